Background: an optimization exercise with open tools, aiming at a short achievable clock period. Do not read the settings as production practice. The RTL was checked by simulation tests, not by an equivalence proof against the original design. Order is by start time. A run may have started before the one above it ended, and the first run may already hold edits. The series may have gaps, and a smaller design here may also do less where the tests do not look. No activity file was given, so power comes from the tool's default toggle rates.

File: flow/run.sh
#!/bin/bash
# synth_recipe.tcl (not shown) runs the flow's synth.tcl, then flattens the netlist and writes it again
# the make line also repeats each setting of config.mk as NAME=value (left out here)
make -C /OpenROAD-flow-scripts/flow DESIGN_CONFIG=/design/flow/config.mk WORK_HOME=/design/flow/orfs CLKGATE_MAP_FILE= SYNTH_SCRIPT=/design/flow/synth_recipe.tcl finish
File: flow/config.mk
export PLATFORM = sky130hd
export DESIGN_NAME = icache_assoc
export DESIGN_NICKNAME = icache_assoc
export VERILOG_FILES = /design/flow/design.v
export SDC_FILE = /design/flow/constraint.sdc
export NUM_CORES = 4
export LEC_CHECK = 0
export CAP_MARGIN = 20
export CORE_MARGIN = 2
export CORE_UTILIZATION = 40
export SLEW_MARGIN = 20
File: flow/constraint.sdc
create_clock -name core_clock -period 7.0 [get_ports {CLK}]
set_input_delay 1.4000 -clock core_clock [delete_from_list [all_inputs] [get_ports {CLK}]]
set_output_delay 1.4000 -clock core_clock [all_outputs]
set_load 0.01 [all_outputs]
File: flow/design.v
module icache_assoc #(
  parameter int SETS        = 8,
  parameter int WAYS        = 2,
  parameter int BLOCK_WORDS = 2
) (
  input  logic        CLK,
  input  logic        RST,
  input  logic        imemREN,
  input  logic [31:0] imemaddr,
  input  logic        dmemREN,
  input  logic        dmemWEN,
  input  logic        iflush,
  output logic        ihit,
  output logic [31:0] imemload,
  output logic        iREN,
  output logic [31:0] iaddr,
  input  logic        iwait,
  input  logic [31:0] iload,
  output logic [31:0] hit_count,
  output logic [31:0] miss_count
);
  localparam int BO = $clog2(BLOCK_WORDS);
  localparam int IW = $clog2(SETS);
  localparam int TW = 30 - BO - IW;
  localparam int WW = (WAYS > 1) ? $clog2(WAYS) : 1;
  localparam int CW = (BO > 0) ? BO : 1;
  localparam logic [31:0]   OFF_MASK  = 32'(BLOCK_WORDS * 4 - 1);
  localparam logic [CW-1:0] LAST_WORD = CW'(BLOCK_WORDS - 1);
  typedef enum logic {S_LOOKUP = 1'b0, S_FILL = 1'b1} state_t;
  state_t state_q, state_d;
  logic [31:0]     data_mem [SETS][WAYS][BLOCK_WORDS];
  logic [TW-1:0]   tag_mem  [SETS][WAYS];
  logic [SETS-1:0][WAYS-1:0] valid_q, valid_d;
  logic [SETS-1:0][WW-1:0]   ptr_q, ptr_d;
  logic [31:0]   fill_addr_q, fill_addr_d;    
  logic [WW-1:0] victim_q, victim_d;
  logic [CW-1:0] word_cnt_q, word_cnt_d;
  logic [31:0]   hit_count_q, hit_count_d;
  logic [31:0]   miss_count_q, miss_count_d;
  logic [IW-1:0] req_idx;
  logic [TW-1:0] req_tag;
  logic [CW-1:0] req_off;
  logic [IW-1:0] fill_idx;
  logic [TW-1:0] fill_tag;
  logic          unused_addr_bits;
  assign req_idx          = imemaddr[BO+2 +: IW];
  assign req_tag          = imemaddr[31 -: TW];
  assign fill_idx         = fill_addr_q[BO+2 +: IW];
  assign fill_tag         = fill_addr_q[31 -: TW];
  assign unused_addr_bits = ^imemaddr[1:0];
  generate
    if (BO > 0) begin : g_off
      assign req_off = imemaddr[2 +: CW];
    end else begin : g_no_off
      assign req_off = '0;
    end
  endgenerate
  logic [WAYS-1:0] way_match;
  generate
    for (genvar gi = 0; gi < WAYS; gi++) begin : g_match
      assign way_match[gi] = valid_q[req_idx][gi] && (tag_mem[req_idx][gi] == req_tag);
    end
  endgenerate
  logic [WW-1:0] hit_way;
  logic [WW-1:0] victim_sel;
  always_comb begin
    hit_way    = '0;
    victim_sel = ptr_q[req_idx];
    for (int w = WAYS - 1; w >= 0; w--) begin
      if (way_match[w]) hit_way = WW'(w);
      if (!valid_q[req_idx][w]) victim_sel = WW'(w);
    end
  end
  logic dmem_busy, lookup_hit, miss_start, word_take, fill_last, fill_done;
  assign dmem_busy  = dmemREN | dmemWEN;
  assign lookup_hit = (state_q == S_LOOKUP) && imemREN && !dmem_busy && (|way_match);
  assign miss_start = (state_q == S_LOOKUP) && imemREN && !dmem_busy && !(|way_match) && !iflush;
  assign word_take  = (state_q == S_FILL) && !iwait;
  assign fill_last  = word_take && (word_cnt_q == LAST_WORD);
  assign fill_done  = fill_last && !iflush;
  always_ff @(posedge CLK or posedge RST) begin
    if (RST) state_q <= S_LOOKUP;
    else     state_q <= state_d;
  end
  always_comb begin
    state_d = state_q;
    case (state_q)
      S_LOOKUP: if (miss_start) state_d = S_FILL;
      S_FILL:   if (iflush || fill_last) state_d = S_LOOKUP;
    endcase
  end
  always_comb begin
    ihit     = lookup_hit;
    imemload = lookup_hit ? data_mem[req_idx][hit_way][req_off] : 32'd0;
    iREN     = (state_q == S_FILL);
    iaddr    = (state_q == S_FILL) ? (fill_addr_q | (32'(word_cnt_q) << 2)) : 32'd0;
  end
  always_comb begin
    valid_d      = valid_q;
    ptr_d        = ptr_q;
    fill_addr_d  = fill_addr_q;
    victim_d     = victim_q;
    word_cnt_d   = word_cnt_q;
    hit_count_d  = hit_count_q;
    miss_count_d = miss_count_q;
    if (miss_start) begin
      fill_addr_d = imemaddr & ~OFF_MASK;
      victim_d    = victim_sel;
      word_cnt_d  = '0;
      valid_d[req_idx][victim_sel] = 1'b0;
    end
    if (word_take) word_cnt_d = word_cnt_q + 1'b1;
    if (fill_done) begin
      valid_d[fill_idx][victim_q] = 1'b1;
      ptr_d[fill_idx] = (WAYS > 1) ? ptr_q[fill_idx] + 1'b1 : '0;
    end
    if (iflush) begin
      for (int s = 0; s < SETS; s++) begin
        valid_d[s] = '0;
        ptr_d[s]   = '0;
      end
    end
    if (lookup_hit && (hit_count_q != 32'hFFFF_FFFF)) hit_count_d = hit_count_q + 32'd1;
    if (miss_start && (miss_count_q != 32'hFFFF_FFFF)) miss_count_d = miss_count_q + 32'd1;
  end
  always_ff @(posedge CLK or posedge RST) begin
    if (RST) begin
      for (int s = 0; s < SETS; s++) begin
        valid_q[s] <= '0;
        ptr_q[s]   <= '0;
      end
      fill_addr_q  <= '0;
      victim_q     <= '0;
      word_cnt_q   <= '0;
      hit_count_q  <= '0;
      miss_count_q <= '0;
    end else begin
      valid_q      <= valid_d;
      ptr_q        <= ptr_d;
      fill_addr_q  <= fill_addr_d;
      victim_q     <= victim_d;
      word_cnt_q   <= word_cnt_d;
      hit_count_q  <= hit_count_d;
      miss_count_q <= miss_count_d;
    end
  end
  always_ff @(posedge CLK) begin
    if (word_take) data_mem[fill_idx][victim_q][word_cnt_q] <= iload;
    if (fill_done) tag_mem[fill_idx][victim_q] <= fill_tag;
  end
  assign hit_count  = hit_count_q;
  assign miss_count = miss_count_q;
endmodule
==> impl_metrics.env, run 1 <==
export IMPL_gp_congestion=0.864
export IMPL_period_share=0.990
export IMPL_crit_chain="buf_12 -> buf_16 -> buf_4 -> nor2_4 -> buf_4 -> clkbuf_16 -> a22o_1 -> or3_1 -> nand4_1 -> nor4b_1 -> and4_1 -> nor2b_4 -> buf_12 -> buf_16 -> buf_12 -> buf_4 -> mux4_2 -> mux2i_1 -> o221ai_1 -> buf_4 -> buf_4"
export IMPL_min_path_cells=1
export IMPL_drive_gt1_frac=0.255
export IMPL_yosysMostFrequentCell="edfxtp_1"
export IMPL_hp_class="flop to flop"
export IMPL_cts_buffers=161
export IMPL_end_kind="primary output"
export IMPL_fp_dieW_um=396
export IMPL_yosysTopAreaCell="edfxtp_1"
export IMPL_clk_pin_slew_ns=0.06
export IMPL_grt_usage=0.203
export IMPL_synthTopCellsByArea="edfxtp_1 70%, mux4_2 9.7%, dfrtp_1 4.9%"
export IMPL_initial_core_util=0.404
export IMPL_grt_pass1_vias=32900
export IMPL_yosysWarnings=1
export IMPL_power_density_nw_per_um2=265
export IMPL_synth_cells=3196
export IMPL_r2r_slack_ns=2.96
export IMPL_ys_top_cells_by_count="1440 x edfxtp_1, 265 x mux4_2, 223 x mux2i_1, 176 x nand2_1, 120 x dfrtp_1"
export IMPL_fin_crit_ns=6.93
export IMPL_detail_route_antenna_nets=0
export IMPL_drt_first_pass_iters=5
export IMPL_grt_antenna_before_repair=4
export IMPL_vias=32900
export IMPL_critPathMaxFanout=11
export IMPL_viasPerCell=5.59
export IMPL_hold_viol=0
export IMPL_start_kind="input pin"
export IMPL_synth_area_per_cell_um2=19.2
export IMPL_maxSlewViolCount=0
export IMPL_max_slew_margin=0.251
export IMPL_ir_drop_uv=234
export IMPL_cp_depth=21
export IMPL_cts_sinks=1560
export IMPL_worstPathRequired_ns=5.60
export IMPL_drcViolationCount=0
export IMPL_slowest_delay_ns=0.33
export IMPL_skew_ns=0.0364
export IMPL_status="timing/DRC/antenna clean"
export IMPL_slowest_stage="nor4b_1"
export IMPL_fin_area_um2=74000
export IMPL_rr_worst_depth=14
export IMPL_synth_seq_cells=1560
export IMPL_cts_buffer_depth=3
export IMPL_htreeDepth=4
export IMPL_cts_tree="done"
export IMPL_synth_top_area_frac=0.703
export IMPL_die_h_um=396
export IMPL_rows=143
export IMPL_port_buffers=196
export IMPL_wire_per_inst_um=27.3
export IMPL_async_flop_share=0.0769
export IMPL_detailed_place_area_um2=68200
export IMPL_critPathBufInv=11
export IMPL_setup_viol=0
export IMPL_hold_buffers=0
export IMPL_critPathKind="input pin to primary output"
export IMPL_cp_top_family="buffers and inverters"
export IMPL_clock_latency_ns=0.80
export IMPL_core_region_area_um2=152000
export IMPL_synth_flop_cell="edfxtp_1"
export IMPL_worst_slew_pin_slew_ns=1.12
export IMPL_holdWs_ns=0.493
export IMPL_synth_cell_types=63
export IMPL_dp_hpwl_mm=96.1
export IMPL_cts_root_buf="clkbuf_16"
export IMPL_grt_max_degree=67
export IMPL_max_cap_violations=0
export IMPL_grt_overflow=0
export IMPL_power_leakage_uw=0.0246
export IMPL_dieArea_um2=157000
export IMPL_routed_wl_mm=161
export IMPL_grt_pass1_wl_mm=231
export IMPL_utilization=0.486
export IMPL_cp_arrival_ns=5.53
export IMPL_netlist_area_um2=61500
export IMPL_synth_edf_count=1440
export IMPL_worst_path_most_repeated_cell="buf_4"
export IMPL_io_pin_count=201
export IMPL_total_power_uw=19600
export IMPL_finalNetCount=3809
export IMPL_drtIter0Drc=3452
export IMPL_max_freq_mhz=144
export IMPL_synth_seq_area_share=0.752
export IMPL_syn2layout_area_growth_pct=20.3
worst register-to-register path, stage by stage, from the launching register on:
cell and delay (ns):
edfxtp_1 0.36, mux4_2 0.48, mux2i_1 0.18, xor2_1 0.24
buf_4 0.19, o21ai_0 0.09, nor4_1 0.30, and4_1 0.29
buf_4 0.14, o21ai_4 0.16, buf_4 0.22, or4b_1 0.61
or3_4 0.42, nor2_2 0.11, xor2_1 0.15
per-layer routing:
layer,up-vias,routed length (um),global-route usage
met5,-,21,0
met4,4,3170,0.0515
met3,212,11400,0.0366
met2,1213,77000,0.325
met1,17400,68900,0.288
li1,14100,-,-
layout make-up:
| class | count | area (um^2) |
|---|---|---|
| Inverter | 28 | 110 |
| Timing Repair Buffer | 509 | 5080 |
| Multi-Input combinational cell | 1459 | 15100 |
| Fill cell | 12600 | 78300 |
| Sequential cell | 1560 | 46200 |
| Antenna cell | 2 | 5.00 |
| Clock inverter | 84 | 658 |
| Clock buffer | 210 | 4310 |
| Tap cell | 2030 | 2540 |
cell families (layout without fill, tap and decap cells):
| group | count (synthesis) | in the layout | synth area share |
|---|---|---|---|
| flops | 1560 | 1560 | 0.752 |
| xor+xnor | 85 | 85 | 0.0121 |
| other cells | 1 | 4 | 0.0000610 |
| mux | 533 | 533 | 0.142 |
| simple gates | 532 | 532 | 0.0434 |
| buf+inv | 178 | 831 | 0.0142 |
| compound gates | 288 | 288 | 0.0328 |
| fa+ha+maj | 19 | 19 | 0.00387 |
final timing paths:
| path | endpoint | from |
|---|---|---|
| max | imemload[2] | imemaddr[4] |
| min | hit_count_q[15] | hit_count_q[15] |
| max reg2reg | hit_count_q[27] | tag_mem[13][8] |
| min reg2reg | hit_count_q[15] | hit_count_q[15] |
| max in group asynchronous | miss_count_q[25] | RST |
| min in group asynchronous | miss_count_q[19] | RST |
power by group:
group / switching (uW) / internal (uW) / total (uW)
sequential: 217 / 10400 / 10600
clock: 3580 / 4510 / 8090
combinational: 547 / 395 / 941
total: 4350 / 15300 / 19600
cell usage in the layout, fill, tap and decap left out, types with 43 or more instances in the layout:
master,n
nand2_1,176
xnor2_1,48
mux4_2,265
mux2_2,45
edfxtp_1,1440
clkbuf_1,43
dfrtp_1,120
o22ai_1,57
buf_4,258
clkbuf_16,165
clkdlybuf4s50_1,154
mux2i_1,218
a22oi_1,53
repair_timing:
action	4_1_cts	5_1_grt
hold endpoints to repair	0	0
setup endpoints to repair	31	20
gates resized for setup	63	42
pin swaps	12	16
gates cloned	6	1
setup buffers	12	12
flip-flops by register name, summed over array words and instances, names as in the netlist:
signal / cells
fill_addr_q: 29
data_mem: 1024
valid_q: 16
tag_mem: 416
ptr_q: 8
state_q: 1
hit_count_q: 32
miss_count_q: 32
word_cnt_q: 1
victim_q: 1
stage by stage:
step	cells	TNS [ns]	setup slack, ns
3_3_place_gp	5553	-6.20	-0.399
2_1_floorplan	3197	0	1.07
5_1_grt	5881	-0.00974	-0.00643
6_report	5882	0	0.0719
3_5_place_dp	5554	-5.46	-0.360
4_1_cts	5866	-0.174	-0.0861
==> inputs of run 2 (changes only) <==
--- a/flow/design.v
+++ b/flow/design.v
@@ -32,7 +32,7 @@
   logic [TW-1:0]   tag_mem  [SETS][WAYS];
   logic [SETS-1:0][WAYS-1:0] valid_q, valid_d;
   logic [SETS-1:0][WW-1:0]   ptr_q, ptr_d;
-  logic [31:0]   fill_addr_q, fill_addr_d;    
+  logic [31:0]   fill_addr_q, fill_addr_d;
   logic [WW-1:0] victim_q, victim_d;
   logic [CW-1:0] word_cnt_q, word_cnt_d;
   logic [31:0]   hit_count_q, hit_count_d;
@@ -55,29 +55,48 @@
       assign req_off = '0;
     end
   endgenerate
+  logic [SETS-1:0] set_sel;
+  logic [SETS-1:0][WAYS-1:0] sw_match;
   logic [WAYS-1:0] way_match;
-  generate
-    for (genvar gi = 0; gi < WAYS; gi++) begin : g_match
-      assign way_match[gi] = valid_q[req_idx][gi] && (tag_mem[req_idx][gi] == req_tag);
+  always_comb begin
+    for (int s = 0; s < SETS; s++) begin
+      set_sel[s] = (req_idx == IW'(s));
+      for (int w = 0; w < WAYS; w++)
+        sw_match[s][w] = valid_q[s][w] && (tag_mem[s][w] == req_tag);
     end
-  endgenerate
-  logic [WW-1:0] hit_way;
+    for (int w = 0; w < WAYS; w++) begin
+      way_match[w] = 1'b0;
+      for (int s = 0; s < SETS; s++)
+        way_match[w] = way_match[w] | (set_sel[s] & sw_match[s][w]);
+    end
+  end
+  logic [WAYS-1:0][31:0] way_word;
+  always_comb begin
+    for (int w = 0; w < WAYS; w++)
+      way_word[w] = data_mem[req_idx][w][req_off];
+  end
   logic [WW-1:0] victim_sel;
   always_comb begin
-    hit_way    = '0;
     victim_sel = ptr_q[req_idx];
-    for (int w = WAYS - 1; w >= 0; w--) begin
-      if (way_match[w]) hit_way = WW'(w);
+    for (int w = WAYS - 1; w >= 0; w--)
       if (!valid_q[req_idx][w]) victim_sel = WW'(w);
-    end
   end
-  logic dmem_busy, lookup_hit, miss_start, word_take, fill_last, fill_done;
+  logic dmem_busy, lookup_ok, lookup_hit, miss_start, word_take, fill_last, fill_done;
+  logic [WAYS-1:0] way_hit;
   assign dmem_busy  = dmemREN | dmemWEN;
-  assign lookup_hit = (state_q == S_LOOKUP) && imemREN && !dmem_busy && (|way_match);
-  assign miss_start = (state_q == S_LOOKUP) && imemREN && !dmem_busy && !(|way_match) && !iflush;
+  assign lookup_ok  = (state_q == S_LOOKUP) && imemREN && !dmem_busy;
+  assign lookup_hit = lookup_ok && (|way_match);
+  assign miss_start = lookup_ok && !(|way_match) && !iflush;
   assign word_take  = (state_q == S_FILL) && !iwait;
   assign fill_last  = word_take && (word_cnt_q == LAST_WORD);
   assign fill_done  = fill_last && !iflush;
+  always_comb begin
+    for (int w = 0; w < WAYS; w++) begin
+      way_hit[w] = lookup_ok && way_match[w];
+      for (int v = 0; v < w; v++)
+        way_hit[w] = way_hit[w] && !way_match[v];
+    end
+  end
   always_ff @(posedge CLK or posedge RST) begin
     if (RST) state_q <= S_LOOKUP;
     else     state_q <= state_d;
@@ -91,7 +110,9 @@
   end
   always_comb begin
     ihit     = lookup_hit;
-    imemload = lookup_hit ? data_mem[req_idx][hit_way][req_off] : 32'd0;
+    imemload = '0;
+    for (int w = 0; w < WAYS; w++)
+      imemload = imemload | ({32{way_hit[w]}} & way_word[w]);
     iREN     = (state_q == S_FILL);
     iaddr    = (state_q == S_FILL) ? (fill_addr_q | (32'(word_cnt_q) << 2)) : 32'd0;
   end
--- a/flow/config.mk
+++ b/flow/config.mk
@@ -8,4 +8,5 @@
 export CAP_MARGIN = 20
 export CORE_MARGIN = 2
 export CORE_UTILIZATION = 40
+export SETUP_SLACK_MARGIN = 3.5
 export SLEW_MARGIN = 20
==> impl_metrics.env, run 2 <==
export IMPL_status="timing/DRC/antenna clean"
export IMPL_grt_setup_unrepaired="true"
export IMPL_grt_usage=0.248
export IMPL_finalNonFillerCells=6529
export IMPL_detail_route_antenna_nets=0
export IMPL_r2r_start="valid_q[11]"
export IMPL_synth_cells=3631
export IMPL_fp_dieW_um=405
export IMPL_htreeDepth=4
export IMPL_power_density_nw_per_um2=251
export IMPL_grt_antenna_before_repair=9
export IMPL_maxSlewViolCount=0
export IMPL_hp_start="hit_count_q[19]"
export IMPL_final_common_cell="edfxtp_1"
export IMPL_synth_area_per_cell_um2=17.7
export IMPL_cts_root_buf="clkbuf_16"
export IMPL_place_inst=5964
export IMPL_setup_viol=0
export IMPL_hold_buffers=0
export IMPL_grt_pass1_vias=37200
export IMPL_yosys_area_share_simple=0.0693
export IMPL_synth_seq_area_share=0.719
export IMPL_utilization=0.516
export IMPL_cts_sinks=1560
export IMPL_drive_gt1_frac=0.332
export IMPL_critPathMaxFanout=6
export IMPL_clock_latency_ns=0.81
export IMPL_critPathKind="input pin to primary output"
export IMPL_routed_wl_mm=205
export IMPL_wire_per_inst_um=31.4
export IMPL_ir_drop_uv=277
export IMPL_end_kind="primary output"
export IMPL_netlist_area_um2=64300
export IMPL_yosysMostFrequentCell="edfxtp_1"
export IMPL_start_kind="input pin"
export IMPL_async_flop_share=0.0769
export IMPL_worst_slew_pin_slew_ns=1.11
export IMPL_holdWs_ns=0.493
export IMPL_grt_max_degree=65
export IMPL_cp_arrival_ns=3.85
export IMPL_synth_xor_area_share=0.0651
export IMPL_hp_class="flop to flop"
export IMPL_clk_pin_slew_ns=0.05
export IMPL_worstPathRequired_ns=5.60
export IMPL_drt_first_pass_iters=5
export IMPL_detailed_place_area_um2=70500
export IMPL_ys_top_cells_by_count="1440 x edfxtp_1, 451 x xnor2_1, 245 x nand4_1, 225 x mux4_2, 120 x dfrtp_1"
export IMPL_max_cap_violations=0
export IMPL_max_slew_margin=0.256
export IMPL_period_share=0.750
export IMPL_grt_overflow=0
export IMPL_synth_flop_cell="edfxtp_1"
export IMPL_cts_buffers=163
export IMPL_fillCellCount=12600
export IMPL_viasPerCell=5.86
export IMPL_largestRegisters="data_mem x1024, tag_mem x416"
export IMPL_vias=38300
export IMPL_dieArea_um2=164000
export IMPL_hold_viol=0
export IMPL_die_h_um=405
export IMPL_synth_top_area_frac=0.672
export IMPL_io_pin_count=201
export IMPL_synth_cell_types=63
export IMPL_yosysTopAreaCell="edfxtp_1"
export IMPL_synth_compound_area_frac=0.0249
export IMPL_finalNetCount=4325
export IMPL_fin_crit_ns=5.25
export IMPL_drtIter0Drc=5230
export IMPL_port_buffers=196
export IMPL_largest_register="data_mem"
export IMPL_drcViolationCount=0
export IMPL_max_freq_mhz=191
export IMPL_cts_tree="done"
export IMPL_synth_mux_area_frac=0.100
export IMPL_core_region_area_um2=160000
export IMPL_synth_seq_cells=1560
export IMPL_dp_hpwl_mm=104
export IMPL_synth_fa_ha_area_frac=0.00350
export IMPL_initial_core_util=0.402
export IMPL_yosysWarnings=1
export IMPL_gp_congestion=0.888
export IMPL_power_leakage_uw=0.0280
export IMPL_largest_reg_flops=1024
export IMPL_grt_pass1_wl_mm=286
export IMPL_fin_area_um2=82700
export IMPL_synth_comb_area_leader="multiplexers"
export IMPL_synth_edf_count=1440
export IMPL_setup_tns_ns=0
export IMPL_rows=147
export IMPL_synthTopCellsByArea="edfxtp_1 67%, mux4_2 7.9%, xnor2_1 6.1%"
export IMPL_cts_buffer_depth=3
export IMPL_final_cell_mix="1440 x edfxtp_1, 245 x nand4_1, 243 x buf_4, 235 x xnor2_1, 225 x mux4_2"
export IMPL_skew_ns=0.0616
export IMPL_syn2layout_area_growth_pct=28.5
export IMPL_crit_start="imemaddr[20]"
==> run 2: what timing repair did <==
action                                  4_1_cts  5_1_grt
endpoints found under the setup margin      993      328
gates resized for setup                     866      145
setup buffers                               185       28
gates cloned                                 48        4
pin swaps                                   162       69
==> run 2: kinds of logic after synthesis <==
kind of cell	count (synthesis)
compound gates	231
buf+inv	225
flops	1560
fa+ha+maj	18
other cells	1
mux	360
xor+xnor	477
simple gates	759
==> run 2: layout make-up <==
cell class | count | area, um^2 | share of cell area
tap | 2160 | 2700 | 0.0327
antenna | 4 | 10.0 | 0.000121
inverter | 32 | 163 | 0.00197
clock buffer | 215 | 4360 | 0.0527
clock inverter | 79 | 621 | 0.00751
multi-input combinational | 1858 | 20900 | 0.253
timing repair buffer | 621 | 7610 | 0.0921
sequential | 1560 | 46300 | 0.560
==> run 2: report_power, final <==
group          total [uW]  internal, uW  switching (uW)
clock                8190          4550            3650
combinational        2120           781            1340
sequential          10500         10400            76.2
==> run 2: final timing paths <==
| path | to | slack [ns] | depth (start not counted) |
|---|---|---|---|
| worst max-delay path | imemload[4] | 1.75 | 15 |
| worst min register to register | hit_count_q[19] | 0.49 | 1 |
| max in group asynchronous | fill_addr_q[9] | 5.04 | 3 |
| worst min-delay path | hit_count_q[19] | 0.49 | 1 |
| min in group asynchronous | fill_addr_q[26] | 1.25 | 3 |
| worst max register to register | valid_q[12] | 3.67 | 14 |
==> run 2: through the flow <==
step                setup WS [ns]  power (uW)
CTS                          1.85       20800
global route                 1.73       21300
finish                       1.75       20800
floorplan                    2.52       11400
global placement            0.293       12300
detailed placement          0.290       12300
==> run 2: layer usage <==
layer | vias to the layer above | GRT usage | wire (um)
met5 | - | 0 | 46
met4 | 8 | 0.0934 | 8560
met3 | 454 | 0.0559 | 20000
met2 | 2060 | 0.383 | 95100
met1 | 20000 | 0.343 | 81600
li1 | 15700 | - | -
==> run 2: critical path, cell delays in order <==
cell and delay (ns):
buf_4 0.17, buf_12 0.17, xnor2_1 0.27, nand4_1 0.19
nor3_4 0.34, a22oi_2 0.13, nand4_1 0.16, buf_12 0.16
inv_4 0.04, nand3_4 0.10, buf_12 0.16, buf_16 0.19
o21ai_4 0.07, buf_6 0.14, buf_6 0.12
==> inputs of run 3 (changes only) <==
--- a/flow/config.mk
+++ b/flow/config.mk
@@ -7,6 +7,7 @@
 export LEC_CHECK = 0
 export CAP_MARGIN = 20
 export CORE_MARGIN = 2
-export CORE_UTILIZATION = 40
+export CORE_UTILIZATION = 65
+export PLACE_DENSITY = 0.75
 export SETUP_SLACK_MARGIN = 3.5
 export SLEW_MARGIN = 20
==> impl_metrics.env, run 3 <==
export IMPL_status="timing/DRC/antenna clean"
export IMPL_critPathMaxFanout=7
export IMPL_fp_dieW_um=319
export IMPL_drtIter0Drc=6303
export IMPL_dp_hpwl_mm=103
export IMPL_synth_seq_cells=1560
export IMPL_detailed_place_area_um2=69200
export IMPL_port_buffers=196
export IMPL_power_leakage_uw=0.0278
export IMPL_cts_sinks=1560
export IMPL_core_region_area_um2=98300
export IMPL_fillCellCount=4401
export IMPL_synth_flop_cell="edfxtp_1"
export IMPL_largest_reg_flops=1024
export IMPL_synth_cell_types=63
export IMPL_viasPerCell=7.23
export IMPL_critPathKind="input pin to primary output"
export IMPL_grt_overflow=0
export IMPL_cts_tree="done"
export IMPL_clk_pin_slew_ns=0.06
export IMPL_dieArea_um2=102000
export IMPL_power_density_nw_per_um2=256
export IMPL_wire_per_inst_um=38.3
export IMPL_start_kind="input pin"
export IMPL_period_share=0.794
export IMPL_skew_ns=0.0336
export IMPL_worstPathRequired_ns=5.60
export IMPL_synth_area_per_cell_um2=17.7
export IMPL_setup_tns_ns=0
export IMPL_synth_top_area_frac=0.672
export IMPL_worst_slew_pin_slew_ns=1.19
export IMPL_slowest_stage="xnor2_1"
export IMPL_grt_setup_unrepaired="true"
export IMPL_drt_first_pass_iters=14
export IMPL_grt_pass1_wl_mm=295
export IMPL_end_kind="primary output"
export IMPL_fin_area_um2=81700
export IMPL_routed_wl_mm=217
export IMPL_yosysTopAreaCell="edfxtp_1"
export IMPL_max_cap_violations=0
export IMPL_netlist_area_um2=64300
export IMPL_maxSlewViolCount=0
export IMPL_grt_max_degree=73
export IMPL_place_inst=5060
export IMPL_drive_gt1_frac=0.325
export IMPL_synth_seq_area_share=0.719
export IMPL_detail_route_antenna_nets=0
export IMPL_rows=115
export IMPL_largest_register="data_mem"
export IMPL_grt_usage=0.419
export IMPL_fin_crit_ns=5.56
export IMPL_hp_class="flop to flop"
export IMPL_vias=40900
export IMPL_grt_antenna_before_repair=11
export IMPL_htreeDepth=4
export IMPL_cts_buffer_depth=3
export IMPL_grt_pass1_vias=40200
export IMPL_finalNonFillerCells=5657
export IMPL_gp_congestion=0.954
export IMPL_final_common_cell="edfxtp_1"
export IMPL_ys_top_cells_by_count="1440 x edfxtp_1, 451 x xnor2_1, 245 x nand4_1, 225 x mux4_2, 120 x dfrtp_1"
export IMPL_setup_viol=0
export IMPL_initial_core_util=0.655
export IMPL_clock_latency_ns=0.79
export IMPL_max_freq_mhz=180
export IMPL_cp_arrival_ns=4.16
export IMPL_yosysMostFrequentCell="edfxtp_1"
export IMPL_largestRegisters="data_mem x1024, tag_mem x416"
export IMPL_crit_chain="buf_6 -> buf_12 -> buf_12 -> xnor2_1 -> nand4_1 -> nor3_2 -> a22oi_1 -> nand4_1 -> buf_6 -> nand3_4 -> buf_12 -> buf_16 -> buf_4 -> o21ai_4 -> buf_6"
export IMPL_ir_drop_uv=254
export IMPL_cts_buffers=155
export IMPL_finalNetCount=4325
export IMPL_drcViolationCount=0
export IMPL_syn2layout_area_growth_pct=27.0
export IMPL_cts_root_buf="clkbuf_16"
export IMPL_final_cell_mix="1440 x edfxtp_1, 268 x xnor2_1, 245 x nand4_1, 225 x mux4_2, 203 x buf_4"
export IMPL_synth_edf_count=1440
export IMPL_synth_cells=3631
export IMPL_max_slew_margin=0.209
export IMPL_slowest_delay_ns=0.29
export IMPL_yosysWarnings=1
export IMPL_synthTopCellsByArea="edfxtp_1 67%, mux4_2 7.9%, xnor2_1 6.1%"
export IMPL_hold_viol=0
export IMPL_die_h_um=319
export IMPL_io_pin_count=201
export IMPL_async_flop_share=0.0769
## run 3: critical path: cells and delay by family
family / cells / cell delay, ns
and+or+nand+nor: 4 / 0.75
AOI/OAI and AO/OA: 2 / 0.42
buffers and inverters: 8 / 1.27
xor gates and xnor gates: 1 / 0.29
## run 3: layer usage
| layer | GRT usage | share of wire | wire (um) |
|---|---|---|---|
| met5 | 0 | 0.00069 | 149 |
| met4 | 0.298 | 0.092 | 19900 |
| met3 | 0.103 | 0.13 | 28400 |
| met2 | 0.654 | 0.46 | 101000 |
| met1 | 0.519 | 0.31 | 67700 |
## run 3: where the power goes
| part | switching, uW | internal, uW |
|---|---|---|
| sequential | 72.0 | 10400 |
| clock | 3580 | 4810 |
| combinational | 1330 | 712 |
## run 3: layout make-up
type	instances	area [um^2]	area share
flip-flops and latches	1560	46300	0.566
well taps	1287	1610	0.0197
inverters	32	174	0.00213
multi-input cells	1859	20800	0.254
repair buffers	628	7770	0.0951
clock buffers	197	4160	0.0509
clock inverters	85	906	0.0111
diodes	9	22.5	0.000276
## run 3: path summary, 6_finish.rpt
| path | cells after the start | startpoint | to | slack [ns] |
|---|---|---|---|---|
| max | 15 | imemaddr[29] | imemload[6] | 1.44 |
| min | 1 | miss_count_q[27] | miss_count_q[27] | 0.48 |
| max reg2reg | 4 | fill_addr_q[4] | data_mem[11][9] | 3.48 |
| min reg2reg | 1 | miss_count_q[27] | miss_count_q[27] | 0.48 |
| max in group asynchronous | 4 | RST | miss_count_q[25] | 4.42 |
| min in group asynchronous | 3 | RST | hit_count_q[12] | 1.24 |
## run 3: logic make-up after synthesis
| family | share of synthesized area |
|---|---|
| flip-flops | 0.719 |
| AND/OR/NAND/NOR | 0.0693 |
| XOR/XNOR | 0.0651 |
| multiplexers | 0.100 |
| AO/OA/AOI/OAI | 0.0249 |
| buffers and inverters | 0.0180 |
| adder cells (fa/ha/maj) | 0.00350 |
| other | 0.0000583 |
## run 3: through the flow
step	util	power [uW]	hold slack (ns)	setup slack [ns]
4_1_cts	0.812	20700	0.502	1.68
6_report	0.831	20900	0.485	1.44
2_1_floorplan	-	11400	0.501	2.52
5_1_grt	0.831	21300	0.520	1.43
3_3_place_gp	0.703	12200	0.475	0.199
3_5_place_dp	0.704	12200	0.494	0.207
## run 3: what timing repair did
item / in CTS / in global routing
cloned: 41 / 14
resized for setup: 756 / 225
pin swaps: 162 / 87
setup endpoints to repair: 612 / 492
setup buffers: 212 / 38
hold buffers: 0 / 0
==> inputs of run 4 (changes only) <==
==> flow/flow/run.sh (new file) <==
#!/bin/bash
set -euo pipefail
here=$(pwd)
bash standard.sh PRE_IO_PLACEMENT_TCL="$here/flow/io.tcl" finish > "$here/standard.log" 2>&1
==> flow/flow/io.tcl (new file) <==
# Keep the fetch-path ports (fetch address and control in, hit and
# instruction word out) together on one stretch of the left edge, so the
# tag-compare cone sits next to both its inputs and its outputs.
set da [ord::get_die_area]
set mid [expr {([lindex $da 1] + [lindex $da 3]) / 2.0}]
set lo [expr {int($mid - 45)}]
set hi [expr {int($mid + 45)}]
set crit {}
foreach p [get_ports {imemaddr[*] imemload[*] ihit imemREN dmemREN dmemWEN}] {
  lappend crit [get_full_name $p]
}
set_io_pin_constraint -pin_names $crit -region "left:$lo-$hi"
==> flow/standard.sh (new file) <==
#!/bin/bash
# synth_recipe.tcl (not shown) runs the flow's synth.tcl, then flattens the netlist and writes it again
# the make line also repeats each setting of config.mk as NAME=value (left out here)
make -C /OpenROAD-flow-scripts/flow DESIGN_CONFIG=/design/flow/config.mk WORK_HOME=/design/flow/orfs CLKGATE_MAP_FILE= SYNTH_SCRIPT=/design/flow/synth_recipe.tcl "${@:-finish}"
removed: flow/run.sh
==> impl_metrics.env, run 4 <==
export IMPL_synth_area_per_cell_um2=17.7
export IMPL_error="[ERROR PPL-0111] 1 constraint(s) does not have available slots for the pins."
export IMPL_rows=115
export IMPL_async_flop_share=0.0769
export IMPL_synth_seq_cells=1560
export IMPL_yosysWarnings=1
export IMPL_fp_dieW_um=319
export IMPL_die_h_um=319
export IMPL_synth_cells=3631
export IMPL_synth_seq_area_share=0.719
export IMPL_initial_core_util=0.655
export IMPL_synth_edf_count=1440
export IMPL_netlist_area_um2=64300
export IMPL_yosysMostFrequentCell="edfxtp_1"
export IMPL_ys_top_cells_by_count="1440 x edfxtp_1, 451 x xnor2_1, 245 x nand4_1, 225 x mux4_2, 120 x dfrtp_1"
export IMPL_failed_stage="I/O pin placement"
export IMPL_synth_flop_cell="edfxtp_1"
export IMPL_synth_cell_types=63
export IMPL_yosysTopAreaCell="edfxtp_1"
export IMPL_status="aborted with a tool error"
export IMPL_synthTopCellsByArea="edfxtp_1 67%, mux4_2 7.9%, xnor2_1 6.1%"
export IMPL_synth_top_area_frac=0.672
-- run 4: cell counts after synthesis --
No cell type changed its count.
-- run 4: cell families after synthesis --
logic type | Yosys count | share of synthesized area
flops | 1560 | 0.719
simple gates | 759 | 0.0693
xor+xnor | 477 | 0.0651
mux | 360 | 0.100
compound gates | 231 | 0.0249
buf+inv | 225 | 0.0180
fa+ha+maj | 18 | 0.00350
other cells | 1 | 0.0000583
==> inputs of run 5 (changes only) <==
==> flow/flow/io.tcl (replaced) <==
# Keep the fetch-path ports (fetch address and control in, hit and
# instruction word out) together on one stretch of the left edge, so the
# tag-compare cone sits next to both its inputs and its outputs.
set da [ord::get_die_area]
set mid [expr {([lindex $da 1] + [lindex $da 3]) / 2.0}]
set lo [expr {int($mid - 65)}]
set hi [expr {int($mid + 65)}]
set crit {ihit imemREN dmemREN dmemWEN}
for {set i 2} {$i < 32} {incr i} { lappend crit "imemaddr\[$i\]" }
for {set i 0} {$i < 32} {incr i} { lappend crit "imemload\[$i\]" }
set_io_pin_constraint -pin_names $crit -region "left:$lo-$hi"
==> impl_metrics.env, run 5 <==
export IMPL_status="timing/DRC/antenna clean"
export IMPL_drtIter0Drc=6725
export IMPL_met3WireLength_mm=34.4
export IMPL_power_leakage_uw=0.0267
export IMPL_power_density_nw_per_um2=260
export IMPL_yosysMostFrequentCell="edfxtp_1"
export IMPL_synth_cell_types=63
export IMPL_switchingPower_uw=4980
export IMPL_critPathKind="input pin to primary output"
export IMPL_synth_xor_area_share=0.0651
export IMPL_setup_tns_ns=0
export IMPL_grt_pass1_vias=39700
export IMPL_max_slew_margin=0.221
export IMPL_synth_comb_area_leader="multiplexers"
export IMPL_ir_drop_uv=324
export IMPL_setup_ws_ns=1.01
export IMPL_vias=41100
export IMPL_p_int_uw=15800
export IMPL_final_cell_mix="1440 x edfxtp_1, 328 x xnor2_1, 247 x buf_4, 245 x nand4_1, 225 x mux4_2"
export IMPL_gp_congestion=0.921
export IMPL_viasPerCell=7.29
export IMPL_largest_register="data_mem"
export IMPL_multiInputGateArea_um2=19800
export IMPL_max_cap_violations=0
export IMPL_grt_pass1_wl_mm=295
export IMPL_synth_cells=3631
export IMPL_netlist_area_um2=64300
export IMPL_worst_r2r_endpoint="valid_q[1]"
export IMPL_p_sw_frac=0.240
export IMPL_grt_max_degree=68
export IMPL_synth_compound_area_frac=0.0249
export IMPL_hp_start="miss_count_q[19]"
export IMPL_core_region_area_um2=98300
export IMPL_synth_flop_cell="edfxtp_1"
export IMPL_seq_area_um2=46300
export IMPL_final_common_cell="edfxtp_1"
export IMPL_largest_reg_flops=1024
export IMPL_finalNetCount=4294
export IMPL_period_share=0.855
export IMPL_cp_arrival_ns=4.59
export IMPL_fin_area_um2=79800
export IMPL_rr_worst_depth=10
export IMPL_maxSlewViolCount=0
export IMPL_wire_per_inst_um=38.9
export IMPL_drcViolationCount=0
export IMPL_detail_route_antenna_nets=0
export IMPL_end_kind="primary output"
export IMPL_io_pin_count=201
export IMPL_slowest_delay_ns=0.64
export IMPL_worstPathRequired_ns=5.60
export IMPL_critPathMaxFanout=12
export IMPL_syn2layout_area_growth_pct=24.1
export IMPL_synth_seq_cells=1560
export IMPL_cts_sinks=1560
export IMPL_slowest_stage="nor4_4"
export IMPL_async_flop_share=0.0769
export IMPL_top_layer_used="met5"
export IMPL_setup_viol=0
export IMPL_fillCellCount=4694
export IMPL_initial_core_util=0.655
export IMPL_worst_slew_pin_slew_ns=1.17
export IMPL_grt_antenna_before_repair=30
export IMPL_synth_edf_count=1440
export IMPL_finalNonFillerCells=5640
export IMPL_max_freq_mhz=167
export IMPL_htreeDepth=4
export IMPL_fin_crit_ns=5.99
export IMPL_seqPwrFrac=0.505
export IMPL_dieArea_um2=102000
export IMPL_cts_buffer_depth=3
export IMPL_hp_class="flop to flop"
export IMPL_routed_wl_mm=219
export IMPL_drive_gt1_frac=0.305
export IMPL_clk_pin_slew_ns=0.06
export IMPL_synth_area_per_cell_um2=17.7
export IMPL_cts_buffers=156
export IMPL_drt_first_pass_iters=9
export IMPL_grt_overflow=0
export IMPL_dp_slack_ns=0.232
export IMPL_hold_viol=0
export IMPL_min_path_cells=1
export IMPL_fp_dieW_um=319
export IMPL_r2r_slack_ns=3.30
export IMPL_yosysWarnings=1
export IMPL_port_buffers=196
export IMPL_worst_path_most_repeated_cell="buf_12"
export IMPL_synth_fa_ha_area_frac=0.00350
export IMPL_cts_root_buf="clkbuf_16"
export IMPL_die_h_um=319
export IMPL_start_kind="input pin"
export IMPL_skew_ns=0.0381
export IMPL_yosys_area_share_simple=0.0693
export IMPL_detailed_place_area_um2=69400
export IMPL_clock_latency_ns=0.80
export IMPL_comb_power_share=0.096
export IMPL_hold_end="miss_count_q[19]"
export IMPL_synthTopCellsByArea="edfxtp_1 67%, mux4_2 7.9%, xnor2_1 6.1%"
export IMPL_crit_chain="buf_4 -> buf_12 -> xnor2_1 -> nand4_1 -> nor4_4 -> a22oi_2 -> nand4_1 -> buf_6 -> nand3_4 -> buf_12 -> buf_12 -> buf_8 -> o21ai_4 -> buf_6"
export IMPL_synth_top_area_frac=0.672
export IMPL_p_clk_frac=0.399
export IMPL_synth_mux_area_frac=0.100
export IMPL_largestRegisters="data_mem x1024, tag_mem x416"
export IMPL_place_inst=5074
export IMPL_grt_setup_unrepaired="true"
export IMPL_wl_met1_mm=67.8
export IMPL_rows=115
export IMPL_ys_top_cells_by_count="1440 x edfxtp_1, 451 x xnor2_1, 245 x nand4_1, 225 x mux4_2, 120 x dfrtp_1"
export IMPL_met2_length_mm=98.4
export IMPL_grt_usage=0.421
export IMPL_dp_hpwl_mm=111
export IMPL_yosysTopAreaCell="edfxtp_1"
export IMPL_synth_seq_area_share=0.719
export IMPL_cts_tree="done"
export IMPL_r2r_start="state_q"
run 5: cell counts after synthesis:
No cell type changed its count.
run 5: timing repair:
action	CTS	global route
setup endpoints to repair	582	565
setup buffers	154	62
cloned	37	7
pin swaps	74	66
resized for setup	526	174
hold buffers	0	0
run 5: critical path, delay by kind of cell:
kind            cells  cell delay [ns]
simple gates        4             1.22
buf+inv             7             1.19
compound gates      2             0.44
xor+xnor            1             0.29
run 5: worst max path at each step:
| stage | to | start | slack, ns | cells past startpoint |
|---|---|---|---|---|
| 2_1_floorplan | imemload[3] | imemaddr[10] | 2.52 | 11 |
| 3_3_place_gp | imemload[21] | imemaddr[12] | 0.21 | 12 |
| 3_5_place_dp | imemload[0] | imemaddr[19] | 0.23 | 12 |
| 4_1_cts | imemload[27] | imemaddr[29] | 1.54 | 16 |
| 5_1_grt | imemload[27] | imemaddr[25] | 1.07 | 14 |
| 6_report | imemload[27] | imemaddr[25] | 1.01 | 14 |
run 5: cell type report:
cell class              instances  share of cell area
diodes                         23            0.000721
clock buffers                 197              0.0514
clock inverters                86              0.0108
inverters                      32             0.00185
multi-input cells            1863               0.248
flip-flops and latches       1560               0.580
well taps                    1287              0.0202
repair buffers                592              0.0876
run 5: kinds of logic after synthesis:
logic type	count (synthesis)
flops	1560
fa+ha+maj	18
compound gates	231
other cells	1
simple gates	759
buf+inv	225
xor+xnor	477
mux	360
run 5: power groups by stage:
stage          sequential, uW  combinational (uW)  clock [uW]
2_1_floorplan           10700                 746           0
3_3_place_gp            10700                1460           0
3_5_place_dp            10700                1490           0
4_1_cts                 10500                1810        8220
5_1_grt                 10500                2010        8630
6_report                10500                2000        8280
run 5: stage by stage:
step	util	hold WS [ns]	power, uW
after floorplan	-	0.501	11400
after global placement	0.704	0.476	12200
after detailed placement	0.707	0.487	12200
after CTS	0.794	0.494	20500
after global routing	0.812	0.512	21100
final	0.812	0.494	20700
run 5: routing by layer:
metal	up-vias	track usage
li1	15700	-
met1	20500	0.530
met2	3917	0.627
met3	1015	0.148
met4	14	0.272
met5	-	0
==> inputs of run 6 (changes only) <==
--- a/flow/config.mk
+++ b/flow/config.mk
@@ -7,7 +7,6 @@
 export LEC_CHECK = 0
 export CAP_MARGIN = 20
 export CORE_MARGIN = 2
-export CORE_UTILIZATION = 65
-export PLACE_DENSITY = 0.75
+export CORE_UTILIZATION = 45
 export SETUP_SLACK_MARGIN = 3.5
 export SLEW_MARGIN = 20
==> impl_metrics.env, run 6 <==
export IMPL_critPathMaxFanout=9
export IMPL_synth_seq_area_share=0.719
export IMPL_die_h_um=382
export IMPL_largest_register="data_mem"
export IMPL_detail_route_antenna_nets=0
export IMPL_grt_pass1_wl_mm=279
export IMPL_largest_reg_flops=1024
export IMPL_hold_buffers=0
export IMPL_power_leakage_uw=0.0271
export IMPL_max_cap_violations=0
export IMPL_synth_cells=3631
export IMPL_wire_per_inst_um=32.9
export IMPL_worstPathRequired_ns=5.60
export IMPL_dieArea_um2=146000
export IMPL_yosysMostFrequentCell="edfxtp_1"
export IMPL_initial_core_util=0.454
export IMPL_setup_tns_ns=0
export IMPL_netlist_area_um2=64300
export IMPL_gp_congestion=0.891
export IMPL_dp_hpwl_mm=109
export IMPL_htreeDepth=4
export IMPL_maxSlewViolCount=0
export IMPL_max_freq_mhz=185
export IMPL_synthTopCellsByArea="edfxtp_1 67%, mux4_2 7.9%, xnor2_1 6.1%"
export IMPL_ys_top_cells_by_count="1440 x edfxtp_1, 451 x xnor2_1, 245 x nand4_1, 225 x mux4_2, 120 x dfrtp_1"
export IMPL_grt_antenna_before_repair=21
export IMPL_cts_buffer_depth=3
export IMPL_largestRegisters="data_mem x1024, tag_mem x416"
export IMPL_rows=138
export IMPL_hp_class="flop to flop"
export IMPL_start_kind="input pin"
export IMPL_cts_tree="done"
export IMPL_port_buffers=196
export IMPL_vias=38400
export IMPL_grt_max_degree=79
export IMPL_max_slew_margin=0.182
export IMPL_fillCellCount=10600
export IMPL_clk_pin_slew_ns=0.05
export IMPL_synth_top_area_frac=0.672
export IMPL_synth_flop_cell="edfxtp_1"
export IMPL_fp_dieW_um=382
export IMPL_fin_crit_ns=5.40
export IMPL_worst_slew_pin_slew_ns=1.23
export IMPL_multiInputGateArea_um2=20100
export IMPL_skew_ns=0.0432
export IMPL_drive_gt1_frac=0.319
export IMPL_synth_cell_types=63
export IMPL_core_region_area_um2=142000
export IMPL_setup_viol=0
export IMPL_cts_sinks=1560
export IMPL_yosysWarnings=1
export IMPL_cts_root_buf="clkbuf_16"
export IMPL_drt_first_pass_iters=6
export IMPL_routed_wl_mm=204
export IMPL_synth_area_per_cell_um2=17.7
export IMPL_utilization=0.572
export IMPL_grt_usage=0.273
export IMPL_synth_seq_cells=1560
export IMPL_grt_setup_unrepaired="true"
export IMPL_hold_viol=0
export IMPL_yosysTopAreaCell="edfxtp_1"
export IMPL_grt_overflow=0
export IMPL_power_density_nw_per_um2=259
export IMPL_clock_latency_ns=0.81
export IMPL_grt_pass1_vias=36400
export IMPL_synth_edf_count=1440
export IMPL_io_pin_count=201
export IMPL_viasPerCell=6.19
export IMPL_drtIter0Drc=4370
export IMPL_async_flop_share=0.0769
export IMPL_status="timing/DRC/antenna clean"
export IMPL_cp_arrival_ns=4.00
export IMPL_period_share=0.772
export IMPL_drcViolationCount=0
export IMPL_cts_buffers=164
export IMPL_finalNetCount=4270
export IMPL_end_kind="primary output"
export IMPL_critPathKind="input pin to primary output"
export IMPL_ir_drop_uv=263
export IMPL_seq_area_um2=46300
export IMPL_syn2layout_area_growth_pct=26.1
export IMPL_final_cell_mix="1440 x edfxtp_1, 299 x xnor2_1, 245 x nand4_1, 225 x mux4_2, 219 x buf_4"
export IMPL_final_common_cell="edfxtp_1"
-- run 6: power by group --
group	leakage [uW]	switching [uW]	internal (uW)
combinational	0.00998	1170	653
sequential	0.0145	133	10400
clock	0.00257	3740	4910
total	0.0271	5050	16000
-- run 6: layer usage --
| metal | part of all wire | GRT usage |
|---|---|---|
| met3 | 0.11 | 0.0730 |
| met2 | 0.46 | 0.412 |
| met5 | 0.00082 | 0 |
| met4 | 0.036 | 0.0914 |
| met1 | 0.40 | 0.386 |
-- run 6: layout make-up --
type | count | area share
Timing Repair Buffer | 571 | 0.0845
Sequential cell | 1560 | 0.570
Multi-Input combinational cell | 1851 | 0.248
Tap cell | 1890 | 0.0292
Clock buffer | 213 | 0.0541
Inverter | 32 | 0.00196
Clock inverter | 81 | 0.0119
Antenna cell | 3 | 0.0000925
Timing Repair inverter | 1 | 0.000370
-- run 6: final timing paths --
path                                  start                to  slack, ns  cells past startpoint
min in group asynchronous               RST   fill_addr_q[25]       1.14                      2
min reg2reg                miss_count_q[20]  miss_count_q[20]       0.49                      1
max reg2reg                         state_q  data_mem[25][10]       3.54                      9
min                        miss_count_q[20]  miss_count_q[20]       0.49                      1
max in group asynchronous               RST   fill_addr_q[30]       4.63                      3
max                            imemaddr[23]      imemload[19]       1.60                     15
-- run 6: timing repair --
item,CTS,global route
setup buffers,152,41
resized for setup,741,224
pin swaps,97,96
cloned,26,10
hold endpoints to repair,0,0
setup endpoints to repair,860,318
-- run 6: per-stage QoR --
stage	instances	area, um^2	total power, uW	hold slack [ns]	setup WS, ns
floorplan	3632	65500	11400	0.501	2.52
global placement	5672	69900	12200	0.482	0.495
finish	6202	81100	21000	0.488	1.60
detailed placement	5676	70000	12200	0.486	0.523
CTS	6148	79300	21000	0.495	1.70
global route	6199	81100	21500	0.514	1.61
-- run 6: cells by family (layout without fill, tap and decap cells) --
group,count (synthesis),count (layout),share of synthesized area
other,1,5,0.0000583
AND/OR/NAND/NOR,759,763,0.0693
flip-flops,1560,1560,0.719
multiplexers,360,360,0.100
buffers and inverters,225,898,0.0180
XOR/XNOR,477,477,0.0651
adder cells (fa/ha/maj),18,18,0.00350
AO/OA/AOI/OAI,231,231,0.0249
-- run 6: worst max-delay path, stage by stage --
cell     delay (ns)
buf_4          0.22
buf_12         0.22
xnor2_1        0.13
nand4_1        0.18
nor4_4         0.06
a22oi_2        0.25
nand4_1        0.21
buf_12         0.20
inv_6          0.06
nand3_4        0.14
buf_12         0.18
buf_16         0.14
buf_6          0.12
o21ai_4        0.24
buf_6          0.15
==> inputs of run 7 (changes only) <==
--- a/flow/design.v
+++ b/flow/design.v
@@ -55,6 +55,7 @@
       assign req_off = '0;
     end
   endgenerate
+  logic dmem_busy, lookup_ok, lookup_hit, miss_start, word_take, fill_last, fill_done;
   logic [SETS-1:0] set_sel;
   logic [SETS-1:0][WAYS-1:0] sw_match;
   logic [WAYS-1:0] way_match;
@@ -70,10 +71,11 @@
         way_match[w] = way_match[w] | (set_sel[s] & sw_match[s][w]);
     end
   end
-  logic [WAYS-1:0][31:0] way_word;
+  logic [SETS-1:0][WAYS-1:0][31:0] sw_word;
   always_comb begin
-    for (int w = 0; w < WAYS; w++)
-      way_word[w] = data_mem[req_idx][w][req_off];
+    for (int s = 0; s < SETS; s++)
+      for (int w = 0; w < WAYS; w++)
+        sw_word[s][w] = data_mem[s][w][req_off] & {32{lookup_ok}};
   end
   logic [WW-1:0] victim_sel;
   always_comb begin
@@ -81,8 +83,6 @@
     for (int w = WAYS - 1; w >= 0; w--)
       if (!valid_q[req_idx][w]) victim_sel = WW'(w);
   end
-  logic dmem_busy, lookup_ok, lookup_hit, miss_start, word_take, fill_last, fill_done;
-  logic [WAYS-1:0] way_hit;
   assign dmem_busy  = dmemREN | dmemWEN;
   assign lookup_ok  = (state_q == S_LOOKUP) && imemREN && !dmem_busy;
   assign lookup_hit = lookup_ok && (|way_match);
@@ -90,12 +90,11 @@
   assign word_take  = (state_q == S_FILL) && !iwait;
   assign fill_last  = word_take && (word_cnt_q == LAST_WORD);
   assign fill_done  = fill_last && !iflush;
+  logic [SETS-1:0][WAYS-1:0] sw_hit;
   always_comb begin
-    for (int w = 0; w < WAYS; w++) begin
-      way_hit[w] = lookup_ok && way_match[w];
-      for (int v = 0; v < w; v++)
-        way_hit[w] = way_hit[w] && !way_match[v];
-    end
+    for (int s = 0; s < SETS; s++)
+      for (int w = 0; w < WAYS; w++)
+        sw_hit[s][w] = set_sel[s] & sw_match[s][w];
   end
   always_ff @(posedge CLK or posedge RST) begin
     if (RST) state_q <= S_LOOKUP;
@@ -111,8 +110,9 @@
   always_comb begin
     ihit     = lookup_hit;
     imemload = '0;
-    for (int w = 0; w < WAYS; w++)
-      imemload = imemload | ({32{way_hit[w]}} & way_word[w]);
+    for (int s = 0; s < SETS; s++)
+      for (int w = 0; w < WAYS; w++)
+        imemload = imemload | ({32{sw_hit[s][w]}} & sw_word[s][w]);
     iREN     = (state_q == S_FILL);
     iaddr    = (state_q == S_FILL) ? (fill_addr_q | (32'(word_cnt_q) << 2)) : 32'd0;
   end
==> flow/run.sh (new file) <==
#!/bin/bash
# synth_recipe.tcl (not shown) runs the flow's synth.tcl, then flattens the netlist and writes it again
# the make line also repeats each setting of config.mk as NAME=value (left out here)
make -C /OpenROAD-flow-scripts/flow DESIGN_CONFIG=/design/flow/config.mk WORK_HOME=/design/flow/orfs CLKGATE_MAP_FILE= SYNTH_SCRIPT=/design/flow/synth_recipe.tcl finish
--- a/flow/config.mk
+++ b/flow/config.mk
@@ -7,6 +7,6 @@
 export LEC_CHECK = 0
 export CAP_MARGIN = 20
 export CORE_MARGIN = 2
-export CORE_UTILIZATION = 45
+export CORE_UTILIZATION = 40
 export SETUP_SLACK_MARGIN = 3.5
 export SLEW_MARGIN = 20
removed: flow/flow/run.sh
removed: flow/flow/io.tcl
removed: flow/standard.sh
==> impl_metrics.env, run 7 <==
export IMPL_gp_congestion=0.894
export IMPL_clock_latency_ns=0.82
export IMPL_synth_cells=3978
export IMPL_grt_pass1_vias=40600
export IMPL_hold_buffers=0
export IMPL_status="timing/DRC/antenna clean"
export IMPL_detail_route_antenna_nets=0
export IMPL_seq_area_um2=46300
export IMPL_synthTopCellsByArea="edfxtp_1 67%, mux2i_1 8.0%, xnor2_1 6.0%"
export IMPL_cts_buffers=165
export IMPL_grt_overflow=0
export IMPL_drtIter0Drc=5273
export IMPL_drive_gt1_frac=0.331
export IMPL_skew_ns=0.0438
export IMPL_dp_slack_ns=0.444
export IMPL_maxSlewViolCount=0
export IMPL_yosysTopAreaCell="edfxtp_1"
export IMPL_largest_reg_flops=1024
export IMPL_setup_viol=0
export IMPL_drt_first_pass_iters=7
export IMPL_grt_usage=0.271
export IMPL_vias=42700
export IMPL_power_density_nw_per_um2=240
export IMPL_async_flop_share=0.0769
export IMPL_place_inst=6325
export IMPL_io_pin_count=201
export IMPL_worst_path_most_repeated_cell="buf_4"
export IMPL_rows=147
export IMPL_cp_arrival_ns=6.07
export IMPL_netlist_area_um2=64400
export IMPL_initial_core_util=0.402
export IMPL_fin_crit_ns=5.37
export IMPL_core_region_area_um2=160000
export IMPL_yosysWarnings=1
export IMPL_viasPerCell=5.92
export IMPL_htreeDepth=4
export IMPL_synth_seq_cells=1560
export IMPL_yosysMostFrequentCell="edfxtp_1"
export IMPL_ys_top_cells_by_count="1440 x edfxtp_1, 516 x mux2i_1, 441 x xnor2_1, 217 x nand4_1, 192 x o22ai_1"
export IMPL_dp_hpwl_mm=108
export IMPL_dieArea_um2=164000
export IMPL_final_cell_mix="1440 x edfxtp_1, 516 x mux2i_1, 489 x buf_4, 265 x xnor2_1, 217 x nand4_1"
export IMPL_clk_pin_slew_ns=0.06
export IMPL_routed_wl_mm=229
export IMPL_slowest_stage="mux2_4"
export IMPL_wire_per_inst_um=31.7
export IMPL_multiInputGateArea_um2=21500
export IMPL_critPathMaxFanout=7
export IMPL_synth_cell_types=62
export IMPL_synth_area_per_cell_um2=16.2
export IMPL_cts_buffer_depth=3
export IMPL_max_cap_violations=0
export IMPL_finalNetCount=5012
export IMPL_setup_tns_ns=0
export IMPL_final_common_cell="edfxtp_1"
export IMPL_synth_flop_cell="edfxtp_1"
export IMPL_fillCellCount=12500
export IMPL_largestRegisters="data_mem x1024, tag_mem x416"
export IMPL_detailed_place_area_um2=70600
export IMPL_max_freq_mhz=186
export IMPL_cts_sinks=1560
export IMPL_max_slew_margin=0.259
export IMPL_hold_viol=0
export IMPL_end_kind="flop"
export IMPL_power_leakage_uw=0.0307
export IMPL_synth_edf_count=1440
export IMPL_synth_seq_area_share=0.718
export IMPL_die_h_um=405
export IMPL_ir_drop_uv=277
export IMPL_fin_area_um2=86400
export IMPL_grt_pass1_wl_mm=312
export IMPL_fp_dieW_um=405
export IMPL_setup_ws_ns=1.63
export IMPL_port_buffers=196
export IMPL_worst_slew_pin_slew_ns=1.11
export IMPL_largest_register="data_mem"
export IMPL_cts_tree="done"
export IMPL_worstPathRequired_ns=7.70
export IMPL_grt_setup_unrepaired="true"
export IMPL_synth_top_area_frac=0.671
export IMPL_finalNonFillerCells=7215
export IMPL_syn2layout_area_growth_pct=34.2
export IMPL_period_share=0.767
export IMPL_cts_root_buf="clkbuf_16"
export IMPL_start_kind="input pin"
export IMPL_critPathKind="input pin to flop"
export IMPL_grt_max_degree=78
export IMPL_hp_class="flop to flop"
export IMPL_grt_antenna_before_repair=11
export IMPL_drcViolationCount=0
export IMPL_holdWs_ns=0.494
export IMPL_slowest_delay_ns=0.30
-- run 7: cell count changes after synthesis, moves of 31 or more --
cell / delta
a21oi_1: -36
mux2i_1: +412
o22ai_1: +191
o22a_1: +32
nor3_1: +70
mux4_2: -223
nor2_1: +46
a211oi_1: -34
a221oi_1: -32
o221ai_1: +32
nand2b_1: -32
nor2b_1: -31
o21ai_0: -36
a2111oi_0: -31
-- run 7: layout make-up --
class                   instances  share of cell area
flip-flops and latches       1560               0.535
diodes                          5            0.000145
multi-input cells            2202               0.248
clock inverters                75             0.00847
clock buffers                 220              0.0505
well taps                    2160              0.0313
inverters                      27             0.00133
repair buffers                966               0.125
-- run 7: per-stage QoR --
step	utilization	total power [uW]
finish	0.540	20700
global route	0.539	21200
CTS	0.526	20600
detailed placement	0.441	12100
global placement	0.440	12000
floorplan	-	11300
-- run 7: logic make-up (layout without fill, tap and decap cells) --
family / count (synthesis) / after routing / share of synthesized area
other cells: 1 / 7 / 0.0000582
compound gates: 357 / 357 / 0.0382
simple gates: 788 / 797 / 0.0667
buf+inv: 226 / 1288 / 0.0224
fa+ha+maj: 19 / 19 / 0.00369
mux: 546 / 546 / 0.0858
xor+xnor: 481 / 481 / 0.0654
flops: 1560 / 1560 / 0.718
-- run 7: path summary, 6_finish.rpt --
path,from,end,slack (ns),cells past startpoint
worst max-delay path,imemaddr[17],fill_addr_q[14],1.63,31
worst min-delay path,hit_count_q[8],hit_count_q[8],0.49,1
worst min register to register,hit_count_q[8],hit_count_q[8],0.49,1
max in group asynchronous,RST,fill_addr_q[31],4.73,3
min in group asynchronous,RST,hit_count_q[0],1.04,2
worst max register to register,tag_mem[5][21],fill_addr_q[14],2.09,28
-- run 7: what timing repair did --
item,CTS,global route
cloned,47,2
setup buffers,466,73
resized for setup,924,257
endpoints found under the setup margin,467,458
pin swaps,220,149
-- run 7: metal layers --
metal  wire length [um]  vias up  GRT usage
met5                 80        -          0
met4              11800       10      0.116
met3              24500      599     0.0698
met2             103000     2673      0.414
met1              89800    22000      0.367
li1                   -    17500          -
-- run 7: critical path, delay by kind of cell --
kind	cells	cell delay, ns
XOR/XNOR	1	0.16
multiplexers	1	0.30
buffers and inverters	24	3.18
AO/OA/AOI/OAI	1	0.16
AND/OR/NAND/NOR	4	0.81
-- run 7: report_power, final --
part / internal [uW] / switching (uW)
Combinational: 671 / 1190
Clock: 4670 / 3720
Sequential: 10400 / 60.4
==> inputs of run 8 (changes only) <==
--- a/flow/config.mk
+++ b/flow/config.mk
@@ -8,5 +8,6 @@
 export CAP_MARGIN = 20
 export CORE_MARGIN = 2
 export CORE_UTILIZATION = 40
-export SETUP_SLACK_MARGIN = 3.5
+export SETUP_SLACK_MARGIN = 3.0
 export SLEW_MARGIN = 20
+export TNS_END_PERCENT = 5
==> impl_metrics.env, run 8 <==
export IMPL_skew_ns=0.0826
export IMPL_grt_setup_unrepaired="true"
export IMPL_synth_seq_area_share=0.718
export IMPL_final_cell_mix="1440 x edfxtp_1, 516 x mux2i_1, 364 x buf_4, 310 x xnor2_1, 217 x nand4_1"
export IMPL_largest_register="data_mem"
export IMPL_power_leakage_uw=0.0285
export IMPL_cts_root_buf="clkbuf_16"
export IMPL_synth_area_per_cell_um2=16.2
export IMPL_hold_viol=0
export IMPL_worst_slew_pin_slew_ns=1.21
export IMPL_end_kind="primary output"
export IMPL_cts_tree="done"
export IMPL_port_buffers=196
export IMPL_status="timing/DRC/antenna clean"
export IMPL_synth_xor_area_share=0.0654
export IMPL_synth_edf_count=1440
export IMPL_synth_seq_cells=1560
export IMPL_synth_cell_types=62
export IMPL_worstPathRequired_ns=5.60
export IMPL_finalNetCount=4762
export IMPL_max_cap_violations=0
export IMPL_gp_congestion=0.907
export IMPL_multiInputGateArea_um2=19200
export IMPL_viasPerCell=5.89
export IMPL_yosysMostFrequentCell="edfxtp_1"
export IMPL_netlist_area_um2=64400
export IMPL_drt_first_pass_iters=6
export IMPL_yosysWarnings=1
export IMPL_yosys_area_share_simple=0.0667
export IMPL_fp_dieW_um=405
export IMPL_grt_pass1_wl_mm=303
export IMPL_start_kind="input pin"
export IMPL_setup_viol=0
export IMPL_drcViolationCount=0
export IMPL_synth_cells=3978
export IMPL_synth_mux_area_frac=0.0858
export IMPL_synth_top_area_frac=0.671
export IMPL_synth_fa_ha_area_frac=0.00369
export IMPL_core_region_area_um2=160000
export IMPL_async_flop_share=0.0769
export IMPL_cts_buffer_depth=3
export IMPL_critPathMaxFanout=7
export IMPL_io_pin_count=201
export IMPL_ir_drop_uv=246
export IMPL_largest_reg_flops=1024
export IMPL_routed_wl_mm=220
export IMPL_setup_ws_ns=1.62
export IMPL_drtIter0Drc=4970
export IMPL_maxSlewViolCount=0
export IMPL_htreeDepth=4
export IMPL_yosysTopAreaCell="edfxtp_1"
export IMPL_grt_antenna_before_repair=18
export IMPL_fin_crit_ns=5.38
export IMPL_period_share=0.769
export IMPL_dp_slack_ns=0.344
export IMPL_grt_max_degree=66
export IMPL_critPathKind="input pin to primary output"
export IMPL_wire_per_inst_um=31.7
export IMPL_vias=41000
export IMPL_hp_class="flop to flop"
export IMPL_hold_buffers=0
export IMPL_setup_tns_ns=0
export IMPL_dieArea_um2=164000
export IMPL_synthTopCellsByArea="edfxtp_1 67%, mux2i_1 8.0%, xnor2_1 6.0%"
export IMPL_max_freq_mhz=186
export IMPL_final_common_cell="edfxtp_1"
export IMPL_max_slew_margin=0.193
export IMPL_synth_compound_area_frac=0.0382
export IMPL_grt_overflow=0
export IMPL_clk_pin_slew_ns=0.05
export IMPL_cts_sinks=1560
export IMPL_seq_area_um2=46200
export IMPL_die_h_um=405
export IMPL_ys_top_cells_by_count="1440 x edfxtp_1, 516 x mux2i_1, 441 x xnor2_1, 217 x nand4_1, 192 x o22ai_1"
export IMPL_syn2layout_area_growth_pct=26.7
export IMPL_largestRegisters="data_mem x1024, tag_mem x416"
export IMPL_clock_latency_ns=0.85
export IMPL_initial_core_util=0.402
export IMPL_grt_pass1_vias=39000
export IMPL_rows=147
export IMPL_fillCellCount=13000
export IMPL_cp_arrival_ns=3.98
export IMPL_grt_usage=0.265
export IMPL_drive_gt1_frac=0.240
export IMPL_dp_hpwl_mm=108
export IMPL_cts_buffers=163
export IMPL_synth_comb_area_leader="multiplexers"
export IMPL_synth_flop_cell="edfxtp_1"
export IMPL_power_density_nw_per_um2=251
export IMPL_detail_route_antenna_nets=0
## run 8: cell counts after synthesis
Identical to the previous run, type by type.
## run 8: final timing paths
| check | from | to | slack (ns) | cells past startpoint |
|---|---|---|---|---|
| setup / recovery | imemaddr[15] | imemload[7] | 1.62 | 13 |
| hold / removal | miss_count_q[13] | miss_count_q[13] | 0.49 | 1 |
| setup reg to reg | tag_mem[7][1] | miss_count_q[27] | 2.26 | 25 |
| hold reg to reg | miss_count_q[13] | miss_count_q[13] | 0.49 | 1 |
| max in group asynchronous | RST | hit_count_q[8] | 4.58 | 3 |
| min in group asynchronous | RST | valid_q[3] | 1.13 | 2 |
## run 8: final cells by class
cell class | instances | area share
sequential | 1560 | 0.566
multi-input combinational | 2194 | 0.236
timing repair buffer | 726 | 0.100
clock buffer | 211 | 0.0529
tap | 2160 | 0.0331
clock inverter | 79 | 0.0101
inverter | 27 | 0.00127
antenna | 5 | 0.000153
## run 8: timing repair
item                                    CTS  global route
pin swaps                                98            73
setup buffers                           260            26
gates cloned                             36             2
endpoints found under the setup margin  141           109
resized for setup                       558           140
## run 8: layer usage
| metal | vias up | share of wire | GRT usage |
|---|---|---|---|
| li1 | 17000 | - | - |
| met1 | 21200 | 0.40 | 0.366 |
| met2 | 2299 | 0.46 | 0.411 |
| met3 | 480 | 0.10 | 0.0556 |
| met4 | 10 | 0.042 | 0.102 |
| met5 | - | 0.00031 | 0 |
## run 8: stage by stage
stage / area (um^2) / utilization / hold WS, ns / total power, uW / std cells
after floorplan: 64400 / - / 0.495 / 11300 / 3979
after global placement: 70100 / 0.438 / 0.475 / 12000 / 6341
after detailed placement: 70200 / 0.438 / 0.480 / 12100 / 6343
after CTS: 80900 / 0.505 / 0.491 / 20500 / 6929
after global routing: 81600 / 0.510 / 0.513 / 21000 / 6958
final: 81600 / 0.510 / 0.490 / 20500 / 6962
## run 8: kinds of logic after synthesis
family | count (synthesis)
flip-flops | 1560
AND/OR/NAND/NOR | 788
multiplexers | 546
XOR/XNOR | 481
AO/OA/AOI/OAI | 357
buffers and inverters | 226
adder cells (fa/ha/maj) | 19
other | 1
## run 8: report_power, final
group	internal, uW	switching (uW)
Sequential	10400	77.3
Combinational	577	1110
Clock	4600	3750
## run 8: worst max-delay path, cell delays in order
cell and delay, ns:
buf_4 0.15, bufbuf_16 0.31, xnor2_4 0.17, nand4_1 0.23
nor4_4 0.38, nand2_4 0.20, buf_12 0.18, buf_16 0.15
o22a_1 0.24, o221ai_4 0.08, nor3_4 0.06, a31oi_2 0.22
buf_2 0.18
==> inputs of run 9 (changes only) <==
--- a/flow/design.v
+++ b/flow/design.v
@@ -124,12 +124,12 @@
     word_cnt_d   = word_cnt_q;
     hit_count_d  = hit_count_q;
     miss_count_d = miss_count_q;
-    if (miss_start) begin
+    if (state_q == S_LOOKUP) begin
       fill_addr_d = imemaddr & ~OFF_MASK;
       victim_d    = victim_sel;
       word_cnt_d  = '0;
-      valid_d[req_idx][victim_sel] = 1'b0;
     end
+    if (state_q == S_FILL) valid_d[fill_idx][victim_q] = 1'b0;
     if (word_take) word_cnt_d = word_cnt_q + 1'b1;
     if (fill_done) begin
       valid_d[fill_idx][victim_q] = 1'b1;
==> impl_metrics.env, run 9 <==
export IMPL_skew_ns=0.0371
export IMPL_final_common_cell="edfxtp_1"
export IMPL_cts_tree="done"
export IMPL_r2r_slack_ns=3.58
export IMPL_hold_viol=0
export IMPL_worstPathRequired_ns=5.60
export IMPL_worst_slew_pin_slew_ns=1.29
export IMPL_fp_dieW_um=403
export IMPL_max_slew_margin=0.143
export IMPL_setup_tns_ns=0
export IMPL_cp_arrival_ns=3.83
export IMPL_critPathCapture="imemload[23]"
export IMPL_drt_first_pass_iters=6
export IMPL_synth_comb_area_leader="multiplexers"
export IMPL_grt_max_degree=66
export IMPL_grt_overflow=0
export IMPL_wire_per_inst_um=32.6
export IMPL_core_region_area_um2=158000
export IMPL_cts_buffers=159
export IMPL_finalNonFillerCells=6683
export IMPL_critPathKind="input pin to primary output"
export IMPL_r2r_start="state_q"
export IMPL_holdWs_ns=0.491
export IMPL_synth_top_area_frac=0.677
export IMPL_synth_area_per_cell_um2=16.3
export IMPL_yosysMostFrequentCell="edfxtp_1"
export IMPL_utilization=0.513
export IMPL_rr_worst_depth=5
export IMPL_drtIter0Drc=5338
export IMPL_slowest_delay_ns=0.36
export IMPL_fin_crit_ns=5.23
export IMPL_synth_compound_area_frac=0.0368
export IMPL_hp_class="flop to flop"
export IMPL_detailed_place_area_um2=69500
export IMPL_critPathMaxFanout=8
export IMPL_finalNetCount=4563
export IMPL_port_buffers=196
export IMPL_grt_pass1_vias=37900
export IMPL_place_inst=6152
export IMPL_routed_wl_mm=218
export IMPL_drive_gt1_frac=0.256
export IMPL_clock_latency_ns=0.81
export IMPL_clk_pin_slew_ns=0.06
export IMPL_rows=146
export IMPL_grt_setup_unrepaired="true"
export IMPL_drcViolationCount=0
export IMPL_detail_route_antenna_nets=0
export IMPL_cts_sinks=1560
export IMPL_worst_r2r_endpoint="data_mem[21][27]"
export IMPL_synth_flop_cell="edfxtp_1"
export IMPL_grt_usage=0.264
export IMPL_maxSlewViolCount=0
export IMPL_vias=40100
export IMPL_viasPerCell=5.99
export IMPL_status="timing/DRC/antenna clean"
export IMPL_synth_cells=3905
export IMPL_power_leakage_uw=0.0279
export IMPL_largestRegisters="data_mem x1024, tag_mem x416"
export IMPL_largest_reg_flops=1024
export IMPL_cts_buffer_depth=3
export IMPL_synthTopCellsByArea="edfxtp_1 68%, mux2i_1 8.1%, xnor2_1 6.3%"
export IMPL_syn2layout_area_growth_pct=27.4
export IMPL_worst_path_most_repeated_cell="buf_12"
export IMPL_yosysWarnings=1
export IMPL_dieArea_um2=163000
export IMPL_synth_seq_cells=1560
export IMPL_async_flop_share=0.0769
export IMPL_initial_core_util=0.403
export IMPL_slowest_stage="nor4_2"
export IMPL_start_kind="input pin"
export IMPL_gp_congestion=0.884
export IMPL_grt_pass1_wl_mm=299
export IMPL_ir_drop_uv=266
export IMPL_synth_cell_types=61
export IMPL_yosysTopAreaCell="edfxtp_1"
export IMPL_synth_mux_area_frac=0.0873
export IMPL_end_kind="primary output"
export IMPL_yosys_area_share_simple=0.0642
export IMPL_largest_register="data_mem"
export IMPL_max_cap_violations=0
export IMPL_cts_root_buf="clkbuf_16"
export IMPL_crit_chain="buf_6 -> buf_16 -> xnor2_2 -> nand4_1 -> nor4_2 -> nand2_2 -> buf_12 -> buf_12 -> buf_12 -> o22a_1 -> o221ai_4 -> nor3_4 -> a31oi_2 -> buf_2"
export IMPL_ys_top_cells_by_count="1440 x edfxtp_1, 516 x mux2i_1, 456 x xnor2_1, 232 x nand4_1, 192 x o22ai_1"
export IMPL_die_h_um=403
export IMPL_crit_start="imemaddr[24]"
export IMPL_netlist_area_um2=63800
export IMPL_final_cell_mix="1440 x edfxtp_1, 516 x mux2i_1, 275 x xnor2_1, 232 x nand4_1, 227 x buf_4"
export IMPL_dp_hpwl_mm=108
export IMPL_grt_antenna_before_repair=11
export IMPL_io_pin_count=201
export IMPL_fin_area_um2=81300
export IMPL_max_freq_mhz=191
export IMPL_synth_fa_ha_area_frac=0.00235
export IMPL_power_density_nw_per_um2=242
export IMPL_setup_viol=0
export IMPL_synth_xor_area_share=0.0657
export IMPL_synth_edf_count=1440
export IMPL_period_share=0.747
export IMPL_hold_buffers=0
export IMPL_synth_seq_area_share=0.724
export IMPL_htreeDepth=4
run 9: changes by cell type after synthesis, sizes merged, moves of 14 or more:
cell / change
xnor2: +15
nand2: +14
nor3: -17
nor4: -16
nand3: -22
xor2: -17
nand4: +17
run 9: metal layers:
metal,part of all wire,global-route usage
met1,0.40,0.363
met2,0.46,0.409
met3,0.10,0.0588
met4,0.041,0.103
met5,0.00015,0
run 9: report_power, final:
group,leakage (uW),internal [uW],switching [uW],total [uW]
combinational,0.0110,499,790,1290
sequential,0.0145,10200,40.7,10300
clock,0.00238,4420,3650,8080
run 9: area by class of cell:
type | count | area, um^2
Antenna cell | 1 | 2.50
Clock buffer | 212 | 4250
Clock inverter | 79 | 648
Fill cell | 12700 | 77100
Inverter | 20 | 80.1
Multi-Input combinational cell | 2134 | 19900
Sequential cell | 1560 | 46200
Tap cell | 2072 | 2590
Timing Repair Buffer | 605 | 7610
run 9: worst max-delay path, delay by kind of cell:
kind,cells,cell delay [ns]
AO/OA/AOI/OAI,3,0.51
XOR/XNOR,1,0.24
buffers and inverters,6,0.90
AND/OR/NAND/NOR,4,0.74
run 9: metrics by stage:
| stage | total power, uW | worst slack (ns) |
|---|---|---|
| 4_1_cts | 19700 | 1.88 |
| 5_1_grt | 20100 | 1.66 |
| 3_3_place_gp | 11500 | 0.419 |
| 3_5_place_dp | 11500 | 0.430 |
| 2_1_floorplan | 11000 | 2.30 |
| 6_report | 19600 | 1.77 |
run 9: how the worst min path moves through the flow:
stage	slack, ns	cells past startpoint	from	to
3_3_place_gp	0.47	1	hit_count_q[17]	hit_count_q[17]
5_1_grt	0.51	1	miss_count_q[8]	miss_count_q[8]
2_1_floorplan	0.49	2	ptr_q[5]	ptr_q[5]
3_5_place_dp	0.48	1	hit_count_q[17]	hit_count_q[17]
4_1_cts	0.49	1	hit_count_q[17]	hit_count_q[17]
6_report	0.49	1	hit_count_q[17]	hit_count_q[17]
run 9: cell families after synthesis:
family | after synthesis
muxes | 550
buffers and inverters | 212
xor gates and xnor gates | 479
and+or+nand+nor | 755
DFF | 1560
other | 1
AOI/OAI and AO/OA | 336
adders and majority gates | 12
run 9: timing repair:
action | in CTS | in global routing
setup buffers | 178 | 6
gates cloned | 49 | 3
pin swaps | 151 | 35
setup endpoints to repair | 115 | 65
resized for setup | 833 | 46
==> inputs of run 10 (changes only) <==
==> flow/flow/run.sh (new file) <==
#!/bin/bash
set -euo pipefail
here=$(pwd)
bash standard.sh "GLOBAL_PLACEMENT_ARGS=-timing_driven_net_weight_max 8 -timing_driven_nets_percentage 5" finish > "$here/standard.log" 2>&1
==> flow/standard.sh (new file) <==
#!/bin/bash
# synth_recipe.tcl (not shown) runs the flow's synth.tcl, then flattens the netlist and writes it again
# the make line also repeats each setting of config.mk as NAME=value (left out here)
make -C /OpenROAD-flow-scripts/flow DESIGN_CONFIG=/design/flow/config.mk WORK_HOME=/design/flow/orfs CLKGATE_MAP_FILE= SYNTH_SCRIPT=/design/flow/synth_recipe.tcl "${@:-finish}"
--- a/flow/config.mk
+++ b/flow/config.mk
@@ -8,6 +8,5 @@
 export CAP_MARGIN = 20
 export CORE_MARGIN = 2
 export CORE_UTILIZATION = 40
-export SETUP_SLACK_MARGIN = 3.0
+export SETUP_SLACK_MARGIN = 3.5
 export SLEW_MARGIN = 20
-export TNS_END_PERCENT = 5
removed: flow/run.sh
==> impl_metrics.env, run 10 <==
export IMPL_finalNonFillerCells=6770
export IMPL_cp_top_family="simple AND/OR/NAND/NOR gates"
export IMPL_final_cell_mix="1440 x edfxtp_1, 516 x mux2i_1, 266 x buf_4, 245 x xnor2_1, 232 x nand4_1"
export IMPL_grtUsageMet2=0.419
export IMPL_drive_gt1_frac=0.300
export IMPL_yosysTopAreaCell="edfxtp_1"
export IMPL_max_cap_violations=0
export IMPL_critPathKind="input pin to primary output"
export IMPL_hold_viol=0
export IMPL_hold_buffers=0
export IMPL_grt_setup_unrepaired="true"
export IMPL_synth_top_area_frac=0.677
export IMPL_clock_latency_ns=0.83
export IMPL_drt_first_pass_iters=6
export IMPL_io_pin_count=201
export IMPL_setup_viol=0
export IMPL_detail_route_antenna_nets=0
export IMPL_yosysWarnings=1
export IMPL_initial_core_util=0.403
export IMPL_grt_pass1_vias=38300
export IMPL_grt_usage=0.263
export IMPL_fillCellCount=12500
export IMPL_wire_per_inst_um=32.9
export IMPL_maxSlewViolCount=0
export IMPL_start_kind="input pin"
export IMPL_slowest_delay_ns=0.34
export IMPL_port_buffers=196
export IMPL_cts_buffer_depth=3
export IMPL_worst_slew_pin_slew_ns=1.16
export IMPL_routed_wl_mm=222
export IMPL_synth_cell_types=61
export IMPL_cts_tree="done"
export IMPL_power_leakage_uw=0.0290
export IMPL_drcViolationCount=0
export IMPL_netlist_area_um2=63800
export IMPL_max_freq_mhz=189
export IMPL_worstPathRequired_ns=5.60
export IMPL_met1_usage=0.351
export IMPL_end_kind="primary output"
export IMPL_grt_max_degree=75
export IMPL_fp_dieW_um=403
export IMPL_dieArea_um2=163000
export IMPL_synth_area_per_cell_um2=16.3
export IMPL_crit_chain="buf_6 -> buf_12 -> xnor2_1 -> nand4_1 -> nor4_2 -> nand2_2 -> buf_12 -> o22ai_1 -> nor2_1 -> a31oi_4 -> buf_6"
export IMPL_ir_drop_uv=269
export IMPL_vias=40400
export IMPL_final_common_cell="edfxtp_1"
export IMPL_largestRegisters="data_mem x1024, tag_mem x416"
export IMPL_finalNetCount=4639
export IMPL_largest_register="data_mem"
export IMPL_cp_arrival_ns=3.89
export IMPL_cts_sinks=1560
export IMPL_skew_ns=0.0641
export IMPL_clk_pin_slew_ns=0.06
export IMPL_busiest_layer="met2"
export IMPL_use_met3=0.0572
export IMPL_power_density_nw_per_um2=242
export IMPL_syn2layout_area_growth_pct=30.8
export IMPL_core_region_area_um2=158000
export IMPL_status="timing/DRC/antenna clean"
export IMPL_grt_pass1_wl_mm=299
export IMPL_critPathMaxFanout=33
export IMPL_yosysMostFrequentCell="edfxtp_1"
export IMPL_largest_reg_flops=1024
export IMPL_ys_top_cells_by_count="1440 x edfxtp_1, 516 x mux2i_1, 456 x xnor2_1, 232 x nand4_1, 192 x o22ai_1"
export IMPL_synthTopCellsByArea="edfxtp_1 68%, mux2i_1 8.1%, xnor2_1 6.3%"
export IMPL_cts_buffers=165
export IMPL_gp_congestion=0.886
export IMPL_async_flop_share=0.0769
export IMPL_synth_cells=3905
export IMPL_hp_class="flop to flop"
export IMPL_cts_root_buf="clkbuf_16"
export IMPL_rows=146
export IMPL_synth_edf_count=1440
export IMPL_viasPerCell=5.97
export IMPL_htreeDepth=4
export IMPL_critPathBufInv=4
export IMPL_synth_seq_cells=1560
export IMPL_synth_flop_cell="edfxtp_1"
export IMPL_grt_antenna_before_repair=12
export IMPL_die_h_um=403
export IMPL_dp_hpwl_mm=110
export IMPL_setup_tns_ns=0
export IMPL_synth_seq_area_share=0.724
export IMPL_total_power_uw=20200
export IMPL_max_slew_margin=0.226
export IMPL_drtIter0Drc=5042
export IMPL_place_inst=6175
export IMPL_grt_overflow=0
export IMPL_period_share=0.756
export IMPL_slowest_stage="nor4_2"
export IMPL_fin_crit_ns=5.29
## run 10: final timing paths
check	to	cells after the start	start	slack, ns
min	miss_count_q[5]	1	miss_count_q[5]	0.50
max reg2reg	data_mem[17][26]	5	fill_addr_q[4]	3.92
min in group asynchronous	miss_count_q[20]	2	RST	1.06
max in group asynchronous	miss_count_q[22]	3	RST	4.77
min reg2reg	miss_count_q[5]	1	miss_count_q[5]	0.50
max	imemload[13]	11	imemaddr[16]	1.71
## run 10: per-layer routing
layer | up-vias | wire length, um
met2 | 2253 | 103000
met5 | - | 62
met3 | 527 | 22600
met1 | 21000 | 86400
met4 | 10 | 10100
li1 | 16600 | -
## run 10: repair_timing
| action | CTS | global route |
|---|---|---|
| resized for setup | 800 | 239 |
| setup buffers | 172 | 64 |
| cloned | 37 | 12 |
| hold endpoints to repair | 0 | 0 |
| setup endpoints to repair | 438 | 273 |
| pin swaps | 149 | 118 |
## run 10: report_power, final
group          internal, uW  leakage, uW  switching (uW)
logic                   506       0.0119             803
registers             10200       0.0145            30.9
clock network          4820      0.00256            3760
total                 15600       0.0290            4600
## run 10: through the flow
| stage | utilization | cell area, um^2 | worst slack (ns) | hold slack (ns) |
|---|---|---|---|---|
| 6_report | 0.527 | 83500 | 1.71 | 0.496 |
| 3_3_place_gp | 0.445 | 70500 | 0.317 | 0.475 |
| 5_1_grt | 0.527 | 83500 | 1.72 | 0.513 |
| 2_1_floorplan | - | 65600 | 2.41 | 0.487 |
| 4_1_cts | 0.512 | 81100 | 1.86 | 0.498 |
| 3_5_place_dp | 0.446 | 70700 | 0.337 | 0.486 |
## run 10: worst reg2reg max path, stage by stage (launching register included)
cell and delay (ns):
dfrtp_1 0.37, buf_4 0.23, inv_1 0.21, nand2_1 0.68
nor3_4 0.85, buf_12 0.36
## run 10: logic make-up (layout without fill, tap and decap cells)
logic type,Yosys count,count (layout),synth area share
flops,1560,1560,0.724
simple gates,755,762,0.0642
mux,550,550,0.0873
xor+xnor,479,479,0.0657
compound gates,336,336,0.0368
buf+inv,212,990,0.0191
fa+ha+maj,12,12,0.00235
other cells,1,9,0.0000587
## run 10: area by class of cell
type	count	area [um^2]	share of cell area
Clock buffer	209	4370	0.0523
Clock inverter	93	911	0.0109
Multi-Input combinational cell	2141	21100	0.253
Sequential cell	1560	46200	0.554
Inverter	20	78.8	0.000944
Timing Repair Buffer	668	8180	0.0980
Tap cell	2072	2590	0.0311
Antenna cell	7	17.5	0.000210
==> inputs of run 11 (changes only) <==
==> flow/flow/run.sh (replaced) <==
#!/bin/bash
set -euo pipefail
here=$(pwd)
bash standard.sh PRE_IO_PLACEMENT_TCL="$here/flow/io.tcl" "GLOBAL_PLACEMENT_ARGS=-timing_driven_net_weight_max 8 -timing_driven_nets_percentage 5" finish > "$here/standard.log" 2>&1
==> flow/flow/io.tcl (new file) <==
# Keep the fetch-path ports (fetch address and control in, hit and
# instruction word out) together on one stretch of the left edge, so the
# tag-compare cone sits next to both its inputs and its outputs.
set da [ord::get_die_area]
set mid [expr {([lindex $da 1] + [lindex $da 3]) / 2.0}]
set lo [expr {int($mid - 65)}]
set hi [expr {int($mid + 65)}]
set crit {ihit imemREN dmemREN dmemWEN}
for {set i 2} {$i < 32} {incr i} { lappend crit "imemaddr\[$i\]" }
for {set i 0} {$i < 32} {incr i} { lappend crit "imemload\[$i\]" }
set_io_pin_constraint -pin_names $crit -region "left:$lo-$hi"
==> impl_metrics.env, run 11 <==
export IMPL_utilization=0.524
export IMPL_grt_pass1_wl_mm=302
export IMPL_die_h_um=403
export IMPL_start_kind="input pin"
export IMPL_dp_hpwl_mm=115
export IMPL_port_buffers=196
export IMPL_final_cell_mix="1440 x edfxtp_1, 516 x mux2i_1, 257 x xnor2_1, 232 x nand4_1, 230 x buf_4"
export IMPL_final_common_cell="edfxtp_1"
export IMPL_synth_cell_types=61
export IMPL_max_freq_mhz=184
export IMPL_grt_max_degree=59
export IMPL_largest_reg_flops=1024
export IMPL_grt_setup_unrepaired="true"
export IMPL_grt_antenna_before_repair=19
export IMPL_ys_top_cells_by_count="1440 x edfxtp_1, 516 x mux2i_1, 456 x xnor2_1, 232 x nand4_1, 192 x o22ai_1"
export IMPL_synth_seq_cells=1560
export IMPL_viasPerCell=6.02
export IMPL_period_share=0.776
export IMPL_cts_root_buf="clkbuf_16"
export IMPL_place_inst=6183
export IMPL_clk_pin_slew_ns=0.06
export IMPL_cts_buffer_depth=3
export IMPL_detail_route_antenna_nets=0
export IMPL_power_density_nw_per_um2=238
export IMPL_finalNonFillerCells=6735
export IMPL_worst_slew_pin_slew_ns=1.10
export IMPL_initial_core_util=0.403
export IMPL_hold_viol=0
export IMPL_dieArea_um2=163000
export IMPL_yosysMostFrequentCell="edfxtp_1"
export IMPL_synth_edf_count=1440
export IMPL_critPathMaxFanout=33
export IMPL_maxSlewViolCount=0
export IMPL_synth_top_area_frac=0.677
export IMPL_fillCellCount=12500
export IMPL_fp_dieW_um=403
export IMPL_cts_tree="done"
export IMPL_grt_usage=0.267
export IMPL_drtIter0Drc=5554
export IMPL_vias=40500
export IMPL_crit_start="imemaddr[15]"
export IMPL_cp_arrival_ns=4.03
export IMPL_ir_drop_uv=260
export IMPL_grt_pass1_vias=37700
export IMPL_core_region_area_um2=158000
export IMPL_finalNetCount=4614
export IMPL_synth_flop_cell="edfxtp_1"
export IMPL_end_kind="primary output"
export IMPL_io_pin_count=201
export IMPL_htreeDepth=4
export IMPL_netlist_area_um2=63800
export IMPL_wire_per_inst_um=33.5
export IMPL_cts_sinks=1560
export IMPL_hp_start="miss_count_q[8]"
export IMPL_hold_buffers=0
export IMPL_r2r_start="fill_addr_q[5]"
export IMPL_drt_first_pass_iters=6
export IMPL_synthTopCellsByArea="edfxtp_1 68%, mux2i_1 8.1%, xnor2_1 6.3%"
export IMPL_yosysTopAreaCell="edfxtp_1"
export IMPL_largestRegisters="data_mem x1024, tag_mem x416"
export IMPL_hp_class="flop to flop"
export IMPL_yosysWarnings=1
export IMPL_routed_wl_mm=226
export IMPL_skew_ns=0.0588
export IMPL_critPathKind="input pin to primary output"
export IMPL_synth_seq_area_share=0.724
export IMPL_rows=146
export IMPL_max_slew_margin=0.266
export IMPL_largest_register="data_mem"
export IMPL_clock_latency_ns=0.82
export IMPL_gp_congestion=0.885
export IMPL_syn2layout_area_growth_pct=29.9
export IMPL_drive_gt1_frac=0.295
export IMPL_worstPathRequired_ns=5.60
export IMPL_cts_buffers=158
export IMPL_synth_cells=3905
export IMPL_power_leakage_uw=0.0288
export IMPL_setup_viol=0
export IMPL_fin_crit_ns=5.43
export IMPL_max_cap_violations=0
export IMPL_drcViolationCount=0
export IMPL_synth_area_per_cell_um2=16.3
export IMPL_grt_overflow=0
export IMPL_setup_tns_ns=0
export IMPL_async_flop_share=0.0769
export IMPL_status="timing/DRC/antenna clean"
-- run 11: cell counts after synthesis --
No cell type changed its count.
-- run 11: path summary, 6_finish.rpt --
check / end / slack, ns / cells after the start
max in group asynchronous: state_q / 4.75 / 3
setup reg to reg: data_mem[18][31] / 3.63 / 3
hold reg to reg: miss_count_q[8] / 0.50 / 1
setup / recovery: imemload[21] / 1.57 / 13
hold / removal: miss_count_q[8] / 0.50 / 1
min in group asynchronous: fill_addr_q[20] / 1.08 / 2
-- run 11: report_power, final --
group	switching (uW)	internal, uW	leakage, uW
logic	741	483	0.0118
registers	74.0	10200	0.0145
clock network	3640	4550	0.00240
-- run 11: through the flow --
step / cell area [um^2] / total power, uW / setup WS [ns] / hold slack (ns)
after floorplan: 65600 / 11000 / 2.41 / 0.487
after global placement: 70500 / 11500 / 0.283 / 0.479
after detailed placement: 70600 / 11500 / 0.282 / 0.483
after CTS: 80500 / 19700 / 1.73 / 0.494
after global routing: 82900 / 20200 / 1.61 / 0.519
final: 82900 / 19700 / 1.57 / 0.498
-- run 11: layer usage --
metal / track usage / vias to the layer above / part of all wire
li1: - / 16600 / -
met1: 0.377 / 21100 / 0.40
met2: 0.399 / 2418 / 0.44
met3: 0.0698 / 458 / 0.12
met4: 0.0967 / 22 / 0.040
met5: 0 / - / 0.00073
-- run 11: worst max-delay path, stage by stage --
cell      delay, ns
buf_4          0.15
buf_12         0.17
buf_12         0.14
xnor2_1        0.19
nand4_1        0.15
nor4_2         0.27
nand2_2        0.10
buf_12         0.17
o22a_1         0.36
o221ai_2       0.07
nor3_2         0.07
a31oi_4        0.35
buf_2          0.20
-- run 11: what timing repair did --
item	CTS	global route
setup buffers	139	73
gates resized for setup	824	263
hold endpoints to repair	0	0
pin swaps	143	119
gates cloned	34	12
setup endpoints to repair	329	286
-- run 11: layout make-up --
cell class	instances	area, um^2	area share
clock buffers	210	4200	0.0506
well taps	2072	2590	0.0313
inverters	20	78.8	0.000950
diodes	2	5.00	0.0000603
multi-input cells	2139	20900	0.252
repair buffers	652	8170	0.0985
flip-flops and latches	1560	46300	0.558
clock inverters	80	748	0.00902
-- run 11: cells by family after synthesis --
| logic type | Yosys count | synth area share |
|---|---|---|
| buf+inv | 212 | 0.0191 |
| fa+ha+maj | 12 | 0.00235 |
| mux | 550 | 0.0873 |
| flops | 1560 | 0.724 |
| compound gates | 336 | 0.0368 |
| other cells | 1 | 0.0000587 |
| simple gates | 755 | 0.0642 |
| xor+xnor | 479 | 0.0657 |
==> inputs of run 12 (changes only) <==
--- a/flow/design.v
+++ b/flow/design.v
@@ -55,7 +55,6 @@
       assign req_off = '0;
     end
   endgenerate
-  logic dmem_busy, lookup_ok, lookup_hit, miss_start, word_take, fill_last, fill_done;
   logic [SETS-1:0] set_sel;
   logic [SETS-1:0][WAYS-1:0] sw_match;
   logic [WAYS-1:0] way_match;
@@ -71,11 +70,10 @@
         way_match[w] = way_match[w] | (set_sel[s] & sw_match[s][w]);
     end
   end
-  logic [SETS-1:0][WAYS-1:0][31:0] sw_word;
+  logic [WAYS-1:0][31:0] way_word;
   always_comb begin
-    for (int s = 0; s < SETS; s++)
-      for (int w = 0; w < WAYS; w++)
-        sw_word[s][w] = data_mem[s][w][req_off] & {32{lookup_ok}};
+    for (int w = 0; w < WAYS; w++)
+      way_word[w] = data_mem[req_idx][w][req_off];
   end
   logic [WW-1:0] victim_sel;
   always_comb begin
@@ -83,6 +81,8 @@
     for (int w = WAYS - 1; w >= 0; w--)
       if (!valid_q[req_idx][w]) victim_sel = WW'(w);
   end
+  logic dmem_busy, lookup_ok, lookup_hit, miss_start, word_take, fill_last, fill_done;
+  logic [WAYS-1:0] way_hit;
   assign dmem_busy  = dmemREN | dmemWEN;
   assign lookup_ok  = (state_q == S_LOOKUP) && imemREN && !dmem_busy;
   assign lookup_hit = lookup_ok && (|way_match);
@@ -90,11 +90,9 @@
   assign word_take  = (state_q == S_FILL) && !iwait;
   assign fill_last  = word_take && (word_cnt_q == LAST_WORD);
   assign fill_done  = fill_last && !iflush;
-  logic [SETS-1:0][WAYS-1:0] sw_hit;
   always_comb begin
-    for (int s = 0; s < SETS; s++)
-      for (int w = 0; w < WAYS; w++)
-        sw_hit[s][w] = set_sel[s] & sw_match[s][w];
+    for (int w = 0; w < WAYS; w++)
+      way_hit[w] = way_match[w];
   end
   always_ff @(posedge CLK or posedge RST) begin
     if (RST) state_q <= S_LOOKUP;
@@ -110,9 +108,8 @@
   always_comb begin
     ihit     = lookup_hit;
     imemload = '0;
-    for (int s = 0; s < SETS; s++)
-      for (int w = 0; w < WAYS; w++)
-        imemload = imemload | ({32{sw_hit[s][w]}} & sw_word[s][w]);
+    for (int w = 0; w < WAYS; w++)
+      imemload = imemload | ({32{way_hit[w]}} & (way_word[w] & {32{lookup_ok}}));
     iREN     = (state_q == S_FILL);
     iaddr    = (state_q == S_FILL) ? (fill_addr_q | (32'(word_cnt_q) << 2)) : 32'd0;
   end
==> flow/run.sh (new file) <==
#!/bin/bash
# synth_recipe.tcl (not shown) runs the flow's synth.tcl, then flattens the netlist and writes it again
# the make line also repeats each setting of config.mk as NAME=value (left out here)
make -C /OpenROAD-flow-scripts/flow DESIGN_CONFIG=/design/flow/config.mk WORK_HOME=/design/flow/orfs CLKGATE_MAP_FILE= SYNTH_SCRIPT=/design/flow/synth_recipe.tcl finish
removed: flow/flow/run.sh
removed: flow/flow/io.tcl
removed: flow/standard.sh
==> impl_metrics.env, run 12 <==
export IMPL_power_leakage_uw=0.0264
export IMPL_fillCellCount=12400
export IMPL_synth_cell_types=58
export IMPL_async_flop_share=0.0769
export IMPL_grt_pass1_wl_mm=271
export IMPL_initial_core_util=0.403
export IMPL_port_buffers=196
export IMPL_yosysWarnings=1
export IMPL_cp_arrival_ns=3.98
export IMPL_grt_setup_unrepaired="true"
export IMPL_r2r_start="tag_mem[7][23]"
export IMPL_io_pin_count=201
export IMPL_status="timing/DRC/antenna clean"
export IMPL_cts_buffers=163
export IMPL_wire_per_inst_um=32.2
export IMPL_cts_sinks=1560
export IMPL_largestRegisters="data_mem x1024, tag_mem x416"
export IMPL_final_common_cell="edfxtp_1"
export IMPL_setup_viol=0
export IMPL_synthTopCellsByArea="edfxtp_1 69%, mux4_2 11%, xnor2_1 6.3%"
export IMPL_grt_max_degree=69
export IMPL_p_int_uw=15600
export IMPL_routed_wl_mm=194
export IMPL_worst_path_most_repeated_cell="buf_12"
export IMPL_worstPathRequired_ns=5.60
export IMPL_max_freq_mhz=186
export IMPL_drcViolationCount=0
export IMPL_syn2layout_area_growth_pct=25.4
export IMPL_max_cap_violations=0
export IMPL_start_kind="input pin"
export IMPL_finalNetCount=3932
export IMPL_detail_route_antenna_nets=0
export IMPL_final_cell_mix="1440 x edfxtp_1, 365 x xnor2_1, 320 x mux4_2, 241 x buf_4, 166 x clkbuf_16"
export IMPL_die_h_um=401
export IMPL_skew_ns=0.0658
export IMPL_synth_flop_cell="edfxtp_1"
export IMPL_end_kind="primary output"
export IMPL_cp_top_family="buffers and inverters"
export IMPL_synth_top_area_frac=0.687
export IMPL_fin_crit_ns=5.38
export IMPL_p_clk_frac=0.418
export IMPL_hp_start="fill_addr_q[25]"
export IMPL_period_share=0.769
export IMPL_ir_drop_uv=223
export IMPL_p_sw_frac=0.221
export IMPL_yosysTopAreaCell="edfxtp_1"
export IMPL_drt_first_pass_iters=8
export IMPL_critPathBufInv=6
export IMPL_max_slew_margin=0.265
export IMPL_largest_reg_flops=1024
export IMPL_synth_cells=3227
export IMPL_htreeDepth=4
export IMPL_seqPwrFrac=0.514
export IMPL_critPathMaxFanout=8
export IMPL_dieArea_um2=161000
export IMPL_maxSlewViolCount=0
export IMPL_rows=145
export IMPL_comb_power_share=0.068
export IMPL_grt_usage=0.241
export IMPL_synth_edf_count=1440
export IMPL_clock_latency_ns=0.80
export IMPL_dp_hpwl_mm=95.8
export IMPL_core_region_area_um2=156000
export IMPL_netlist_area_um2=63000
export IMPL_setup_tns_ns=0
export IMPL_cts_tree="done"
export IMPL_drtIter0Drc=4215
export IMPL_cts_buffer_depth=3
export IMPL_gp_congestion=0.819
export IMPL_cts_root_buf="clkbuf_16"
export IMPL_grt_pass1_vias=34000
export IMPL_ys_top_cells_by_count="1440 x edfxtp_1, 450 x xnor2_1, 320 x mux4_2, 132 x nand4_1, 120 x dfrtp_1"
export IMPL_hold_viol=0
export IMPL_drive_gt1_frac=0.350
export IMPL_crit_chain="buf_6 -> buf_12 -> xnor2_2 -> nand4_1 -> nor4_4 -> a22oi_2 -> buf_4 -> and4_4 -> buf_12 -> buf_8 -> nand2b_4 -> a21oi_4 -> buf_2"
export IMPL_fp_dieW_um=401
export IMPL_grt_antenna_before_repair=20
export IMPL_vias=34800
export IMPL_crit_start="imemaddr[29]"
export IMPL_slowest_stage="nor4_4"
export IMPL_grt_overflow=0
export IMPL_synth_seq_cells=1560
export IMPL_largest_register="data_mem"
export IMPL_switchingPower_uw=4430
export IMPL_slowest_delay_ns=0.39
export IMPL_worst_slew_pin_slew_ns=1.10
export IMPL_power_density_nw_per_um2=254
export IMPL_synth_seq_area_share=0.735
export IMPL_critPathKind="input pin to primary output"
export IMPL_viasPerCell=5.77
export IMPL_synth_area_per_cell_um2=19.5
export IMPL_hp_class="flop to flop"
export IMPL_yosysMostFrequentCell="edfxtp_1"
export IMPL_total_power_uw=20000
export IMPL_clk_pin_slew_ns=0.05
run 12: power by group through the flow:
stage,Clock (uW),Sequential [uW],Combinational (uW)
after floorplan,0,10500,624
after global placement,0,10500,1080
after detailed placement,0,10500,1090
after CTS,8520,10300,1350
after global routing,8870,10300,1420
final,8380,10300,1360
run 12: what timing repair did:
item,4_1_cts,5_1_grt
hold buffers,0,0
endpoints found under the hold margin,0,0
setup buffers,223,18
pin swaps,164,44
cloned,47,1
setup endpoints to repair,872,469
gates resized for setup,776,93
run 12: worst paths after layout:
path	endpoint	slack, ns	cells past startpoint
setup / recovery	imemload[1]	1.62	13
hold / removal	tag_mem[10][19]	0.47	0
setup reg to reg	hit_count_q[16]	3.56	16
hold reg to reg	tag_mem[10][19]	0.47	0
max in group asynchronous	fill_addr_q[4]	4.67	3
min in group asynchronous	miss_count_q[24]	1.07	2
run 12: layout make-up:
class,instances,area (um^2),share of cell area
Clock buffer,215,4370,0.0553
Multi-Input combinational cell,1500,17700,0.225
Inverter,16,63.8,0.000808
Antenna cell,4,10.0,0.000127
Sequential cell,1560,46300,0.586
Timing Repair Buffer,609,7210,0.0913
Tap cell,2058,2570,0.0326
Clock inverter,73,751,0.00951
run 12: cells by family after synthesis:
family / Yosys count / share of synthesized area
flip-flops: 1560 / 0.735
AND/OR/NAND/NOR: 541 / 0.0479
XOR/XNOR: 480 / 0.0671
multiplexers: 356 / 0.121
buffers and inverters: 183 / 0.0183
AO/OA/AOI/OAI: 95 / 0.00914
adder cells (fa/ha/maj): 11 / 0.00219
other: 1 / 0.0000596
run 12: stage by stage:
step | hold WS [ns] | util | instances | setup WS, ns | area (um^2)
2_1_floorplan | 0.496 | - | 3228 | 2.49 | 63900
3_3_place_gp | 0.449 | 0.438 | 5446 | 0.623 | 68400
3_5_place_dp | 0.456 | 0.439 | 5454 | 0.630 | 68600
4_1_cts | 0.470 | 0.502 | 6012 | 1.79 | 78400
5_1_grt | 0.482 | 0.505 | 6032 | 1.61 | 79000
6_report | 0.465 | 0.505 | 6035 | 1.62 | 79000
run 12: metal layers:
| metal | wire (um) | up-vias | GRT usage | part of all wire |
|---|---|---|---|---|
| li1 | - | 14100 | - | - |
| met5 | 97 | - | 0 | 0.00050 |
| met3 | 17500 | 408 | 0.0488 | 0.090 |
| met2 | 93900 | 1759 | 0.394 | 0.48 |
| met1 | 74600 | 18500 | 0.321 | 0.38 |
| met4 | 8050 | 16 | 0.0873 | 0.041 |
==> inputs of run 13 (changes only) <==
--- a/flow/design.v
+++ b/flow/design.v
@@ -55,6 +55,7 @@
       assign req_off = '0;
     end
   endgenerate
+  logic dmem_busy, lookup_ok, lookup_hit, miss_start, word_take, fill_last, fill_done;
   logic [SETS-1:0] set_sel;
   logic [SETS-1:0][WAYS-1:0] sw_match;
   logic [WAYS-1:0] way_match;
@@ -70,10 +71,11 @@
         way_match[w] = way_match[w] | (set_sel[s] & sw_match[s][w]);
     end
   end
-  logic [WAYS-1:0][31:0] way_word;
+  logic [SETS-1:0][WAYS-1:0][31:0] sw_word;
   always_comb begin
-    for (int w = 0; w < WAYS; w++)
-      way_word[w] = data_mem[req_idx][w][req_off];
+    for (int s = 0; s < SETS; s++)
+      for (int w = 0; w < WAYS; w++)
+        sw_word[s][w] = data_mem[s][w][req_off] & {32{lookup_ok}};
   end
   logic [WW-1:0] victim_sel;
   always_comb begin
@@ -81,8 +83,6 @@
     for (int w = WAYS - 1; w >= 0; w--)
       if (!valid_q[req_idx][w]) victim_sel = WW'(w);
   end
-  logic dmem_busy, lookup_ok, lookup_hit, miss_start, word_take, fill_last, fill_done;
-  logic [WAYS-1:0] way_hit;
   assign dmem_busy  = dmemREN | dmemWEN;
   assign lookup_ok  = (state_q == S_LOOKUP) && imemREN && !dmem_busy;
   assign lookup_hit = lookup_ok && (|way_match);
@@ -90,9 +90,11 @@
   assign word_take  = (state_q == S_FILL) && !iwait;
   assign fill_last  = word_take && (word_cnt_q == LAST_WORD);
   assign fill_done  = fill_last && !iflush;
+  logic [SETS-1:0][WAYS-1:0] sw_hit;
   always_comb begin
-    for (int w = 0; w < WAYS; w++)
-      way_hit[w] = way_match[w];
+    for (int s = 0; s < SETS; s++)
+      for (int w = 0; w < WAYS; w++)
+        sw_hit[s][w] = set_sel[s] & sw_match[s][w];
   end
   always_ff @(posedge CLK or posedge RST) begin
     if (RST) state_q <= S_LOOKUP;
@@ -108,8 +110,9 @@
   always_comb begin
     ihit     = lookup_hit;
     imemload = '0;
-    for (int w = 0; w < WAYS; w++)
-      imemload = imemload | ({32{way_hit[w]}} & (way_word[w] & {32{lookup_ok}}));
+    for (int s = 0; s < SETS; s++)
+      for (int w = 0; w < WAYS; w++)
+        imemload = imemload | ({32{sw_hit[s][w]}} & sw_word[s][w]);
     iREN     = (state_q == S_FILL);
     iaddr    = (state_q == S_FILL) ? (fill_addr_q | (32'(word_cnt_q) << 2)) : 32'd0;
   end
--- a/flow/config.mk
+++ b/flow/config.mk
@@ -8,5 +8,7 @@
 export CAP_MARGIN = 20
 export CORE_MARGIN = 2
 export CORE_UTILIZATION = 40
+export GPL_ROUTABILITY_DRIVEN = 0
+export PLACE_DENSITY = 0.7
 export SETUP_SLACK_MARGIN = 3.5
 export SLEW_MARGIN = 20
==> impl_metrics.env, run 13 <==
export IMPL_yosysMostFrequentCell="edfxtp_1"
export IMPL_rr_worst_depth=10
export IMPL_drcViolationCount=0
export IMPL_grt_pass1_vias=39700
export IMPL_async_flop_share=0.0769
export IMPL_clock_latency_ns=0.81
export IMPL_slowest_delay_ns=0.32
export IMPL_hold_viol=0
export IMPL_drtIter0Drc=6156
export IMPL_setup_ws_ns=1.70
export IMPL_grt_overflow=0
export IMPL_power_leakage_uw=0.0290
export IMPL_r2r_slack_ns=3.59
export IMPL_synth_cell_types=61
export IMPL_crit_chain="clkbuf_4 -> buf_12 -> xnor2_1 -> nand4_1 -> nor4_2 -> nand2_2 -> buf_12 -> o22a_1 -> o221ai_2 -> nor3_2 -> a31oi_2 -> buf_2"
export IMPL_grt_setup_unrepaired="true"
export IMPL_end_kind="primary output"
export IMPL_cts_tree="done"
export IMPL_synth_compound_area_frac=0.0368
export IMPL_largest_register="data_mem"
export IMPL_wire_per_inst_um=33.2
export IMPL_drive_gt1_frac=0.303
export IMPL_synth_area_per_cell_um2=16.3
export IMPL_fin_crit_ns=5.30
export IMPL_final_common_cell="edfxtp_1"
export IMPL_netlist_area_um2=63800
export IMPL_drt_first_pass_iters=8
export IMPL_core_region_area_um2=158000
export IMPL_worst_r2r_endpoint="data_mem[12][15]"
export IMPL_htreeDepth=4
export IMPL_met2_length_mm=101
export IMPL_synth_mux_area_frac=0.0873
export IMPL_syn2layout_area_growth_pct=31.0
export IMPL_synth_cells=3905
export IMPL_wl_met1_mm=77.0
export IMPL_dp_slack_ns=0.232
export IMPL_critPathKind="input pin to primary output"
export IMPL_fp_dieW_um=403
export IMPL_initial_core_util=0.403
export IMPL_detail_route_antenna_nets=0
export IMPL_yosysTopAreaCell="edfxtp_1"
export IMPL_synth_comb_area_leader="multiplexers"
export IMPL_min_path_cells=1
export IMPL_cp_arrival_ns=3.90
export IMPL_yosys_area_share_simple=0.0642
export IMPL_critPathBufInv=4
export IMPL_rows=146
export IMPL_grt_pass1_wl_mm=299
export IMPL_ir_drop_uv=255
export IMPL_synth_flop_cell="edfxtp_1"
export IMPL_synth_top_area_frac=0.677
export IMPL_hp_class="flop to flop"
export IMPL_start_kind="input pin"
export IMPL_vias=41900
export IMPL_cts_buffers=152
export IMPL_largest_reg_flops=1024
export IMPL_grt_max_degree=121
export IMPL_cts_root_buf="clkbuf_16"
export IMPL_worst_slew_pin_slew_ns=1.15
export IMPL_largestRegisters="data_mem x1024, tag_mem x416"
export IMPL_synth_fa_ha_area_frac=0.00235
export IMPL_cts_buffer_depth=3
export IMPL_max_cap_violations=0
export IMPL_dieArea_um2=163000
export IMPL_ys_top_cells_by_count="1440 x edfxtp_1, 516 x mux2i_1, 456 x xnor2_1, 232 x nand4_1, 192 x o22ai_1"
export IMPL_status="timing/DRC/antenna clean"
export IMPL_maxSlewViolCount=0
export IMPL_grt_usage=0.260
export IMPL_worstPathRequired_ns=5.60
export IMPL_final_cell_mix="1440 x edfxtp_1, 516 x mux2i_1, 267 x buf_4, 238 x xnor2_1, 232 x nand4_1"
export IMPL_die_h_um=403
export IMPL_max_slew_margin=0.235
export IMPL_hold_end="miss_count_q[5]"
export IMPL_skew_ns=0.0457
export IMPL_r2r_start="state_q"
export IMPL_synth_seq_area_share=0.724
export IMPL_synth_xor_area_share=0.0657
export IMPL_top_layer_used="met5"
export IMPL_fillCellCount=11800
export IMPL_slowest_stage="nor4_2"
export IMPL_dp_hpwl_mm=106
export IMPL_setup_viol=0
export IMPL_yosysWarnings=1
export IMPL_setup_tns_ns=0
export IMPL_cts_sinks=1560
export IMPL_synth_seq_cells=1560
export IMPL_power_density_nw_per_um2=236
export IMPL_viasPerCell=6.18
export IMPL_finalNetCount=4658
export IMPL_critPathMaxFanout=33
export IMPL_routed_wl_mm=224
export IMPL_max_freq_mhz=189
export IMPL_period_share=0.756
export IMPL_worst_path_most_repeated_cell="buf_12"
export IMPL_cp_top_family="buffers and inverters"
export IMPL_hp_start="miss_count_q[5]"
export IMPL_synth_edf_count=1440
export IMPL_synthTopCellsByArea="edfxtp_1 68%, mux2i_1 8.1%, xnor2_1 6.3%"
export IMPL_grt_antenna_before_repair=8
export IMPL_io_pin_count=201
export IMPL_met3WireLength_mm=29.1
export IMPL_port_buffers=196
export IMPL_hold_buffers=0
export IMPL_clk_pin_slew_ns=0.06
[run 13: changes by cell type after synthesis, moves of 31 or more]
cell	delta
a21oi_1	-49
nand4_1	+100
o221ai_1	+32
mux2i_1	+512
nor3_1	+55
nand2b_1	-62
o22ai_1	+192
buf_2	-31
o22a_1	+32
mux4_2	-318
clkbuf_1	+58
nor2_1	+52
nand2_1	+44
[run 13: area by class of cell]
class	count	area, um^2	area share
antenna	5	12.5	0.000150
clock buffer	193	4050	0.0485
clock inverter	77	757	0.00905
inverter	20	78.8	0.000943
multi-input combinational	2144	21200	0.253
sequential	1560	46300	0.553
tap	2072	2590	0.0310
timing repair buffer	697	8680	0.104
[run 13: routing by layer]
layer / vias up / global-route usage
met1: 21100 / 0.329
met5: - / 0
met4: 4 / 0.160
li1: 16700 / -
met2: 3293 / 0.404
met3: 846 / 0.0659
[run 13: timing repair]
item | 4_1_cts | 5_1_grt
setup buffers | 221 | 50
pin swaps | 135 | 123
resized for setup | 910 | 238
hold endpoints to repair | 0 | 0
cloned | 45 | 13
endpoints found under the setup margin | 355 | 512
[run 13: metrics by stage]
stage	hold WS [ns]	utilization	instance area [um^2]	power (uW)	cells
final	0.481	0.528	83600	19700	6768
after global routing	0.505	0.528	83600	20100	6765
after CTS	0.487	0.515	81600	19600	6700
after detailed placement	0.476	0.446	70700	11500	6164
after global placement	0.474	0.445	70500	11500	6155
after floorplan	0.487	-	65600	11000	3906
[run 13: report_power, final]
part,switching [uW],internal [uW],leakage (uW),total (uW)
Combinational,820,538,0.0122,1360
Sequential,52.6,10200,0.0145,10300
Clock,3570,4490,0.00233,8050
[run 13: worst reg2reg max path: cells and delay by family (launching register included)]
| kind | cells | cell delay [ns] |
|---|---|---|
| simple gates | 3 | 1.30 |
| buf+inv | 7 | 1.26 |
| flops | 1 | 0.45 |
[run 13: how the worst max path moves through the flow]
stage	startpoint	to	slack [ns]	depth (start not counted)
after floorplan	iwait	data_mem[19][0]	2.41	4
after global placement	imemaddr[13]	imemload[31]	0.24	12
after detailed placement	imemaddr[13]	imemload[7]	0.23	12
after CTS	imemaddr[23]	imemload[17]	1.84	15
after global routing	imemaddr[15]	imemload[10]	1.67	15
final	imemaddr[14]	imemload[8]	1.70	12
[run 13: cells by family after synthesis]
kind of cell             Yosys count
AO/OA/AOI/OAI                    336
adder cells (fa/ha/maj)           12
XOR/XNOR                         479
multiplexers                     550
AND/OR/NAND/NOR                  755
other                              1
flip-flops                      1560
buffers and inverters            212
==> inputs of run 14 (changes only) <==
--- a/flow/design.v
+++ b/flow/design.v
@@ -55,7 +55,6 @@
       assign req_off = '0;
     end
   endgenerate
-  logic dmem_busy, lookup_ok, lookup_hit, miss_start, word_take, fill_last, fill_done;
   logic [SETS-1:0] set_sel;
   logic [SETS-1:0][WAYS-1:0] sw_match;
   logic [WAYS-1:0] way_match;
@@ -71,11 +70,10 @@
         way_match[w] = way_match[w] | (set_sel[s] & sw_match[s][w]);
     end
   end
-  logic [SETS-1:0][WAYS-1:0][31:0] sw_word;
+  logic [WAYS-1:0][31:0] way_word;
   always_comb begin
-    for (int s = 0; s < SETS; s++)
-      for (int w = 0; w < WAYS; w++)
-        sw_word[s][w] = data_mem[s][w][req_off] & {32{lookup_ok}};
+    for (int w = 0; w < WAYS; w++)
+      way_word[w] = data_mem[req_idx][w][req_off];
   end
   logic [WW-1:0] victim_sel;
   always_comb begin
@@ -83,6 +81,8 @@
     for (int w = WAYS - 1; w >= 0; w--)
       if (!valid_q[req_idx][w]) victim_sel = WW'(w);
   end
+  logic dmem_busy, lookup_ok, lookup_hit, miss_start, word_take, fill_last, fill_done;
+  logic [WAYS-1:0] way_hit;
   assign dmem_busy  = dmemREN | dmemWEN;
   assign lookup_ok  = (state_q == S_LOOKUP) && imemREN && !dmem_busy;
   assign lookup_hit = lookup_ok && (|way_match);
@@ -90,11 +90,9 @@
   assign word_take  = (state_q == S_FILL) && !iwait;
   assign fill_last  = word_take && (word_cnt_q == LAST_WORD);
   assign fill_done  = fill_last && !iflush;
-  logic [SETS-1:0][WAYS-1:0] sw_hit;
   always_comb begin
-    for (int s = 0; s < SETS; s++)
-      for (int w = 0; w < WAYS; w++)
-        sw_hit[s][w] = set_sel[s] & sw_match[s][w];
+    for (int w = 0; w < WAYS; w++)
+      way_hit[w] = way_match[w];
   end
   always_ff @(posedge CLK or posedge RST) begin
     if (RST) state_q <= S_LOOKUP;
@@ -110,9 +108,8 @@
   always_comb begin
     ihit     = lookup_hit;
     imemload = '0;
-    for (int s = 0; s < SETS; s++)
-      for (int w = 0; w < WAYS; w++)
-        imemload = imemload | ({32{sw_hit[s][w]}} & sw_word[s][w]);
+    for (int w = 0; w < WAYS; w++)
+      imemload = imemload | ({32{way_hit[w]}} & (way_word[w] & {32{lookup_ok}}));
     iREN     = (state_q == S_FILL);
     iaddr    = (state_q == S_FILL) ? (fill_addr_q | (32'(word_cnt_q) << 2)) : 32'd0;
   end
==> flow/flow/run.sh (new file) <==
#!/bin/bash
set -euo pipefail
here=$(pwd)
bash standard.sh PRE_IO_PLACEMENT_TCL="$here/flow/io.tcl" finish > "$here/standard.log" 2>&1
==> flow/flow/io.tcl (new file) <==
# Keep the fetch-path ports (fetch address and control in, hit and
# instruction word out) together on one stretch of the left edge, so the
# tag-compare cone sits next to both its inputs and its outputs.
set da [ord::get_die_area]
set mid [expr {([lindex $da 1] + [lindex $da 3]) / 2.0}]
set lo [expr {int($mid - 65)}]
set hi [expr {int($mid + 65)}]
set crit {ihit imemREN dmemREN dmemWEN}
for {set i 2} {$i < 32} {incr i} { lappend crit "imemaddr\[$i\]" }
for {set i 0} {$i < 32} {incr i} { lappend crit "imemload\[$i\]" }
set_io_pin_constraint -pin_names $crit -region "left:$lo-$hi"
==> flow/standard.sh (new file) <==
#!/bin/bash
# synth_recipe.tcl (not shown) runs the flow's synth.tcl, then flattens the netlist and writes it again
# the make line also repeats each setting of config.mk as NAME=value (left out here)
make -C /OpenROAD-flow-scripts/flow DESIGN_CONFIG=/design/flow/config.mk WORK_HOME=/design/flow/orfs CLKGATE_MAP_FILE= SYNTH_SCRIPT=/design/flow/synth_recipe.tcl "${@:-finish}"
--- a/flow/config.mk
+++ b/flow/config.mk
@@ -8,7 +8,5 @@
 export CAP_MARGIN = 20
 export CORE_MARGIN = 2
 export CORE_UTILIZATION = 40
-export GPL_ROUTABILITY_DRIVEN = 0
-export PLACE_DENSITY = 0.7
 export SETUP_SLACK_MARGIN = 3.5
 export SLEW_MARGIN = 20
removed: flow/run.sh
==> impl_metrics.env, run 14 <==
export IMPL_slowest_delay_ns=0.42
export IMPL_cts_root_buf="clkbuf_16"
export IMPL_hold_viol=0
export IMPL_cp_arrival_ns=3.96
export IMPL_yosysTopAreaCell="edfxtp_1"
export IMPL_clock_latency_ns=0.81
export IMPL_yosysMostFrequentCell="edfxtp_1"
export IMPL_dp_slack_ns=0.488
export IMPL_grt_usage=0.249
export IMPL_critPathBufInv=5
export IMPL_fin_crit_ns=5.36
export IMPL_drive_gt1_frac=0.361
export IMPL_fin_area_um2=79300
export IMPL_io_pin_count=201
export IMPL_critPathKind="input pin to primary output"
export IMPL_gp_congestion=0.819
export IMPL_rows=145
export IMPL_slowest_stage="nor4_4"
export IMPL_drtIter0Drc=4705
export IMPL_power_leakage_uw=0.0263
export IMPL_grt_pass1_wl_mm=277
export IMPL_max_cap_violations=0
export IMPL_synthTopCellsByArea="edfxtp_1 69%, mux4_2 11%, xnor2_1 6.3%"
export IMPL_worst_path_most_repeated_cell="buf_12"
export IMPL_async_flop_share=0.0769
export IMPL_synth_top_area_frac=0.687
export IMPL_die_h_um=401
export IMPL_drcViolationCount=0
export IMPL_setup_ws_ns=1.64
export IMPL_synth_seq_area_share=0.735
export IMPL_fillCellCount=12400
export IMPL_skew_ns=0.0592
export IMPL_core_region_area_um2=156000
export IMPL_largestRegisters="data_mem x1024, tag_mem x416"
export IMPL_setup_tns_ns=0
export IMPL_worstPathRequired_ns=5.60
export IMPL_hold_buffers=0
export IMPL_worst_slew_pin_slew_ns=1.24
export IMPL_grt_max_degree=70
export IMPL_place_inst=5462
export IMPL_initial_core_util=0.403
export IMPL_detail_route_antenna_nets=0
export IMPL_finalNetCount=3944
export IMPL_grt_overflow=0
export IMPL_synth_edf_count=1440
export IMPL_finalNonFillerCells=6054
export IMPL_hp_class="flop to flop"
export IMPL_port_buffers=196
export IMPL_fp_dieW_um=401
export IMPL_synth_area_per_cell_um2=19.5
export IMPL_synth_cells=3227
export IMPL_power_density_nw_per_um2=249
export IMPL_detailed_place_area_um2=68500
export IMPL_ys_top_cells_by_count="1440 x edfxtp_1, 450 x xnor2_1, 320 x mux4_2, 132 x nand4_1, 120 x dfrtp_1"
export IMPL_final_cell_mix="1440 x edfxtp_1, 359 x xnor2_1, 320 x mux4_2, 232 x buf_4, 162 x clkbuf_16"
export IMPL_start_kind="input pin"
export IMPL_cts_buffer_depth=3
export IMPL_cp_top_family="simple AND/OR/NAND/NOR gates"
export IMPL_netlist_area_um2=63000
export IMPL_cts_tree="done"
export IMPL_routed_wl_mm=201
export IMPL_status="timing/DRC/antenna clean"
export IMPL_ir_drop_uv=218
export IMPL_viasPerCell=5.86
export IMPL_htreeDepth=4
export IMPL_largest_register="data_mem"
export IMPL_vias=35400
export IMPL_synth_seq_cells=1560
export IMPL_max_slew_margin=0.171
export IMPL_total_power_uw=19800
export IMPL_crit_chain="buf_12 -> buf_16 -> xnor2_4 -> nand4_1 -> nor4_4 -> a22oi_2 -> buf_12 -> and4_4 -> buf_8 -> nand2b_4 -> a21oi_4 -> buf_6"
export IMPL_grt_pass1_vias=34200
export IMPL_yosysWarnings=1
export IMPL_cts_buffers=157
export IMPL_grt_setup_unrepaired="true"
export IMPL_cts_sinks=1560
export IMPL_syn2layout_area_growth_pct=25.9
export IMPL_end_kind="primary output"
export IMPL_maxSlewViolCount=0
export IMPL_max_freq_mhz=187
export IMPL_wire_per_inst_um=33.2
export IMPL_dieArea_um2=161000
export IMPL_final_common_cell="edfxtp_1"
export IMPL_synth_cell_types=58
export IMPL_largest_reg_flops=1024
export IMPL_synth_flop_cell="edfxtp_1"
export IMPL_clk_pin_slew_ns=0.06
export IMPL_drt_first_pass_iters=5
export IMPL_dp_hpwl_mm=99.4
export IMPL_setup_viol=0
export IMPL_critPathMaxFanout=5
export IMPL_grt_antenna_before_repair=25
export IMPL_period_share=0.766
## run 14: cell count changes in the layout (fill, tap and decap cells not counted), sizes merged, moves of 32 or more
cell and delta:
a21oi +49, buf -67, mux2i -512, mux4 +318, nand2 -44, nand2b +62, nand4 -101, nor2 -52
nor3 -50, o221ai -32, o22a -32, o22ai -192
## run 14: power by group
group | total (uW) | internal, uW | switching (uW)
Sequential | 10300 | 10200 | 55.8
Combinational | 1380 | 600 | 780
Clock | 8090 | 4450 | 3630
## run 14: final timing paths
| path | from | end | slack [ns] | depth (start not counted) |
|---|---|---|---|---|
| min in group asynchronous | RST | miss_count_q[23] | 1.02 | 2 |
| max in group asynchronous | RST | fill_addr_q[27] | 4.80 | 3 |
| worst max-delay path | imemaddr[13] | imemload[26] | 1.64 | 12 |
| worst max register to register | state_q | data_mem[24][2] | 3.34 | 7 |
| worst min register to register | hit_count_q[25] | hit_count_q[25] | 0.48 | 1 |
| worst min-delay path | hit_count_q[25] | hit_count_q[25] | 0.48 | 1 |
## run 14: kinds of logic (layout without fill, tap and decap cells)
family / Yosys count / count (layout) / synth area share
flops: 1560 / 1560 / 0.735
simple gates: 541 / 556 / 0.0479
xor+xnor: 480 / 480 / 0.0671
compound gates: 95 / 95 / 0.00914
mux: 356 / 356 / 0.121
buf+inv: 183 / 929 / 0.0183
fa+ha+maj: 11 / 11 / 0.00219
other cells: 1 / 9 / 0.0000596
## run 14: per-layer routing
metal  up-vias  part of all wire  global-route usage
li1      14100                 -                   -
met1     19100              0.40               0.348
met2      1904              0.46               0.378
met3       354              0.11              0.0734
met4        24             0.029              0.0712
met5         -           0.00079                   0
## run 14: worst register-to-register path: cells and delay by family, from the launching register on
| family | cells | cell delay, ns |
|---|---|---|
| DFF | 1 | 0.53 |
| and+or+nand+nor | 3 | 1.99 |
| buffers and inverters | 4 | 0.78 |
## run 14: final cells by class
class | count | area (um^2) | share of cell area
antenna | 7 | 17.5 | 0.000221
clock buffer | 210 | 4220 | 0.0532
clock inverter | 76 | 666 | 0.00840
inverter | 16 | 63.8 | 0.000805
multi-input combinational | 1500 | 17900 | 0.226
sequential | 1560 | 46300 | 0.584
tap | 2058 | 2570 | 0.0325
timing repair buffer | 627 | 7580 | 0.0957
## run 14: per-stage QoR
step | hold slack (ns) | utilization
floorplan | 0.496 | -
global placement | 0.481 | 0.438
detailed placement | 0.489 | 0.438
CTS | 0.498 | 0.501
global route | 0.502 | 0.507
finish | 0.483 | 0.507
## run 14: repair_timing
action / CTS / global route
cloned: 43 / 3
setup endpoints to repair: 745 / 325
setup buffers: 228 / 25
pin swaps: 131 / 60
resized for setup: 720 / 197
==> inputs of run 15 (changes only) <==
--- a/flow/design.v
+++ b/flow/design.v
@@ -55,6 +55,7 @@
       assign req_off = '0;
     end
   endgenerate
+  logic dmem_busy, lookup_ok, lookup_hit, miss_start, word_take, fill_last, fill_done;
   logic [SETS-1:0] set_sel;
   logic [SETS-1:0][WAYS-1:0] sw_match;
   logic [WAYS-1:0] way_match;
@@ -70,10 +71,11 @@
         way_match[w] = way_match[w] | (set_sel[s] & sw_match[s][w]);
     end
   end
-  logic [WAYS-1:0][31:0] way_word;
+  logic [SETS-1:0][WAYS-1:0][31:0] sw_word;
   always_comb begin
-    for (int w = 0; w < WAYS; w++)
-      way_word[w] = data_mem[req_idx][w][req_off];
+    for (int s = 0; s < SETS; s++)
+      for (int w = 0; w < WAYS; w++)
+        sw_word[s][w] = data_mem[s][w][req_off] & {32{lookup_ok}};
   end
   logic [WW-1:0] victim_sel;
   always_comb begin
@@ -81,8 +83,6 @@
     for (int w = WAYS - 1; w >= 0; w--)
       if (!valid_q[req_idx][w]) victim_sel = WW'(w);
   end
-  logic dmem_busy, lookup_ok, lookup_hit, miss_start, word_take, fill_last, fill_done;
-  logic [WAYS-1:0] way_hit;
   assign dmem_busy  = dmemREN | dmemWEN;
   assign lookup_ok  = (state_q == S_LOOKUP) && imemREN && !dmem_busy;
   assign lookup_hit = lookup_ok && (|way_match);
@@ -90,9 +90,11 @@
   assign word_take  = (state_q == S_FILL) && !iwait;
   assign fill_last  = word_take && (word_cnt_q == LAST_WORD);
   assign fill_done  = fill_last && !iflush;
+  logic [SETS-1:0][WAYS-1:0] sw_hit;
   always_comb begin
-    for (int w = 0; w < WAYS; w++)
-      way_hit[w] = way_match[w];
+    for (int s = 0; s < SETS; s++)
+      for (int w = 0; w < WAYS; w++)
+        sw_hit[s][w] = set_sel[s] & sw_match[s][w];
   end
   always_ff @(posedge CLK or posedge RST) begin
     if (RST) state_q <= S_LOOKUP;
@@ -108,8 +110,9 @@
   always_comb begin
     ihit     = lookup_hit;
     imemload = '0;
-    for (int w = 0; w < WAYS; w++)
-      imemload = imemload | ({32{way_hit[w]}} & (way_word[w] & {32{lookup_ok}}));
+    for (int s = 0; s < SETS; s++)
+      for (int w = 0; w < WAYS; w++)
+        imemload = imemload | ({32{sw_hit[s][w]}} & sw_word[s][w]);
     iREN     = (state_q == S_FILL);
     iaddr    = (state_q == S_FILL) ? (fill_addr_q | (32'(word_cnt_q) << 2)) : 32'd0;
   end
==> flow/run.sh (new file) <==
#!/bin/bash
# synth_recipe.tcl (not shown) runs the flow's synth.tcl, then flattens the netlist and writes it again
# the make line also repeats each setting of config.mk as NAME=value (left out here)
make -C /OpenROAD-flow-scripts/flow DESIGN_CONFIG=/design/flow/config.mk WORK_HOME=/design/flow/orfs CLKGATE_MAP_FILE= SYNTH_SCRIPT=/design/flow/synth_recipe.tcl finish
--- a/flow/config.mk
+++ b/flow/config.mk
@@ -7,6 +7,6 @@
 export LEC_CHECK = 0
 export CAP_MARGIN = 20
 export CORE_MARGIN = 2
-export CORE_UTILIZATION = 40
+export CORE_UTILIZATION = 52
 export SETUP_SLACK_MARGIN = 3.5
 export SLEW_MARGIN = 20
removed: flow/flow/run.sh
removed: flow/flow/io.tcl
removed: flow/standard.sh
==> impl_metrics.env, run 15 <==
export IMPL_cp_top_family="buffers and inverters"
export IMPL_vias=40800
export IMPL_drt_first_pass_iters=6
export IMPL_worstPathRequired_ns=5.60
export IMPL_switchingPower_uw=4500
export IMPL_gp_congestion=0.885
export IMPL_critPathBufInv=7
export IMPL_power_leakage_uw=0.0298
export IMPL_crit_start="imemaddr[16]"
export IMPL_routed_wl_mm=223
export IMPL_async_flop_share=0.0769
export IMPL_grt_antenna_before_repair=14
export IMPL_crit_chain="buf_12 -> buf_16 -> buf_6 -> xnor2_2 -> nand4_1 -> nor4_2 -> nand2_2 -> buf_12 -> buf_12 -> buf_16 -> o22ai_1 -> nor3_2 -> a31oi_4 -> buf_2"
export IMPL_cts_buffer_depth=3
export IMPL_largestRegisters="data_mem x1024, tag_mem x416"
export IMPL_syn2layout_area_growth_pct=31.7
export IMPL_detailed_place_area_um2=70000
export IMPL_synthTopCellsByArea="edfxtp_1 68%, mux2i_1 8.1%, xnor2_1 6.3%"
export IMPL_viasPerCell=6.38
export IMPL_grt_usage=0.345
export IMPL_largest_reg_flops=1024
export IMPL_drtIter0Drc=5997
export IMPL_synth_cells=3905
export IMPL_p_sw_frac=0.221
export IMPL_p_int_uw=15900
export IMPL_power_density_nw_per_um2=243
export IMPL_fp_dieW_um=354
export IMPL_max_freq_mhz=190
export IMPL_seqPwrFrac=0.503
export IMPL_r2r_slack_ns=3.82
export IMPL_netlist_area_um2=63800
export IMPL_grt_pass1_vias=38000
export IMPL_hold_buffers=0
export IMPL_largest_register="data_mem"
export IMPL_slowest_delay_ns=0.38
export IMPL_comb_power_share=0.067
export IMPL_wire_per_inst_um=34.9
export IMPL_cts_sinks=1560
export IMPL_critPathKind="input pin to primary output"
export IMPL_synth_area_per_cell_um2=16.3
export IMPL_drive_gt1_frac=0.310
export IMPL_setup_viol=0
export IMPL_end_kind="primary output"
export IMPL_hp_class="flop to flop"
export IMPL_die_h_um=354
export IMPL_ys_top_cells_by_count="1440 x edfxtp_1, 516 x mux2i_1, 456 x xnor2_1, 232 x nand4_1, 192 x o22ai_1"
export IMPL_fin_crit_ns=5.27
export IMPL_critPathMaxFanout=7
export IMPL_grt_pass1_wl_mm=299
export IMPL_cts_root_buf="clkbuf_16"
export IMPL_clock_latency_ns=0.79
export IMPL_initial_core_util=0.524
export IMPL_core_region_area_um2=122000
export IMPL_worst_path_most_repeated_cell="buf_12"
export IMPL_slowest_stage="nor4_2"
export IMPL_cp_arrival_ns=3.87
export IMPL_worst_slew_pin_slew_ns=1.15
export IMPL_final_common_cell="edfxtp_1"
export IMPL_yosysWarnings=1
export IMPL_cts_buffers=160
export IMPL_synth_edf_count=1440
export IMPL_yosysTopAreaCell="edfxtp_1"
export IMPL_synth_top_area_frac=0.677
export IMPL_drcViolationCount=0
export IMPL_cts_tree="done"
export IMPL_status="timing/DRC/antenna clean"
export IMPL_ir_drop_uv=251
export IMPL_fin_area_um2=84100
export IMPL_hp_start="miss_count_q[16]"
export IMPL_htreeDepth=4
export IMPL_port_buffers=196
export IMPL_max_cap_violations=0
export IMPL_synth_flop_cell="edfxtp_1"
export IMPL_setup_tns_ns=0
export IMPL_io_pin_count=201
export IMPL_utilization=0.691
export IMPL_r2r_start="fill_addr_q[3]"
export IMPL_grt_setup_unrepaired="true"
export IMPL_final_cell_mix="1440 x edfxtp_1, 516 x mux2i_1, 295 x buf_4, 232 x nand4_1, 216 x xnor2_1"
export IMPL_p_clk_frac=0.430
export IMPL_start_kind="input pin"
export IMPL_maxSlewViolCount=0
export IMPL_rr_worst_depth=10
export IMPL_grt_max_degree=74
export IMPL_skew_ns=0.0217
export IMPL_dp_hpwl_mm=108
export IMPL_detail_route_antenna_nets=0
export IMPL_hold_viol=0
export IMPL_fillCellCount=7992
export IMPL_min_path_cells=1
export IMPL_period_share=0.753
export IMPL_synth_seq_cells=1560
export IMPL_finalNetCount=4715
export IMPL_yosysMostFrequentCell="edfxtp_1"
export IMPL_max_slew_margin=0.231
export IMPL_synth_cell_types=61
export IMPL_worst_r2r_endpoint="valid_q[10]"
export IMPL_rows=128
export IMPL_hold_end="miss_count_q[16]"
export IMPL_clk_pin_slew_ns=0.05
export IMPL_dieArea_um2=126000
export IMPL_grt_overflow=0
export IMPL_synth_seq_area_share=0.724
[run 15: cell type report]
type	count	area (um^2)	area share
antenna	1	2.50	0.0000298
clock buffer	202	4330	0.0515
clock inverter	96	1050	0.0125
inverter	20	78.8	0.000938
multi-input combinational	2138	21100	0.251
sequential	1560	46300	0.550
tap	1625	2030	0.0242
timing repair buffer	752	9250	0.110
[run 15: worst max-delay path by stage]
stage	cells past startpoint	slack [ns]	to
after CTS	14	1.75	imemload[31]
final	14	1.73	imemload[12]
after floorplan	4	2.41	data_mem[19][0]
after global placement	11	0.43	imemload[12]
after detailed placement	11	0.39	imemload[12]
after global routing	15	1.69	imemload[0]
[run 15: routing by layer]
layer | wire (um) | GRT usage
met5 | 197 | 0
met4 | 8280 | 0.115
met3 | 27200 | 0.0763
met2 | 98800 | 0.507
met1 | 88600 | 0.513
[run 15: kinds of logic after synthesis]
logic type,after synthesis,synth area share
flip-flops,1560,0.724
multiplexers,550,0.0873
adder cells (fa/ha/maj),12,0.00235
buffers and inverters,212,0.0191
other,1,0.0000587
XOR/XNOR,479,0.0657
AND/OR/NAND/NOR,755,0.0642
AO/OA/AOI/OAI,336,0.0368
[run 15: through the flow]
step	setup WS (ns)	total power (uW)	hold WS, ns	cells
2_1_floorplan	2.41	11000	0.487	3906
3_3_place_gp	0.429	11500	0.453	5707
3_5_place_dp	0.394	11500	0.472	5711
4_1_cts	1.75	20400	0.497	6283
5_1_grt	1.69	20900	0.515	6394
6_report	1.73	20400	0.499	6394
[run 15: timing repair]
item | CTS | global route
setup buffers | 237 | 102
pin swaps | 148 | 147
setup endpoints to repair | 438 | 349
endpoints found under the hold margin | 0 | 0
gates cloned | 37 | 8
gates resized for setup | 753 | 260
[run 15: power by group through the flow]
stage	sequential [uW]	combinational, uW	clock (uW)
after floorplan	10500	552	0
after global placement	10500	1030	0
after detailed placement	10500	1030	0
after CTS	10300	1260	8830
after global routing	10300	1400	9210
final	10300	1360	8780
==> inputs of run 16 (changes only) <==
--- a/flow/config.mk
+++ b/flow/config.mk
@@ -5,8 +5,9 @@
 export SDC_FILE = /design/flow/constraint.sdc
 export NUM_CORES = 4
 export LEC_CHECK = 0
+export ABC_AREA = 1
 export CAP_MARGIN = 20
 export CORE_MARGIN = 2
-export CORE_UTILIZATION = 52
+export CORE_UTILIZATION = 40
 export SETUP_SLACK_MARGIN = 3.5
 export SLEW_MARGIN = 20
==> impl_metrics.env, run 16 <==
export IMPL_synth_seq_cells=1560
export IMPL_rows=152
export IMPL_cts_root_buf="clkbuf_16"
export IMPL_end_kind="primary output"
export IMPL_fp_dieW_um=420
export IMPL_fin_crit_ns=5.25
export IMPL_power_density_nw_per_um2=236
export IMPL_status="timing/DRC/antenna clean"
export IMPL_final_cell_mix="1738 x nand2_1, 1440 x edfxtp_1, 582 x nor2_1, 455 x inv_1, 384 x mux2i_1"
export IMPL_drt_first_pass_iters=8
export IMPL_wire_per_inst_um=28.1
export IMPL_synth_area_per_cell_um2=11.1
export IMPL_synth_cell_types=54
export IMPL_final_common_cell="nand2_1"
export IMPL_vias=51100
export IMPL_synth_compound_area_frac=0.0399
export IMPL_start_kind="input pin"
export IMPL_finalNetCount=6957
export IMPL_power_leakage_uw=0.0343
export IMPL_critPathMaxFanout=7
export IMPL_die_h_um=420
export IMPL_viasPerCell=5.48
export IMPL_setup_viol=0
export IMPL_yosys_area_share_simple=0.168
export IMPL_routed_wl_mm=262
export IMPL_hp_class="flop to flop"
export IMPL_detail_route_antenna_nets=0
export IMPL_maxSlewViolCount=0
export IMPL_slowest_stage="nor2_4"
export IMPL_synth_flop_cell="edfxtp_1"
export IMPL_fin_area_um2=86900
export IMPL_synth_comb_area_leader="simple AND/OR/NAND/NOR gates"
export IMPL_cts_tree="done"
export IMPL_cp_arrival_ns=3.85
export IMPL_synth_mux_area_frac=0.0555
export IMPL_synth_top_area_frac=0.624
export IMPL_synth_edf_count=1440
export IMPL_crit_start="imemaddr[4]"
export IMPL_dieArea_um2=176000
export IMPL_max_cap_violations=0
export IMPL_initial_core_util=0.403
export IMPL_max_freq_mhz=191
export IMPL_total_power_uw=20500
export IMPL_synth_cells=6247
export IMPL_syn2layout_area_growth_pct=25.4
export IMPL_clk_pin_slew_ns=0.06
export IMPL_synthTopCellsByArea="edfxtp_1 62%, nand2_1 9.9%, mux2i_1 5.6%"
export IMPL_yosysWarnings=1
export IMPL_hold_buffers=0
export IMPL_largest_register="data_mem"
export IMPL_clock_latency_ns=0.84
export IMPL_port_buffers=196
export IMPL_slowest_delay_ns=0.22
export IMPL_crit_chain="buf_4 -> nor2_2 -> buf_4 -> nand2_4 -> inv_1 -> nand2_1 -> nor2_2 -> nand3_2 -> nor2_4 -> clkinv_4 -> buf_12 -> buf_8 -> o22ai_2 -> nor2_1 -> nand4_1 -> and2_4 -> buf_6"
export IMPL_htreeDepth=4
export IMPL_synth_xor_area_share=0.0205
export IMPL_io_pin_count=201
export IMPL_synth_seq_area_share=0.668
export IMPL_cts_buffers=167
export IMPL_detailed_place_area_um2=75700
export IMPL_synth_fa_ha_area_frac=0.00217
export IMPL_netlist_area_um2=69200
export IMPL_drtIter0Drc=5941
export IMPL_period_share=0.750
export IMPL_ir_drop_uv=258
export IMPL_hold_viol=0
export IMPL_critPathBufInv=7
export IMPL_worst_slew_pin_slew_ns=1.24
export IMPL_skew_ns=0.0514
export IMPL_grt_overflow=0
export IMPL_grt_pass1_wl_mm=364
export IMPL_r2r_start="state_q"
export IMPL_largestRegisters="data_mem x1024, tag_mem x416"
export IMPL_drive_gt1_frac=0.184
export IMPL_ys_top_cells_by_count="1832 x nand2_1, 1440 x edfxtp_1, 689 x nor2_1, 501 x inv_1, 384 x mux2i_1"
export IMPL_cts_sinks=1560
export IMPL_max_slew_margin=0.171
export IMPL_drcViolationCount=0
export IMPL_grt_pass1_vias=48600
export IMPL_dp_hpwl_mm=147
export IMPL_async_flop_share=0.0769
export IMPL_core_region_area_um2=172000
export IMPL_cts_buffer_depth=3
export IMPL_grt_setup_unrepaired="true"
export IMPL_hp_start="hit_count_q[4]"
export IMPL_largest_reg_flops=1024
export IMPL_yosysMostFrequentCell="nand2_1"
export IMPL_yosysTopAreaCell="edfxtp_1"
export IMPL_setup_tns_ns=0
export IMPL_grt_antenna_before_repair=21
export IMPL_gp_congestion=0.934
export IMPL_utilization=0.506
export IMPL_worstPathRequired_ns=5.60
export IMPL_critPathKind="input pin to primary output"
export IMPL_cp_top_family="simple AND/OR/NAND/NOR gates"
export IMPL_grt_max_degree=121
export IMPL_grt_usage=0.294
[run 16: cell types whose count changed after synthesis, moves of 35 or more]
cell and delta:
mux2i_1 -132, buf_4 +35, nand4_1 -140, nor4_1 -37, o22ai_1 -48, nor2_1 +542, inv_1 +482, xnor2_1 -330
nand3_1 +88, nand2_1 +1735, nor3_1 -59, o21ai_0 +263
[run 16: timing repair]
action / CTS / global route
setup endpoints to repair: 486 / 210
gates resized for setup: 933 / 274
pin swaps: 141 / 89
cloned: 42 / 4
setup buffers: 195 / 32
[run 16: power breakdown]
part	total, uW	switching [uW]	leakage [uW]	internal (uW)
clock	8720	3860	0.00258	4850
sequential	10400	110	0.0145	10300
combinational	1440	959	0.0172	476
[run 16: worst paths after layout]
| check | endpoint | slack [ns] | cells past startpoint |
|---|---|---|---|
| worst max-delay path | imemload[2] | 1.75 | 17 |
| worst min-delay path | hit_count_q[4] | 0.50 | 1 |
| worst max register to register | data_mem[18][0] | 3.58 | 4 |
| worst min register to register | hit_count_q[4] | 0.50 | 1 |
| max in group asynchronous | fill_addr_q[22] | 5.08 | 3 |
| min in group asynchronous | hit_count_q[11] | 1.10 | 3 |
[run 16: worst register-to-register path, stage by stage (launching register included)]
cell	delay (ns)
dfrtp_2	0.36
clkinv_1	0.49
nor2_1	0.47
nand3_2	0.66
nor2_2	1.05
[run 16: layout make-up]
class | instances | area (um^2)
fillers | 15000 | 84900
flip-flops and latches | 1560 | 46300
multi-input cells | 3944 | 21900
repair buffers | 671 | 8090
clock buffers | 213 | 4490
well taps | 2310 | 2890
inverters | 524 | 2280
clock inverters | 91 | 836
repair inverters | 6 | 50.0
diodes | 10 | 25.0
[run 16: through the flow]
stage | setup WS (ns) | instances | hold slack [ns]
4_1_cts | 1.84 | 9281 | 0.493
2_1_floorplan | 2.67 | 6248 | 0.477
6_report | 1.75 | 9329 | 0.495
3_5_place_dp | 0.332 | 8740 | 0.481
3_3_place_gp | 0.331 | 8736 | 0.480
5_1_grt | 1.68 | 9325 | 0.507
[run 16: kinds of logic (layout without fill, tap and decap cells)]
group / after synthesis / in the layout
DFF: 1560 / 1560
other: 1 / 12
and+or+nand+nor: 2882 / 2887
muxes: 384 / 384
adders and majority gates: 12 / 12
buffers and inverters: 749 / 1505
xor gates and xnor gates: 162 / 162
AOI/OAI and AO/OA: 497 / 497
[run 16: per-layer routing]
metal,up-vias,global-route usage,part of all wire
met1,25300,0.376,0.38
li1,22600,-,-
met2,2648,0.483,0.48
met4,14,0.141,0.052
met3,626,0.0542,0.089
met5,-,0,0.00042
==> inputs of run 17 (changes only) <==
--- a/flow/design.v
+++ b/flow/design.v
@@ -31,6 +31,7 @@
   logic [31:0]     data_mem [SETS][WAYS][BLOCK_WORDS];
   logic [TW-1:0]   tag_mem  [SETS][WAYS];
   logic [SETS-1:0][WAYS-1:0] valid_q, valid_d;
+  logic [SETS-1:0][WAYS-1:0] nvalid_q;
   logic [SETS-1:0][WW-1:0]   ptr_q, ptr_d;
   logic [31:0]   fill_addr_q, fill_addr_d;
   logic [WW-1:0] victim_q, victim_d;
@@ -55,27 +56,31 @@
       assign req_off = '0;
     end
   endgenerate
-  logic dmem_busy, lookup_ok, lookup_hit, miss_start, word_take, fill_last, fill_done;
   logic [SETS-1:0] set_sel;
-  logic [SETS-1:0][WAYS-1:0] sw_match;
-  logic [WAYS-1:0] way_match;
+  logic [SETS-1:0][WAYS-1:0] sw_eq, sw_match, sw_match_b;
+  logic [WAYS-1:0] way_match, way_match_b;
   always_comb begin
     for (int s = 0; s < SETS; s++) begin
       set_sel[s] = (req_idx == IW'(s));
-      for (int w = 0; w < WAYS; w++)
-        sw_match[s][w] = valid_q[s][w] && (tag_mem[s][w] == req_tag);
+      for (int w = 0; w < WAYS; w++) begin
+        sw_eq[s][w]      = (tag_mem[s][w] == req_tag);
+        sw_match[s][w]   = valid_q[s][w] && sw_eq[s][w];
+        sw_match_b[s][w] = !nvalid_q[s][w] && sw_eq[s][w];
+      end
     end
     for (int w = 0; w < WAYS; w++) begin
-      way_match[w] = 1'b0;
-      for (int s = 0; s < SETS; s++)
-        way_match[w] = way_match[w] | (set_sel[s] & sw_match[s][w]);
+      way_match[w]   = 1'b0;
+      way_match_b[w] = 1'b0;
+      for (int s = 0; s < SETS; s++) begin
+        way_match[w]   = way_match[w] | (set_sel[s] & sw_match[s][w]);
+        way_match_b[w] = way_match_b[w] | (set_sel[s] & sw_match_b[s][w]);
+      end
     end
   end
-  logic [SETS-1:0][WAYS-1:0][31:0] sw_word;
+  logic [WAYS-1:0][31:0] way_word;
   always_comb begin
-    for (int s = 0; s < SETS; s++)
-      for (int w = 0; w < WAYS; w++)
-        sw_word[s][w] = data_mem[s][w][req_off] & {32{lookup_ok}};
+    for (int w = 0; w < WAYS; w++)
+      way_word[w] = data_mem[req_idx][w][req_off];
   end
   logic [WW-1:0] victim_sel;
   always_comb begin
@@ -83,6 +88,8 @@
     for (int w = WAYS - 1; w >= 0; w--)
       if (!valid_q[req_idx][w]) victim_sel = WW'(w);
   end
+  logic dmem_busy, lookup_ok, lookup_hit, miss_start, word_take, fill_last, fill_done;
+  logic [WAYS-1:0] way_hit, way_hit_b;
   assign dmem_busy  = dmemREN | dmemWEN;
   assign lookup_ok  = (state_q == S_LOOKUP) && imemREN && !dmem_busy;
   assign lookup_hit = lookup_ok && (|way_match);
@@ -90,11 +97,11 @@
   assign word_take  = (state_q == S_FILL) && !iwait;
   assign fill_last  = word_take && (word_cnt_q == LAST_WORD);
   assign fill_done  = fill_last && !iflush;
-  logic [SETS-1:0][WAYS-1:0] sw_hit;
   always_comb begin
-    for (int s = 0; s < SETS; s++)
-      for (int w = 0; w < WAYS; w++)
-        sw_hit[s][w] = set_sel[s] & sw_match[s][w];
+    for (int w = 0; w < WAYS; w++) begin
+      way_hit[w]   = way_match[w];
+      way_hit_b[w] = way_match_b[w];
+    end
   end
   always_ff @(posedge CLK or posedge RST) begin
     if (RST) state_q <= S_LOOKUP;
@@ -108,11 +115,12 @@
     endcase
   end
   always_comb begin
-    ihit     = lookup_hit;
+    ihit     = lookup_ok && (|way_match_b);
     imemload = '0;
-    for (int s = 0; s < SETS; s++)
-      for (int w = 0; w < WAYS; w++)
-        imemload = imemload | ({32{sw_hit[s][w]}} & sw_word[s][w]);
+    for (int w = 0; w < WAYS; w++) begin
+      imemload[15:0]  = imemload[15:0] | ({16{way_hit[w]}} & (way_word[w][15:0] & {16{lookup_ok}}));
+      imemload[31:16] = imemload[31:16] | ({16{way_hit_b[w]}} & (way_word[w][31:16] & {16{lookup_ok}}));
+    end
     iREN     = (state_q == S_FILL);
     iaddr    = (state_q == S_FILL) ? (fill_addr_q | (32'(word_cnt_q) << 2)) : 32'd0;
   end
@@ -147,8 +155,9 @@
   always_ff @(posedge CLK or posedge RST) begin
     if (RST) begin
       for (int s = 0; s < SETS; s++) begin
-        valid_q[s] <= '0;
-        ptr_q[s]   <= '0;
+        valid_q[s]  <= '0;
+        nvalid_q[s] <= '1;
+        ptr_q[s]    <= '0;
       end
       fill_addr_q  <= '0;
       victim_q     <= '0;
@@ -157,6 +166,7 @@
       miss_count_q <= '0;
     end else begin
       valid_q      <= valid_d;
+      nvalid_q     <= ~valid_d;
       ptr_q        <= ptr_d;
       fill_addr_q  <= fill_addr_d;
       victim_q     <= victim_d;
--- a/flow/config.mk
+++ b/flow/config.mk
@@ -5,7 +5,6 @@
 export SDC_FILE = /design/flow/constraint.sdc
 export NUM_CORES = 4
 export LEC_CHECK = 0
-export ABC_AREA = 1
 export CAP_MARGIN = 20
 export CORE_MARGIN = 2
 export CORE_UTILIZATION = 40
==> impl_metrics.env, run 17 <==
export IMPL_status="timing/DRC/antenna clean"
export IMPL_drive_gt1_frac=0.348
export IMPL_max_slew_margin=0.228
export IMPL_synth_edf_count=1440
export IMPL_p_sw_frac=0.228
export IMPL_switchingPower_uw=4680
export IMPL_routed_wl_mm=198
export IMPL_setup_tns_ns=0
export IMPL_syn2layout_area_growth_pct=26.4
export IMPL_synth_area_per_cell_um2=18.2
export IMPL_start_kind="input pin"
export IMPL_worstPathRequired_ns=5.60
export IMPL_worst_r2r_endpoint="data_mem[10][8]"
export IMPL_largest_register="data_mem"
export IMPL_io_pin_count=201
export IMPL_drtIter0Drc=4207
export IMPL_cts_buffers=167
export IMPL_crit_chain="clkbuf_4 -> buf_12 -> buf_4 -> xnor2_2 -> nand4_1 -> nor4_4 -> buf_4 -> nand3b_1 -> o2111ai_4 -> nor3_4 -> buf_12 -> buf_12 -> a21oi_2 -> o211a_1 -> buf_6"
export IMPL_cts_sinks=1576
export IMPL_max_cap_violations=0
export IMPL_worst_path_most_repeated_cell="buf_12"
export IMPL_async_flop_share=0.0863
export IMPL_seqPwrFrac=0.504
export IMPL_r2r_start="state_q"
export IMPL_synth_seq_cells=1576
export IMPL_yosysTopAreaCell="edfxtp_1"
export IMPL_wire_per_inst_um=30.4
export IMPL_core_region_area_um2=162000
export IMPL_maxSlewViolCount=0
export IMPL_p_clk_frac=0.424
export IMPL_port_buffers=196
export IMPL_skew_ns=0.0437
export IMPL_fp_dieW_um=408
export IMPL_hold_viol=0
export IMPL_utilization=0.508
export IMPL_grt_setup_unrepaired="true"
export IMPL_viasPerCell=5.72
export IMPL_cts_tree="done"
export IMPL_synthTopCellsByArea="edfxtp_1 66%, mux4_2 10%, xnor2_1 6.0%"
export IMPL_finalNetCount=4290
export IMPL_grt_usage=0.235
export IMPL_dieArea_um2=166000
export IMPL_largestRegisters="data_mem x1024, tag_mem x416"
export IMPL_final_common_cell="edfxtp_1"
export IMPL_hold_end="tag_mem[12][5]"
export IMPL_detail_route_antenna_nets=0
export IMPL_vias=37300
export IMPL_dp_hpwl_mm=107
export IMPL_comb_power_share=0.072
export IMPL_netlist_area_um2=65200
export IMPL_grt_max_degree=137
export IMPL_gp_congestion=0.882
export IMPL_synth_cell_types=65
export IMPL_cts_root_buf="clkbuf_16"
export IMPL_worst_slew_pin_slew_ns=1.16
export IMPL_synth_top_area_frac=0.663
export IMPL_slowest_stage="nor4_4"
export IMPL_cp_arrival_ns=4.10
export IMPL_ir_drop_uv=256
export IMPL_synth_cells=3587
export IMPL_initial_core_util=0.402
export IMPL_grt_antenna_before_repair=13
export IMPL_drcViolationCount=0
export IMPL_largest_reg_flops=1024
export IMPL_fillCellCount=13100
export IMPL_rows=148
export IMPL_fin_crit_ns=5.50
export IMPL_setup_viol=0
export IMPL_critPathMaxFanout=7
export IMPL_hp_start="fill_addr_q[11]"
export IMPL_critPathKind="input pin to primary output"
export IMPL_slowest_delay_ns=0.38
export IMPL_r2r_slack_ns=3.73
export IMPL_power_leakage_uw=0.0276
export IMPL_ys_top_cells_by_count="1440 x edfxtp_1, 448 x xnor2_1, 289 x mux4_2, 221 x nand4_1, 120 x dfrtp_1"
export IMPL_die_h_um=408
export IMPL_crit_start="imemaddr[16]"
export IMPL_yosysWarnings=1
export IMPL_end_kind="primary output"
export IMPL_grt_overflow=0
export IMPL_hp_class="flop to flop"
export IMPL_power_density_nw_per_um2=249
export IMPL_grt_pass1_wl_mm=278
export IMPL_synth_flop_cell="edfxtp_1"
export IMPL_min_path_cells=0
export IMPL_clock_latency_ns=0.82
export IMPL_cts_buffer_depth=3
export IMPL_grt_pass1_vias=36800
export IMPL_drt_first_pass_iters=5
export IMPL_final_cell_mix="1440 x edfxtp_1, 289 x mux4_2, 283 x xnor2_1, 247 x buf_4, 221 x nand4_1"
export IMPL_period_share=0.786
export IMPL_rr_worst_depth=8
export IMPL_clk_pin_slew_ns=0.06
export IMPL_synth_seq_area_share=0.715
export IMPL_max_freq_mhz=182
export IMPL_htreeDepth=4
export IMPL_yosysMostFrequentCell="edfxtp_1"
export IMPL_p_int_uw=15900
-- run 17: how the worst max path moves through the flow --
stage / to / slack, ns / depth (start not counted)
after floorplan: imemload[10] / 2.53 / 11
after global placement: imemload[21] / 0.21 / 13
after detailed placement: imemload[9] / 0.41 / 13
after CTS: imemload[9] / 1.53 / 18
after global routing: imemload[29] / 1.44 / 16
final: imemload[21] / 1.50 / 15
-- run 17: what timing repair did --
item | 4_1_cts | 5_1_grt
cloned | 20 | 6
setup endpoints to repair | 691 | 324
pin swaps | 116 | 110
gates resized for setup | 707 | 230
hold buffers | 0 | 0
setup buffers | 203 | 45
-- run 17: metal layers --
metal	part of all wire	global-route usage	vias to the layer above
met3	0.078	0.0416	423
met2	0.48	0.384	1636
met1	0.40	0.318	19700
li1	-	-	15500
met4	0.038	0.0805	18
met5	0.00060	0	-
-- run 17: cells by family (layout without fill, tap and decap cells) --
kind of cell / Yosys count / after routing / synth area share
muxes: 376 / 376 / 0.114
buffers and inverters: 249 / 999 / 0.0222
AOI/OAI and AO/OA: 159 / 159 / 0.0174
and+or+nand+nor: 736 / 743 / 0.0649
DFF: 1576 / 1576 / 0.715
adders and majority gates: 11 / 11 / 0.00211
xor gates and xnor gates: 479 / 479 / 0.0643
other: 1 / 5 / 0.0000575
-- run 17: power by group through the flow --
| stage | Clock [uW] | Combinational (uW) | Sequential, uW |
|---|---|---|---|
| 3_3_place_gp | 0 | 1190 | 10600 |
| 3_5_place_dp | 0 | 1200 | 10600 |
| 2_1_floorplan | 0 | 684 | 10600 |
| 6_report | 8710 | 1480 | 10400 |
| 4_1_cts | 8840 | 1410 | 10400 |
| 5_1_grt | 9200 | 1540 | 10400 |
-- run 17: critical path, delay by kind of cell --
family / cells / cell delay (ns)
xor+xnor: 1 / 0.21
compound gates: 3 / 0.54
simple gates: 4 / 0.74
buf+inv: 7 / 1.15
-- run 17: layout make-up --
type                            instances  area, um^2  share of cell area
Sequential cell                      1576       46700               0.566
Clock inverter                         84         861              0.0104
Timing Repair Buffer                  621        7030              0.0853
Inverter                               72         278             0.00337
Multi-Input combinational cell       1770       20400               0.247
Tap cell                             2175        2720              0.0330
Clock buffer                          222        4540              0.0550
Antenna cell                            3        7.51           0.0000910
-- run 17: through the flow --
step                      total power, uW  instances  hold WS (ns)  cell area, um^2  worst slack [ns]
after floorplan                     11300       3588         0.460            66300              2.53
after global placement              11700       5936         0.447            71100             0.213
after detailed placement            11800       5939         0.453            71100             0.414
after CTS                           20600       6468         0.467            80900              1.53
after global routing                21100       6522         0.490            82500              1.44
final                               20600       6523         0.467            82500              1.50
==> inputs of run 18 (changes only) <==
==> flow/design.v: back to that of run 9 <==
--- a/flow/config.mk
+++ b/flow/config.mk
@@ -5,8 +5,8 @@
 export SDC_FILE = /design/flow/constraint.sdc
 export NUM_CORES = 4
 export LEC_CHECK = 0
-export CAP_MARGIN = 20
+export CAP_MARGIN = 10
 export CORE_MARGIN = 2
 export CORE_UTILIZATION = 40
 export SETUP_SLACK_MARGIN = 3.5
-export SLEW_MARGIN = 20
+export SLEW_MARGIN = 10
==> impl_metrics.env, run 18 <==
export IMPL_status="timing/DRC/antenna clean"
export IMPL_drcViolationCount=0
export IMPL_port_buffers=196
export IMPL_clock_latency_ns=0.83
export IMPL_synth_top_area_frac=0.677
export IMPL_worst_slew_pin_slew_ns=1.19
export IMPL_grt_setup_unrepaired="true"
export IMPL_yosysTopAreaCell="edfxtp_1"
export IMPL_met1_usage=0.358
export IMPL_grt_antenna_before_repair=8
export IMPL_syn2layout_area_growth_pct=30.2
export IMPL_dieArea_um2=163000
export IMPL_synth_fa_ha_area_frac=0.00235
export IMPL_viasPerCell=5.94
export IMPL_synth_xor_area_share=0.0657
export IMPL_vias=40400
export IMPL_seq_area_um2=46300
export IMPL_cp_arrival_ns=3.89
export IMPL_grt_pass1_wl_mm=305
export IMPL_drt_first_pass_iters=8
export IMPL_final_cell_mix="1440 x edfxtp_1, 516 x mux2i_1, 290 x buf_4, 251 x xnor2_1, 232 x nand4_1"
export IMPL_initial_core_util=0.403
export IMPL_fin_crit_ns=5.29
export IMPL_synth_seq_area_share=0.724
export IMPL_yosys_area_share_simple=0.0642
export IMPL_grt_pass1_vias=38400
export IMPL_synth_area_per_cell_um2=16.3
export IMPL_synth_cells=3905
export IMPL_largest_reg_flops=1024
export IMPL_hold_viol=0
export IMPL_worstPathRequired_ns=5.60
export IMPL_start_kind="input pin"
export IMPL_max_slew_margin=0.201
export IMPL_synth_mux_area_frac=0.0873
export IMPL_drtIter0Drc=5052
export IMPL_skew_ns=0.0483
export IMPL_synth_compound_area_frac=0.0368
export IMPL_drive_gt1_frac=0.295
export IMPL_crit_chain="buf_8 -> buf_4 -> xnor2_1 -> nand4_1 -> nor3_2 -> nand2_2 -> buf_12 -> buf_12 -> o22a_1 -> o221ai_4 -> nor3_2 -> a31oi_2 -> buf_2"
export IMPL_synth_seq_cells=1560
export IMPL_synth_flop_cell="edfxtp_1"
export IMPL_grtUsageMet2=0.433
export IMPL_rows=146
export IMPL_netlist_area_um2=63800
export IMPL_final_common_cell="edfxtp_1"
export IMPL_total_power_uw=19800
export IMPL_synthTopCellsByArea="edfxtp_1 68%, mux2i_1 8.1%, xnor2_1 6.3%"
export IMPL_fp_dieW_um=403
export IMPL_ir_drop_uv=262
export IMPL_cp_top_family="buffers and inverters"
export IMPL_busiest_layer="met2"
export IMPL_htreeDepth=4
export IMPL_hp_class="flop to flop"
export IMPL_synth_comb_area_leader="multiplexers"
export IMPL_use_met3=0.0552
export IMPL_synth_cell_types=61
export IMPL_critPathKind="input pin to primary output"
export IMPL_grt_max_degree=56
export IMPL_setup_viol=0
export IMPL_multiInputGateArea_um2=20800
export IMPL_cts_sinks=1560
export IMPL_wire_per_inst_um=33.1
export IMPL_fillCellCount=12500
export IMPL_power_density_nw_per_um2=239
export IMPL_core_region_area_um2=158000
export IMPL_detail_route_antenna_nets=0
export IMPL_maxSlewViolCount=0
export IMPL_yosysMostFrequentCell="edfxtp_1"
export IMPL_end_kind="primary output"
export IMPL_die_h_um=403
export IMPL_finalNetCount=4681
export IMPL_cts_buffer_depth=3
export IMPL_gp_congestion=0.857
export IMPL_power_leakage_uw=0.0291
export IMPL_synth_edf_count=1440
export IMPL_yosysWarnings=1
export IMPL_period_share=0.756
export IMPL_max_cap_violations=0
export IMPL_max_freq_mhz=189
export IMPL_holdWs_ns=0.497
export IMPL_io_pin_count=201
export IMPL_slowest_delay_ns=0.31
export IMPL_largest_register="data_mem"
export IMPL_async_flop_share=0.0769
export IMPL_grt_usage=0.269
export IMPL_grt_overflow=0
export IMPL_critPathMaxFanout=11
export IMPL_cts_root_buf="clkbuf_16"
export IMPL_slowest_stage="xnor2_1"
export IMPL_hold_buffers=0
export IMPL_ys_top_cells_by_count="1440 x edfxtp_1, 516 x mux2i_1, 456 x xnor2_1, 232 x nand4_1, 192 x o22ai_1"
export IMPL_cts_buffers=162
export IMPL_dp_hpwl_mm=107
export IMPL_critPathBufInv=5
export IMPL_routed_wl_mm=225
export IMPL_setup_tns_ns=0
export IMPL_clk_pin_slew_ns=0.06
export IMPL_largestRegisters="data_mem x1024, tag_mem x416"
export IMPL_utilization=0.525
export IMPL_cts_tree="done"
==> run 18: cell types whose count changed after synthesis, sizes merged, moves of 27 or more <==
cell    delta
mux2i    +463
mux4     -287
o22ai    +172
clkbuf    +73
nor2      +73
buf       -58
a31oi     +32
o221ai    +32
o22a      +32
and2      -31
clkinv    -31
nor2b     -31
a211oi    -29
nor3      +27
==> run 18: final cells by class <==
| cell class | instances | area share |
|---|---|---|
| Inverter | 20 | 0.000948 |
| Tap cell | 2072 | 0.0312 |
| Clock buffer | 221 | 0.0525 |
| Clock inverter | 74 | 0.00763 |
| Sequential cell | 1560 | 0.556 |
| Timing Repair Buffer | 706 | 0.101 |
| Multi-Input combinational cell | 2148 | 0.250 |
| Antenna cell | 4 | 0.000120 |
==> run 18: metal layers <==
metal	wire, um	up-vias	part of all wire
met3	21500	492	0.095
met2	105000	2118	0.47
li1	-	16700	-
met1	86800	21100	0.39
met5	34	-	0.00015
met4	11500	6	0.051
==> run 18: worst register-to-register path, stage by stage (launching register included) <==
cell and delay (ns):
dfrtp_4 0.43, buf_4 0.15, buf_4 0.18, nand2b_1 0.11
or3_1 0.77, nor3_4 0.27, buf_4 0.73
==> run 18: logic make-up after synthesis <==
logic type	after synthesis
mux	550
xor+xnor	479
compound gates	336
buf+inv	212
flops	1560
simple gates	755
fa+ha+maj	12
other cells	1
==> run 18: power by group <==
group | internal, uW | total [uW] | switching (uW)
sequential | 10200 | 10300 | 33.6
clock | 4580 | 8250 | 3670
combinational | 498 | 1300 | 804
==> run 18: path summary, 6_finish.rpt <==
path                                  from               end  slack [ns]  cells past startpoint
setup reg to reg                   state_q  data_mem[24][20]        3.87                      6
setup / recovery              imemaddr[14]      imemload[31]        1.71                     13
max in group asynchronous              RST   hit_count_q[27]        4.77                      3
hold / removal             hit_count_q[19]   hit_count_q[19]        0.50                      1
hold reg to reg            hit_count_q[19]   hit_count_q[19]        0.50                      1
min in group asynchronous              RST   fill_addr_q[28]        1.08                      2
==> run 18: what timing repair did <==
action	CTS	global route
setup buffers	212	76
resized for setup	753	221
pin swaps	143	121
gates cloned	41	9
endpoints found under the setup margin	453	508
==> run 18: metrics by stage <==
stage,cell area [um^2],std cells,setup slack [ns]
floorplan,65600,3906,2.41
global placement,70500,6167,0.485
detailed placement,70500,6168,0.451
CTS,81000,6716,1.74
global route,83100,6803,1.64
finish,83100,6805,1.71
==> inputs of run 19 (changes only) <==
==> flow/config.mk (replaced) <==
export PLATFORM = sky130hd
export DESIGN_NAME = icache_assoc
export DESIGN_NICKNAME = icache_assoc
export VERILOG_FILES = /design/flow/design.v
export SDC_FILE = /design/flow/constraint.sdc
export NUM_CORES = 4
export LEC_CHECK = 0
export CAP_MARGIN = 20
export CORE_MARGIN = 2
export CORE_UTILIZATION = 40
export SETUP_SLACK_MARGIN = 5
export SLEW_MARGIN = 20
==> impl_metrics.env, run 19 <==
export IMPL_status="timing/DRC/antenna clean"
export IMPL_worst_slew_pin_slew_ns=1.20
export IMPL_yosysMostFrequentCell="edfxtp_1"
export IMPL_setup_viol=0
export IMPL_routed_wl_mm=263
export IMPL_final_common_cell="edfxtp_1"
export IMPL_detail_route_antenna_nets=0
export IMPL_end_kind="primary output"
export IMPL_comb_power_share=0.073
export IMPL_netlist_area_um2=63800
export IMPL_hold_buffers=0
export IMPL_holdWs_ns=0.543
export IMPL_drt_first_pass_iters=8
export IMPL_fp_dieW_um=403
export IMPL_max_slew_margin=0.203
export IMPL_skew_ns=0.0647
export IMPL_period_share=0.762
export IMPL_synth_area_per_cell_um2=16.3
export IMPL_viasPerCell=6.18
export IMPL_use_met3=0.0742
export IMPL_seqPwrFrac=0.506
export IMPL_slowest_delay_ns=0.31
export IMPL_slowest_stage="nor4_2"
export IMPL_async_flop_share=0.0769
export IMPL_synth_flop_cell="edfxtp_1"
export IMPL_cp_arrival_ns=3.93
export IMPL_io_pin_count=201
export IMPL_rr_worst_depth=19
export IMPL_p_sw_frac=0.236
export IMPL_grt_overflow=0
export IMPL_synth_seq_area_share=0.724
export IMPL_largest_register="data_mem"
export IMPL_core_region_area_um2=158000
export IMPL_htreeDepth=4
export IMPL_min_path_cells=1
export IMPL_critPathMaxFanout=33
export IMPL_rows=146
export IMPL_final_cell_mix="1440 x edfxtp_1, 514 x mux2i_1, 318 x buf_4, 243 x buf_12, 232 x nand4_1"
export IMPL_switchingPower_uw=4790
export IMPL_busiest_layer="met2"
export IMPL_drcViolationCount=0
export IMPL_grt_pass1_vias=41800
export IMPL_fin_crit_ns=5.33
export IMPL_cts_tree="done"
export IMPL_drtIter0Drc=6230
export IMPL_p_int_uw=15500
export IMPL_total_power_uw=20300
export IMPL_grt_setup_unrepaired="true"
export IMPL_grtUsageMet2=0.468
export IMPL_drive_gt1_frac=0.394
export IMPL_ir_drop_uv=273
export IMPL_initial_core_util=0.403
export IMPL_gp_congestion=0.878
export IMPL_grt_max_degree=60
export IMPL_cts_buffers=168
export IMPL_synth_cell_types=61
export IMPL_start_kind="input pin"
export IMPL_die_h_um=403
export IMPL_wire_per_inst_um=36.5
export IMPL_setup_tns_ns=0
export IMPL_cts_root_buf="clkbuf_16"
export IMPL_hold_viol=0
export IMPL_port_buffers=196
export IMPL_yosysTopAreaCell="edfxtp_1"
export IMPL_synth_top_area_frac=0.677
export IMPL_syn2layout_area_growth_pct=43.7
export IMPL_finalNetCount=5072
export IMPL_grt_pass1_wl_mm=340
export IMPL_cts_buffer_depth=3
export IMPL_dp_hpwl_mm=109
export IMPL_synth_seq_cells=1560
export IMPL_utilization=0.579
export IMPL_vias=44500
export IMPL_hp_class="flop to flop"
export IMPL_yosysWarnings=1
export IMPL_critPathKind="input pin to primary output"
export IMPL_grt_antenna_before_repair=23
export IMPL_power_density_nw_per_um2=221
export IMPL_max_cap_violations=0
export IMPL_synth_edf_count=1440
export IMPL_largest_reg_flops=1024
export IMPL_p_clk_frac=0.421
export IMPL_clock_latency_ns=0.86
export IMPL_worst_path_most_repeated_cell="buf_16"
export IMPL_max_freq_mhz=188
export IMPL_ys_top_cells_by_count="1440 x edfxtp_1, 516 x mux2i_1, 456 x xnor2_1, 232 x nand4_1, 192 x o22ai_1"
export IMPL_dieArea_um2=163000
export IMPL_worstPathRequired_ns=5.60
export IMPL_largestRegisters="data_mem x1024, tag_mem x416"
export IMPL_met1_usage=0.388
export IMPL_crit_chain="buf_12 -> buf_16 -> buf_4 -> xnor2_2 -> nand4_1 -> nor4_2 -> nand2_2 -> buf_16 -> o22ai_2 -> nor3_2 -> a31oi_2 -> buf_6 -> buf_2"
export IMPL_cts_sinks=1560
export IMPL_clk_pin_slew_ns=0.06
export IMPL_power_leakage_uw=0.0329
export IMPL_maxSlewViolCount=0
export IMPL_grt_usage=0.301
export IMPL_synth_cells=3905
export IMPL_synthTopCellsByArea="edfxtp_1 68%, mux2i_1 8.1%, xnor2_1 6.3%"
## run 19: final cells by class
class                   instances  area (um^2)
fillers                     11300        66600
flip-flops and latches       1560        46300
multi-input cells            2150        21900
repair buffers               1088        15700
clock buffers                 214         4450
well taps                    2072         2590
clock inverters                87          719
inverters                      20         88.8
diodes                          8         20.0
repair inverters                1         5.00
## run 19: stage by stage
step                cell area [um^2]  std cells  worst slack (ns)
floorplan                      66500       3906              2.53
detailed placement             70800       6148             0.452
finish                         91700       7200              1.67
CTS                            88300       7059              1.85
global route                   91700       7194              1.67
global placement               70800       6144             0.445
## run 19: worst paths after layout
| path | start | end | slack, ns |
|---|---|---|---|
| setup / recovery | imemaddr[8] | imemload[12] | 1.67 |
| hold / removal | hit_count_q[1] | hit_count_q[1] | 0.54 |
| setup reg to reg | state_q | data_mem[19][12] | 3.95 |
| hold reg to reg | hit_count_q[1] | hit_count_q[1] | 0.54 |
| max in group asynchronous | RST | fill_addr_q[25] | 5.12 |
| min in group asynchronous | RST | fill_addr_q[9] | 1.35 |
## run 19: timing repair
item | CTS | global route
cloned | 130 | 33
setup buffers | 480 | 100
resized for setup | 1668 | 290
pin swaps | 228 | 167
endpoints found under the setup margin | 2474 | 1914
## run 19: kinds of logic (layout without fill, tap and decap cells)
kind of cell | count (synthesis) | after routing | share of synthesized area
AO/OA/AOI/OAI | 336 | 336 | 0.0368
XOR/XNOR | 479 | 479 | 0.0657
adder cells (fa/ha/maj) | 12 | 12 | 0.00235
buffers and inverters | 212 | 1410 | 0.0191
flip-flops | 1560 | 1560 | 0.724
multiplexers | 550 | 550 | 0.0873
other | 1 | 10 | 0.0000587
AND/OR/NAND/NOR | 755 | 771 | 0.0642
## run 19: routing by layer
| metal | vias up | wire (um) |
|---|---|---|
| met5 | - | 77 |
| met4 | 12 | 19800 |
| met3 | 959 | 33200 |
| met2 | 3285 | 118000 |
| met1 | 22700 | 92400 |
| li1 | 17600 | - |
## run 19: power by group through the flow
stage | Clock [uW] | Sequential (uW) | Combinational (uW)
6_report | 8550 | 10300 | 1480
5_1_grt | 8940 | 10300 | 1510
4_1_cts | 8520 | 10300 | 1370
3_5_place_dp | 0 | 10500 | 1040
3_3_place_gp | 0 | 10500 | 1030
2_1_floorplan | 0 | 10500 | 599
## run 19: worst max-delay path, delay by kind of cell
kind	cells	cell delay [ns]
AO/OA/AOI/OAI	2	0.53
XOR/XNOR	1	0.18
buffers and inverters	6	0.97
AND/OR/NAND/NOR	4	0.66
==> inputs of run 20 (changes only) <==
--- a/flow/config.mk
+++ b/flow/config.mk
@@ -7,6 +7,7 @@
 export LEC_CHECK = 0
 export CAP_MARGIN = 20
 export CORE_MARGIN = 2
-export CORE_UTILIZATION = 40
-export SETUP_SLACK_MARGIN = 5
+export CORE_UTILIZATION = 35
+export PLACE_DENSITY = 0.65
+export SETUP_SLACK_MARGIN = 3.5
 export SLEW_MARGIN = 20
==> impl_metrics.env, run 20 <==
export IMPL_final_cell_mix="1440 x edfxtp_1, 516 x mux2i_1, 265 x buf_4, 261 x xnor2_1, 232 x nand4_1"
export IMPL_status="timing/DRC/antenna clean"
export IMPL_max_freq_mhz=189
export IMPL_hp_class="flop to flop"
export IMPL_cts_root_buf="clkbuf_16"
export IMPL_viasPerCell=5.79
export IMPL_drcViolationCount=0
export IMPL_port_buffers=196
export IMPL_critPathKind="input pin to primary output"
export IMPL_synth_area_per_cell_um2=16.3
export IMPL_synthTopCellsByArea="edfxtp_1 68%, mux2i_1 8.1%, xnor2_1 6.3%"
export IMPL_cts_tree="done"
export IMPL_ir_drop_uv=190
export IMPL_routed_wl_mm=225
export IMPL_yosysWarnings=1
export IMPL_async_flop_share=0.0769
export IMPL_setup_viol=0
export IMPL_max_cap_violations=0
export IMPL_power_density_nw_per_um2=238
export IMPL_synth_edf_count=1440
export IMPL_synth_seq_cells=1560
export IMPL_largest_reg_flops=1024
export IMPL_core_region_area_um2=181000
export IMPL_initial_core_util=0.353
export IMPL_crit_start="imemaddr[9]"
export IMPL_skew_ns=0.0350
export IMPL_slowest_stage="a31oi_4"
export IMPL_worst_r2r_endpoint="valid_q[8]"
export IMPL_period_share=0.754
export IMPL_setup_ws_ns=1.72
export IMPL_cts_buffers=155
export IMPL_start_kind="input pin"
export IMPL_yosysTopAreaCell="edfxtp_1"
export IMPL_grt_pass1_vias=39100
export IMPL_dp_hpwl_mm=108
export IMPL_rows=156
export IMPL_end_kind="primary output"
export IMPL_max_slew_margin=0.235
export IMPL_synth_top_area_frac=0.677
export IMPL_clock_latency_ns=0.83
export IMPL_worstPathRequired_ns=5.60
export IMPL_drtIter0Drc=5029
export IMPL_worst_slew_pin_slew_ns=1.14
export IMPL_fin_crit_ns=5.28
export IMPL_drive_gt1_frac=0.288
export IMPL_grt_pass1_wl_mm=305
export IMPL_cts_buffer_depth=3
export IMPL_dp_slack_ns=0.236
export IMPL_worst_path_most_repeated_cell="buf_12"
export IMPL_io_pin_count=201
export IMPL_grt_setup_unrepaired="true"
export IMPL_vias=40800
export IMPL_cp_depth=14
export IMPL_hp_start="hit_count_q[17]"
export IMPL_dieArea_um2=186000
export IMPL_synth_flop_cell="edfxtp_1"
export IMPL_synth_cells=3905
export IMPL_largestRegisters="data_mem x1024, tag_mem x416"
export IMPL_cts_sinks=1560
export IMPL_clk_pin_slew_ns=0.06
export IMPL_r2r_slack_ns=3.90
export IMPL_rr_worst_depth=9
export IMPL_synth_seq_area_share=0.724
export IMPL_setup_tns_ns=0
export IMPL_power_leakage_uw=0.0287
export IMPL_fin_area_um2=83200
export IMPL_syn2layout_area_growth_pct=30.4
export IMPL_cp_arrival_ns=3.88
export IMPL_cp_top_family="buffers and inverters"
export IMPL_detail_route_antenna_nets=0
export IMPL_grt_max_degree=64
export IMPL_gp_congestion=0.905
export IMPL_grt_overflow=0
export IMPL_maxSlewViolCount=0
export IMPL_grt_antenna_before_repair=9
export IMPL_drt_first_pass_iters=8
export IMPL_critPathMaxFanout=16
export IMPL_slowest_delay_ns=0.30
export IMPL_detailed_place_area_um2=70900
export IMPL_fp_dieW_um=431
export IMPL_grt_usage=0.234
export IMPL_finalNetCount=4627
export IMPL_final_common_cell="edfxtp_1"
export IMPL_r2r_start="fill_addr_q[3]"
export IMPL_ys_top_cells_by_count="1440 x edfxtp_1, 516 x mux2i_1, 456 x xnor2_1, 232 x nand4_1, 192 x o22ai_1"
export IMPL_total_power_uw=19800
export IMPL_yosysMostFrequentCell="edfxtp_1"
export IMPL_critPathBufInv=7
export IMPL_die_h_um=431
export IMPL_synth_cell_types=61
export IMPL_htreeDepth=4
export IMPL_hold_viol=0
export IMPL_wire_per_inst_um=31.9
export IMPL_crit_chain="buf_12 -> buf_12 -> buf_4 -> xnor2_2 -> nand4_1 -> nor4_2 -> nand2_2 -> buf_12 -> buf_4 -> buf_16 -> o22ai_1 -> nor2_2 -> a31oi_4 -> buf_6"
export IMPL_largest_register="data_mem"
export IMPL_netlist_area_um2=63800
export IMPL_critPathCapture="imemload[22]"
[run 20: cell types whose count changed in the layout (fill, tap and decap cells not counted), sizes merged, moves of 2 or more]
cell           delta
diode             -2
inv               +3
buf             -497
clkbuf           -45
bufbuf            +3
clkdlybuf4s50    +92
bufinv            +7
nor2              -3
nand4             -2
dlymetal6s2s      -8
clkinv            -7
dlygate4sd2      +12
clkinvlp          -2
[run 20: metrics by stage]
step / cells / hold slack [ns] / utilization
3_5_place_dp: 6464 / 0.485 / 0.392
3_3_place_gp: 6460 / 0.481 / 0.391
4_1_cts: 6999 / 0.496 / 0.453
5_1_grt: 7046 / 0.525 / 0.460
2_1_floorplan: 3906 / 0.487 / -
6_report: 7050 / 0.490 / 0.460
[run 20: cell families (layout without fill, tap and decap cells)]
family	count (synthesis)	after routing	share of synthesized area
compound gates	336	336	0.0368
xor+xnor	479	479	0.0657
fa+ha+maj	12	12	0.00235
buf+inv	212	969	0.0191
flops	1560	1560	0.724
mux	550	550	0.0873
other cells	1	8	0.0000587
simple gates	755	766	0.0642
[run 20: worst min path at each step]
stage	end	slack (ns)	cells past startpoint
2_1_floorplan	ptr_q[5]	0.49	2
3_3_place_gp	hit_count_q[17]	0.48	1
3_5_place_dp	hit_count_q[19]	0.48	1
4_1_cts	hit_count_q[17]	0.50	1
5_1_grt	miss_count_q[20]	0.53	1
6_report	hit_count_q[17]	0.49	1
[run 20: worst register-to-register path, cell delays in order (launching register included)]
cell	delay [ns]
dfrtp_1	0.32
buf_4	0.37
inv_1	0.32
ha_1	0.31
nor2b_1	0.14
ha_1	0.20
a2111oi_0	0.47
nor2b_1	0.49
nand2_1	0.11
a32o_1	0.27
[run 20: layer usage]
layer / GRT usage / up-vias / wire length, um
li1: - / 16600 / -
met1: 0.289 / 21000 / 80500
met2: 0.379 / 2594 / 105000
met3: 0.0498 / 671 / 23200
met4: 0.139 / 4 / 15400
met5: 0 / - / 23
[run 20: where the power goes]
| group | switching (uW) | leakage [uW] | internal [uW] | total, uW |
|---|---|---|---|---|
| Sequential | 41.5 | 0.0145 | 10200 | 10300 |
| Combinational | 781 | 0.0117 | 485 | 1270 |
| Clock | 3630 | 0.00242 | 4620 | 8250 |
[run 20: timing repair]
action / in CTS / in global routing
hold buffers: 0 / 0
setup buffers: 206 / 39
resized for setup: 819 / 145
gates cloned: 42 / 6
pin swaps: 206 / 93
setup endpoints to repair: 1002 / 523
[run 20: cell type report]
class,instances,area (um^2)
Multi-Input combinational cell,2145,20900
Inverter,20,78.8
Sequential cell,1560,46300
Antenna cell,6,15.0
Timing Repair Buffer,662,8010
Clock buffer,198,4150
Fill cell,14900,97700
Tap cell,2370,2970
Clock inverter,89,828
==> inputs of run 21 (changes only) <==
--- a/flow/config.mk
+++ b/flow/config.mk
@@ -7,7 +7,7 @@
 export LEC_CHECK = 0
 export CAP_MARGIN = 20
 export CORE_MARGIN = 2
-export CORE_UTILIZATION = 35
-export PLACE_DENSITY = 0.65
+export CORE_UTILIZATION = 40
+export GPL_ROUTABILITY_DRIVEN = 0
 export SETUP_SLACK_MARGIN = 3.5
 export SLEW_MARGIN = 20
==> impl_metrics.env, run 21 <==
export IMPL_status="timing/DRC/antenna clean"
export IMPL_cts_buffer_depth=3
export IMPL_largest_register="data_mem"
export IMPL_critPathBufInv=5
export IMPL_initial_core_util=0.403
export IMPL_finalNetCount=4682
export IMPL_power_leakage_uw=0.0295
export IMPL_dp_slack_ns=0.433
export IMPL_synthTopCellsByArea="edfxtp_1 68%, mux2i_1 8.1%, xnor2_1 6.3%"
export IMPL_netlist_area_um2=63800
export IMPL_synth_flop_cell="edfxtp_1"
export IMPL_dp_hpwl_mm=108
export IMPL_synth_cells=3905
export IMPL_cp_arrival_ns=3.89
export IMPL_ys_top_cells_by_count="1440 x edfxtp_1, 516 x mux2i_1, 456 x xnor2_1, 232 x nand4_1, 192 x o22ai_1"
export IMPL_fp_dieW_um=403
export IMPL_clk_pin_slew_ns=0.06
export IMPL_cts_buffers=165
export IMPL_vias=40800
export IMPL_setup_ws_ns=1.71
export IMPL_synth_cell_types=61
export IMPL_yosysMostFrequentCell="edfxtp_1"
export IMPL_grt_pass1_wl_mm=306
export IMPL_drive_gt1_frac=0.312
export IMPL_detail_route_antenna_nets=0
export IMPL_start_kind="input pin"
export IMPL_skew_ns=0.0502
export IMPL_port_buffers=196
export IMPL_cp_depth=12
export IMPL_syn2layout_area_growth_pct=32.1
export IMPL_drcViolationCount=0
export IMPL_crit_chain="buf_12 -> buf_4 -> xnor2_2 -> nand4_1 -> nor4_4 -> nand2_4 -> buf_12 -> buf_16 -> o22ai_4 -> nor2_4 -> a31oi_4 -> buf_2"
export IMPL_async_flop_share=0.0769
export IMPL_dieArea_um2=163000
export IMPL_final_common_cell="edfxtp_1"
export IMPL_r2r_start="state_q"
export IMPL_worst_slew_pin_slew_ns=1.25
export IMPL_hp_start="hit_count_q[19]"
export IMPL_cp_top_family="buffers and inverters"
export IMPL_synth_edf_count=1440
export IMPL_yosysTopAreaCell="edfxtp_1"
export IMPL_hp_class="flop to flop"
export IMPL_drt_first_pass_iters=5
export IMPL_end_kind="primary output"
export IMPL_r2r_slack_ns=3.44
export IMPL_max_cap_violations=0
export IMPL_worst_r2r_endpoint="data_mem[24][21]"
export IMPL_critPathCapture="imemload[10]"
export IMPL_max_slew_margin=0.170
export IMPL_clock_latency_ns=0.82
export IMPL_yosysWarnings=1
export IMPL_core_region_area_um2=158000
export IMPL_synth_top_area_frac=0.677
export IMPL_grt_overflow=0
export IMPL_rr_worst_depth=10
export IMPL_crit_start="imemaddr[18]"
export IMPL_io_pin_count=201
export IMPL_wire_per_inst_um=33.3
export IMPL_fillCellCount=12400
export IMPL_htreeDepth=4
export IMPL_rows=146
export IMPL_routed_wl_mm=227
export IMPL_largestRegisters="data_mem x1024, tag_mem x416"
export IMPL_grt_setup_unrepaired="true"
export IMPL_synth_area_per_cell_um2=16.3
export IMPL_worstPathRequired_ns=5.60
export IMPL_grt_pass1_vias=38500
export IMPL_grt_antenna_before_repair=10
export IMPL_worst_path_most_repeated_cell="buf_12"
export IMPL_cts_root_buf="clkbuf_16"
export IMPL_slowest_stage="nor4_4"
export IMPL_setup_tns_ns=0
export IMPL_slowest_delay_ns=0.41
export IMPL_power_density_nw_per_um2=238
export IMPL_synth_seq_cells=1560
export IMPL_cts_tree="done"
export IMPL_max_freq_mhz=189
export IMPL_cts_sinks=1560
export IMPL_period_share=0.756
export IMPL_setup_viol=0
export IMPL_drtIter0Drc=5186
export IMPL_viasPerCell=6.00
export IMPL_largest_reg_flops=1024
export IMPL_hold_viol=0
export IMPL_grt_max_degree=56
export IMPL_final_cell_mix="1440 x edfxtp_1, 516 x mux2i_1, 285 x buf_4, 232 x nand4_1, 229 x xnor2_1"
export IMPL_synth_seq_area_share=0.724
export IMPL_critPathMaxFanout=10
export IMPL_grt_usage=0.270
export IMPL_hold_buffers=0
export IMPL_ir_drop_uv=265
export IMPL_critPathKind="input pin to primary output"
export IMPL_maxSlewViolCount=0
export IMPL_die_h_um=403
export IMPL_fin_crit_ns=5.29
[run 21: cell counts after synthesis]
Identical to the previous run, type by type.
[run 21: metal layers]
metal  wire length [um]  up-vias  GRT usage
met1              86300    21300      0.358
met3              22100      548     0.0570
met2             107000     2274      0.434
met4              11000        8      0.114
li1                   -    16700          -
met5                 56        -          0
[run 21: worst min path at each step]
stage	endpoint	slack (ns)	depth (start not counted)
final	hit_count_q[19]	0.49	1
after global routing	hit_count_q[19]	0.52	1
after floorplan	ptr_q[5]	0.49	2
after global placement	hit_count_q[19]	0.48	1
after CTS	hit_count_q[19]	0.49	1
after detailed placement	hit_count_q[19]	0.48	1
[run 21: cells by family after synthesis]
family | after synthesis | synth area share
flip-flops | 1560 | 0.724
AO/OA/AOI/OAI | 336 | 0.0368
multiplexers | 550 | 0.0873
adder cells (fa/ha/maj) | 12 | 0.00235
AND/OR/NAND/NOR | 755 | 0.0642
buffers and inverters | 212 | 0.0191
XOR/XNOR | 479 | 0.0657
other | 1 | 0.0000587
[run 21: where the power goes]
| part | internal, uW | switching (uW) |
|---|---|---|
| Sequential | 10200 | 33.5 |
| Clock | 4740 | 3690 |
| Combinational | 545 | 830 |
[run 21: through the flow]
stage / total power (uW) / hold slack [ns] / instances / util / instance area (um^2)
CTS: 20100 / 0.489 / 6712 / 0.519 / 82200
finish: 20100 / 0.490 / 6803 / 0.532 / 84300
floorplan: 11000 / 0.487 / 3906 / - / 65600
detailed placement: 11500 / 0.477 / 6173 / 0.446 / 70600
global placement: 11500 / 0.479 / 6167 / 0.445 / 70500
global route: 20600 / 0.515 / 6801 / 0.532 / 84300
[run 21: area by class of cell]
cell class / instances / area [um^2] / area share
Antenna cell: 2 / 5.00 / 0.0000594
Clock buffer: 211 / 4430 / 0.0525
Clock inverter: 86 / 738 / 0.00876
Inverter: 20 / 78.8 / 0.000935
Multi-Input combinational cell: 2143 / 21400 / 0.254
Sequential cell: 1560 / 46200 / 0.549
Tap cell: 2072 / 2590 / 0.0308
Timing Repair Buffer: 709 / 8840 / 0.105
[run 21: repair_timing]
item / CTS / global route
endpoints found under the setup margin: 403 / 425
setup buffers: 191 / 80
gates resized for setup: 928 / 207
gates cloned: 51 / 9
pin swaps: 175 / 113

==> re-timing with driven ports <==
The flow's constraints put no driver on any port. The routed layouts listed below were extracted and timed again, unchanged, in two steps.
Step 1 sets driving cells, clkbuf_16 on the clock port and buf_2 on the other inputs (assumed; they add their load-dependent delay and slew).
Step 2 moves the port delays by t, midway between the first and last clock arrival at a register: inputs arrive t later, outputs are due t later. That takes back most of the time a late clock gives input paths.
Slacks: no drivers / after step 1 / after step 2; pairs: no drivers / after step 1.
run	t (ns)	setup WS [ns]	worst hold slack (ns)	clock arrival spread, ns	worst slew at a driven data input, ns
run 1	0.858	0.072 / 0.012 / 0.012	0.493 / 0.493 / 0.493	0.037 / 0.036	0.17
run 2	0.865	1.753 / 1.665 / 1.665	0.493 / 0.493 / 0.493	0.063 / 0.063	0.35
run 3	0.850	1.442 / 1.411 / 1.411	0.485 / 0.485 / 0.485	0.033 / 0.034	0.20
run 5	0.859	1.014 / 0.786 / 0.786	0.494 / 0.494 / 0.494	0.039 / 0.039	0.29
run 6	0.878	1.599 / 1.447 / 1.447	0.488 / 0.488 / 0.488	0.054 / 0.054	0.25
run 7	0.883	1.630 / 1.573 / 0.777	0.494 / 0.494 / 0.494	0.056 / 0.057	0.21
run 8	0.886	1.619 / 1.569 / 0.875	0.490 / 0.490 / 0.490	0.083 / 0.084	0.13
run 9	0.875	1.771 / 1.696 / 1.696	0.491 / 0.491 / 0.491	0.037 / 0.037	0.22
run 10	0.879	1.706 / 1.652 / 1.652	0.496 / 0.496 / 0.496	0.066 / 0.066	0.19
run 11	0.867	1.568 / 1.545 / 1.545	0.498 / 0.498 / 0.498	0.059 / 0.059	0.26
run 12	0.855	1.618 / 1.585 / 1.585	0.465 / 0.465 / 0.465	0.068 / 0.067	0.15
run 13	0.871	1.705 / 1.677 / 1.677	0.481 / 0.481 / 0.481	0.045 / 0.046	0.18
run 14	0.865	1.641 / 1.454 / 1.454	0.483 / 0.483 / 0.483	0.060 / 0.061	0.25
run 15	0.865	1.731 / 1.659 / 1.659	0.499 / 0.499 / 0.499	0.029 / 0.029	0.15
run 16	0.895	1.751 / 1.667 / 1.667	0.495 / 0.495 / 0.495	0.055 / 0.055	0.19
run 17	0.885	1.500 / 1.464 / 1.464	0.467 / 0.467 / 0.467	0.050 / 0.050	0.15
run 18	0.878	1.706 / 1.666 / 1.666	0.497 / 0.497 / 0.497	0.051 / 0.050	0.19
run 19	0.906	1.669 / 1.606 / 1.606	0.543 / 0.543 / 0.543	0.074 / 0.074	0.24
run 20	0.897	1.719 / 1.668 / 1.668	0.490 / 0.490 / 0.490	0.038 / 0.038	0.17
run 21	0.875	1.711 / 1.638 / 1.638	0.490 / 0.490 / 0.490	0.050 / 0.050	0.20
After both steps setup and hold are still met in every run listed. For run 7, which loses most, drivers alone change the setup slack by -0.057 ns; drivers and shift together by -0.853 ns.
